Context: an optimization exercise on an open-source flow, tuned for small area, a short achievable clock period and few clock cycles per item. The choices shown serve that exercise and are no tape-out recipe.
At most, simulation tests tie the RTL to the original design; equivalence was not proved.
Order is by start time. A run may have started before the one above it ended, and the first run may already hold edits.
Not every run is shown, and edits may drop behaviour that the tests do not exercise.
Only the layout flow was run in runs 5, 11 and 12; the RTL was not checked for function there.
Power and IR drop assume default switching activity. The clock port is modelled as an ideal driver; clocking choices that lean on that would not hold on a real chip.

### design/flow/run.sh
#!/bin/bash
# synth_recipe.tcl (not shown) runs the flow's synth.tcl, then flattens the netlist and writes it again
# the make line also repeats each setting of config.mk as NAME=value (left out here)
make -C /OpenROAD-flow-scripts/flow DESIGN_CONFIG=/design/flow/config.mk WORK_HOME=/design/flow/orfs CLKGATE_MAP_FILE= SYNTH_SCRIPT=/design/flow/synth_recipe.tcl finish
### design/flow/config.mk
export PLATFORM = sky130hd
export DESIGN_NAME = data_memory_responder
export DESIGN_NICKNAME = data_memory_responder
export VERILOG_FILES = /design/flow/design.v
export SDC_FILE = /design/flow/constraint.sdc
export NUM_CORES = 4
export LEC_CHECK = 0
export CAP_MARGIN = 20
export CORE_MARGIN = 2
export CORE_UTILIZATION = 40
export SLEW_MARGIN = 20
### design/flow/constraint.sdc
create_clock -name core_clock -period 5.0 [get_ports {CLK}]
set_input_delay 1.0000 -clock core_clock [delete_from_list [all_inputs] [get_ports {CLK}]]
set_output_delay 1.0000 -clock core_clock [all_outputs]
set_load 0.01 [all_outputs]
### design/flow/design.v
package dmem_pkg;
  localparam int DMEM_DATA_WIDTH = 10;
  localparam int DMEM_ADDR_WIDTH = 10;
  localparam int DMEM_DEPTH = 256;
endpackage
module dmem_array #(
  parameter int DATA_WIDTH = 10,
  parameter int DEPTH = 256,
  parameter int IW = 8
) (
  input  logic                  clk,
  input  logic                  we,
  input  logic [IW-1:0]         idx,
  input  logic [DATA_WIDTH-1:0] wdata,
  output logic [DATA_WIDTH-1:0] rdata
);
  logic [DATA_WIDTH-1:0] mem [DEPTH];
  logic [DEPTH-1:0] sel;
  always_comb
    for (int w = 0; w < DEPTH; w++) sel[w] = idx == IW'(w);
  always_ff @(posedge clk)
    for (int w = 0; w < DEPTH; w++) if (we && sel[w]) mem[w] <= wdata;
  always_comb begin
    rdata = '0;
    for (int w = 0; w < DEPTH; w++) rdata = rdata | (mem[w] & {DATA_WIDTH{sel[w]}});
  end
endmodule
module data_memory_responder #(
  parameter int DATA_WIDTH = dmem_pkg::DMEM_DATA_WIDTH,
  parameter int ADDR_WIDTH = dmem_pkg::DMEM_ADDR_WIDTH,
  parameter int DEPTH = dmem_pkg::DMEM_DEPTH
) (
  input  logic                  CLK,
  input  logic                  RESET,
  input  logic                  Req_Valid_IN,
  output logic                  Req_Ready_OUT,
  input  logic                  Req_Write_IN,
  input  logic [ADDR_WIDTH-1:0] Req_Address_IN,
  input  logic [DATA_WIDTH-1:0] Req_Data_IN,
  output logic                  Resp_Valid_OUT,
  input  logic                  Resp_Ready_IN,
  output logic [DATA_WIDTH-1:0] Resp_Data_OUT,
  output logic                  Resp_Error_OUT,
  output logic                  Busy_OUT
);
  localparam int IW = DEPTH > 1 ? $clog2(DEPTH) : 1;
  logic v1;
  logic [ADDR_WIDTH-1:0] a1;
  logic [DATA_WIDTH-1:0] d1;
  logic w1;
  logic vo, vk;
  logic [DATA_WIDTH-1:0] od, kd;
  logic oe, ke;
  logic accept, take, push, in_range;
  logic [DATA_WIDTH-1:0] rdata, rd_resp;
  assign Req_Ready_OUT = !(v1 && vk);
  assign accept = Req_Valid_IN && Req_Ready_OUT;
  assign take = vo && Resp_Ready_IN;
  assign push = v1 && (!vk || take);
  assign Resp_Valid_OUT = vo;
  assign Resp_Data_OUT = od;
  assign Resp_Error_OUT = oe;
  assign Busy_OUT = v1 || vo;
  assign in_range = {1'b0, a1} < (ADDR_WIDTH + 1)'(DEPTH);
  dmem_array #(.DATA_WIDTH(DATA_WIDTH), .DEPTH(DEPTH), .IW(IW)) u_array (
    .clk(CLK),
    .we(v1 && w1 && in_range),
    .idx(a1[IW-1:0]),
    .wdata(d1),
    .rdata(rdata)
  );
  assign rd_resp = (!w1 && in_range) ? rdata : '0;
  always_ff @(posedge CLK)
    if (Req_Ready_OUT) begin
      a1 <= Req_Address_IN;
      d1 <= Req_Data_IN;
      w1 <= Req_Write_IN;
    end
  always_ff @(posedge CLK) begin
    if (!vo || Resp_Ready_IN) begin
      od <= vk ? kd : rd_resp;
      oe <= vk ? ke : !in_range;
    end
    if (!vk || Resp_Ready_IN) begin
      kd <= rd_resp;
      ke <= !in_range;
    end
  end
  always_ff @(posedge CLK or negedge RESET)
    if (!RESET) begin
      v1 <= 1'b0;
      vo <= 1'b0;
      vk <= 1'b0;
    end else begin
      v1 <= accept || (v1 && !push);
      vo <= take ? (vk || push) : (vo || push);
      vk <= take ? (vk && push) : (vk || (vo && push));
    end
endmodule
==> summary.md, run 1 <==
| Metric | Value |
|---|---|
| Rel. slew slack | 0.0462 |
| Hold Path Class | in -> async |
| Mapped Avg Cell Area | 16.5 um^2 |
| Routed WL | 457,000 um |
| Post-synthesis sequential area ratio | 0.799 |
| Wire length per cell | 46.3 um |
| Number of flops mapped to enable cells by yosys | 2,603 |
| Largest area contributor in the netlist | edfxtp_1 |
| Post-route cell area | 0.116 mm^2 |
| Most frequent cells in the layout | edfxtp_1 (2,603), a22oi_1 (776), buf_4 (594) |
| Cts hold-fix bufs | 0 |
| CTS sink cnt | 2,606 |
| Post-DP HPWL | 303,000 um |
| Final min period | 5.10 ns |
| RSZ-0062 raised after global routing | false |
| FFs w/ async S/R, synth | 0.00115 |
| Clock Tree Buf Depth | 4 |
| First-pass GRT wire length | 594,000 um |
| Total gr overflow | 0 |
| CTS tree | done |
| Via/cell ratio | 6.98 |
| Total track usage | 0.359 |
| Arr. time, crit path | 5.80 ns |
| Top FF cell, synth | edfxtp_1 |
| Max-cap violations | 0 |
| Crit. End Element | flop |
| Layout check faults | negative setup slack |
| Run status | finished with violations |
| Power density cells | 463 mW/mm^2 |
| Reg2reg start | a1[2] |
| Vias | 68,891 |
| Port bufs | 38 |
| Hold Fails Final Rpt | 0 |
| I/O pins | 39 |
| Met3 GRT Util | 0.129 |
| Worst Path Max Fanout | 45 |
| R2R cell count | 12 |
| P_leak | 35.5 nW |
| CTS Buf Count | 289 |
| Die width | 499 um |
| Area grow syn2layout | 18.3% |
| Largest net degree at the start of global routing | 161 |
| Fillers | 20,521 |
| Yosys reg bits | 2,606 |
| Count of different cell masters after synthesis | 57 |
| Final worst slack | -0.0956 ns |
| Startpoint Class | flop |
| DP Worst Slack | 0.169 ns |
| Skew final | 0.0725 ns |
| Worst reg2reg path endpoint | kd[4] |
| FF-to-FF setup slack | -0.1 ns |
| Starting Density | 0.402 |
| Post-CTS resize count | 0 |
| Layout cell share with drive strength beyond 1 | 0.177 |
| Vias in the first global route | 62,855 |
| Yosys warnings | 3 |
| Cell Rows | 181 |
| Die Y | 499 um |
| CP required | 5.70 ns |
| Worst slew pin tran | 1.43 ns |
| Worst-path clk slew | 0.06 ns |
| Final slew viol count | 0 |
| Post-DP Area | 0.107 mm^2 |
| # H-tree levels | 5 |
| Synthesized area | 0.0979 mm^2 |
| Most Crowded Layer GR | met2 |
| Die area | 0.249 mm^2 |
| Kind of critical path | reg -> reg |
| Commonest non-fill, non-tap cell in the layout | edfxtp_1 |
| Core ar. | 0.243 mm^2 |
| Syn Nets | 5,949 |
| Drt pass-1 iters | 10 |
| # nets final | 6,477 |
| Skew-Pair Late Insertion Delay | 0.99 ns |
| M1 GR Usage | 0.464 |
| Worst vdd ir | 0.333 mV |
| GRT met2 Usage | 0.508 |
| Cells after Synth | 5,924 |
| Setup Buffers After CTS | 0 |
| Final period util | 1.02 |
| Initial DRC Count | 15,509 |
| Final Setup Violations | 5 |
| Clock root buffer | clkbuf_16 |
| Initial antenna violation count | 34 |
| Yosys top cell area share | 0.798 |
| Post-route ant nets | 0 |
| DRC viols | 0 |
| Placer Congestion | 1.06 |
| Top area cells in the synthesized netlist | edfxtp_1 (80%), a22oi_1 (5.9%), nand3_1 (2.6%) |
| Max Freq | 0.196 GHz |
[area by class of cell]
class                           instances  area (um^2)  area share
Clock inverter                        142         1140     0.00984
Sequential cell                      2606        78200       0.675
Antenna cell                           15         37.5    0.000324
Timing Repair Buffer                  716         6480      0.0559
Inverter                                4         15.0    0.000130
Clock buffer                          346         7590      0.0655
Tap cell                             3202         4010      0.0346
Multi-Input combinational cell       2835        18400       0.159
[layer usage]
layer	routed length [um]	part of all wire	vias up
li1	-	-	25545
met1	160000	0.35	35168
met2	191000	0.42	6756
met3	69300	0.15	1396
met4	37300	0.082	26
met5	288	0.00063	-
[state kept, by name, indices dropped and copies added (netlist names)]
signal	flops
u_array.mem	2560
a1	10
d1	10
kd	10
od	10
ke	1
oe	1
v1	1
vk	1
vo	1
w1	1
[per-stage QoR]
step / hold slack (ns) / total power (W) / instances / util / setup TNS, ns
6_report: 0.186 / 0.0537 / 9866 / 0.476 / -0.353
5_1_grt: 0.189 / 0.0544 / 9852 / 0.476 / 0
4_1_cts: 0.166 / 0.0532 / 9846 / 0.476 / 0
3_5_place_dp: 0.550 / 0.0333 / 9358 / 0.440 / 0
3_3_place_gp: 0.541 / 0.0332 / 9352 / 0.439 / -4.61
2_1_floorplan: 0.522 / 0.0292 / 5924 / - / 0
[worst max-delay path: stages, from the launching register on]
cell	delay, ns
edfxtp_1	0.64
buf_4	0.36
and4_4	0.40
buf_12	0.24
buf_4	0.32
nand3_1	0.09
nand4_1	0.15
nor3_1	0.78
nand4_1	0.70
nor4_2	0.49
buf_4	0.26
buf_4	0.14
a21oi_1	0.06
[cell families (layout without fill, tap and decap cells)]
logic type | count (synthesis) | after routing | synth area share
AO/OA/AOI/OAI | 1418 | 1418 | 0.104
buffers and inverters | 483 | 1208 | 0.0213
flip-flops | 2606 | 2606 | 0.799
multiplexers | 13 | 13 | 0.00156
other | 0 | 15 | 0
AND/OR/NAND/NOR | 1404 | 1404 | 0.0747
[Yosys cell counts, types with 9 or more instances]
cell       instances
o211ai_1          15
buf_2            152
nor3_1            69
and4b_1           12
nor2_1           335
a22o_1            34
nor4_1           116
a21oi_1          225
a2111oi_0         14
a32oi_1           41
clkbuf_1         226
nand2_1           89
a222oi_1          75
o21ai_0           13
nand3_1          501
o22ai_1          193
edfxtp_1        2603
a22oi_1          776
buf_1             86
and3_1            32
nand4bb_1         11
nor4bb_1          12
or4_1             24
nand4b_1           9
nand4_1          154
[power by group]
| group | internal (W) | total (W) | switching, W |
|---|---|---|---|
| Clock | 0.0117 | 0.0204 | 0.00868 |
| Sequential | 0.0254 | 0.0257 | 0.000271 |
| Combinational | 0.00167 | 0.00760 | 0.00593 |
[how the worst max path moves through the flow]
stage | startpoint | end | slack (ns) | cells past startpoint
after CTS | a1[2] | kd[4] | 0.15 | 11
after floorplan | d1[0] | u_array.mem[0][0] | 0.95 | 0
after global routing | a1[6] | kd[4] | 0.11 | 12
final | a1[2] | kd[4] | -0.1 | 12
after detailed placement | a1[2] | kd[4] | 0.17 | 11
after global placement | a1[2] | od[4] | -1.07 | 10
Testbench counts, summed over its fixed seeds: cycles 24,016, items 24,000.
==> run 2, diff against run 1 <==
==> design/flow/design.v (replaced) <==
package dmem_pkg;
  localparam int DMEM_DATA_WIDTH = 10;
  localparam int DMEM_ADDR_WIDTH = 10;
  localparam int DMEM_DEPTH = 256;
endpackage
module dm_nor2 (input logic a, input logic b, output logic y);
  assign y = !(a || b);
endmodule
module dm_nand2 (input logic a, input logic b, output logic y);
  assign y = !(a && b);
endmodule
module dm_nand4 (input logic a, input logic b, input logic c, input logic d, output logic y);
  assign y = !(a && b && c && d);
endmodule
module dm_nor4 (input logic a, input logic b, input logic c, input logic d, output logic y);
  assign y = !(a || b || c || d);
endmodule
module dm_aoi222 (
  input  logic a1, a2, b1, b2, c1, c2,
  output logic y
);
  assign y = !((a1 && a2) || (b1 && b2) || (c1 && c2));
endmodule
module dm_read_bit (
  input  logic [255:0] sel,
  input  logic [255:0] bits,
  output logic [5:0]   u_n
);
  logic [85:0] y;
  logic [21:0] z;
  for (genvar t = 0; t < 85; t++) begin : g_aoi
    dm_aoi222 u_aoi (
      .a1(sel[3*t]), .a2(bits[3*t]), .b1(sel[3*t+1]), .b2(bits[3*t+1]),
      .c1(sel[3*t+2]), .c2(bits[3*t+2]), .y(y[t])
    );
  end
  dm_nand2 u_last (.a(sel[255]), .b(bits[255]), .y(y[85]));
  for (genvar i = 0; i < 21; i++) begin : g_nand
    dm_nand4 u_nand (.a(y[4*i]), .b(y[4*i+1]), .c(y[4*i+2]), .d(y[4*i+3]), .y(z[i]));
  end
  dm_nand2 u_nand_last (.a(y[84]), .b(y[85]), .y(z[21]));
  for (genvar j = 0; j < 5; j++) begin : g_nor
    dm_nor4 u_nor (.a(z[4*j]), .b(z[4*j+1]), .c(z[4*j+2]), .d(z[4*j+3]), .y(u_n[j]));
  end
  dm_nor2 u_nor_last (.a(z[20]), .b(z[21]), .y(u_n[5]));
endmodule
module data_memory_responder #(
  parameter int DATA_WIDTH = dmem_pkg::DMEM_DATA_WIDTH,
  parameter int ADDR_WIDTH = dmem_pkg::DMEM_ADDR_WIDTH,
  parameter int DEPTH = dmem_pkg::DMEM_DEPTH
) (
  input  logic                  CLK,
  input  logic                  RESET,
  input  logic                  Req_Valid_IN,
  output logic                  Req_Ready_OUT,
  input  logic                  Req_Write_IN,
  input  logic [ADDR_WIDTH-1:0] Req_Address_IN,
  input  logic [DATA_WIDTH-1:0] Req_Data_IN,
  output logic                  Resp_Valid_OUT,
  input  logic                  Resp_Ready_IN,
  output logic [DATA_WIDTH-1:0] Resp_Data_OUT,
  output logic                  Resp_Error_OUT,
  output logic                  Busy_OUT
);
  localparam int NG = 16;
  logic v1, e1;
  logic [NG-1:0] lo_n;     
  logic [NG-1:0] hir_n;    
  logic [NG-1:0] hiw_n;    
  logic [DATA_WIDTH-1:0] d1;
  logic vo, vk;
  logic [DATA_WIDTH-1:0] od, kd;
  logic oe, ke;
  logic accept, take, push, in_range;
  logic [DATA_WIDTH-1:0] rd_resp;
  logic [DEPTH-1:0] rsel, wsel;
  logic [DATA_WIDTH-1:0] mem [DEPTH];
  assign Req_Ready_OUT = !(v1 && vk);
  assign accept = Req_Valid_IN && Req_Ready_OUT;
  assign take = vo && Resp_Ready_IN;
  assign push = v1 && (!vk || take);
  assign Resp_Valid_OUT = vo;
  assign Resp_Data_OUT = od;
  assign Resp_Error_OUT = oe;
  assign Busy_OUT = v1 || vo;
  assign in_range = Req_Address_IN[ADDR_WIDTH-1:8] == '0;
  always_ff @(posedge CLK) begin
    if (Req_Ready_OUT) begin
      for (int g = 0; g < NG; g++) begin
        lo_n[g] <= Req_Address_IN[3:0] != 4'(g);
        hir_n[g] <= !(!Req_Write_IN && in_range && Req_Address_IN[7:4] == 4'(g));
      end
      d1 <= Req_Data_IN;
      e1 <= !in_range;
    end
  end
  always_ff @(posedge CLK or negedge RESET)
    if (!RESET) hiw_n <= '1;
    else if (Req_Ready_OUT)
      for (int g = 0; g < NG; g++)
        hiw_n[g] <= !(Req_Valid_IN && Req_Write_IN && in_range && Req_Address_IN[7:4] == 4'(g));
  for (genvar w = 0; w < DEPTH; w++) begin : g_sel
    dm_nor2 u_rsel (.a(lo_n[w % NG]), .b(hir_n[w / NG]), .y(rsel[w]));
    dm_nor2 u_wsel (.a(lo_n[w % NG]), .b(hiw_n[w / NG]), .y(wsel[w]));
  end
  always_ff @(posedge CLK)
    for (int w = 0; w < DEPTH; w++) if (wsel[w]) mem[w] <= d1;
  for (genvar b = 0; b < DATA_WIDTH; b++) begin : g_rd
    logic [DEPTH-1:0] bits;
    logic [5:0] u_n;
    for (genvar w = 0; w < DEPTH; w++) begin : g_w
      assign bits[w] = mem[w][b];
    end
    dm_read_bit u_rd (.sel(rsel), .bits(bits), .u_n(u_n));
    assign rd_resp[b] = !(&u_n);
  end
  always_ff @(posedge CLK) begin
    if (!vo || Resp_Ready_IN) begin
      od <= vk ? kd : rd_resp;
      oe <= vk ? ke : e1;
    end
    if (!vk || Resp_Ready_IN) begin
      kd <= rd_resp;
      ke <= e1;
    end
  end
  always_ff @(posedge CLK or negedge RESET)
    if (!RESET) begin
      v1 <= 1'b0;
      vo <= 1'b0;
      vk <= 1'b0;
    end else begin
      v1 <= accept || (v1 && !push);
      vo <= take ? (vk || push) : (vo || push);
      vk <= take ? (vk && push) : (vk || (vo && push));
    end
endmodule
--- a/design/flow/config.mk
+++ b/design/flow/config.mk
@@ -8,4 +8,7 @@
 export CAP_MARGIN = 20
 export CORE_MARGIN = 2
 export CORE_UTILIZATION = 40
+export SETUP_SLACK_MARGIN = 2.5
 export SLEW_MARGIN = 20
+export SYNTH_HIERARCHICAL = 1
+export SYNTH_MINIMUM_KEEP_SIZE = 0
==> summary.md, run 2 <==
| Metric | Value |
|---|---|
| Mux cell area share after synthesis | 0.00146 |
| Final worst slack | 1.75 ns |
| WL met3 | 26,900 um |
| Final period util | 0.650 |
| CTS tree | done |
| Core ar. | 0.230 mm^2 |
| Number of flops mapped to enable cells by yosys | 2,625 |
| Die area | 0.235 mm^2 |
| Largest stage delay on the critical path | 0.59 ns |
| Crit. End Element | flop |
| Slowest CP cell | a222oi_1 |
| Top area cells in the synthesized netlist | edfxtp_1 (85%), a222oi_1 (9.2%), nor2_1 (2.1%) |
| Yosys top cell area share | 0.851 |
| Crit path cell chain | buf_4 > buf_6 > nor2_2 > a222oi_1 > nand4_1 > nor4_4 > and4_1 > nand3_1 > mux2_2 |
| I/O pins | 39 |
| Placed Cells incl. Taps | 7,597 |
| Post-route ant nets | 0 |
| CTS sink cnt | 2,644 |
| Cells after Synth | 4,423 |
| Complex-gate fraction of the synthesized area | 0.0935 |
| Routed met1 length | 99,600 um |
| Total gr overflow | 0 |
| Skew final | 0.0766 ns |
| Largest family of logic cells by synthesized area | compound AO/OA/AOI/OAI gates |
| Top FF cell, synth | edfxtp_1 |
| Cell Rows | 176 |
| CTS Buf Count | 241 |
| Startpoint Class | flop |
| Hold Fails Final Rpt | 0 |
| Worst vdd ir | 0.417 mV |
| Wire length per cell | 31.8 um |
| Routed WL | 261,000 um |
| Commonest non-fill, non-tap cell in the layout | edfxtp_1 |
| Hold Path Class | reg -> reg |
| Area grow syn2layout | 17.1% |
| Rel. slew slack | 0.169 |
| DRC viols | 0 |
| Fillers | 18,667 |
| Initial antenna violation count | 10 |
| Cts hold-fix bufs | 0 |
| Most frequent cells in the layout | edfxtp_1 (2,625), a222oi_1 (850), nor2_1 (403) |
| Max-cap violations | 0 |
| Setup_tns | 0 ns |
| Initial DRC Count | 10,690 |
| Final Setup Violations | 0 |
| Total track usage | 0.215 |
| P_leak | 32.8 nW |
| Clock Tree Buf Depth | 3 |
| Syn Nets | 4,448 |
| Largest net degree at the start of global routing | 191 |
| Synthesized area | 0.0926 mm^2 |
| Worst slew pin tran | 1.25 ns |
| FFs w/ async S/R, synth | 0.00719 |
| First-pass GRT wire length | 367,000 um |
| Total Power Consumption | 0.0464 W |
| # H-tree levels | 4 |
| Post-DP Area | 0.0979 mm^2 |
| Arr. time, crit path | 3.90 ns |
| Top reg by flops | mem |
| Largest area contributor in the netlist | edfxtp_1 |
| Clock root buffer | clkbuf_16 |
| Yosys warnings | 8 |
| Drt pass-1 iters | 9 |
| Max Freq | 0.308 GHz |
| Power density cells | 428 mW/mm^2 |
| Post-DP HPWL | 150,000 um |
| Most common cell in the netlist | edfxtp_1 |
| RSZ-0062 raised after global routing | true |
| CP required | 5.65 ns |
| Vias in the first global route | 50,092 |
| Layout cell share with drive strength beyond 1 | 0.166 |
| Port bufs | 38 |
| Vias | 52,289 |
| Count of different cell masters after synthesis | 33 |
| # nets final | 5,002 |
| Placer Congestion | 0.864 |
| Final min period | 3.25 ns |
| Starting Density | 0.403 |
| Top cells by count, synth | edfxtp_1 (2,625), a222oi_1 (850), nor2_1 (529) |
| Kind of critical path | reg -> reg |
| Non-Filler Instances | 8,216 |
| Mapped Avg Cell Area | 20.9 um^2 |
| Max FFs per register | 2,560 |
| Post-route cell area | 0.108 mm^2 |
| Via/cell ratio | 6.36 |
| XOR/XNOR Fraction of Synth Area | 0 |
| Die Y | 485 um |
| Run status | no timing/DRC/antenna violations |
| Post-synthesis sequential area ratio | 0.856 |
| Metal2 WL | 125,000 um |
| Simple-gate share of the synthesized area | 0.0482 |
| Worst Path Max Fanout | 10 |
| Uppermost layer routed | met5 |
| Die width | 485 um |
| DP Worst Slack | 1.03 ns |
| Skew-Pair Late Insertion Delay | 0.91 ns |
| Yosys reg bits | 2,644 |
| Worst-path clk slew | 0.06 ns |
| Final slew viol count | 0 |
| Post-synthesis adder-cell area fraction | 0 |
## run 2: worst paths after layout
kind                              start    end  slack (ns)  depth (start not counted)
worst min-delay path                 e1     ke        0.48                          0
worst max-delay path            lo_n[7]  od[2]        1.75                          9
worst max register to register  lo_n[7]  od[2]        1.75                          9
worst min register to register       e1     ke        0.48                          0
min in group asynchronous         RESET     v1        0.62                          1
max in group asynchronous         RESET     vk        3.70                          1
## run 2: metal layers
metal  up-vias  GRT usage
met4         2     0.0793
met3       402     0.0359
met5         -          0
met1     27271      0.299
li1      21444          -
met2      3170      0.342
## run 2: modules after synthesis (local to each module, per instance), excerpt
module	flip-flops and latches	cell area, um^2	cells inside	times used
dm_aoi222	0	10.0	1	850
dm_nor2	0	3.75	1	522
dm_nand2	0	3.75	1	20
dm_nand4	0	6.26	1	210
data_memory_responder	2644	80200	2771	1
dm_nor4	0	12.5	1	50
## run 2: power by group
part	internal, W	switching (W)
Clock	0.00967	0.00802
Combinational	0.000494	0.00227
Sequential	0.0258	0.000147
Total	0.0359	0.0104
## run 2: what timing repair did
| action | CTS | global route |
|---|---|---|
| setup buffers | 135 | 12 |
| gates resized for setup | 278 | 57 |
| endpoints found under the setup margin | 37 | 33 |
| gates cloned | 12 | 1 |
| pin swaps | 230 | 88 |
## run 2: cells by family after synthesis
group | Yosys count
flip-flops | 2644
AND/OR/NAND/NOR | 887
AO/OA/AOI/OAI | 870
multiplexers | 12
buffers and inverters | 10
## run 2: final cells by class
type                       count  area [um^2]  share of cell area
antenna                        8         20.0            0.000185
clock inverter               153         1310              0.0120
inverter                       4         15.0            0.000138
clock buffer                 295         6250              0.0577
tap                         3026         3790              0.0349
sequential                  2644        79300               0.732
timing repair buffer         314         3630              0.0335
multi-input combinational   1772        14100               0.130
## run 2: through the flow
step                hold WS (ns)  utilization
finish                     0.477        0.471
global route               0.509        0.471
CTS                        0.485        0.469
detailed placement         0.455        0.425
global placement           0.467        0.425
floorplan                  0.419            -
## run 2: critical path, delay by kind of cell (launching register included)
kind,cells,cell delay [ns]
mux,1,0.27
buf+inv,2,0.33
compound gates,1,0.59
flops,1,0.35
simple gates,5,1.44
Testbench counts for the RTL of run 2, summed over its fixed seeds: cycles 24,016, items 24,000.
==> run 3, diff against run 2 <==
==> design/flow/design.v (replaced) <==
package dmem_pkg;
  localparam int DMEM_DATA_WIDTH = 10;
  localparam int DMEM_ADDR_WIDTH = 10;
  localparam int DMEM_DEPTH = 256;
endpackage
module dm_nor2 (input logic a, input logic b, output logic y);
  assign y = !(a || b);
endmodule
module dm_nand2 (input logic a, input logic b, output logic y);
  assign y = !(a && b);
endmodule
module dm_nand4 (input logic a, input logic b, input logic c, input logic d, output logic y);
  assign y = !(a && b && c && d);
endmodule
module dm_nor4 (input logic a, input logic b, input logic c, input logic d, output logic y);
  assign y = !(a || b || c || d);
endmodule
module dm_aoi22 (input logic a1, a2, b1, b2, output logic y);
  assign y = !((a1 && a2) || (b1 && b2));
endmodule
module dm_or8 (input logic [7:0] a, input logic [7:0] b, output logic y);
  logic [3:0] t;
  for (genvar i = 0; i < 4; i++) begin : g_t
    assign t[i] = !((a[2*i] && b[2*i]) || (a[2*i+1] && b[2*i+1]));
  end
  assign y = !(&t);
endmodule
module dm_read_bit (
  input  logic [255:0] sel,
  input  logic [255:0] bits,
  output logic [1:0]   q_n
);
  logic [31:0] z;
  logic [15:0] u;
  logic [3:0] p;
  for (genvar i = 0; i < 32; i++) begin : g_or8
    dm_or8 u_or8 (.a(sel[8*i+7:8*i]), .b(bits[8*i+7:8*i]), .y(z[i]));
  end
  for (genvar j = 0; j < 16; j++) begin : g_nor
    dm_nor2 u_nor (.a(z[2*j]), .b(z[2*j+1]), .y(u[j]));
  end
  for (genvar k = 0; k < 4; k++) begin : g_nand2
    dm_nand4 u_nand (.a(u[4*k]), .b(u[4*k+1]), .c(u[4*k+2]), .d(u[4*k+3]), .y(p[k]));
  end
  for (genvar m = 0; m < 2; m++) begin : g_nor2
    dm_nor2 u_nor (.a(p[2*m]), .b(p[2*m+1]), .y(q_n[m]));
  end
endmodule
module data_memory_responder #(
  parameter int DATA_WIDTH = dmem_pkg::DMEM_DATA_WIDTH,
  parameter int ADDR_WIDTH = dmem_pkg::DMEM_ADDR_WIDTH,
  parameter int DEPTH = dmem_pkg::DMEM_DEPTH
) (
  input  logic                  CLK,
  input  logic                  RESET,
  input  logic                  Req_Valid_IN,
  output logic                  Req_Ready_OUT,
  input  logic                  Req_Write_IN,
  input  logic [ADDR_WIDTH-1:0] Req_Address_IN,
  input  logic [DATA_WIDTH-1:0] Req_Data_IN,
  output logic                  Resp_Valid_OUT,
  input  logic                  Resp_Ready_IN,
  output logic [DATA_WIDTH-1:0] Resp_Data_OUT,
  output logic                  Resp_Error_OUT,
  output logic                  Busy_OUT
);
  localparam int NG = 16;
  logic v1, e1;
  logic [NG-1:0] lor_n;    
  logic [NG-1:0] low_n;    
  logic [NG-1:0] hir_n;    
  logic [NG-1:0] hiw_n;    
  logic [DATA_WIDTH-1:0] d1;
  logic vo, vk;
  logic [DATA_WIDTH-1:0] od, kd;
  logic oe, ke;
  logic accept, take, push, in_range;
  logic [DATA_WIDTH-1:0] rd_resp;
  logic [DEPTH-1:0] rsel, wsel;
  logic [DATA_WIDTH-1:0] mem [DEPTH];
  logic ready_q, busy_q, v1_d, vo_d, vk_d;
  assign Req_Ready_OUT = ready_q;
  assign accept = Req_Valid_IN && Req_Ready_OUT;
  assign take = vo && Resp_Ready_IN;
  assign push = v1 && (!vk || take);
  assign Resp_Valid_OUT = vo;
  assign Resp_Data_OUT = od;
  assign Resp_Error_OUT = oe;
  assign Busy_OUT = busy_q;
  assign in_range = Req_Address_IN[ADDR_WIDTH-1:8] == '0;
  always_ff @(posedge CLK) begin
    if (Req_Ready_OUT) begin
      for (int g = 0; g < NG; g++) begin
        lor_n[g] <= Req_Address_IN[3:0] != 4'(g);
        low_n[g] <= !(Req_Write_IN && Req_Address_IN[3:0] == 4'(g));
        hir_n[g] <= !(!Req_Write_IN && in_range && Req_Address_IN[7:4] == 4'(g));
      end
      d1 <= Req_Data_IN;
      e1 <= !in_range;
    end
  end
  always_ff @(posedge CLK or negedge RESET)
    if (!RESET) hiw_n <= '1;
    else if (Req_Ready_OUT)
      for (int g = 0; g < NG; g++)
        hiw_n[g] <= !(Req_Valid_IN && Req_Write_IN && in_range && Req_Address_IN[7:4] == 4'(g));
  for (genvar w = 0; w < DEPTH; w++) begin : g_sel
    dm_nor2 u_rsel (.a(lor_n[w % NG]), .b(hir_n[w / NG]), .y(rsel[w]));
    dm_nor2 u_wsel (.a(low_n[w % NG]), .b(hiw_n[w / NG]), .y(wsel[w]));
  end
  always_ff @(posedge CLK)
    for (int w = 0; w < DEPTH; w++) if (wsel[w]) mem[w] <= d1;
  for (genvar b = 0; b < DATA_WIDTH; b++) begin : g_rd
    logic [DEPTH-1:0] bits;
    logic [1:0] q_n;
    for (genvar w = 0; w < DEPTH; w++) begin : g_w
      assign bits[w] = mem[w][b];
    end
    dm_read_bit u_rd (.sel(rsel), .bits(bits), .q_n(q_n));
    assign rd_resp[b] = !(&q_n);
  end
  always_ff @(posedge CLK) begin
    if (!vo || Resp_Ready_IN) begin
      od <= vk ? kd : rd_resp;
      oe <= vk ? ke : e1;
    end
    if (!vk || Resp_Ready_IN) begin
      kd <= rd_resp;
      ke <= e1;
    end
  end
  assign v1_d = accept || (v1 && !push);
  assign vo_d = take ? (vk || push) : (vo || push);
  assign vk_d = take ? (vk && push) : (vk || (vo && push));
  always_ff @(posedge CLK or negedge RESET)
    if (!RESET) begin
      v1 <= 1'b0;
      vo <= 1'b0;
      vk <= 1'b0;
      ready_q <= 1'b1;
      busy_q <= 1'b0;
    end else begin
      v1 <= v1_d;
      vo <= vo_d;
      vk <= vk_d;
      ready_q <= !(v1_d && vk_d);
      busy_q <= v1_d || vo_d;
    end
endmodule
--- a/design/flow/config.mk
+++ b/design/flow/config.mk
@@ -8,6 +8,9 @@
 export CAP_MARGIN = 20
 export CORE_MARGIN = 2
 export CORE_UTILIZATION = 40
+export CTS_BUF_LIST = sky130_fd_sc_hd__clkbuf_16
+export CTS_CLUSTER_DIAMETER = 100
+export CTS_CLUSTER_SIZE = 30
 export SETUP_SLACK_MARGIN = 2.5
 export SLEW_MARGIN = 20
 export SYNTH_HIERARCHICAL = 1
==> summary.md, run 3 <==
| Metric | Value |
|---|---|
| Wire length per cell | 30.1 um |
| Power density cells | 374 mW/mm^2 |
| Final Setup Violations | 0 |
| Skew final | 0.0437 ns |
| # H-tree levels | 3 |
| Fillers | 20,045 |
| Final period util | 0.594 |
| Worst-path clk slew | 0.11 ns |
| Worst Path Max Fanout | 10 |
| Post-synthesis sequential area ratio | 0.839 |
| FF-to-FF setup slack | 2.03 ns |
| Total track usage | 0.210 |
| Hold Fails Final Rpt | 0 |
| Number of flops mapped to enable cells by yosys | 2,641 |
| Yosys top cell area share | 0.834 |
| Startpoint Class | flop |
| Max-cap violations | 0 |
| Post-route cell area | 0.107 mm^2 |
| Most common cell in the netlist | edfxtp_1 |
| Syn Nets | 5,170 |
| CTS Buf Count | 101 |
| Mapped Avg Cell Area | 18.5 um^2 |
| Die Y | 492 um |
| Placer Congestion | 0.869 |
| Cells after Synth | 5,145 |
| Most frequent cells in the layout | edfxtp_1 (2,641), a22oi_1 (1,107), nor2_1 (469) |
| Vias | 52,652 |
| Crit path capture | od[6] |
| Clock Tree Buf Depth | 3 |
| Commonest non-fill, non-tap cell in the layout | edfxtp_1 |
| Max Freq | 0.337 GHz |
| Initial DRC Count | 7,342 |
| # nets final | 5,501 |
| Final slew viol count | 0 |
| Yosys reg bits | 2,662 |
| Worst slew pin tran | 1.21 ns |
| Drt pass-1 iters | 6 |
| Largest area contributor in the netlist | edfxtp_1 |
| Yosys warnings | 8 |
| Max FFs per register | 2,560 |
| Initial antenna violation count | 8 |
| Total gr overflow | 0 |
| Count of different cell masters after synthesis | 31 |
| Rel. slew slack | 0.196 |
| Via/cell ratio | 6.06 |
| Worst vdd ir | 0.339 mV |
| Setup_tns | 0 ns |
| Worst reg2reg path endpoint | od[6] |
| Post-route ant nets | 0 |
| Starting Density | 0.401 |
| Run status | no timing/DRC/antenna violations |
| Area grow syn2layout | 12.1% |
| Crit. End Element | flop |
| Final min period | 2.97 ns |
| Register area | 0.0799 mm^2 |
| Cell Rows | 179 |
| I/O pins | 39 |
| Kind of critical path | reg -> reg |
| Core ar. | 0.237 mm^2 |
| CTS tree | done |
| Die area | 0.242 mm^2 |
| Top reg by flops | mem |
| Hold Path Class | reg -> reg |
| Routed WL | 262,000 um |
| Cts hold-fix bufs | 0 |
| Clock root buffer | clkbuf_16 |
| Post-DP HPWL | 163,000 um |
| Top cells by count, synth | edfxtp_1 (2,641), a22oi_1 (1,280), nor2_1 (708) |
| Die width | 492 um |
| Post-DP Area | 0.100 mm^2 |
| Synthesized area | 0.0951 mm^2 |
| Layout cell share with drive strength beyond 1 | 0.143 |
| Top area cells in the synthesized netlist | edfxtp_1 (83%), a22oi_1 (10%), nor2_1 (2.8%) |
| DRC viols | 0 |
| R2R cell count | 9 |
| CTS sink cnt | 2,662 |
| Vias in the first global route | 50,611 |
| Area taken by multi-input logic gates | 0.0170 mm^2 |
| Critical Path Source | lor_n[13] |
| CP required | 5.56 ns |
| Largest net degree at the start of global routing | 190 |
| Port bufs | 38 |
| Top FF cell, synth | edfxtp_1 |
| Reg2reg start | lor_n[13] |
| First-pass GRT wire length | 368,000 um |
| Skew-Pair Late Insertion Delay | 0.81 ns |
| Arr. time, crit path | 3.53 ns |
| RSZ-0062 raised after global routing | true |
| FFs w/ async S/R, synth | 0.00789 |
| P_leak | 30.6 nW |
run 3: cell types whose count changed in the layout (fill, tap and decap cells not counted), sizes merged, moves of 16 or more:
cell    delta
nor4      -50
nor2     +172
a222oi   -850
buf       -74
nand4    +149
clkbuf   -192
edfxtp    +16
clkinv   -115
inv       +29
a22oi   +1280
run 3: worst min path at each step:
stage,slack [ns],cells after the start,start,end
after floorplan,0.42,0,e1,ke
after global placement,0.44,0,e1,ke
after detailed placement,0.44,0,e1,ke
after CTS,0.46,0,e1,ke
after global routing,0.48,0,e1,ke
final,0.46,0,e1,ke
run 3: per-stage QoR:
stage | worst slack [ns] | power (W) | std cells | hold WS, ns | util
finish | 2.03 | 0.0399 | 8694 | 0.465 | 0.450
global route | 2.04 | 0.0409 | 8694 | 0.477 | 0.450
CTS | 2.10 | 0.0400 | 8676 | 0.465 | 0.446
detailed placement | 0.781 | 0.0299 | 8431 | 0.438 | 0.423
global placement | 0.703 | 0.0298 | 8429 | 0.435 | 0.423
floorplan | 0.954 | 0.0282 | 5145 | 0.422 | -
run 3: report_power, final:
group	leakage [nW]	switching (W)	internal [W]
combinational	5.12	0.00260	0.000464
clock	1.56	0.00649	0.00394
sequential	23.9	0.000200	0.0262
run 3: critical path, stage by stage, from the launching register on:
cell and delay [ns]:
edfxtp_1 0.42, buf_4 0.26, nor2_2 0.16, a22oi_1 0.29, nand4_1 0.23, nor2_2 0.26, nand4_1 0.35, nor2_4 0.36
nand2_2 0.09, mux2_2 0.27
run 3: layout make-up:
cell class	instances	area share
Multi-Input combinational cell	2471	0.159
Inverter	2	0.0000704
Sequential cell	2662	0.749
Antenna cell	1	0.0000235
Clock inverter	50	0.00362
Timing Repair Buffer	238	0.0270
Tap cell	3167	0.0371
Clock buffer	103	0.0242
run 3: per-module statistics from Yosys (local to each module, per instance), excerpt:
| module | flip-flops and latches | cell area (um^2) | copies in the design |
|---|---|---|---|
| dm_nor2 | 0 | 3.75 | 692 |
| dm_nand4 | 0 | 6.26 | 40 |
| dm_or8 | 0 | 36.3 | 320 |
| data_memory_responder | 2662 | 80700 | 1 |
run 3: cell families after synthesis:
logic type      count (synthesis)  synth area share
flops                        2662             0.839
mux                            11           0.00130
compound gates               1301             0.103
simple gates                 1159            0.0562
buf+inv                        12          0.000605
run 3: routing by layer:
metal / track usage / vias up / share of wire
met5: 0 / - / 0.000096
met4: 0.0651 / 4 / 0.034
met3: 0.0254 / 330 / 0.084
met2: 0.347 / 2560 / 0.49
met1: 0.291 / 27495 / 0.39
li1: - / 22263 / -
run 3: repair_timing:
action | 4_1_cts | 5_1_grt
cloned | 6 | 0
resized for setup | 450 | 164
pin swaps | 140 | 120
setup endpoints to repair | 53 | 70
setup buffers | 86 | 16
Testbench counts for the RTL of run 3, summed over its fixed seeds: cycles 24,016, items 24,000.
==> run 4, diff against run 3 <==
--- a/design/flow/config.mk
+++ b/design/flow/config.mk
@@ -11,7 +11,7 @@
 export CTS_BUF_LIST = sky130_fd_sc_hd__clkbuf_16
 export CTS_CLUSTER_DIAMETER = 100
 export CTS_CLUSTER_SIZE = 30
-export SETUP_SLACK_MARGIN = 2.5
+export SETUP_SLACK_MARGIN = 2.0
 export SLEW_MARGIN = 20
 export SYNTH_HIERARCHICAL = 1
 export SYNTH_MINIMUM_KEEP_SIZE = 0
==> summary.md, run 4 <==
| Metric | Value |
|---|---|
| Run status | no timing/DRC/antenna violations |
| DP Worst Slack | 0.781 ns |
| Initial DRC Count | 7,824 |
| Hold Path Class | reg -> reg |
| Die width | 492 um |
| Synthesized area | 0.0951 mm^2 |
| Worst Path Max Fanout | 10 |
| Yosys reg bits | 2,662 |
| Syn Nets | 5,170 |
| Arr. time, crit path | 3.63 ns |
| Worst slew pin tran | 1.20 ns |
| Final period util | 0.614 |
| Post-synthesis sequential area ratio | 0.839 |
| Complex-gate fraction of the synthesized area | 0.103 |
| Largest area contributor in the netlist | edfxtp_1 |
| Total track usage | 0.208 |
| Count of different cell masters after synthesis | 31 |
| Skew-Pair Late Insertion Delay | 0.82 ns |
| Clock Tree Buf Depth | 3 |
| # nets final | 5,468 |
| Mapped Avg Cell Area | 18.5 um^2 |
| Rel. slew slack | 0.202 |
| Most common cell in the netlist | edfxtp_1 |
| Placed Cells incl. Taps | 8,431 |
| RSZ-0062 raised after global routing | true |
| Final min period | 3.07 ns |
| Initial antenna violation count | 10 |
| Top reg by flops | mem |
| Max-cap violations | 0 |
| Area grow syn2layout | 10.5% |
| Final slew viol count | 0 |
| CTS tree | done |
| Wire length per cell | 29.9 um |
| Via/cell ratio | 6.03 |
| Number of flops mapped to enable cells by yosys | 2,641 |
| Vias in the first global route | 50,356 |
| P_leak | 30.2 nW |
| Power density cells | 379 mW/mm^2 |
| Non-Filler Instances | 8,664 |
| Routed WL | 259,000 um |
| Cells after Synth | 5,145 |
| Post-DP Area | 0.100 mm^2 |
| Most frequent cells in the layout | edfxtp_1 (2,641), a22oi_1 (1,210), nor2_1 (573) |
| Layout cell share with drive strength beyond 1 | 0.0963 |
| Yosys top cell area share | 0.834 |
| Cell Rows | 179 |
| Drt pass-1 iters | 5 |
| Final worst slack | 1.93 ns |
| Yosys warnings | 8 |
| CP required | 5.56 ns |
| I/O pins | 39 |
| CTS sink cnt | 2,662 |
| Total gr overflow | 0 |
| XOR/XNOR Fraction of Synth Area | 0 |
| Largest net degree at the start of global routing | 190 |
| Commonest non-fill, non-tap cell in the layout | edfxtp_1 |
| Core ar. | 0.237 mm^2 |
| Port bufs | 38 |
| Final Setup Violations | 0 |
| Starting Density | 0.401 |
| Die Y | 492 um |
| Largest family of logic cells by synthesized area | compound AO/OA/AOI/OAI gates |
| Top FF cell, synth | edfxtp_1 |
| Setup_tns | 0 ns |
| Max FFs per register | 2,560 |
| DRC viols | 0 |
| Max Freq | 0.326 GHz |
| # H-tree levels | 3 |
| Simple-gate share of the synthesized area | 0.0562 |
| Worst-path clk slew | 0.11 ns |
| Top area cells in the synthesized netlist | edfxtp_1 (83%), a22oi_1 (10%), nor2_1 (2.8%) |
| Hold Fails Final Rpt | 0 |
| FF-to-FF setup slack | 1.93 ns |
| Worst vdd ir | 0.339 mV |
| Post-synthesis adder-cell area fraction | 0 |
| Post-DP HPWL | 163,000 um |
| Vias | 52,255 |
| Worst Hold Depth | 0 |
| Mux cell area share after synthesis | 0.00130 |
| Kind of critical path | reg -> reg |
| R2R cell count | 10 |
| CTS Buf Count | 101 |
| Startpoint Class | flop |
| Skew final | 0.0478 ns |
| Clock root buffer | clkbuf_16 |
| Die area | 0.242 mm^2 |
| FFs w/ async S/R, synth | 0.00789 |
| WHS | 0.465 ns |
| Placer Congestion | 0.869 |
| Post-route cell area | 0.105 mm^2 |
| Top cells by count, synth | edfxtp_1 (2,641), a22oi_1 (1,280), nor2_1 (708) |
| First-pass GRT wire length | 366,000 um |
| Crit. End Element | flop |
| Post-route ant nets | 0 |
[run 4: cell types whose count changed in the layout (fill, tap and decap cells not counted), sizes merged]
cell           change
bufbuf             -1
clkbuf             +1
diode              +3
dlygate4sd2        +3
buf               -42
clkdlybuf4s50     +10
clkdlybuf4s15      -4
[run 4: stage by stage]
stage | util | power [W]
after floorplan | - | 0.0282
after global placement | 0.423 | 0.0298
after detailed placement | 0.423 | 0.0299
after CTS | 0.441 | 0.0400
after global routing | 0.443 | 0.0409
final | 0.443 | 0.0398
[run 4: logic make-up (layout without fill, tap and decap cells)]
family / after synthesis / after routing
AOI/OAI and AO/OA: 1301 / 1301
other: 0 / 4
DFF: 2662 / 2662
buffers and inverters: 12 / 360
and+or+nand+nor: 1159 / 1159
muxes: 11 / 11
[run 4: routing by layer]
metal / vias up / share of wire / GRT usage
met4: 4 / 0.034 / 0.0693
met1: 27261 / 0.40 / 0.289
met3: 328 / 0.082 / 0.0265
met5: - / 0.00013 / 0
li1: 22209 / - / -
met2: 2453 / 0.49 / 0.341
[run 4: repair_timing]
item	4_1_cts	5_1_grt
pin swaps	36	55
hold buffers	0	0
setup buffers	65	9
cloned	0	1
setup endpoints to repair	24	10
gates resized for setup	141	126
[run 4: worst max-delay path: stages, from the launching register on]
cell and delay [ns]:
edfxtp_1 0.44, buf_12 0.23, nor2_1 0.06, buf_4 0.17
a22oi_1 0.25, nand4_1 0.22, nor2_2 0.23, nand4_1 0.38
nor2_4 0.38, nand2_1 0.13, mux2_2 0.28
[run 4: worst paths after layout]
kind,from,endpoint
setup / recovery,lor_n[15],od[7]
hold reg to reg,e1,ke
min in group asynchronous,RESET,v1
hold / removal,e1,ke
max in group asynchronous,RESET,ready_q
setup reg to reg,lor_n[15],od[7]
[run 4: final cells by class]
class / instances / area, um^2
well taps: 3167 / 3960
clock inverters: 50 / 387
diodes: 4 / 10.0
fillers: 20229 / 132000
inverters: 2 / 7.51
repair buffers: 205 / 2350
flip-flops and latches: 2662 / 79900
clock buffers: 103 / 2580
multi-input cells: 2471 / 16000
[run 4: per-module statistics from Yosys (local to each module, per instance), a selection]
module / cells inside / area, um^2
data_memory_responder: 2813 / 80700
dm_nand4: 1 / 6.26
dm_nor2: 1 / 3.75
dm_or8: 5 / 36.3
[run 4: power by group]
group,internal [W],switching [W]
logic,0.000433,0.00256
clock network,0.00394,0.00648
registers,0.0262,0.000202
==> run 5, diff against run 4 <==
--- a/design/flow/design.v
+++ b/design/flow/design.v
@@ -28,11 +28,10 @@
 module dm_read_bit (
   input  logic [255:0] sel,
   input  logic [255:0] bits,
-  output logic [1:0]   q_n
+  output logic [3:0]   p
 );
   logic [31:0] z;
   logic [15:0] u;
-  logic [3:0] p;
   for (genvar i = 0; i < 32; i++) begin : g_or8
     dm_or8 u_or8 (.a(sel[8*i+7:8*i]), .b(bits[8*i+7:8*i]), .y(z[i]));
   end
@@ -41,9 +40,6 @@
   end
   for (genvar k = 0; k < 4; k++) begin : g_nand2
     dm_nand4 u_nand (.a(u[4*k]), .b(u[4*k+1]), .c(u[4*k+2]), .d(u[4*k+3]), .y(p[k]));
-  end
-  for (genvar m = 0; m < 2; m++) begin : g_nor2
-    dm_nor2 u_nor (.a(p[2*m]), .b(p[2*m+1]), .y(q_n[m]));
   end
 endmodule
 module data_memory_responder #(
@@ -71,18 +67,21 @@
   logic [NG-1:0] hir_n;    
   logic [NG-1:0] hiw_n;    
   logic [DATA_WIDTH-1:0] d1;
+  logic v2, e2;
+  logic [DATA_WIDTH-1:0][3:0] p1, p2;
   logic vo, vk;
-  logic [DATA_WIDTH-1:0] od, kd;
+  logic [DATA_WIDTH-1:0] od, kd, rd_resp;
   logic oe, ke;
-  logic accept, take, push, in_range;
-  logic [DATA_WIDTH-1:0] rd_resp;
+  logic accept, take, adv1, adv2, free2, in_range;
+  logic ready_q, busy_q, v1_d, v2_d, vo_d, vk_d;
   logic [DEPTH-1:0] rsel, wsel;
   logic [DATA_WIDTH-1:0] mem [DEPTH];
-  logic ready_q, busy_q, v1_d, vo_d, vk_d;
   assign Req_Ready_OUT = ready_q;
   assign accept = Req_Valid_IN && Req_Ready_OUT;
   assign take = vo && Resp_Ready_IN;
-  assign push = v1 && (!vk || take);
+  assign adv2 = v2 && (!vk || take);
+  assign free2 = !v2 || adv2;
+  assign adv1 = v1 && free2;
   assign Resp_Valid_OUT = vo;
   assign Resp_Data_OUT = od;
   assign Resp_Error_OUT = oe;
@@ -112,38 +111,45 @@
     for (int w = 0; w < DEPTH; w++) if (wsel[w]) mem[w] <= d1;
   for (genvar b = 0; b < DATA_WIDTH; b++) begin : g_rd
     logic [DEPTH-1:0] bits;
-    logic [1:0] q_n;
     for (genvar w = 0; w < DEPTH; w++) begin : g_w
       assign bits[w] = mem[w][b];
     end
-    dm_read_bit u_rd (.sel(rsel), .bits(bits), .q_n(q_n));
-    assign rd_resp[b] = !(&q_n);
+    dm_read_bit u_rd (.sel(rsel), .bits(bits), .p(p1[b]));
+    assign rd_resp[b] = |p2[b];
   end
+  always_ff @(posedge CLK)
+    if (free2) begin
+      p2 <= p1;
+      e2 <= e1;
+    end
   always_ff @(posedge CLK) begin
     if (!vo || Resp_Ready_IN) begin
       od <= vk ? kd : rd_resp;
-      oe <= vk ? ke : e1;
+      oe <= vk ? ke : e2;
     end
     if (!vk || Resp_Ready_IN) begin
       kd <= rd_resp;
-      ke <= e1;
+      ke <= e2;
     end
   end
-  assign v1_d = accept || (v1 && !push);
-  assign vo_d = take ? (vk || push) : (vo || push);
-  assign vk_d = take ? (vk && push) : (vk || (vo && push));
+  assign v1_d = accept || (v1 && !adv1);
+  assign v2_d = adv1 || (v2 && !adv2);
+  assign vo_d = take ? (vk || adv2) : (vo || adv2);
+  assign vk_d = take ? (vk && adv2) : (vk || (vo && adv2));
   always_ff @(posedge CLK or negedge RESET)
     if (!RESET) begin
       v1 <= 1'b0;
+      v2 <= 1'b0;
       vo <= 1'b0;
       vk <= 1'b0;
       ready_q <= 1'b1;
       busy_q <= 1'b0;
     end else begin
       v1 <= v1_d;
+      v2 <= v2_d;
       vo <= vo_d;
       vk <= vk_d;
-      ready_q <= !(v1_d && vk_d);
-      busy_q <= v1_d || vo_d;
+      ready_q <= !(v1_d && v2_d && vk_d);
+      busy_q <= v1_d || v2_d || vo_d;
     end
 endmodule
--- a/design/flow/config.mk
+++ b/design/flow/config.mk
@@ -11,7 +11,7 @@
 export CTS_BUF_LIST = sky130_fd_sc_hd__clkbuf_16
 export CTS_CLUSTER_DIAMETER = 100
 export CTS_CLUSTER_SIZE = 30
-export SETUP_SLACK_MARGIN = 2.0
+export SETUP_SLACK_MARGIN = 2.5
 export SLEW_MARGIN = 20
 export SYNTH_HIERARCHICAL = 1
 export SYNTH_MINIMUM_KEEP_SIZE = 0
==> summary.md, run 5 <==
| Metric | Value |
|---|---|
| Setup_tns | 0 ns |
| Vias | 53,004 |
| CP required | 4.00 ns |
| Area grow syn2layout | 9.31% |
| Worst-path clk slew | 0.11 ns |
| Final min period | 2.64 ns |
| Layout cell share with drive strength beyond 1 | 0.0656 |
| # H-tree levels | 3 |
| FF-to-FF setup slack | 2.50 ns |
| Sw frac | 0.238 |
| Largest net degree at the start of global routing | 184 |
| Biggest regs | mem (2560), p2 (40) |
| Internal | 0.0310 W |
| Vias in the first global route | 50,396 |
| Total track usage | 0.213 |
| Max-cap violations | 0 |
| CTS sink cnt | 2,704 |
| Post-route cell area | 0.105 mm^2 |
| Skew-Pair Late Insertion Delay | 0.82 ns |
| Mapped Avg Cell Area | 18.7 um^2 |
| Commonest non-fill, non-tap cell in the layout | edfxtp_1 |
| P_leak | 30.3 nW |
| Max Freq | 0.378 GHz |
| Clock root buffer | clkbuf_16 |
| Placer Congestion | 0.877 |
| I/O pins | 39 |
| Post-synthesis sequential area ratio | 0.842 |
| Largest area contributor in the netlist | edfxtp_1 |
| RSZ-0062 raised after global routing | true |
| Top reg by flops | mem |
| Logic pwr share | 0.073 |
| Routed met1 length | 107,000 um |
| Max FFs per register | 2,560 |
| Clock power share | 0.260 |
| Kind of critical path | reg -> out |
| Wire length per cell | 30.9 um |
| Total gr overflow | 0 |
| Final worst slack | 2.36 ns |
| Startpoint Class | flop |
| Yosys warnings | 8 |
| Most frequent cells in the layout | edfxtp_1 (2,682), a22oi_1 (1,280), nor2_1 (630) |
| Net Sw Power | 0.00969 W |
| Top FF cell, synth | edfxtp_1 |
| Post-route ant nets | 0 |
| Starting Density | 0.401 |
| Cells after Synth | 5,155 |
| Rel. slew slack | 0.232 |
| CTS Buf Count | 102 |
| Top cells by count, synth | edfxtp_1 (2,682), a22oi_1 (1,280), nor2_1 (678) |
| FFs w/ async S/R, synth | 0.00814 |
| Yosys reg bits | 2,704 |
| Crit. End Element | output port |
| Die width | 495 um |
| Final slew viol count | 0 |
| Core ar. | 0.240 mm^2 |
| Crit path cell chain | buf_6 |
| CTS tree | done |
| Run status | no timing/DRC/antenna violations |
| Power density cells | 387 mW/mm^2 |
| Synthesized area | 0.0964 mm^2 |
| Skew final | 0.0829 ns |
| Die area | 0.245 mm^2 |
| Worst slew pin tran | 1.15 ns |
| Total Power Consumption | 0.0407 W |
| WL met3 | 23,400 um |
| Worst Path Max Fanout | 2 |
| Die Y | 495 um |
| Final Core Density | 0.439 |
| Post-DP HPWL | 168,000 um |
| Most common cell in the netlist | edfxtp_1 |
| Metal2 WL | 129,000 um |
| Largest delay share family, worst path | flip-flops |
| Arr. time, crit path | 1.64 ns |
| Final Setup Violations | 0 |
| Cell Rows | 180 |
| Port bufs | 38 |
| Flop pwr share | 0.667 |
| DRC viols | 0 |
| Clock Tree Buf Depth | 3 |
| Post-DP Area | 0.102 mm^2 |
| Largest stage delay on the critical path | 0.71 ns |
| Initial antenna violation count | 15 |
| Initial DRC Count | 7,964 |
| Final period util | 0.529 |
| Hold Path Class | in -> async |
| Uppermost layer routed | met5 |
| Hold Fails Final Rpt | 0 |
| Slowest CP cell | dfstp_4 |
| Via/cell ratio | 6.11 |
| Yosys top cell area share | 0.836 |
| Syn Nets | 5,180 |
| Routed WL | 268,000 um |
| Number of flops mapped to enable cells by yosys | 2,682 |
| Worst path bufs/invs | 1 |
| DP Worst Slack | 1.94 ns |
| Worst vdd ir | 0.322 mV |
| Count of different cell masters after synthesis | 31 |
| First-pass GRT wire length | 376,000 um |
| Drt pass-1 iters | 6 |
| Top area cells in the synthesized netlist | edfxtp_1 (84%), a22oi_1 (10%), nor2_1 (2.6%) |
| # nets final | 5,452 |
run 5: cell count changes after synthesis, sizes merged, moves of 2 or more:
cell / before / now
edfxtp: 2641 / 2682
nor2: 708 / 679
nand2: 58 / 46
or4: 0 / 10
o22a: 4 / 12
a21oi: 9 / 3
clkbuf: 7 / 4
a21boi: 2 / 0
a21o: 0 / 2
nor3: 3 / 1
run 5: per-stage QoR:
stage	hold WS, ns	std cells
global placement	0.486	8446
CTS	0.178	8669
finish	0.215	8681
floorplan	0.400	5155
global route	0.224	8678
detailed placement	0.490	8451
run 5: power groups by stage:
stage	clock network, W	logic, W	registers, W
4_1_cts	0.0107	0.00301	0.0271
5_1_grt	0.0114	0.00310	0.0272
3_3_place_gp	0	0.00287	0.0277
3_5_place_dp	0	0.00297	0.0277
6_report	0.0106	0.00297	0.0272
2_1_floorplan	0	0.000340	0.0284
run 5: cell families after synthesis:
group,after synthesis,synth area share
flops,2704,0.842
compound gates,1303,0.102
simple gates,1126,0.0549
mux,11,0.00129
buf+inv,10,0.000428
fa+ha+maj,1,0.000104
run 5: final cells by class:
class / instances / area (um^2)
diodes: 7 / 17.5
clock buffers: 105 / 2630
clock inverters: 61 / 385
fillers: 20717 / 135000
inverters: 3 / 11.3
multi-input cells: 2441 / 15300
flip-flops and latches: 2704 / 81100
well taps: 3185 / 3990
repair buffers: 175 / 1860
run 5: path summary, 6_finish.rpt:
kind	from	cells after the start	endpoint
max	ready_q	1	Req_Ready_OUT
min in group core_clock	v1	1	v2
max in group asynchronous	RESET	1	v1
min	RESET	1	v2
min reg2reg	v1	1	v2
max reg2reg	lor_n[2]	6	p2[23]
run 5: metal layers:
metal | vias up | global-route usage
met2 | 2647 | 0.348
li1 | 22259 | -
met5 | - | 0
met1 | 27735 | 0.298
met4 | 12 | 0.0659
met3 | 351 | 0.0297
run 5: timing repair:
item,in CTS,in global routing
hold buffers,0,0
setup buffers,52,3
gates resized for setup,72,26
endpoints found under the setup margin,135,126
run 5: modules after synthesis (local to each module, per instance), a selection:
module                 copies in the design  area, um^2  cells inside  flip-flops and latches
dm_nor2                                 672        3.75             1                       0
dm_nand4                                 40        6.26             1                       0
data_memory_responder                     1       82000          2843                    2704
dm_or8                                  320        36.3             5                       0
==> run 6, diff against run 5 <==
--- a/design/flow/design.v
+++ b/design/flow/design.v
@@ -72,12 +72,13 @@
   logic vo, vk;
   logic [DATA_WIDTH-1:0] od, kd, rd_resp;
   logic oe, ke;
-  logic accept, take, adv1, adv2, free2, in_range;
+  logic accept, take, adv1, adv2, free2, in_range, room;
   logic ready_q, busy_q, v1_d, v2_d, vo_d, vk_d;
   logic [DEPTH-1:0] rsel, wsel;
   logic [DATA_WIDTH-1:0] mem [DEPTH];
   assign Req_Ready_OUT = ready_q;
-  assign accept = Req_Valid_IN && Req_Ready_OUT;
+  assign room = !(v1 && v2 && vk);
+  assign accept = Req_Valid_IN && room;
   assign take = vo && Resp_Ready_IN;
   assign adv2 = v2 && (!vk || take);
   assign free2 = !v2 || adv2;
@@ -88,7 +89,7 @@
   assign Busy_OUT = busy_q;
   assign in_range = Req_Address_IN[ADDR_WIDTH-1:8] == '0;
   always_ff @(posedge CLK) begin
-    if (Req_Ready_OUT) begin
+    if (room) begin
       for (int g = 0; g < NG; g++) begin
         lor_n[g] <= Req_Address_IN[3:0] != 4'(g);
         low_n[g] <= !(Req_Write_IN && Req_Address_IN[3:0] == 4'(g));
@@ -100,7 +101,7 @@
   end
   always_ff @(posedge CLK or negedge RESET)
     if (!RESET) hiw_n <= '1;
-    else if (Req_Ready_OUT)
+    else if (room)
       for (int g = 0; g < NG; g++)
         hiw_n[g] <= !(Req_Valid_IN && Req_Write_IN && in_range && Req_Address_IN[7:4] == 4'(g));
   for (genvar w = 0; w < DEPTH; w++) begin : g_sel
==> summary.md, run 6 <==
| Metric | Value |
|---|---|
| Area grow syn2layout | 8.87% |
| Kind of critical path | reg -> out |
| Top area cells in the synthesized netlist | edfxtp_1 (84%), a22oi_1 (10%), nor2_1 (2.7%) |
| Commonest non-fill, non-tap cell in the layout | edfxtp_1 |
| DRC viols | 0 |
| Startpoint Class | flop |
| Post-synthesis sequential area ratio | 0.841 |
| Drt pass-1 iters | 6 |
| Cells after Synth | 5,178 |
| FFs w/ async S/R, synth | 0.00814 |
| Yosys top cell area share | 0.835 |
| Largest area contributor in the netlist | edfxtp_1 |
| Run status | no timing/DRC/antenna violations |
| DP Worst Slack | 1.86 ns |
| Total track usage | 0.209 |
| Power density cells | 394 mW/mm^2 |
| Largest net degree at the start of global routing | 179 |
| Synthesized area | 0.0964 mm^2 |
| Crit path cell chain | buf_6 |
| Clock Tree Buf Depth | 3 |
| Wire length per cell | 30.5 um |
| Hold Path Class | in -> async |
| Final worst slack | 2.30 ns |
| Max-cap violations | 0 |
| Yosys reg bits | 2,704 |
| Worst slew pin tran | 1.23 ns |
| Top reg by flops | mem |
| Starting Density | 0.402 |
| Vias in the first global route | 49,913 |
| Top FF cell, synth | edfxtp_1 |
| Hold Fails Final Rpt | 0 |
| P_leak | 30.1 nW |
| Top cells by count, synth | edfxtp_1 (2,682), a22oi_1 (1,280), nor2_1 (699) |
| Layout cell share with drive strength beyond 1 | 0.0569 |
| Total gr overflow | 0 |
| Most common cell in the netlist | edfxtp_1 |
| Final min period | 2.70 ns |
| Cell Rows | 180 |
| # nets final | 5,456 |
| Worst-path clk slew | 0.12 ns |
| Post-DP HPWL | 161,000 um |
| Cts hold-fix bufs | 0 |
| Final slew viol count | 0 |
| Die width | 495 um |
| I/O pins | 39 |
| Number of flops mapped to enable cells by yosys | 2,682 |
| Largest delay share family, worst path | flip-flops |
| Die Y | 495 um |
| Yosys warnings | 8 |
| Largest stage delay on the critical path | 0.76 ns |
| Core ar. | 0.240 mm^2 |
| Die area | 0.245 mm^2 |
| Port bufs | 38 |
| CP required | 4.00 ns |
| Via/cell ratio | 6.09 |
| First-pass GRT wire length | 369,000 um |
| Most frequent cells in the layout | edfxtp_1 (2,682), a22oi_1 (1,280), nor2_1 (684) |
| Slowest CP cell | dfstp_4 |
| Arr. time, crit path | 1.70 ns |
| Skew-Pair Late Insertion Delay | 0.81 ns |
| Rel. slew slack | 0.181 |
| Initial DRC Count | 7,618 |
| RSZ-0062 raised after global routing | true |
| Max FFs per register | 2,560 |
| Syn Nets | 5,203 |
| Final Setup Violations | 0 |
| Biggest regs | mem (2560), p2 (40) |
| CTS sink cnt | 2,704 |
| Max Freq | 0.370 GHz |
| Skew final | 0.0516 ns |
| Count of different cell masters after synthesis | 32 |
| Crit. End Element | output port |
| Vias | 52,695 |
| Initial antenna violation count | 5 |
| Mapped Avg Cell Area | 18.6 um^2 |
| CTS tree | done |
| Routed WL | 264,000 um |
| CTS Buf Count | 102 |
| Final period util | 0.540 |
| Post-route ant nets | 0 |
| Worst Path Max Fanout | 1 |
| Worst vdd ir | 0.316 mV |
| # H-tree levels | 3 |
| Clock root buffer | clkbuf_16 |
| Placer Congestion | 0.847 |
| Worst path bufs/invs | 1 |
| Setup_tns | 0 ns |
| Final Core Density | 0.437 |
-- run 6: cell types whose count changed in the layout (fill, tap and decap cells not counted), sizes merged, moves of 3 or more --
cell | previous run | this run
clkinv | 9 | 6
nor3 | 1 | 4
inv | 53 | 31
nor2 | 679 | 699
a21oi | 3 | 13
o22a | 12 | 0
clkdlybuf4s15 | 3 | 0
buf | 149 | 135
o32a | 4 | 0
a31oi | 0 | 5
-- run 6: cell families (layout without fill, tap and decap cells) --
family                     after synthesis  in the layout  synth area share
and+or+nand+nor                       1147           1147            0.0557
muxes                                   11             11           0.00167
buffers and inverters                   13            299          0.000571
other                                    0              6                 0
DFF                                   2704           2704             0.841
AOI/OAI and AO/OA                     1302           1302             0.101
adders and majority gates                1              1          0.000104
-- run 6: stage by stage --
step | cells | total power [W] | instance area [um^2] | hold slack, ns
finish | 8655 | 0.0413 | 105000 | 0.176
global route | 8649 | 0.0422 | 105000 | 0.182
CTS | 8649 | 0.0415 | 105000 | 0.142
detailed placement | 8463 | 0.0315 | 102000 | 0.447
global placement | 8463 | 0.0314 | 102000 | 0.442
floorplan | 5178 | 0.0293 | 96400 | 0.400
-- run 6: final timing paths --
check / startpoint / end / slack (ns) / depth (start not counted)
min in group core_clock: e2 / ke / 0.46 / 0
worst min register to register: e2 / ke / 0.46 / 0
worst max register to register: lor_n[4] / p2[29] / 2.49 / 6
worst max-delay path: ready_q / Req_Ready_OUT / 2.30 / 1
worst min-delay path: RESET / vo / 0.18 / 1
max in group asynchronous: RESET / busy_q / 4.40 / 1
-- run 6: per-module statistics from Yosys (local to each module, per instance), excerpt --
module,cells inside,flops+latches
dm_nor2,1,0
dm_or8,5,0
data_memory_responder,2866,2704
dm_nand4,1,0
-- run 6: layout make-up --
type / instances / area [um^2]
Antenna cell: 6 / 15.0
Clock buffer: 103 / 2580
Clock inverter: 34 / 262
Fill cell: 20695 / 135000
Inverter: 4 / 17.5
Multi-Input combinational cell: 2461 / 15300
Sequential cell: 2704 / 81100
Tap cell: 3185 / 3990
Timing Repair Buffer: 158 / 1710
-- run 6: metal layers --
metal | GRT usage | wire [um] | vias to the layer above
met4 | 0.0629 | 9000 | 2
met5 | 0 | 19 | -
met1 | 0.292 | 106000 | 27521
met3 | 0.0284 | 21600 | 333
met2 | 0.343 | 127000 | 2592
li1 | - | - | 22247
-- run 6: report_power, final --
part           total (W)  internal (W)  switching, W  leakage, nW
clock             0.0104       0.00385       0.00654         1.46
combinational    0.00345      0.000527       0.00292         4.27
sequential        0.0275        0.0270      0.000512         24.4
-- run 6: worst reg2reg max path, delay by kind of cell, from the launching register on --
family / cells / cell delay [ns]
AOI/OAI and AO/OA: 1 / 0.24
buffers and inverters: 1 / 0.35
DFF: 1 / 0.56
and+or+nand+nor: 4 / 1.09
-- run 6: timing repair --
| action | CTS | global route |
|---|---|---|
| gates cloned | 0 | 0 |
| endpoints found under the setup margin | 60 | 48 |
| gates resized for setup | 66 | 14 |
| pin swaps | 0 | 0 |
| setup buffers | 49 | 0 |
Testbench counts for the RTL of run 6, summed over its fixed seeds: cycles 24,024, items 24,000.
==> run 7, diff against run 6 <==
==> design/flow/flow/run.sh (new file) <==
#!/bin/bash
# Layout flow: the standard flow (standard.sh, with the standard synthesis), changed in two
# ways: the ports get sky130_fd_sc_hd__buf_4 buffers instead of the delay buffers that
# buffer_ports picks by default, and clock-tree synthesis runs with the clustering and buffer
# settings from config.mk but without dummy loads. Each step's full log is in
# orfs/logs/<platform>/data_memory_responder/base/; make's own output goes to standard.log here.
set -euo pipefail
export BUFFER_PORTS_ARGS="-buffer_cell sky130_fd_sc_hd__buf_4"
export CTS_ARGS="-sink_clustering_enable -repair_clock_nets -sink_clustering_size 30 -sink_clustering_max_diameter 100 -buf_list sky130_fd_sc_hd__clkbuf_16 -dont_use_dummy_load"
bash standard.sh > standard.log 2>&1
==> design/flow/standard.sh (new file) <==
#!/bin/bash
# synth_recipe.tcl (not shown) runs the flow's synth.tcl, then flattens the netlist and writes it again
# the make line also repeats each setting of config.mk as NAME=value (left out here)
make -C /OpenROAD-flow-scripts/flow DESIGN_CONFIG=/design/flow/config.mk WORK_HOME=/design/flow/orfs CLKGATE_MAP_FILE= SYNTH_SCRIPT=/design/flow/synth_recipe.tcl "${@:-finish}"
removed: design/flow/run.sh
==> summary.md, run 7 <==
| Metric | Value |
|---|---|
| Die width | 495 um |
| Final Setup Violations | 0 |
| Yosys reg bits | 2,704 |
| Biggest regs | mem (2560), p2 (40) |
| Most common cell in the netlist | edfxtp_1 |
| Die area | 0.245 mm^2 |
| Most frequent cells in the layout | edfxtp_1 (2,682), a22oi_1 (1,280), nor2_1 (671) |
| CTS tree | done |
| Clock root buffer | clkbuf_16 |
| FFs w/ async S/R, synth | 0.00814 |
| Initial DRC Count | 7,733 |
| Port bufs | 38 |
| Worst Path Max Fanout | 1 |
| Placer Congestion | 0.881 |
| # nets final | 5,481 |
| CTS sink cnt | 2,704 |
| Syn Nets | 5,203 |
| Worst-path clk slew | 0.11 ns |
| Mapped Avg Cell Area | 18.6 um^2 |
| Final min period | 2.61 ns |
| Max FFs per register | 2,560 |
| Kind of critical path | reg -> out |
| Final slew viol count | 0 |
| Layout cell share with drive strength beyond 1 | 0.0658 |
| Hold Fails Final Rpt | 0 |
| DRC viols | 0 |
| Core ar. | 0.240 mm^2 |
| Arr. time, crit path | 1.61 ns |
| Post-synthesis sequential area ratio | 0.841 |
| Crit path cell chain | buf_6 |
| Final Core Density | 0.437 |
| Cells after Synth | 5,178 |
| Cts hold-fix bufs | 0 |
| Setup_tns | 0 ns |
| Yosys top cell area share | 0.835 |
| Cell Rows | 180 |
| First-pass GRT wire length | 377,000 um |
| Area grow syn2layout | 8.82% |
| Slowest CP cell | dfstp_2 |
| Crit. End Element | output port |
| Largest area contributor in the netlist | edfxtp_1 |
| Final period util | 0.521 |
| Max Freq | 0.384 GHz |
| Final worst slack | 2.39 ns |
| P_leak | 30.1 nW |
| Commonest non-fill, non-tap cell in the layout | edfxtp_1 |
| Startpoint Class | flop |
| I/O pins | 39 |
| Routed WL | 268,000 um |
| Starting Density | 0.402 |
| Top FF cell, synth | edfxtp_1 |
| Non-Filler Instances | 8,644 |
| Count of different cell masters after synthesis | 32 |
| Power density cells | 391 mW/mm^2 |
| Drt pass-1 iters | 6 |
| Top area cells in the synthesized netlist | edfxtp_1 (84%), a22oi_1 (10%), nor2_1 (2.7%) |
| Largest delay share family, worst path | flip-flops |
| CTS Buf Count | 102 |
| Vias in the first global route | 50,672 |
| CP required | 4.00 ns |
| Total gr overflow | 0 |
| Die Y | 495 um |
| Top reg by flops | mem |
| Run status | no timing/DRC/antenna violations |
| R2R cell count | 2 |
| Worst slew pin tran | 1.14 ns |
| Max-cap violations | 0 |
| Hold Path Class | in -> async |
| Skew-Pair Late Insertion Delay | 0.81 ns |
| # H-tree levels | 3 |
| DP Worst Slack | 2.00 ns |
| Post-route ant nets | 0 |
| RSZ-0062 raised after global routing | true |
| Number of flops mapped to enable cells by yosys | 2,682 |
| WHS | 0.0761 ns |
| Total stage count of the critical path | 1 |
| Worst vdd ir | 0.371 mV |
| Largest stage delay on the critical path | 0.65 ns |
| Via/cell ratio | 6.09 |
| Synthesized area | 0.0964 mm^2 |
| Clock Tree Buf Depth | 3 |
| Largest net degree at the start of global routing | 190 |
| Worst path bufs/invs | 1 |
| Rel. slew slack | 0.239 |
| Total track usage | 0.214 |
| Initial antenna violation count | 13 |
| Wire length per cell | 31.0 um |
| Post-DP HPWL | 169,000 um |
| Yosys warnings | 8 |
| Skew final | 0.0873 ns |
| Placed Cells incl. Taps | 8,468 |
| Top cells by count, synth | edfxtp_1 (2,682), a22oi_1 (1,280), nor2_1 (699) |
| Vias | 52,640 |
==> run 7: power breakdown <==
part	switching, W	leakage [nW]	internal [W]	total (W)
sequential	0.000656	24.4	0.0270	0.0276
combinational	0.00277	4.43	0.000577	0.00335
clock	0.00634	1.26	0.00368	0.0100
==> run 7: cell type report <==
type	count	area [um^2]
fill	20802	135000
sequential	2704	81100
multi-input combinational	2461	15400
tap	3185	3990
clock buffer	102	2550
timing repair buffer	183	1910
inverter	4	20.0
antenna	5	12.5
==> run 7: layer usage <==
layer  routed length (um)  part of all wire  global-route usage
met4                 9060             0.034              0.0652
met5                   17          0.000063                   0
met1               105000              0.39               0.295
met2               131000              0.49               0.354
met3                23000             0.086              0.0303
==> run 7: path summary, 6_finish.rpt <==
| kind | slack [ns] | endpoint | from |
|---|---|---|---|
| worst min-delay path | 0.08 | busy_q | RESET |
| worst max-delay path | 2.39 | Req_Ready_OUT | ready_q |
| min in group core_clock | 0.39 | d1[0] | Req_Data_IN[0] |
| worst min register to register | 0.46 | e2 | e1 |
| max in group asynchronous | 4.60 | hiw_n[15] | RESET |
| worst max register to register | 2.49 | mem[50][1] | low_n[2] |
==> run 7: through the flow <==
step | power (W) | cell area, um^2
detailed placement | 0.0314 | 102000
finish | 0.0410 | 105000
CTS | 0.0411 | 105000
global placement | 0.0313 | 101000
global route | 0.0419 | 105000
floorplan | 0.0293 | 96400
==> run 7: per-module statistics from Yosys, one instance, submodules excluded, a selection <==
module                 cells  flops+latches  times used
dm_nand4                   1              0          40
dm_or8                     5              0         320
data_memory_responder   2866           2704           1
dm_nor2                    1              0         672
==> run 7: cell families (layout without fill, tap and decap cells) <==
group | Yosys count | in the layout | synth area share
compound gates | 1302 | 1302 | 0.101
fa+ha+maj | 1 | 1 | 0.000104
buf+inv | 13 | 289 | 0.000571
flops | 2704 | 2704 | 0.841
mux | 11 | 11 | 0.00167
other cells | 0 | 5 | 0
simple gates | 1147 | 1147 | 0.0557
==> run 7: what timing repair did <==
item,CTS,global route
gates cloned,0,0
resized for setup,27,15
setup buffers,60,9
setup endpoints to repair,85,73
==> run 8, diff against run 7 <==
==> design/flow/run.sh (new file) <==
#!/bin/bash
# synth_recipe.tcl (not shown) runs the flow's synth.tcl, then flattens the netlist and writes it again
# the make line also repeats each setting of config.mk as NAME=value (left out here)
make -C /OpenROAD-flow-scripts/flow DESIGN_CONFIG=/design/flow/config.mk WORK_HOME=/design/flow/orfs CLKGATE_MAP_FILE= SYNTH_SCRIPT=/design/flow/synth_recipe.tcl finish
--- a/design/flow/config.mk
+++ b/design/flow/config.mk
@@ -11,7 +11,7 @@
 export CTS_BUF_LIST = sky130_fd_sc_hd__clkbuf_16
 export CTS_CLUSTER_DIAMETER = 100
 export CTS_CLUSTER_SIZE = 30
-export SETUP_SLACK_MARGIN = 2.5
+export SETUP_SLACK_MARGIN = 3.0
 export SLEW_MARGIN = 20
 export SYNTH_HIERARCHICAL = 1
 export SYNTH_MINIMUM_KEEP_SIZE = 0
removed: design/flow/flow/run.sh
removed: design/flow/standard.sh
==> summary.md, run 8 <==
| Metric | Value |
|---|---|
| Largest delay share family, worst path | flip-flops |
| Core ar. | 0.240 mm^2 |
| Cts hold-fix bufs | 0 |
| Commonest non-fill, non-tap cell in the layout | edfxtp_1 |
| Final slew viol count | 0 |
| Yosys top cell area share | 0.835 |
| Crit path cell chain | buf_2 |
| Vias in the first global route | 51,086 |
| Max FFs per register | 2,560 |
| Rel. slew slack | 0.122 |
| Top cells by count, synth | edfxtp_1 (2,682), a22oi_1 (1,280), nor2_1 (699) |
| Setup_tns | 0 ns |
| Placer Congestion | 0.903 |
| Cells after Synth | 5,178 |
| CTS tree | done |
| Count of different cell masters after synthesis | 32 |
| Total track usage | 0.213 |
| Clock root buffer | clkbuf_16 |
| Clock Tree Buf Depth | 3 |
| Largest net degree at the start of global routing | 185 |
| Biggest regs | mem (2560), p2 (40) |
| WHS | 0.183 ns |
| Arr. time, crit path | 1.59 ns |
| Worst-path clk slew | 0.12 ns |
| Die Y | 495 um |
| Number of flops mapped to enable cells by yosys | 2,682 |
| Skew final | 0.0435 ns |
| Crit. End Element | output port |
| Port bufs | 38 |
| Post-DP HPWL | 165,000 um |
| First-pass GRT wire length | 376,000 um |
| Final worst slack | 2.41 ns |
| I/O pins | 39 |
| Power density cells | 380 mW/mm^2 |
| Syn Nets | 5,203 |
| Kind of critical path | reg -> out |
| Reg2reg start | lor_n[9] |
| FFs w/ async S/R, synth | 0.00814 |
| Skew-Pair Late Insertion Delay | 0.81 ns |
| Post-route ant nets | 0 |
| Critical Path Source | oe |
| Most frequent cells in the layout | edfxtp_1 (2,682), a22oi_1 (1,024), nand4_1 (360) |
| CTS sink cnt | 2,704 |
| Worst slew pin tran | 1.32 ns |
| Yosys warnings | 8 |
| # H-tree levels | 3 |
| Starting Density | 0.402 |
| Max Freq | 0.386 GHz |
| Total Power Consumption | 0.0417 W |
| Initial antenna violation count | 7 |
| Mapped Avg Cell Area | 18.6 um^2 |
| Run status | no timing/DRC/antenna violations |
| Fillers | 20,321 |
| DRC viols | 0 |
| Wire length per cell | 31.0 um |
| Most common cell in the netlist | edfxtp_1 |
| Initial DRC Count | 7,699 |
| Final min period | 2.59 ns |
| Max-cap violations | 0 |
| Hold Fails Final Rpt | 0 |
| Layout cell share with drive strength beyond 1 | 0.196 |
| Largest area contributor in the netlist | edfxtp_1 |
| Final period util | 0.518 |
| Largest stage delay on the critical path | 0.58 ns |
| RSZ-0062 raised after global routing | true |
| P_leak | 31.3 nW |
| Area taken by multi-input logic gates | 0.0184 mm^2 |
| Top FF cell, synth | edfxtp_1 |
| Cell Rows | 180 |
| Register area | 0.0811 mm^2 |
| Worst vdd ir | 0.499 mV |
| Final Setup Violations | 0 |
| Total gr overflow | 0 |
| Worst path bufs/invs | 1 |
| Routed WL | 272,000 um |
| Area grow syn2layout | 13.8% |
| Worst Path Max Fanout | 1 |
| Top area cells in the synthesized netlist | edfxtp_1 (84%), a22oi_1 (10%), nor2_1 (2.7%) |
| Yosys reg bits | 2,704 |
| Die width | 495 um |
| Via/cell ratio | 6.11 |
| Top reg by flops | mem |
| Slowest CP cell | edfxtp_1 |
| Synthesized area | 0.0964 mm^2 |
| Post-synthesis sequential area ratio | 0.841 |
| Drt pass-1 iters | 5 |
| # nets final | 5,569 |
| Vias | 53,527 |
| Hold Path Class | in -> async |
| DP Worst Slack | 1.84 ns |
| CP required | 4.00 ns |
| Startpoint Class | flop |
| Die area | 0.245 mm^2 |
| CTS Buf Count | 102 |
-- run 8: cells by family after synthesis --
kind of cell,Yosys count,share of synthesized area
adder cells (fa/ha/maj),1,0.000104
flip-flops,2704,0.841
multiplexers,11,0.00167
AND/OR/NAND/NOR,1147,0.0557
AO/OA/AOI/OAI,1302,0.101
buffers and inverters,13,0.000571
-- run 8: layout make-up --
| type | instances | area share |
|---|---|---|
| clock buffers | 105 | 0.0239 |
| inverters | 4 | 0.000205 |
| flip-flops and latches | 2704 | 0.739 |
| multi-input cells | 2469 | 0.168 |
| repair buffers | 263 | 0.0300 |
| diodes | 2 | 0.0000456 |
| clock inverters | 34 | 0.00254 |
| well taps | 3185 | 0.0363 |
-- run 8: modules after synthesis (local to each module, per instance), excerpt --
module                 copies in the design  flip-flops and latches  cell area [um^2]  cells
dm_nand4                                 40                       0              6.26      1
dm_nor2                                 672                       0              3.75      1
data_memory_responder                     1                    2704             82100   2866
dm_or8                                  320                       0              36.3      5
-- run 8: final timing paths --
path	endpoint	slack, ns	cells after the start
max in group asynchronous	busy_q	4.37	1
min in group core_clock	e2	0.46	0
worst min-delay path	vo	0.18	1
worst max-delay path	Resp_Error_OUT	2.41	1
worst min register to register	e2	0.46	0
worst max register to register	p2[1]	2.85	8
-- run 8: repair_timing --
| item | 4_1_cts | 5_1_grt |
|---|---|---|
| setup buffers | 89 | 52 |
| pin swaps | 90 | 217 |
| endpoints found under the setup margin | 1108 | 781 |
| gates cloned | 2 | 14 |
| resized for setup | 583 | 407 |
-- run 8: power breakdown --
group | switching, W | internal (W)
Sequential | 0.000428 | 0.0270
Clock | 0.00656 | 0.00396
Combinational | 0.00314 | 0.000670
-- run 8: metrics by stage --
stage | std cells | util | cell area [um^2]
2_1_floorplan | 5178 | - | 96500
3_3_place_gp | 8468 | 0.423 | 102000
3_5_place_dp | 8468 | 0.423 | 102000
4_1_cts | 8698 | 0.447 | 107000
5_1_grt | 8766 | 0.457 | 110000
6_report | 8766 | 0.457 | 110000
-- run 8: layer usage --
layer  global-route usage  vias to the layer above  share of wire  wire length, um
met2                0.349                     2516           0.49           132000
met1                0.289                    28076           0.39           106000
met5                    0                        -        0.00015               40
met3               0.0314                      414          0.082            22300
li1                     -                    22515              -                -
met4               0.0812                        6          0.043            11600
==> run 9, diff against run 8 <==
--- a/design/flow/config.mk
+++ b/design/flow/config.mk
@@ -7,11 +7,12 @@
 export LEC_CHECK = 0
 export CAP_MARGIN = 20
 export CORE_MARGIN = 2
-export CORE_UTILIZATION = 40
+export CORE_UTILIZATION = 60
 export CTS_BUF_LIST = sky130_fd_sc_hd__clkbuf_16
 export CTS_CLUSTER_DIAMETER = 100
 export CTS_CLUSTER_SIZE = 30
-export SETUP_SLACK_MARGIN = 3.0
+export PLACE_DENSITY = 0.7
+export SETUP_SLACK_MARGIN = 2.5
 export SLEW_MARGIN = 20
 export SYNTH_HIERARCHICAL = 1
 export SYNTH_MINIMUM_KEEP_SIZE = 0
==> summary.md, run 9 <==
| Metric | Value |
|---|---|
| Mapped Avg Cell Area | 18.6 um^2 |
| # H-tree levels | 3 |
| Commonest non-fill, non-tap cell in the layout | edfxtp_1 |
| Starting Density | 0.603 |
| CTS tree | done |
| Core ar. | 0.160 mm^2 |
| Vias in the first global route | 50,137 |
| Count of different cell masters after synthesis | 32 |
| Top reg by flops | mem |
| Yosys top cell area share | 0.835 |
| Final period util | 0.504 |
| Skew final | 0.0516 ns |
| Worst Path Max Fanout | 10 |
| Syn Nets | 5,203 |
| FF-to-FF setup slack | 2.48 ns |
| R2R cell count | 6 |
| Total track usage | 0.307 |
| Skew-Pair Late Insertion Delay | 0.79 ns |
| Post-route ant nets | 0 |
| Run status | no timing/DRC/antenna violations |
| Placer Congestion | 0.899 |
| Post-synthesis sequential area ratio | 0.841 |
| Total gr overflow | 0 |
| Clock root buffer | clkbuf_16 |
| Initial DRC Count | 9,630 |
| Cells after Synth | 5,178 |
| Worst slew pin tran | 1.26 ns |
| P_leak | 30.2 nW |
| Initial antenna violation count | 13 |
| Routed WL | 253,000 um |
| Post-DP HPWL | 159,000 um |
| Total Power Consumption | 0.0408 W |
| Startpoint Class | flop |
| CTS sink cnt | 2,704 |
| Max Freq | 0.397 GHz |
| Kind of critical path | reg -> reg |
| CP required | 5.64 ns |
| Synthesized area | 0.0964 mm^2 |
| Max FFs per register | 2,560 |
| First-pass GRT wire length | 357,000 um |
| Final Setup Violations | 0 |
| Via/cell ratio | 7.10 |
| Max-cap violations | 0 |
| Reg2reg start | lor_n[3] |
| Most common cell in the netlist | edfxtp_1 |
| Setup_tns | 0 ns |
| DRC viols | 0 |
| Worst-path clk slew | 0.11 ns |
| FFs w/ async S/R, synth | 0.00814 |
| Yosys reg bits | 2,704 |
| CTS Buf Count | 100 |
| Vias | 53,782 |
| Drt pass-1 iters | 8 |
| # nets final | 5,471 |
| Layout cell share with drive strength beyond 1 | 0.0581 |
| Final slew viol count | 0 |
| Yosys warnings | 8 |
| Crit. End Element | flop |
| Largest net degree at the start of global routing | 181 |
| RSZ-0062 raised after global routing | true |
| Most frequent cells in the layout | edfxtp_1 (2,682), a22oi_1 (1,280), nor2_1 (671) |
| Power density cells | 393 mW/mm^2 |
| Worst vdd ir | 0.545 mV |
| Hold Path Class | in -> async |
| Worst reg2reg path endpoint | p2[32] |
| Number of flops mapped to enable cells by yosys | 2,682 |
| I/O pins | 39 |
| Die Y | 405 um |
| Cell Rows | 147 |
| Final min period | 2.52 ns |
| Hold Fails Final Rpt | 0 |
| Critical Path Source | lor_n[3] |
| Rel. slew slack | 0.159 |
| Crit path capture | p2[32] |
| Wire length per cell | 33.3 um |
| Clock Tree Buf Depth | 3 |
| Largest area contributor in the netlist | edfxtp_1 |
| Port bufs | 38 |
| Die width | 405 um |
| Biggest regs | mem (2560), p2 (40) |
| Top FF cell, synth | edfxtp_1 |
| Cts hold-fix bufs | 0 |
| Fillers | 10,717 |
| Area grow syn2layout | 7.58% |
| Arr. time, crit path | 3.16 ns |
| Top area cells in the synthesized netlist | edfxtp_1 (84%), a22oi_1 (10%), nor2_1 (2.7%) |
| Top cells by count, synth | edfxtp_1 (2,682), a22oi_1 (1,280), nor2_1 (699) |
| Die area | 0.164 mm^2 |
## run 9: cell families (layout without fill, tap and decap cells)
group | after synthesis | count (layout) | share of synthesized area
muxes | 11 | 11 | 0.00167
AOI/OAI and AO/OA | 1302 | 1302 | 0.101
adders and majority gates | 1 | 1 | 0.000104
DFF | 2704 | 2704 | 0.841
and+or+nand+nor | 1147 | 1147 | 0.0557
buffers and inverters | 13 | 323 | 0.000571
other | 0 | 6 | 0
## run 9: timing repair
item / 4_1_cts / 5_1_grt
setup buffers: 54 / 1
gates resized for setup: 33 / 16
cloned: 0 / 0
endpoints found under the hold margin: 0 / 0
endpoints found under the setup margin: 95 / 100
## run 9: layout make-up
| cell class | count | area, um^2 | area share |
|---|---|---|---|
| flip-flops and latches | 2704 | 81100 | 0.782 |
| clock inverters | 43 | 224 | 0.00216 |
| repair buffers | 175 | 1900 | 0.0183 |
| well taps | 2086 | 2610 | 0.0252 |
| multi-input cells | 2461 | 15400 | 0.148 |
| inverters | 4 | 17.5 | 0.000169 |
| clock buffers | 101 | 2530 | 0.0244 |
| diodes | 6 | 15.0 | 0.000145 |
## run 9: worst max-delay path: stages (launching register included)
cell	delay, ns
edfxtp_1	0.54
buf_4	0.26
nor2_1	0.80
a22oi_1	0.31
nand4_1	0.29
nor2_1	0.10
nand4_1	0.08
## run 9: per-module statistics from Yosys (local to each module, per instance), a selection
module,flip-flops and latches,cells inside,times used,area (um^2)
dm_nand4,0,1,40,6.26
dm_or8,0,5,320,36.3
data_memory_responder,2704,2866,1,82100
dm_nor2,0,1,672,3.75
## run 9: stage by stage
stage | setup slack (ns) | util | cells | instance area (um^2) | hold slack [ns]
after global placement | 1.96 | 0.626 | 7373 | 100000 | 0.405
after detailed placement | 1.96 | 0.626 | 7374 | 100000 | 0.417
after floorplan | 0.954 | - | 5178 | 96400 | 0.400
after CTS | 2.49 | 0.648 | 7572 | 104000 | 0.198
final | 2.48 | 0.648 | 7580 | 104000 | 0.237
after global routing | 2.50 | 0.648 | 7574 | 104000 | 0.245
## run 9: worst min path at each step
stage,start,end,slack [ns],depth (start not counted)
2_1_floorplan,e1,e2,0.40,0
3_3_place_gp,e1,e2,0.41,0
6_report,RESET,busy_q,0.24,1
5_1_grt,RESET,vo,0.24,1
4_1_cts,RESET,vk,0.20,1
3_5_place_dp,e1,e2,0.42,0
## run 9: routing by layer
metal	global-route usage	vias up	share of wire
met4	0.0894	14	0.032
li1	-	22278	-
met5	0	-	0.00036
met3	0.0658	396	0.13
met2	0.453	3580	0.45
met1	0.468	27514	0.38
## run 9: power by group
group,switching [W],internal (W),total (W)
sequential,0.000514,0.0270,0.0275
combinational,0.00278,0.000539,0.00332
clock,0.00632,0.00372,0.0100
==> run 10, diff against run 9 <==
--- a/design/flow/design.v
+++ b/design/flow/design.v
@@ -73,10 +73,10 @@
   logic [DATA_WIDTH-1:0] od, kd, rd_resp;
   logic oe, ke;
   logic accept, take, adv1, adv2, free2, in_range, room;
-  logic ready_q, busy_q, v1_d, v2_d, vo_d, vk_d;
+  logic full_q, busy_q, v1_d, v2_d, vo_d, vk_d;
   logic [DEPTH-1:0] rsel, wsel;
   logic [DATA_WIDTH-1:0] mem [DEPTH];
-  assign Req_Ready_OUT = ready_q;
+  assign Req_Ready_OUT = !full_q;
   assign room = !(v1 && v2 && vk);
   assign accept = Req_Valid_IN && room;
   assign take = vo && Resp_Ready_IN;
@@ -143,14 +143,14 @@
       v2 <= 1'b0;
       vo <= 1'b0;
       vk <= 1'b0;
-      ready_q <= 1'b1;
+      full_q <= 1'b0;
       busy_q <= 1'b0;
     end else begin
       v1 <= v1_d;
       v2 <= v2_d;
       vo <= vo_d;
       vk <= vk_d;
-      ready_q <= !(v1_d && v2_d && vk_d);
+      full_q <= v1_d && v2_d && vk_d;
       busy_q <= v1_d || v2_d || vo_d;
     end
 endmodule
==> design/flow/flow/run.sh (new file) <==
#!/bin/bash
# Layout flow: the standard flow (standard.sh, with the standard synthesis), changed in two
# ways: the ports get sky130_fd_sc_hd__buf_4 buffers instead of the delay buffers that
# buffer_ports picks by default, and clock-tree synthesis runs with the clustering and buffer
# settings from config.mk but without dummy loads. Each step's full log is in
# orfs/logs/<platform>/data_memory_responder/base/; make's own output goes to standard.log here.
set -euo pipefail
export BUFFER_PORTS_ARGS="-buffer_cell sky130_fd_sc_hd__buf_4"
export CTS_ARGS="-sink_clustering_enable -repair_clock_nets -sink_clustering_size 30 -sink_clustering_max_diameter 100 -buf_list sky130_fd_sc_hd__clkbuf_16 -dont_use_dummy_load"
bash standard.sh > standard.log 2>&1
==> design/flow/standard.sh (new file) <==
#!/bin/bash
# synth_recipe.tcl (not shown) runs the flow's synth.tcl, then flattens the netlist and writes it again
# the make line also repeats each setting of config.mk as NAME=value (left out here)
make -C /OpenROAD-flow-scripts/flow DESIGN_CONFIG=/design/flow/config.mk WORK_HOME=/design/flow/orfs CLKGATE_MAP_FILE= SYNTH_SCRIPT=/design/flow/synth_recipe.tcl "${@:-finish}"
--- a/design/flow/config.mk
+++ b/design/flow/config.mk
@@ -7,11 +7,10 @@
 export LEC_CHECK = 0
 export CAP_MARGIN = 20
 export CORE_MARGIN = 2
-export CORE_UTILIZATION = 60
+export CORE_UTILIZATION = 40
 export CTS_BUF_LIST = sky130_fd_sc_hd__clkbuf_16
 export CTS_CLUSTER_DIAMETER = 100
 export CTS_CLUSTER_SIZE = 30
-export PLACE_DENSITY = 0.7
 export SETUP_SLACK_MARGIN = 2.5
 export SLEW_MARGIN = 20
 export SYNTH_HIERARCHICAL = 1
removed: design/flow/run.sh
==> summary.md, run 10 <==
| Metric | Value |
|---|---|
| Clock Tree Buf Depth | 3 |
| Slowest CP cell | edfxtp_1 |
| Startpoint Class | flop |
| Total gr overflow | 0 |
| Area grow syn2layout | 8.77% |
| CTS sink cnt | 2,704 |
| Max-cap violations | 0 |
| Skew final | 0.0869 ns |
| Port bufs | 38 |
| GRT met2 Usage | 0.335 |
| Total track usage | 0.213 |
| CTS tree | done |
| Routed WL | 267,000 um |
| Initial antenna violation count | 12 |
| Worst reg2reg path endpoint | mem[178][4] |
| Layout cell share with drive strength beyond 1 | 0.0651 |
| Cells after Synth | 5,181 |
| CTS Buf Count | 100 |
| CP required | 5.41 ns |
| Crit path cell chain | buf_4 > nor2_1 |
| Biggest regs | mem (2560), p2 (40) |
| Largest area contributor in the netlist | edfxtp_1 |
| Power density cells | 390 mW/mm^2 |
| Crit. End Element | flop |
| Initial DRC Count | 8,017 |
| P_leak | 30.1 nW |
| Most Crowded Layer GR | met2 |
| Number of flops mapped to enable cells by yosys | 2,682 |
| Yosys top cell area share | 0.835 |
| Die width | 495 um |
| Commonest non-fill, non-tap cell in the layout | edfxtp_1 |
| Max FFs per register | 2,560 |
| Worst Path Max Fanout | 10 |
| RSZ-0062 raised after global routing | true |
| Setup_tns | 0 ns |
| Top cells by count, synth | edfxtp_1 (2,682), a22oi_1 (1,280), nor2_1 (698) |
| Largest stage delay on the critical path | 0.88 ns |
| Top FF cell, synth | edfxtp_1 |
| Vias | 53,002 |
| Worst slew pin tran | 1.29 ns |
| Hold Path Class | in -> async |
| Worst vdd ir | 0.303 mV |
| Final slew viol count | 0 |
| FF-to-FF setup slack | 2.48 ns |
| Starting Density | 0.402 |
| Final min period | 2.52 ns |
| Clock root buffer | clkbuf_16 |
| Most frequent cells in the layout | edfxtp_1 (2,682), a22oi_1 (1,280), nor2_1 (658) |
| Syn Nets | 5,206 |
| Cell Rows | 180 |
| Top reg by flops | mem |
| Skew-Pair Late Insertion Delay | 0.81 ns |
| Met3 GRT Util | 0.0346 |
| Post-DP HPWL | 168,000 um |
| Hold Fails Final Rpt | 0 |
| Vias in the first global route | 50,657 |
| Fillers | 20,772 |
| Die Y | 495 um |
| Largest net degree at the start of global routing | 196 |
| Worst path bufs/invs | 1 |
| DRC viols | 0 |
| Run status | no timing/DRC/antenna violations |
| Drt pass-1 iters | 6 |
| I/O pins | 39 |
| # nets final | 5,468 |
| Yosys reg bits | 2,704 |
| Yosys warnings | 8 |
| M1 GR Usage | 0.303 |
| Most common cell in the netlist | edfxtp_1 |
| Via/cell ratio | 6.14 |
| Placer Congestion | 0.871 |
| Kind of critical path | reg -> reg |
| Arr. time, crit path | 2.92 ns |
| Post-route ant nets | 0 |
| Max Freq | 0.397 GHz |
| Synthesized area | 0.0965 mm^2 |
| Post-synthesis sequential area ratio | 0.841 |
| Count of different cell masters after synthesis | 31 |
| Mapped Avg Cell Area | 18.6 um^2 |
| R2R cell count | 2 |
| FFs w/ async S/R, synth | 0.00814 |
| Reg2reg start | low_n[2] |
| Rel. slew slack | 0.141 |
| First-pass GRT wire length | 377,000 um |
| Wire length per cell | 31.0 um |
| Die area | 0.245 mm^2 |
| # H-tree levels | 3 |
| Worst-path clk slew | 0.11 ns |
| Total Power Consumption | 0.0410 W |
| Core ar. | 0.240 mm^2 |
| Top area cells in the synthesized netlist | edfxtp_1 (83%), a22oi_1 (10%), nor2_1 (2.7%) |
| Final Setup Violations | 0 |
| Largest delay share family, worst path | flip-flops |
| Final period util | 0.504 |
## run 10: kinds of logic after synthesis
family | share of synthesized area
flops | 0.841
compound gates | 0.101
simple gates | 0.0558
buf+inv | 0.000687
mux | 0.00167
fa+ha+maj | 0.000104
## run 10: repair_timing
item | 4_1_cts | 5_1_grt
endpoints found under the setup margin | 75 | 124
pin swaps | 0 | 0
hold buffers | 0 | 0
setup buffers | 47 | 4
gates resized for setup | 13 | 28
## run 10: Yosys stat by module (local to each module, per instance), excerpt
module                 cells inside  flops+latches
dm_nand4                          1              0
dm_or8                            5              0
data_memory_responder          2869           2704
dm_nor2                           1              0
## run 10: worst max-delay path by stage
stage / slack, ns / start / cells past startpoint / end
floorplan: 0.95 / d1[0] / 0 / mem[0][0]
global placement: 1.53 / lor_n[9] / 5 / p2[3]
detailed placement: 1.82 / lor_n[15] / 6 / p2[19]
CTS: 2.43 / od[3] / 1 / Resp_Data_OUT[3]
global route: 2.45 / od[3] / 1 / Resp_Data_OUT[3]
finish: 2.48 / low_n[2] / 2 / mem[178][4]
## run 10: area by class of cell
type,instances,area [um^2],area share
antenna,3,7.51,0.0000716
clock buffer,100,2500,0.0239
inverter,5,23.8,0.000227
multi-input combinational,2462,15400,0.147
sequential,2704,81100,0.773
tap,3185,3990,0.0380
timing repair buffer,170,1900,0.0182
## run 10: power by group
part	switching [W]	internal, W	leakage [nW]	total [W]
registers	0.000567	0.0270	24.4	0.0275
logic	0.00289	0.000578	4.43	0.00347
clock network	0.00634	0.00361	1.23	0.00995
total	0.00979	0.0312	30.1	0.0410
## run 10: layer usage
layer	vias to the layer above	wire length, um
met2	2605	125000
met5	-	43
li1	22243	-
met3	395	24200
met4	6	10300
met1	27753	108000
## run 10: metrics by stage
stage / hold WS (ns) / instance area (um^2) / utilization / cells / setup slack [ns]
finish: 0.0958 / 105000 / 0.437 / 8629 / 2.48
global route: 0.0756 / 105000 / 0.437 / 8627 / 2.45
CTS: 0.0544 / 105000 / 0.436 / 8620 / 2.43
detailed placement: 0.408 / 102000 / 0.423 / 8473 / 1.82
global placement: 0.410 / 101000 / 0.423 / 8465 / 1.53
floorplan: 0.400 / 96500 / - / 5181 / 0.954
Testbench counts for the RTL of run 10, summed over its fixed seeds: cycles 24,024, items 24,000.
==> run 11, diff against run 10 <==
--- a/design/flow/design.v
+++ b/design/flow/design.v
@@ -69,7 +69,7 @@
   logic [DATA_WIDTH-1:0] d1;
   logic v2, e2;
   logic [DATA_WIDTH-1:0][3:0] p1, p2;
-  logic vo, vk;
+  logic vo, vk, vo_port;   
   logic [DATA_WIDTH-1:0] od, kd, rd_resp;
   logic oe, ke;
   logic accept, take, adv1, adv2, free2, in_range, room;
@@ -83,7 +83,7 @@
   assign adv2 = v2 && (!vk || take);
   assign free2 = !v2 || adv2;
   assign adv1 = v1 && free2;
-  assign Resp_Valid_OUT = vo;
+  assign Resp_Valid_OUT = vo_port;
   assign Resp_Data_OUT = od;
   assign Resp_Error_OUT = oe;
   assign Busy_OUT = busy_q;
@@ -142,6 +142,7 @@
       v1 <= 1'b0;
       v2 <= 1'b0;
       vo <= 1'b0;
+      vo_port <= 1'b0;
       vk <= 1'b0;
       full_q <= 1'b0;
       busy_q <= 1'b0;
@@ -149,6 +150,7 @@
       v1 <= v1_d;
       v2 <= v2_d;
       vo <= vo_d;
+      vo_port <= (vo_port && Resp_Ready_IN) ? (vk || adv2) : (vo_port || adv2);
       vk <= vk_d;
       full_q <= v1_d && v2_d && vk_d;
       busy_q <= v1_d || v2_d || vo_d;
==> design/flow/flow/run.sh (replaced) <==
#!/bin/bash
# Layout flow: the standard flow (standard.sh, with the standard synthesis), changed in
# three ways:
#  - the ports get sky130_fd_sc_hd__buf_4 buffers instead of the delay buffers that
#    buffer_ports picks by default;
#  - after placement, each flip-flop that drives an output port only through the port's
#    buffer is moved next to that buffer (flow/move_outputs.tcl), then placement is legalized;
#  - clock-tree synthesis runs with the clustering and buffer settings from config.mk but
#    without dummy loads.
# Each ORFS step's full log is in orfs/logs/<platform>/data_memory_responder/base/; make's own output goes to
# standard_place.log and standard.log here, the move step's to move_outputs.log.
set -euo pipefail
export BUFFER_PORTS_ARGS="-buffer_cell sky130_fd_sc_hd__buf_4"
export CTS_ARGS="-sink_clustering_enable -repair_clock_nets -sink_clustering_size 30 -sink_clustering_max_diameter 100 -buf_list sky130_fd_sc_hd__clkbuf_16 -dont_use_dummy_load"
bash standard.sh place > standard_place.log 2>&1
R=orfs/results/${FLOW_PLATFORM}/data_memory_responder/base
IN_ODB=$R/3_place.odb OUT_ODB=$R/3_place.odb openroad -no_init -exit flow/move_outputs.tcl > move_outputs.log 2>&1
bash standard.sh > standard.log 2>&1
==> design/flow/flow/move_outputs.tcl (new file) <==
# Place each flip-flop that drives an output port only through that port's buffer right next
# to the buffer (on the die edge), then legalize the placement.
read_db $::env(IN_ODB)
set block [ord::get_db_block]
set moved 0
foreach bt [$block getBTerms] {
  if {[$bt getIoType] != "OUTPUT"} { continue }
  set net [$bt getNet]
  set buf ""
  foreach it [$net getITerms] { if {[$it isOutputSignal]} { set buf [$it getInst] } }
  if {$buf == ""} { continue }
  set n2 ""
  foreach it [$buf getITerms] { if {[$it isInputSignal]} { set n2 [$it getNet] } }
  if {$n2 == "" || [llength [$n2 getITerms]] != 2} { continue }
  set drv ""
  foreach it [$n2 getITerms] { if {[$it isOutputSignal]} { set drv [$it getInst] } }
  if {$drv == "" || ![string match "*df*" [[$drv getMaster] getName]]} { continue }
  lassign [$buf getLocation] bx by
  puts "move [$drv getName] from [$drv getLocation] to $bx $by ([$bt getName])"
  $drv setLocation $bx $by
  incr moved
}
puts "moved $moved"
detailed_placement
check_placement -verbose
write_db $::env(OUT_ODB)
--- a/design/flow/config.mk
+++ b/design/flow/config.mk
@@ -11,7 +11,7 @@
 export CTS_BUF_LIST = sky130_fd_sc_hd__clkbuf_16
 export CTS_CLUSTER_DIAMETER = 100
 export CTS_CLUSTER_SIZE = 30
-export SETUP_SLACK_MARGIN = 2.5
+export SETUP_SLACK_MARGIN = 2.65
 export SLEW_MARGIN = 20
 export SYNTH_HIERARCHICAL = 1
 export SYNTH_MINIMUM_KEEP_SIZE = 0
==> summary.md, run 11 <==
| Metric | Value |
|---|---|
| Run status | no timing/DRC/antenna violations |
| Worst Path Max Fanout | 10 |
| Max-cap violations | 0 |
| Post-synthesis sequential area ratio | 0.841 |
| WHS | 0.102 ns |
| # H-tree levels | 3 |
| Final slew viol count | 0 |
| Top area cells in the synthesized netlist | edfxtp_1 (84%), a22oi_1 (10%), nor2_1 (2.7%) |
| Final period util | 0.514 |
| R2R cell count | 2 |
| Number of flops mapped to enable cells by yosys | 2,682 |
| Largest stage delay on the critical path | 0.92 ns |
| Reg2reg start | low_n[4] |
| Yosys top cell area share | 0.835 |
| Setup_tns | 0 ns |
| Max Freq | 0.389 GHz |
| Skew-Pair Late Insertion Delay | 0.82 ns |
| CTS Buf Count | 104 |
| Vias in the first global route | 50,628 |
| Post-DP HPWL | 171,000 um |
| Placer Congestion | 0.891 |
| Cts hold-fix bufs | 0 |
| Most common cell in the netlist | edfxtp_1 |
| Critical Path Source | low_n[4] |
| Max FFs per register | 2,560 |
| Vias | 53,216 |
| CP required | 5.42 ns |
| Synthesized area | 0.0964 mm^2 |
| Mapped Avg Cell Area | 18.6 um^2 |
| FFs w/ async S/R, synth | 0.00850 |
| RSZ-0062 raised after global routing | true |
| P_leak | 30.0 nW |
| Final Core Density | 0.439 |
| Fillers | 20,757 |
| Largest net degree at the start of global routing | 179 |
| Arr. time, crit path | 2.98 ns |
| Most frequent cells in the layout | edfxtp_1 (2,682), a22oi_1 (1,271), nor2_1 (561) |
| Layout cell share with drive strength beyond 1 | 0.0855 |
| Worst-path clk slew | 0.11 ns |
| Post-route cell area | 0.105 mm^2 |
| Startpoint Class | flop |
| First-pass GRT wire length | 382,000 um |
| Non-Filler Instances | 8,643 |
| Via/cell ratio | 6.16 |
| Routed WL | 273,000 um |
| Initial DRC Count | 8,463 |
| Worst vdd ir | 0.545 mV |
| Crit path cell chain | buf_4 > nor2_1 |
| Yosys reg bits | 2,705 |
| Rel. slew slack | 0.161 |
| Area taken by multi-input logic gates | 0.0157 mm^2 |
| Syn Nets | 5,209 |
| Cells after Synth | 5,184 |
| Clock root buffer | clkbuf_16 |
| Die area | 0.245 mm^2 |
| Die width | 495 um |
| Hold Path Class | in -> async |
| Final Setup Violations | 0 |
| Hold Fails Final Rpt | 0 |
| CTS sink cnt | 2,705 |
| Wire length per cell | 31.6 um |
| Kind of critical path | reg -> reg |
| Slowest CP cell | edfxtp_1 |
| Register area | 0.0811 mm^2 |
| Post-DP Area | 0.101 mm^2 |
| # nets final | 5,477 |
| Crit. End Element | flop |
| Area grow syn2layout | 9.20% |
| Yosys warnings | 8 |
| Core ar. | 0.240 mm^2 |
| Total stage count of the critical path | 2 |
| Final min period | 2.57 ns |
| Drt pass-1 iters | 6 |
| Power density cells | 419 mW/mm^2 |
| Top cells by count, synth | edfxtp_1 (2,682), a22oi_1 (1,280), nor2_1 (698) |
| CTS tree | done |
| Initial antenna violation count | 15 |
| Top FF cell, synth | edfxtp_1 |
| Worst path bufs/invs | 1 |
| I/O pins | 39 |
| Largest delay share family, worst path | flip-flops |
| Largest area contributor in the netlist | edfxtp_1 |
| Clock Tree Buf Depth | 3 |
| Top reg by flops | mem |
| Skew final | 0.0828 ns |
| Total gr overflow | 0 |
| DRC viols | 0 |
| Crit path capture | mem[4][0] |
| Die Y | 495 um |
| Cell Rows | 180 |
| Commonest non-fill, non-tap cell in the layout | edfxtp_1 |
| Post-route ant nets | 0 |
| Port bufs | 38 |
| Total track usage | 0.217 |
| Starting Density | 0.402 |
| Count of different cell masters after synthesis | 30 |
| Worst slew pin tran | 1.26 ns |
| FF-to-FF setup slack | 2.43 ns |
| Worst reg2reg path endpoint | mem[4][0] |
| Biggest regs | mem (2560), p2 (40) |
| Placed Cells incl. Taps | 8,469 |
## run 11: changes by cell type in the layout (fill, tap and decap cells not counted), sizes merged, moves of 2 or more
cell,before,now
buf,170,172
nand3,11,9
nor2b,4,6
clkbuf,100,104
nand2b,3,5
diode,3,8
## run 11: cell type report
class	instances	share of cell area
inverters	4	0.000190
diodes	8	0.000190
flip-flops and latches	2705	0.770
clock buffers	104	0.0247
multi-input cells	2465	0.149
well taps	3185	0.0378
repair buffers	172	0.0177
## run 11: per-layer routing
metal,GRT usage,share of wire
met5,0,0.00026
met4,0.0728,0.038
met3,0.0391,0.095
met2,0.342,0.47
met1,0.306,0.40
## run 11: timing repair
action / 4_1_cts / 5_1_grt
pin swaps: 1 / 0
setup buffers: 57 / 3
setup endpoints to repair: 830 / 220
gates resized for setup: 112 / 67
## run 11: metrics by stage
stage / total power, W / setup WS (ns)
floorplan: 0.0313 / 0.954
global placement: 0.0342 / 1.72
detailed placement: 0.0344 / 1.91
CTS: 0.0442 / 2.48
global route: 0.0451 / 2.44
finish: 0.0441 / 2.43
## run 11: worst min path at each step
stage | startpoint | endpoint | slack [ns] | cells after the start
2_1_floorplan | e1 | e2 | 0.40 | 0
3_3_place_gp | e1 | e2 | 0.40 | 0
4_1_cts | RESET | vo | 0.05 | 1
3_5_place_dp | e1 | e2 | 0.41 | 0
6_report | RESET | busy_q | 0.10 | 1
5_1_grt | RESET | vo | 0.07 | 1
## run 11: logic make-up after synthesis
| kind of cell | after synthesis | synth area share |
|---|---|---|
| flops | 2705 | 0.841 |
| buf+inv | 14 | 0.000623 |
| compound gates | 1303 | 0.101 |
| simple gates | 1151 | 0.0559 |
| mux | 11 | 0.00128 |
## run 11: worst register-to-register path, delay by kind of cell (launching register included)
family	cells	cell delay (ns)
buf+inv	1	0.50
flops	1	0.92
simple gates	1	0.77
## run 11: power breakdown
part | internal, W | switching [W] | total, W
Sequential | 0.0282 | 0.000700 | 0.0289
Clock | 0.00374 | 0.00640 | 0.0101
Combinational | 0.000649 | 0.00441 | 0.00506
## run 11: Yosys stat by module, one instance, submodules excluded, a selection
module | cells | flip-flops and latches
dm_nor2 | 1 | 0
data_memory_responder | 2872 | 2705
dm_or8 | 5 | 0
dm_nand4 | 1 | 0
==> run 12, diff against run 11 <==
==> design/flow/flow/move_outputs.tcl (replaced) <==
# Place the flip-flop behind each output port right next to the port's buffer, then legalize
# the placement. From the buffer, the script walks back through single-input cells (buffers,
# inverters) that drive nothing else, moving each next to the buffer too, until it reaches a
# flip-flop whose output drives at most two other pins; it moves that flip-flop as well.
read_db $::env(IN_ODB)
set block [ord::get_db_block]
set moved 0
proc driver_of {net} {
  foreach it [$net getITerms] { if {[$it isOutputSignal]} { return [$it getInst] } }
  return ""
}
proc inputs_of {inst} {
  set nets {}
  foreach it [$inst getITerms] {
    if {[$it isInputSignal] && [$it getNet] != "NULL"} { lappend nets [$it getNet] }
  }
  return $nets
}
foreach bt [$block getBTerms] {
  if {[$bt getIoType] != "OUTPUT"} { continue }
  set buf [driver_of [$bt getNet]]
  if {$buf == ""} { continue }
  lassign [$buf getLocation] bx by
  set cur $buf
  set chain {}
  for {set i 0} {$i < 4} {incr i} {
    set ins [inputs_of $cur]
    if {[llength $ins] != 1} { break }
    set n [lindex $ins 0]
    set drv [driver_of $n]
    if {$drv == ""} { break }
    set master [[$drv getMaster] getName]
    set loads [expr {[llength [$n getITerms]] - 1}]
    if {[string match "*__df*" $master] || [string match "*__edf*" $master]} {
      if {$loads <= 3} {
        foreach c $chain { $c setLocation $bx $by; incr moved }
        puts "move [$drv getName] ($master) from [$drv getLocation] to $bx $by for [$bt getName], through [llength $chain] cells"
        $drv setLocation $bx $by
        incr moved
      }
      break
    }
    if {$loads != 1} { break }
    lappend chain $drv
    set cur $drv
  }
}
puts "moved $moved"
detailed_placement
check_placement -verbose
write_db $::env(OUT_ODB)
==> summary.md, run 12 <==
| Metric | Value |
|---|---|
| Run status | no timing/DRC/antenna violations |
| Most common cell in the netlist | edfxtp_1 |
| Area grow syn2layout | 9.21% |
| Top FF cell, synth | edfxtp_1 |
| Wire length per cell | 31.6 um |
| Clock Tree Buf Depth | 3 |
| Final Setup Violations | 0 |
| Most frequent cells in the layout | edfxtp_1 (2,682), a22oi_1 (1,270), nor2_1 (558) |
| Post-route ant nets | 0 |
| Worst slew pin tran | 1.31 ns |
| Final worst slack | 2.40 ns |
| Top cells by count, synth | edfxtp_1 (2,682), a22oi_1 (1,280), nor2_1 (698) |
| Core ar. | 0.240 mm^2 |
| Cell Rows | 180 |
| Largest family of logic cells by synthesized area | compound AO/OA/AOI/OAI gates |
| # nets final | 5,477 |
| Clock root buffer | clkbuf_16 |
| Worst-path clk slew | 0.11 ns |
| Largest net degree at the start of global routing | 179 |
| Startpoint Class | flop |
| Hold Path Class | in -> async |
| Register area | 0.0811 mm^2 |
| P_leak | 30.0 nW |
| Worst Path Max Fanout | 10 |
| Yosys reg bits | 2,705 |
| Syn Nets | 5,209 |
| Final period util | 0.519 |
| Final min period | 2.60 ns |
| Yosys top cell area share | 0.835 |
| Largest area contributor in the netlist | edfxtp_1 |
| Starting Density | 0.402 |
| Kind of critical path | reg -> reg |
| # H-tree levels | 3 |
| Fillers | 20,760 |
| Worst reg2reg path endpoint | mem[4][0] |
| Complex-gate fraction of the synthesized area | 0.101 |
| Post-DP Area | 0.101 mm^2 |
| Arr. time, crit path | 3.02 ns |
| Drt pass-1 iters | 6 |
| Initial DRC Count | 7,861 |
| Top reg by flops | mem |
| Mux cell area share after synthesis | 0.00128 |
| Hold Fails Final Rpt | 0 |
| Biggest regs | mem (2560), p2 (40) |
| Placer Congestion | 0.891 |
| Reg2reg start | low_n[4] |
| Post-route cell area | 0.105 mm^2 |
| Max Freq | 0.385 GHz |
| R2R cell count | 2 |
| Final Core Density | 0.439 |
| Skew-Pair Late Insertion Delay | 0.82 ns |
| Via/cell ratio | 6.17 |
| Mapped Avg Cell Area | 18.6 um^2 |
| Total gr overflow | 0 |
| Count of different cell masters after synthesis | 30 |
| Synthesized area | 0.0964 mm^2 |
| Die Y | 495 um |
| XOR/XNOR Fraction of Synth Area | 0 |
| Worst vdd ir | 0.545 mV |
| Simple-gate share of the synthesized area | 0.0559 |
| Skew final | 0.0813 ns |
| Initial antenna violation count | 15 |
| First-pass GRT wire length | 381,000 um |
| CTS sink cnt | 2,705 |
| Cells after Synth | 5,184 |
| DRC viols | 0 |
| Port bufs | 38 |
| Top area cells in the synthesized netlist | edfxtp_1 (84%), a22oi_1 (10%), nor2_1 (2.7%) |
| Post-DP HPWL | 171,000 um |
| Vias | 53,298 |
| Critical Path Source | low_n[4] |
| Commonest non-fill, non-tap cell in the layout | edfxtp_1 |
| Routed WL | 273,000 um |
| I/O pins | 39 |
| Rel. slew slack | 0.129 |
| Max FFs per register | 2,560 |
| Cts hold-fix bufs | 0 |
| Die area | 0.245 mm^2 |
| CTS tree | done |
| FFs w/ async S/R, synth | 0.00850 |
| Final slew viol count | 0 |
| Yosys warnings | 8 |
| CTS Buf Count | 104 |
| DP Worst Slack | 1.91 ns |
| CP required | 5.42 ns |
| Power density cells | 419 mW/mm^2 |
| Max-cap violations | 0 |
| Setup_tns | 0 ns |
| Layout cell share with drive strength beyond 1 | 0.0861 |
| RSZ-0062 raised after global routing | true |
| Post-synthesis adder-cell area fraction | 0 |
| Number of flops mapped to enable cells by yosys | 2,682 |
| Post-synthesis sequential area ratio | 0.841 |
| Area taken by multi-input logic gates | 0.0157 mm^2 |
| Total track usage | 0.217 |
| Crit. End Element | flop |
| FF-to-FF setup slack | 2.40 ns |
| Vias in the first global route | 50,678 |
| Die width | 495 um |
| Crit path capture | mem[4][0] |
## run 12: cell counts after synthesis
Identical to the previous run, type by type.
## run 12: cell families (layout without fill, tap and decap cells)
family	Yosys count	in the layout
AO/OA/AOI/OAI	1303	1303
buffers and inverters	14	280
flip-flops	2705	2705
multiplexers	11	11
other	0	10
AND/OR/NAND/NOR	1151	1151
## run 12: how the worst min path moves through the flow
stage / start / to / cells after the start
after floorplan: e1 / e2 / 0
after global placement: e1 / e2 / 0
after detailed placement: e1 / e2 / 0
after CTS: RESET / vo / 1
after global routing: RESET / vo / 1
final: RESET / vo / 1
## run 12: power by group
part,total [W],leakage [nW],switching (W),internal (W)
registers,0.0289,24.3,0.000707,0.0282
clock network,0.0101,1.28,0.00640,0.00374
logic,0.00506,4.42,0.00441,0.000647
total,0.0441,30.0,0.0115,0.0326
## run 12: critical path: stages, from the launching register on
cell and delay [ns]:
edfxtp_1 0.94, buf_4 0.50, nor2_1 0.77
## run 12: modules after synthesis (local to each module, per instance), a selection
module,cells,copies in the design,flip-flops and latches,area (um^2)
data_memory_responder,2872,1,2705,82100
dm_nand4,1,40,0,6.26
dm_nor2,1,672,0,3.75
dm_or8,5,320,0,36.3
## run 12: repair_timing
| action | CTS | global route |
|---|---|---|
| gates resized for setup | 114 | 67 |
| gates cloned | 0 | 0 |
| setup buffers | 57 | 3 |
| pin swaps | 1 | 0 |
| setup endpoints to repair | 840 | 201 |
## run 12: per-layer routing
metal  track usage  wire length, um  vias up
li1              -                -    22266
met5             0               63        -
met3        0.0398            25600      438
met2         0.341           128000     2823
met4        0.0750            10700       10
met1         0.305           109000    27761
## run 12: area by class of cell
class | instances | share of cell area
diodes | 10 | 0.000238
well taps | 3185 | 0.0378
flip-flops and latches | 2705 | 0.770
clock buffers | 104 | 0.0247
multi-input cells | 2465 | 0.149
inverters | 4 | 0.000190
repair buffers | 172 | 0.0177
## run 12: metrics by stage
step                instances  hold slack, ns  total power (W)
finish                   8645           0.101           0.0441
global route             8638          0.0697           0.0451
CTS                      8630          0.0515           0.0442
detailed placement       8469           0.405           0.0344
global placement         8466           0.401           0.0342
floorplan                5184           0.400           0.0313
==> run 13, diff against run 12 <==
--- a/design/flow/design.v
+++ b/design/flow/design.v
@@ -5,6 +5,9 @@
 endpackage
 module dm_nor2 (input logic a, input logic b, output logic y);
   assign y = !(a || b);
+endmodule
+module dm_and2 (input logic a, input logic b, output logic y);
+  assign y = a && b;
 endmodule
 module dm_nand2 (input logic a, input logic b, output logic y);
   assign y = !(a && b);
@@ -63,9 +66,9 @@
   localparam int NG = 16;
   logic v1, e1;
   logic [NG-1:0] lor_n;    
-  logic [NG-1:0] low_n;    
+  logic [NG-1:0] low;      
   logic [NG-1:0] hir_n;    
-  logic [NG-1:0] hiw_n;    
+  logic [NG-1:0] hiw;      
   logic [DATA_WIDTH-1:0] d1;
   logic v2, e2;
   logic [DATA_WIDTH-1:0][3:0] p1, p2;
@@ -92,7 +95,7 @@
     if (room) begin
       for (int g = 0; g < NG; g++) begin
         lor_n[g] <= Req_Address_IN[3:0] != 4'(g);
-        low_n[g] <= !(Req_Write_IN && Req_Address_IN[3:0] == 4'(g));
+        low[g] <= Req_Write_IN && Req_Address_IN[3:0] == 4'(g);
         hir_n[g] <= !(!Req_Write_IN && in_range && Req_Address_IN[7:4] == 4'(g));
       end
       d1 <= Req_Data_IN;
@@ -100,13 +103,13 @@
     end
   end
   always_ff @(posedge CLK or negedge RESET)
-    if (!RESET) hiw_n <= '1;
+    if (!RESET) hiw <= '0;
     else if (room)
       for (int g = 0; g < NG; g++)
-        hiw_n[g] <= !(Req_Valid_IN && Req_Write_IN && in_range && Req_Address_IN[7:4] == 4'(g));
+        hiw[g] <= Req_Valid_IN && Req_Write_IN && in_range && Req_Address_IN[7:4] == 4'(g);
   for (genvar w = 0; w < DEPTH; w++) begin : g_sel
     dm_nor2 u_rsel (.a(lor_n[w % NG]), .b(hir_n[w / NG]), .y(rsel[w]));
-    dm_nor2 u_wsel (.a(low_n[w % NG]), .b(hiw_n[w / NG]), .y(wsel[w]));
+    dm_and2 u_wsel (.a(low[w % NG]), .b(hiw[w / NG]), .y(wsel[w]));
   end
   always_ff @(posedge CLK)
     for (int w = 0; w < DEPTH; w++) if (wsel[w]) mem[w] <= d1;
==> summary.md, run 13 <==
| Metric | Value |
|---|---|
| Run status | no timing/DRC/antenna violations |
| Final period util | 0.480 |
| Clock root buffer | clkbuf_16 |
| CTS sink cnt | 2,705 |
| Drt pass-1 iters | 6 |
| Max-cap violations | 0 |
| Mux cell area share after synthesis | 0.00128 |
| Starting Density | 0.403 |
| RSZ-0062 raised after global routing | true |
| Largest family of logic cells by synthesized area | compound AO/OA/AOI/OAI gates |
| Vias in the first global route | 50,972 |
| Worst vdd ir | 0.305 mV |
| Crit. End Element | flop |
| # H-tree levels | 3 |
| Rel. slew slack | 0.235 |
| Die width | 497 um |
| Cell Rows | 180 |
| Post-DP HPWL | 173,000 um |
| Cells after Synth | 5,189 |
| CP required | 5.53 ns |
| XOR/XNOR Fraction of Synth Area | 0 |
| Initial DRC Count | 8,080 |
| Most common cell in the netlist | edfxtp_1 |
| Setup_tns | 0 ns |
| Max FFs per register | 2,560 |
| Top FF cell, synth | edfxtp_1 |
| Largest stage delay on the critical path | 0.39 ns |
| Power density cells | 380 mW/mm^2 |
| DRC viols | 0 |
| Hold Path Class | in -> async |
| Yosys reg bits | 2,705 |
| Die area | 0.247 mm^2 |
| R2R cell count | 8 |
| Routed WL | 276,000 um |
| Core ar. | 0.241 mm^2 |
| Mapped Avg Cell Area | 18.7 um^2 |
| Crit path cell chain | buf_12 > buf_12 > buf_4 > nor2_2 > a22oi_1 > nand4_1 > nor2_1 > nand4_1 |
| Area grow syn2layout | 9.22% |
| Worst Path Max Fanout | 10 |
| Via/cell ratio | 6.19 |
| Fillers | 20,645 |
| CTS tree | done |
| Clock Tree Buf Depth | 3 |
| Worst path bufs/invs | 3 |
| Worst-path clk slew | 0.11 ns |
| Total track usage | 0.218 |
| Complex-gate fraction of the synthesized area | 0.100 |
| Most frequent cells in the layout | edfxtp_1 (2,682), a22oi_1 (1,275), nor2_1 (370) |
| Post-synthesis sequential area ratio | 0.836 |
| Startpoint Class | flop |
| Cts hold-fix bufs | 0 |
| Largest net degree at the start of global routing | 189 |
| Number of flops mapped to enable cells by yosys | 2,682 |
| Total gr overflow | 0 |
| Biggest regs | mem (2560), p2 (40) |
| I/O pins | 39 |
| Port bufs | 38 |
| Yosys warnings | 8 |
| Slowest CP cell | edfxtp_1 |
| Largest delay share family, worst path | simple AND/OR/NAND/NOR gates |
| Skew-Pair Late Insertion Delay | 0.79 ns |
| # nets final | 5,502 |
| Top reg by flops | mem |
| Arr. time, crit path | 2.93 ns |
| Synthesized area | 0.0971 mm^2 |
| Vias | 53,814 |
| Total stage count of the critical path | 8 |
| Skew final | 0.0843 ns |
| Layout cell share with drive strength beyond 1 | 0.0712 |
| P_leak | 31.0 nW |
| Worst slew pin tran | 1.15 ns |
| FFs w/ async S/R, synth | 0.00850 |
| Kind of critical path | reg -> reg |
| Final min period | 2.40 ns |
| Simple-gate share of the synthesized area | 0.0621 |
| Final slew viol count | 0 |
| CTS Buf Count | 102 |
| Top cells by count, synth | edfxtp_1 (2,682), a22oi_1 (1,280), nor2_1 (438) |
| First-pass GRT wire length | 384,000 um |
| Hold Fails Final Rpt | 0 |
| Final Core Density | 0.440 |
| WHS | 0.105 ns |
| Post-route ant nets | 0 |
| Final worst slack | 2.60 ns |
| Commonest non-fill, non-tap cell in the layout | edfxtp_1 |
| DP Worst Slack | 1.68 ns |
| Largest area contributor in the netlist | edfxtp_1 |
| Post-synthesis adder-cell area fraction | 0 |
| Die Y | 497 um |
| Initial antenna violation count | 25 |
| Count of different cell masters after synthesis | 32 |
| Max Freq | 0.416 GHz |
| Yosys top cell area share | 0.830 |
| Syn Nets | 5,214 |
| Placer Congestion | 0.875 |
| Final Setup Violations | 0 |
| Wire length per cell | 31.7 um |
| Top area cells in the synthesized netlist | edfxtp_1 (83%), a22oi_1 (9.9%), nand4_1 (2.3%) |
==> run 13: changes by cell type after synthesis, moves of 6 or more <==
cell / change
a21oi_1: -12
and2_1: +251
or4_1: +10
o21ai_1: +6
nor2_1: -260
dfstp_2: -16
o21ai_0: +7
or4_4: -10
dfrtp_1: +16
==> run 13: per-module statistics from Yosys, one instance, submodules excluded, excerpt <==
module                 area, um^2  flip-flops and latches  times used  cells inside
dm_nand4                     6.26                       0          40             1
dm_or8                       36.3                       0         320             5
dm_and2                      6.26                       0         256             1
data_memory_responder       82100                    2705           1          2877
dm_nor2                      3.75                       0         416             1
==> run 13: per-stage QoR <==
| stage | total power (W) | instances | area, um^2 |
|---|---|---|---|
| final | 0.0402 | 8692 | 106000 |
| after global routing | 0.0411 | 8666 | 106000 |
| after CTS | 0.0404 | 8655 | 106000 |
| after detailed placement | 0.0306 | 8476 | 102000 |
| after global placement | 0.0305 | 8473 | 102000 |
| after floorplan | 0.0282 | 5189 | 97100 |
==> run 13: timing repair <==
| item | CTS | global route |
|---|---|---|
| setup endpoints to repair | 370 | 54 |
| setup buffers | 77 | 4 |
| pin swaps | 1 | 3 |
| resized for setup | 61 | 46 |
| hold endpoints to repair | 0 | 0 |
==> run 13: cells by family (layout without fill, tap and decap cells) <==
logic type / count (synthesis) / count (layout)
flops: 2705 / 2705
mux: 11 / 11
other cells: 0 / 32
simple gates: 1156 / 1156
compound gates: 1303 / 1303
buf+inv: 14 / 300
==> run 13: metal layers <==
layer | global-route usage | wire, um
met2 | 0.347 | 131000
met3 | 0.0359 | 26400
met5 | 0 | 76
met1 | 0.306 | 109000
met4 | 0.0765 | 9770
==> run 13: cell type report <==
cell class / instances / area [um^2] / share of cell area
clock buffer: 102 / 2550 / 0.0241
antenna: 32 / 80.1 / 0.000755
timing repair buffer: 194 / 2140 / 0.0202
tap: 3185 / 3990 / 0.0376
sequential: 2705 / 81100 / 0.765
multi-input combinational: 2470 / 16100 / 0.152
inverter: 4 / 18.8 / 0.000177
==> run 13: worst paths after layout <==
check	startpoint	end	slack [ns]
worst max-delay path	lor_n[2]	p2[27]	2.60
worst min-delay path	RESET	busy_q	0.11
worst max register to register	lor_n[2]	p2[27]	2.60
worst min register to register	e2	ke	0.47
max in group asynchronous	RESET	hiw[4]	4.60
min in group core_clock	Req_Data_IN[1]	d1[1]	0.39
==> run 13: where the power goes <==
group / total [W] / internal, W / switching [W] / leakage, nW
combinational: 0.00337 / 0.000529 / 0.00284 / 5.22
sequential: 0.0269 / 0.0263 / 0.000546 / 24.6
clock: 0.0100 / 0.00367 / 0.00633 / 1.26
Testbench counts for the RTL of run 13, summed over its fixed seeds: cycles 24,024, items 24,000.
==> run 14, diff against run 13 <==
--- a/design/flow/design.v
+++ b/design/flow/design.v
@@ -65,7 +65,8 @@
 );
   localparam int NG = 16;
   logic v1, e1;
-  logic [NG-1:0] lor_n;    
+  logic [NG-1:0] lora_n;   
+  logic [NG-1:0] lorb_n;   
   logic [NG-1:0] low;      
   logic [NG-1:0] hir_n;    
   logic [NG-1:0] hiw;      
@@ -94,7 +95,8 @@
   always_ff @(posedge CLK) begin
     if (room) begin
       for (int g = 0; g < NG; g++) begin
-        lor_n[g] <= Req_Address_IN[3:0] != 4'(g);
+        lora_n[g] <= !(!Req_Address_IN[7] && Req_Address_IN[3:0] == 4'(g));
+        lorb_n[g] <= !(Req_Address_IN[7] && Req_Address_IN[3:0] == 4'(g));
         low[g] <= Req_Write_IN && Req_Address_IN[3:0] == 4'(g);
         hir_n[g] <= !(!Req_Write_IN && in_range && Req_Address_IN[7:4] == 4'(g));
       end
@@ -108,7 +110,8 @@
       for (int g = 0; g < NG; g++)
         hiw[g] <= Req_Valid_IN && Req_Write_IN && in_range && Req_Address_IN[7:4] == 4'(g);
   for (genvar w = 0; w < DEPTH; w++) begin : g_sel
-    dm_nor2 u_rsel (.a(lor_n[w % NG]), .b(hir_n[w / NG]), .y(rsel[w]));
+    dm_nor2 u_rsel (.a(w < DEPTH / 2 ? lora_n[w % NG] : lorb_n[w % NG]), .b(hir_n[w / NG]),
+                    .y(rsel[w]));
     dm_and2 u_wsel (.a(low[w % NG]), .b(hiw[w / NG]), .y(wsel[w]));
   end
   always_ff @(posedge CLK)
--- a/design/flow/config.mk
+++ b/design/flow/config.mk
@@ -11,7 +11,7 @@
 export CTS_BUF_LIST = sky130_fd_sc_hd__clkbuf_16
 export CTS_CLUSTER_DIAMETER = 100
 export CTS_CLUSTER_SIZE = 30
-export SETUP_SLACK_MARGIN = 2.65
+export SETUP_SLACK_MARGIN = 2.7
 export SLEW_MARGIN = 20
 export SYNTH_HIERARCHICAL = 1
 export SYNTH_MINIMUM_KEEP_SIZE = 0
==> summary.md, run 14 <==
| Metric | Value |
|---|---|
| Mapped Avg Cell Area | 18.7 um^2 |
| Layout cell share with drive strength beyond 1 | 0.0663 |
| Final min period | 2.37 ns |
| Reg2reg start | low[1] |
| Clock power share | 0.250 |
| Met3 GRT Util | 0.0306 |
| I/O pins | 39 |
| Final worst slack | 2.63 ns |
| GRT met2 Usage | 0.329 |
| Cts hold-fix bufs | 0 |
| Sw frac | 0.235 |
| Most common cell in the netlist | edfxtp_1 |
| Post-synthesis sequential area ratio | 0.835 |
| Vias in the first global route | 50,649 |
| Complex-gate fraction of the synthesized area | 0.100 |
| Simple-gate share of the synthesized area | 0.0627 |
| CP required | 4.00 ns |
| Largest stage delay on the critical path | 0.42 ns |
| Final Setup Violations | 0 |
| RSZ-0062 raised after global routing | true |
| Drt pass-1 iters | 6 |
| Wire length per cell | 29.6 um |
| Non-Filler Instances | 8,751 |
| Run status | no timing/DRC/antenna violations |
| Placed Cells incl. Taps | 8,520 |
| R2R cell count | 2 |
| Crit. End Element | output port |
| Area taken by multi-input logic gates | 0.0161 mm^2 |
| Via/cell ratio | 6.01 |
| Max FFs per register | 2,560 |
| Skew final | 0.0887 ns |
| Final period util | 0.474 |
| Total gr overflow | 0 |
| Post-DP HPWL | 168,000 um |
| Mux cell area share after synthesis | 0.00127 |
| Commonest non-fill, non-tap cell in the layout | edfxtp_1 |
| Yosys reg bits | 2,721 |
| DP Worst Slack | 2.08 ns |
| Routed WL | 259,000 um |
| Largest net degree at the start of global routing | 195 |
| Skew-Pair Late Insertion Delay | 0.81 ns |
| Yosys warnings | 8 |
| Cells after Synth | 5,229 |
| P_leak | 31.3 nW |
| Clock Tree Buf Depth | 3 |
| Net Sw Power | 0.00943 W |
| Top reg by flops | mem |
| Internal | 0.0307 W |
| First-pass GRT wire length | 367,000 um |
| FF-to-FF setup slack | 2.68 ns |
| Slowest CP cell | edfxtp_1 |
| Setup_tns | 0 ns |
| Max-cap violations | 0 |
| Top FF cell, synth | edfxtp_1 |
| Initial antenna violation count | 40 |
| # H-tree levels | 3 |
| Initial DRC Count | 7,360 |
| XOR/XNOR Fraction of Synth Area | 0 |
| Vias | 52,603 |
| Die Y | 498 um |
| Hold Path Class | in -> async |
| Largest family of logic cells by synthesized area | compound AO/OA/AOI/OAI gates |
| Hold Fails Final Rpt | 0 |
| FFs w/ async S/R, synth | 0.00845 |
| Largest delay share family, worst path | flip-flops |
| Final slew viol count | 0 |
| Clock root buffer | clkbuf_16 |
| Register area | 0.0816 mm^2 |
| Worst Path Max Fanout | 1 |
| Kind of critical path | reg -> out |
| Post-synthesis adder-cell area fraction | 0 |
| Worst reg2reg path endpoint | mem[177][7] |
| Logic pwr share | 0.078 |
| Crit path cell chain | buf_6 |
| Post-route ant nets | 0 |
| Flop pwr share | 0.672 |
| Startpoint Class | flop |
| Worst vdd ir | 0.316 mV |
| Die width | 498 um |
| Top cells by count, synth | edfxtp_1 (2,698), a22oi_1 (1,280), nor2_1 (439) |
| Fillers | 20,912 |
| DRC viols | 0 |
| Worst-path clk slew | 0.11 ns |
| M1 GR Usage | 0.283 |
| Top area cells in the synthesized netlist | edfxtp_1 (83%), a22oi_1 (9.8%), nand4_1 (2.3%) |
| # nets final | 5,549 |
| Die area | 0.248 mm^2 |
| Syn Nets | 5,254 |
| CTS tree | done |
| Yosys top cell area share | 0.829 |
| CTS Buf Count | 103 |
| Count of different cell masters after synthesis | 37 |
| Core ar. | 0.243 mm^2 |
| Total track usage | 0.203 |
| Max Freq | 0.422 GHz |
| Placer Congestion | 0.861 |
| Arr. time, crit path | 1.37 ns |
| Area grow syn2layout | 9.17% |
| Cell Rows | 181 |
| Biggest regs | mem (2560), p2 (40) |
| Power density cells | 376 mW/mm^2 |
| Worst slew pin tran | 1.11 ns |
| Number of flops mapped to enable cells by yosys | 2,698 |
| CTS sink cnt | 2,721 |
| Largest area contributor in the netlist | edfxtp_1 |
| Rel. slew slack | 0.255 |
| Most Crowded Layer GR | met2 |
| Most frequent cells in the layout | edfxtp_1 (2,698), a22oi_1 (1,280), nor2_1 (414) |
| Port bufs | 38 |
| Starting Density | 0.402 |
| Worst path bufs/invs | 1 |
| Synthesized area | 0.0978 mm^2 |
run 14: changes by cell type in the layout (fill, tap and decap cells not counted), moves of 9 or more:
cell      before   now
a22o_2         0     9
buf_12        45    56
edfxtp_1    2682  2698
nand2_1       49    62
nor2_1       370   414
nor2_2        59    24
run 14: worst max path at each step:
stage	slack (ns)	depth (start not counted)	end	startpoint
after CTS	2.57	1	Resp_Valid_OUT	vo_port
after global placement	1.91	3	d1[1]	vk
after detailed placement	2.08	3	p2[37]	Resp_Ready_IN
final	2.63	1	Resp_Data_OUT[5]	od[5]
after global routing	2.59	1	Resp_Valid_OUT	vo_port
after floorplan	0.95	0	mem[0][0]	d1[0]
run 14: power groups by stage:
stage | clock [W] | sequential [W] | combinational, W
detailed placement | 0 | 0.0277 | 0.00268
finish | 0.0100 | 0.0270 | 0.00312
floorplan | 0 | 0.0280 | 0.000403
global placement | 0 | 0.0277 | 0.00252
global route | 0.0110 | 0.0270 | 0.00320
CTS | 0.0103 | 0.0269 | 0.00312
run 14: routing by layer:
layer,wire length (um),share of wire
met2,124000,0.48
met5,31,0.00012
met1,103000,0.40
met3,23500,0.090
met4,8630,0.033
run 14: per-module statistics from Yosys, one instance, submodules excluded, a selection:
module / cells / times used / flip-flops and latches / area [um^2]
dm_or8: 5 / 320 / 0 / 36.3
data_memory_responder: 2917 / 1 / 2721 / 82700
dm_nor2: 1 / 416 / 0 / 3.75
dm_and2: 1 / 256 / 0 / 6.26
dm_nand4: 1 / 40 / 0 / 6.26
run 14: stage by stage:
stage,power [W],area [um^2],hold slack (ns),util
floorplan,0.0284,97800,0.400,-
global placement,0.0303,103000,0.403,0.422
detailed placement,0.0304,103000,0.406,0.422
CTS,0.0403,107000,0.0521,0.438
global route,0.0411,107000,0.0925,0.439
finish,0.0401,107000,0.109,0.439
run 14: repair_timing:
action                                  CTS  global route
gates cloned                              1             0
pin swaps                                 1             0
endpoints found under the setup margin  765            40
resized for setup                        23            20
setup buffers                            97             3
run 14: cells by family (layout without fill, tap and decap cells):
group | count (synthesis) | after routing
buffers and inverters | 20 | 312
DFF | 2721 | 2721
muxes | 11 | 11
other | 0 | 27
AOI/OAI and AO/OA | 1303 | 1303
and+or+nand+nor | 1174 | 1175
run 14: cell type report:
class | count | share of cell area
diodes | 27 | 0.000633
clock buffers | 103 | 0.0241
inverters | 4 | 0.000176
multi-input cells | 2489 | 0.151
flip-flops and latches | 2721 | 0.764
well taps | 3202 | 0.0375
repair buffers | 205 | 0.0219
Testbench counts for the RTL of run 14, summed over its fixed seeds: cycles 24,024, items 24,000.
==> run 15, diff against run 14 <==
--- a/design/flow/config.mk
+++ b/design/flow/config.mk
@@ -5,13 +5,13 @@
 export SDC_FILE = /design/flow/constraint.sdc
 export NUM_CORES = 4
 export LEC_CHECK = 0
-export CAP_MARGIN = 20
+export CAP_MARGIN = 5
 export CORE_MARGIN = 2
 export CORE_UTILIZATION = 40
 export CTS_BUF_LIST = sky130_fd_sc_hd__clkbuf_16
 export CTS_CLUSTER_DIAMETER = 100
 export CTS_CLUSTER_SIZE = 30
 export SETUP_SLACK_MARGIN = 2.7
-export SLEW_MARGIN = 20
+export SLEW_MARGIN = 5
 export SYNTH_HIERARCHICAL = 1
 export SYNTH_MINIMUM_KEEP_SIZE = 0
==> summary.md, run 15 <==
| Metric | Value |
|---|---|
| # nets final | 5,568 |
| Crit path capture | Resp_Valid_OUT |
| Rel. slew slack | 0.278 |
| Worst reg2reg path endpoint | p2[11] |
| Yosys warnings | 8 |
| Final min period | 2.36 ns |
| Die Y | 498 um |
| Crit. End Element | output port |
| Top FF cell, synth | edfxtp_1 |
| # H-tree levels | 3 |
| Drt pass-1 iters | 6 |
| Critical Path Source | vo_port |
| Largest delay share family, worst path | flip-flops |
| Largest net degree at the start of global routing | 195 |
| Syn Nets | 5,254 |
| WHS | 0.107 ns |
| Area grow syn2layout | 9.25% |
| Count of different cell masters after synthesis | 37 |
| DP Worst Slack | 1.88 ns |
| Fillers | 20,881 |
| CTS sink cnt | 2,721 |
| Max-cap violations | 0 |
| Worst path bufs/invs | 1 |
| Routed WL | 259,000 um |
| Placer Congestion | 0.861 |
| R2R cell count | 6 |
| Wire length per cell | 29.6 um |
| Most Crowded Layer GR | met2 |
| Cells after Synth | 5,229 |
| Run status | no timing/DRC/antenna violations |
| M1 GR Usage | 0.282 |
| Power density cells | 376 mW/mm^2 |
| GRT met2 Usage | 0.326 |
| Top area cells in the synthesized netlist | edfxtp_1 (83%), a22oi_1 (9.8%), nand4_1 (2.3%) |
| Layout cell share with drive strength beyond 1 | 0.0689 |
| CTS tree | done |
| Final worst slack | 2.64 ns |
| Total track usage | 0.203 |
| Biggest regs | mem (2560), p2 (40) |
| Cts hold-fix bufs | 0 |
| Die width | 498 um |
| Max FFs per register | 2,560 |
| Hold Path Class | in -> async |
| First-pass GRT wire length | 367,000 um |
| Clock root buffer | clkbuf_16 |
| Worst vdd ir | 0.262 mV |
| P_leak | 31.3 nW |
| Post-synthesis sequential area ratio | 0.835 |
| Worst-path clk slew | 0.11 ns |
| I/O pins | 39 |
| Top cells by count, synth | edfxtp_1 (2,698), a22oi_1 (1,280), nor2_1 (439) |
| Initial DRC Count | 7,586 |
| Yosys top cell area share | 0.829 |
| Final period util | 0.472 |
| Largest stage delay on the critical path | 0.41 ns |
| Crit path cell chain | buf_6 |
| Worst slew pin tran | 1.08 ns |
| CTS Buf Count | 102 |
| Final slew viol count | 0 |
| Clock Tree Buf Depth | 3 |
| Top reg by flops | mem |
| Die area | 0.248 mm^2 |
| DRC viols | 0 |
| Met3 GRT Util | 0.0290 |
| Synthesized area | 0.0978 mm^2 |
| Starting Density | 0.402 |
| Startpoint Class | flop |
| Most frequent cells in the layout | edfxtp_1 (2,698), a22oi_1 (1,280), nor2_1 (418) |
| Core ar. | 0.243 mm^2 |
| Reg2reg start | lorb_n[11] |
| Port bufs | 38 |
| Total stage count of the critical path | 1 |
| FFs w/ async S/R, synth | 0.00845 |
| Final Setup Violations | 0 |
| Initial antenna violation count | 40 |
| Vias in the first global route | 50,863 |
| Most common cell in the netlist | edfxtp_1 |
| Number of flops mapped to enable cells by yosys | 2,698 |
| Slowest CP cell | dfrtp_1 |
| Kind of critical path | reg -> out |
| Largest area contributor in the netlist | edfxtp_1 |
| FF-to-FF setup slack | 2.73 ns |
| Arr. time, crit path | 1.36 ns |
| Setup_tns | 0 ns |
| RSZ-0062 raised after global routing | true |
| Hold Fails Final Rpt | 0 |
| Cell Rows | 181 |
| Yosys reg bits | 2,721 |
| Skew-Pair Late Insertion Delay | 0.81 ns |
| Post-DP HPWL | 168,000 um |
| Max Freq | 0.423 GHz |
| Vias | 52,680 |
| Commonest non-fill, non-tap cell in the layout | edfxtp_1 |
| Via/cell ratio | 6.00 |
| Skew final | 0.101 ns |
| Final Core Density | 0.439 |
| Post-route ant nets | 0 |
| Worst Path Max Fanout | 2 |
| Mapped Avg Cell Area | 18.7 um^2 |
| Total gr overflow | 0 |
| CP required | 4.00 ns |
-- run 15: cell types whose count changed in the layout (fill, tap and decap cells not counted), moves of 2 or more --
| cell | delta |
|---|---|
| diode_2 | +7 |
| nor2_1 | +4 |
| nor2_2 | -3 |
| clkinvlp_4 | +3 |
| buf_16 | -2 |
| buf_4 | +20 |
-- run 15: final cells by class --
class                   instances  area (um^2)  area share
inverters                       4         18.8    0.000176
repair buffers                222         2410      0.0225
clock buffers                 102         2550      0.0239
flip-flops and latches       2721        81600       0.764
repair inverters                3         22.5    0.000211
diodes                         34         85.1    0.000797
well taps                    3202         4010      0.0375
multi-input cells            2489        16100       0.151
-- run 15: worst min path at each step --
stage	slack, ns	startpoint	depth (start not counted)	endpoint
global route	0.09	RESET	1	full_q
finish	0.11	RESET	1	full_q
floorplan	0.40	e1	0	e2
global placement	0.40	e1	0	e2
CTS	0.05	RESET	1	vo_port
detailed placement	0.41	e1	0	e2
-- run 15: cells by family after synthesis --
group	share of synthesized area
flip-flops	0.835
multiplexers	0.00127
buffers and inverters	0.00132
AO/OA/AOI/OAI	0.100
AND/OR/NAND/NOR	0.0627
-- run 15: per-module statistics from Yosys, one instance, submodules excluded, a selection --
module / copies in the design / cells inside / flip-flops and latches
dm_nand4: 40 / 1 / 0
dm_nor2: 416 / 1 / 0
dm_or8: 320 / 5 / 0
dm_and2: 256 / 1 / 0
data_memory_responder: 1 / 2917 / 2721
-- run 15: layer usage --
layer,part of all wire,routed length [um],vias to the layer above
li1,-,-,22552
met1,0.40,105000,27461
met2,0.48,124000,2309
met3,0.084,21700,356
met4,0.036,9370,2
met5,0.000050,13,-
-- run 15: per-stage QoR --
| step | power (W) | instances | area (um^2) |
|---|---|---|---|
| after floorplan | 0.0284 | 5229 | 97800 |
| after global placement | 0.0303 | 8516 | 103000 |
| after detailed placement | 0.0303 | 8516 | 103000 |
| after CTS | 0.0402 | 8733 | 107000 |
| after global routing | 0.0411 | 8754 | 107000 |
| final | 0.0401 | 8777 | 107000 |
-- run 15: power breakdown --
part,switching [W],internal [W]
Clock,0.00632,0.00368
Sequential,0.000451,0.0265
Combinational,0.00266,0.000543
Total,0.00944,0.0307
-- run 15: timing repair --
item / in CTS / in global routing
setup buffers: 112 / 9
pin swaps: 1 / 0
resized for setup: 21 / 22
cloned: 3 / 1
endpoints found under the setup margin: 1079 / 104
==> run 16, diff against run 15 <==
--- a/design/flow/flow/run.sh
+++ b/design/flow/flow/run.sh
@@ -11,7 +11,7 @@
 # standard_place.log and standard.log here, the move step's to move_outputs.log.
 set -euo pipefail
 export BUFFER_PORTS_ARGS="-buffer_cell sky130_fd_sc_hd__buf_4"
-export CTS_ARGS="-sink_clustering_enable -repair_clock_nets -sink_clustering_size 30 -sink_clustering_max_diameter 100 -buf_list sky130_fd_sc_hd__clkbuf_16 -dont_use_dummy_load"
+export CTS_ARGS="-sink_clustering_enable -repair_clock_nets -sink_clustering_size 20 -sink_clustering_max_diameter 70 -buf_list sky130_fd_sc_hd__clkbuf_16 -dont_use_dummy_load"
 bash standard.sh place > standard_place.log 2>&1
 R=orfs/results/${FLOW_PLATFORM}/data_memory_responder/base
 IN_ODB=$R/3_place.odb OUT_ODB=$R/3_place.odb openroad -no_init -exit flow/move_outputs.tcl > move_outputs.log 2>&1
--- a/design/flow/config.mk
+++ b/design/flow/config.mk
@@ -9,8 +9,8 @@
 export CORE_MARGIN = 2
 export CORE_UTILIZATION = 40
 export CTS_BUF_LIST = sky130_fd_sc_hd__clkbuf_16
-export CTS_CLUSTER_DIAMETER = 100
-export CTS_CLUSTER_SIZE = 30
+export CTS_CLUSTER_DIAMETER = 70
+export CTS_CLUSTER_SIZE = 20
 export SETUP_SLACK_MARGIN = 2.7
 export SLEW_MARGIN = 5
 export SYNTH_HIERARCHICAL = 1
==> summary.md, run 16 <==
| Metric | Value |
|---|---|
| Total gr overflow | 0 |
| Slowest CP cell | dfrtp_1 |
| Cell Rows | 181 |
| Run status | no timing/DRC/antenna violations |
| First-pass GRT wire length | 370,000 um |
| Routed WL | 262,000 um |
| Arr. time, crit path | 1.40 ns |
| Die width | 498 um |
| Top FF cell, synth | edfxtp_1 |
| Top area cells in the synthesized netlist | edfxtp_1 (83%), a22oi_1 (9.8%), nand4_1 (2.3%) |
| Final Core Density | 0.445 |
| Crit. End Element | output port |
| Skew final | 0.0958 ns |
| Via/cell ratio | 6.03 |
| Post-synthesis sequential area ratio | 0.835 |
| Setup_tns | 0 ns |
| I/O pins | 39 |
| Post-route ant nets | 0 |
| Biggest regs | mem (2560), p2 (40) |
| Final period util | 0.481 |
| CTS tree | done |
| P_leak | 32.0 nW |
| Largest area contributor in the netlist | edfxtp_1 |
| Core ar. | 0.243 mm^2 |
| CTS Buf Count | 161 |
| Commonest non-fill, non-tap cell in the layout | edfxtp_1 |
| CP required | 4.00 ns |
| Most frequent cells in the layout | edfxtp_1 (2,698), a22oi_1 (1,280), nor2_1 (413) |
| Power density cells | 394 mW/mm^2 |
| Yosys reg bits | 2,721 |
| Vias | 53,144 |
| Final slew viol count | 0 |
| Clock root buffer | clkbuf_16 |
| Drt pass-1 iters | 6 |
| # nets final | 5,619 |
| Rel. slew slack | 0.257 |
| Kind of critical path | reg -> out |
| Final Setup Violations | 0 |
| Most common cell in the netlist | edfxtp_1 |
| Initial DRC Count | 7,288 |
| Top reg by flops | mem |
| Vias in the first global route | 51,388 |
| Initial antenna violation count | 40 |
| Die Y | 498 um |
| Hold Path Class | in -> async |
| Worst vdd ir | 0.425 mV |
| Yosys warnings | 8 |
| Syn Nets | 5,254 |
| # H-tree levels | 4 |
| Die area | 0.248 mm^2 |
| Cts hold-fix bufs | 0 |
| Worst Path Max Fanout | 2 |
| DRC viols | 0 |
| Number of flops mapped to enable cells by yosys | 2,698 |
| Final min period | 2.40 ns |
| Clock Tree Buf Depth | 3 |
| Crit path cell chain | buf_6 |
| Synthesized area | 0.0978 mm^2 |
| RSZ-0062 raised after global routing | true |
| Skew-Pair Late Insertion Delay | 0.86 ns |
| Port bufs | 38 |
| Total track usage | 0.206 |
| Cells after Synth | 5,229 |
| Largest stage delay on the critical path | 0.40 ns |
| Worst path bufs/invs | 1 |
| Largest delay share family, worst path | flip-flops |
| Max-cap violations | 0 |
| Placer Congestion | 0.861 |
| Max Freq | 0.416 GHz |
| Count of different cell masters after synthesis | 37 |
| Mapped Avg Cell Area | 18.7 um^2 |
| Top cells by count, synth | edfxtp_1 (2,698), a22oi_1 (1,280), nor2_1 (439) |
| Layout cell share with drive strength beyond 1 | 0.0783 |
| Starting Density | 0.402 |
| CTS sink cnt | 2,721 |
| Wire length per cell | 29.7 um |
| Post-DP HPWL | 168,000 um |
| Worst-path clk slew | 0.08 ns |
| Largest net degree at the start of global routing | 195 |
| Worst slew pin tran | 1.11 ns |
| Area grow syn2layout | 10.7% |
| Hold Fails Final Rpt | 0 |
| Startpoint Class | flop |
| Yosys top cell area share | 0.829 |
| FFs w/ async S/R, synth | 0.00845 |
| Max FFs per register | 2,560 |
## run 16: final cells by class
| class | count | area (um^2) |
|---|---|---|
| repair buffers | 214 | 2360 |
| inverters | 4 | 18.8 |
| clock buffers | 161 | 4030 |
| diodes | 22 | 55.1 |
| multi-input cells | 2489 | 16100 |
| flip-flops and latches | 2721 | 81600 |
| well taps | 3202 | 4010 |
| fillers | 20756 | 135000 |
| repair inverters | 3 | 22.5 |
## run 16: report_power, final
part	internal, W	leakage [nW]	switching, W
combinational	0.000530	5.37	0.00266
sequential	0.0265	24.7	0.000454
clock	0.00570	1.98	0.00682
## run 16: per-module statistics from Yosys (local to each module, per instance), a selection
module	flops+latches	cells	times used	cell area, um^2
dm_and2	0	1	256	6.26
dm_nor2	0	1	416	3.75
dm_or8	0	5	320	36.3
data_memory_responder	2721	2917	1	82700
dm_nand4	0	1	40	6.26
## run 16: through the flow
stage | setup slack [ns] | total power, W | instances | area, um^2 | hold slack [ns]
2_1_floorplan | 0.954 | 0.0284 | 5229 | 97800 | 0.400
3_3_place_gp | 1.91 | 0.0303 | 8516 | 103000 | 0.403
3_5_place_dp | 1.88 | 0.0303 | 8516 | 103000 | 0.406
4_1_cts | 2.55 | 0.0428 | 8787 | 108000 | 0.0280
5_1_grt | 2.55 | 0.0437 | 8801 | 108000 | 0.0554
6_report | 2.60 | 0.0426 | 8816 | 108000 | 0.0639
## run 16: layer usage
layer / up-vias / wire length (um) / global-route usage
met5: - / 21 / 0
li1: 22672 / - / -
met3: 410 / 23800 / 0.0329
met2: 2546 / 125000 / 0.330
met1: 27512 / 103000 / 0.284
met4: 4 / 9400 / 0.0752
## run 16: worst reg2reg max path, cell delays in order, from the launching register on
cell	delay (ns)
edfxtp_1	0.38
buf_4	0.28
nor2_1	0.24
a22oi_1	0.39
nand4_1	0.26
nor2_2	0.31
nand4_1	0.13
## run 16: what timing repair did
action / in CTS / in global routing
setup endpoints to repair: 1081 / 113
gates resized for setup: 21 / 27
pin swaps: 1 / 0
gates cloned: 3 / 1
setup buffers: 107 / 6
endpoints found under the hold margin: 0 / 0
## run 16: kinds of logic (layout without fill, tap and decap cells)
kind of cell / after synthesis / count (layout) / synth area share
muxes: 11 / 11 / 0.00127
AOI/OAI and AO/OA: 1303 / 1303 / 0.100
other: 0 / 22 / 0
and+or+nand+nor: 1174 / 1175 / 0.0627
buffers and inverters: 20 / 382 / 0.00132
DFF: 2721 / 2721 / 0.835
## run 16: path summary, 6_finish.rpt
kind / start / to / slack, ns / depth (start not counted)
hold / removal: RESET / v2 / 0.06 / 1
hold reg to reg: e1 / e2 / 0.43 / 0
setup reg to reg: lorb_n[11] / p2[35] / 2.71 / 6
max in group asynchronous: RESET / hiw[11] / 4.64 / 1
setup / recovery: vo_port / Resp_Valid_OUT / 2.60 / 1
min in group core_clock: Req_Data_IN[5] / d1[5] / 0.36 / 1
==> run 17, diff against run 16 <==
--- a/design/flow/flow/run.sh
+++ b/design/flow/flow/run.sh
@@ -11,7 +11,7 @@
 # standard_place.log and standard.log here, the move step's to move_outputs.log.
 set -euo pipefail
 export BUFFER_PORTS_ARGS="-buffer_cell sky130_fd_sc_hd__buf_4"
-export CTS_ARGS="-sink_clustering_enable -repair_clock_nets -sink_clustering_size 20 -sink_clustering_max_diameter 70 -buf_list sky130_fd_sc_hd__clkbuf_16 -dont_use_dummy_load"
+export CTS_ARGS="-sink_clustering_enable -repair_clock_nets -sink_clustering_size 30 -sink_clustering_max_diameter 100 -buf_list {sky130_fd_sc_hd__clkbuf_8 sky130_fd_sc_hd__clkbuf_16} -dont_use_dummy_load"
 bash standard.sh place > standard_place.log 2>&1
 R=orfs/results/${FLOW_PLATFORM}/data_memory_responder/base
 IN_ODB=$R/3_place.odb OUT_ODB=$R/3_place.odb openroad -no_init -exit flow/move_outputs.tcl > move_outputs.log 2>&1
--- a/design/flow/config.mk
+++ b/design/flow/config.mk
@@ -8,9 +8,9 @@
 export CAP_MARGIN = 5
 export CORE_MARGIN = 2
 export CORE_UTILIZATION = 40
-export CTS_BUF_LIST = sky130_fd_sc_hd__clkbuf_16
-export CTS_CLUSTER_DIAMETER = 70
-export CTS_CLUSTER_SIZE = 20
+export CTS_BUF_LIST = sky130_fd_sc_hd__clkbuf_8 sky130_fd_sc_hd__clkbuf_16
+export CTS_CLUSTER_DIAMETER = 100
+export CTS_CLUSTER_SIZE = 30
 export SETUP_SLACK_MARGIN = 2.7
 export SLEW_MARGIN = 5
 export SYNTH_HIERARCHICAL = 1
==> summary.md, run 17 <==
| Metric | Value |
|---|---|
| Starting Density | 0.402 |
| Flop pwr share | 0.671 |
| Drt pass-1 iters | 6 |
| Total gr overflow | 0 |
| Rel. slew slack | 0.278 |
| Max-cap violations | 0 |
| Yosys warnings | 8 |
| Number of flops mapped to enable cells by yosys | 2,698 |
| FF-to-FF setup slack | 2.73 ns |
| Top area cells in the synthesized netlist | edfxtp_1 (83%), a22oi_1 (9.8%), nand4_1 (2.3%) |
| Placer Congestion | 0.861 |
| Vias in the first global route | 50,863 |
| Worst-path clk slew | 0.11 ns |
| # nets final | 5,568 |
| Worst path bufs/invs | 1 |
| Hold Path Class | in -> async |
| Initial antenna violation count | 40 |
| Arr. time, crit path | 1.36 ns |
| Setup_tns | 0 ns |
| Skew-Pair Late Insertion Delay | 0.81 ns |
| Total stage count of the critical path | 1 |
| Top cells by count, synth | edfxtp_1 (2,698), a22oi_1 (1,280), nor2_1 (439) |
| Cells after Synth | 5,229 |
| Fillers | 20,881 |
| Yosys top cell area share | 0.829 |
| Syn Nets | 5,254 |
| Area taken by multi-input logic gates | 0.0161 mm^2 |
| P_leak | 31.3 nW |
| Area grow syn2layout | 9.25% |
| Logic pwr share | 0.080 |
| Hold Fails Final Rpt | 0 |
| Final slew viol count | 0 |
| First-pass GRT wire length | 367,000 um |
| Largest delay share family, worst path | flip-flops |
| Final Setup Violations | 0 |
| Power density cells | 376 mW/mm^2 |
| DRC viols | 0 |
| Kind of critical path | reg -> out |
| Vias | 52,680 |
| Synthesized area | 0.0978 mm^2 |
| Skew final | 0.101 ns |
| Commonest non-fill, non-tap cell in the layout | edfxtp_1 |
| Biggest regs | mem (2560), p2 (40) |
| Post-DP HPWL | 168,000 um |
| I/O pins | 39 |
| Final min period | 2.36 ns |
| Max FFs per register | 2,560 |
| Worst Path Max Fanout | 2 |
| Clock power share | 0.249 |
| Run status | no timing/DRC/antenna violations |
| Mapped Avg Cell Area | 18.7 um^2 |
| # H-tree levels | 3 |
| FFs w/ async S/R, synth | 0.00845 |
| Port bufs | 38 |
| Initial DRC Count | 7,586 |
| Crit path cell chain | buf_6 |
| Max Freq | 0.423 GHz |
| Slowest CP cell | dfrtp_1 |
| Count of different cell masters after synthesis | 37 |
| Post-synthesis sequential area ratio | 0.835 |
| Routed WL | 259,000 um |
| Via/cell ratio | 6.00 |
| Clock root buffer | clkbuf_16 |
| CTS sink cnt | 2,721 |
| Critical Path Source | vo_port |
| Startpoint Class | flop |
| Post-route ant nets | 0 |
| Core ar. | 0.243 mm^2 |
| Die width | 498 um |
| CTS Buf Count | 102 |
| Final period util | 0.472 |
| CTS tree | done |
| DP Worst Slack | 1.88 ns |
| Reg2reg start | lorb_n[11] |
| Worst reg2reg path endpoint | p2[11] |
| Wire length per cell | 29.6 um |
| Sw frac | 0.235 |
| Internal | 0.0307 W |
| Top FF cell, synth | edfxtp_1 |
| Most frequent cells in the layout | edfxtp_1 (2,698), a22oi_1 (1,280), nor2_1 (418) |
| Final worst slack | 2.64 ns |
| Largest net degree at the start of global routing | 195 |
| Worst vdd ir | 0.262 mV |
| Layout cell share with drive strength beyond 1 | 0.0689 |
| Die Y | 498 um |
| Net Sw Power | 0.00944 W |
| Die area | 0.248 mm^2 |
| Clock Tree Buf Depth | 3 |
| Worst slew pin tran | 1.08 ns |
| Crit. End Element | output port |
| Most common cell in the netlist | edfxtp_1 |
| R2R cell count | 6 |
| Yosys reg bits | 2,721 |
| RSZ-0062 raised after global routing | true |
| Largest stage delay on the critical path | 0.41 ns |
| Cell Rows | 181 |
| Largest area contributor in the netlist | edfxtp_1 |
| Register area | 0.0816 mm^2 |
| Top reg by flops | mem |
| Total track usage | 0.203 |
| CP required | 4.00 ns |
## run 17: metrics by stage
| step | total power [W] | cell area [um^2] | cells | util | hold WS [ns] |
|---|---|---|---|---|---|
| global route | 0.0411 | 107000 | 8754 | 0.439 | 0.0927 |
| floorplan | 0.0284 | 97800 | 5229 | - | 0.400 |
| CTS | 0.0402 | 107000 | 8733 | 0.438 | 0.0524 |
| detailed placement | 0.0303 | 103000 | 8516 | 0.422 | 0.406 |
| finish | 0.0401 | 107000 | 8777 | 0.439 | 0.107 |
| global placement | 0.0303 | 103000 | 8516 | 0.422 | 0.403 |
## run 17: logic make-up (layout without fill, tap and decap cells)
logic type	count (synthesis)	count (layout)	synth area share
flip-flops	2721	2721	0.835
multiplexers	11	11	0.00127
AND/OR/NAND/NOR	1174	1175	0.0627
other	0	34	0
AO/OA/AOI/OAI	1303	1303	0.100
buffers and inverters	20	331	0.00132
## run 17: what timing repair did
action                                  4_1_cts  5_1_grt
endpoints found under the setup margin     1079      104
cloned                                        3        1
hold buffers                                  0        0
setup buffers                               112        9
pin swaps                                     1        0
resized for setup                            21       22
## run 17: worst max path at each step
| stage | to | slack, ns |
|---|---|---|
| finish | Resp_Valid_OUT | 2.64 |
| global route | Resp_Valid_OUT | 2.59 |
| CTS | Resp_Valid_OUT | 2.57 |
| detailed placement | d1[4] | 1.88 |
| global placement | d1[1] | 1.91 |
| floorplan | mem[0][0] | 0.95 |
## run 17: final cells by class
cell class / instances / area share
inverters: 4 / 0.000176
multi-input cells: 2489 / 0.151
flip-flops and latches: 2721 / 0.764
diodes: 34 / 0.000797
well taps: 3202 / 0.0375
repair buffers: 222 / 0.0225
repair inverters: 3 / 0.000211
clock buffers: 102 / 0.0239
## run 17: Yosys stat by module (local to each module, per instance), a selection
module	times used	cells inside	flops+latches
data_memory_responder	1	2917	2721
dm_and2	256	1	0
dm_or8	320	5	0
dm_nor2	416	1	0
dm_nand4	40	1	0
## run 17: power groups by stage
stage / clock (W) / sequential, W / combinational (W)
after detailed placement: 0 / 0.0277 / 0.00260
after global routing: 0.0109 / 0.0269 / 0.00327
after global placement: 0 / 0.0277 / 0.00252
after CTS: 0.0102 / 0.0269 / 0.00316
after floorplan: 0 / 0.0280 / 0.000403
final: 0.0100 / 0.0269 / 0.00321
## run 17: layer usage
metal	global-route usage	up-vias	part of all wire
met5	0	-	0.000050
met4	0.0749	2	0.036
met3	0.0290	356	0.084
met2	0.326	2309	0.48
met1	0.282	27461	0.40
li1	-	22552	-

[afterwards: timing with drivers on the ports]
Ports are ideal in the flow. The routed layouts listed here were re-timed in OpenROAD. Step 1, drivers: a clkbuf_16 drives CLK and a buf_2 each remaining input, both assumed. Step 2, shift: input delay + t, output delay - t, t = (earliest + latest rising clock arrival at the registers) / 2. This alone moves slack from input paths to output paths. a / b / c = ideal ports / drivers / drivers and shift; a / b = the first two.
| run | t, ns | setup WS [ns] | hold WS [ns] | worst setup path at the end |
|---|---|---|---|---|
| run 1 | 1.050 | -0.096 / -0.096 / -0.096 | 0.186 / 0.128 / 0.553 | register to register |
| run 2 | 0.960 | 1.751 / 1.751 / 1.751 | 0.477 / 0.477 / 0.477 | register to register |
| run 3 | 0.884 | 2.031 / 2.031 / 1.614 | 0.465 / 0.465 / 0.465 | input to register |
| run 4 | 0.881 | 1.930 / 1.930 / 1.411 | 0.465 / 0.465 / 0.465 | input to register |
| run 5 | 0.880 | 2.356 / 2.259 / 2.045 | 0.215 / 0.270 / 0.452 | input to register |
| run 6 | 0.878 | 2.299 / 2.204 / 1.870 | 0.176 / 0.104 / 0.459 | input to register |
| run 7 | 0.869 | 2.394 / 2.298 / 2.179 | 0.076 / 0.134 / 0.464 | input to register |
| run 8 | 0.885 | 2.411 / 2.318 / 2.170 | 0.183 / 0.116 / 0.455 | input to register |
| run 9 | 0.847 | 2.481 / 2.468 / 1.958 | 0.237 / 0.172 / 0.442 | input to register |
| run 10 | 0.861 | 2.481 / 2.455 / 2.359 | 0.096 / 0.030 / 0.438 | input to register |
| run 11 | 0.876 | 2.432 / 2.432 / 2.322 | 0.102 / 0.030 / 0.448 | input to register |
| run 12 | 0.877 | 2.403 / 2.403 / 2.384 | 0.101 / 0.028 / 0.454 | input to register |
| run 13 | 0.845 | 2.599 / 2.566 / 2.287 | 0.105 / 0.063 / 0.474 | input to register |
| run 14 | 0.865 | 2.629 / 2.529 / 2.280 | 0.109 / 0.035 / 0.431 | input to register |
| run 15 | 0.860 | 2.638 / 2.541 / 2.288 | 0.107 / 0.034 / 0.431 | input to register |
| run 16 | 0.909 | 2.596 / 2.503 / 2.216 | 0.064 / -0.004 / 0.431 | input to register |
| run 17 | 0.860 | 2.638 / 2.541 / 2.288 | 0.107 / 0.034 / 0.431 | input to register |
For run 9, which loses most, drivers alone change the setup slack by -0.013 ns; drivers and shift together by -0.523 ns.
